Context: an optimization exercise on an open-source flow, tuned for small area. The choices shown serve that exercise and are no tape-out recipe.
Where RTL was checked, it was by simulation tests only, not by an equivalence proof against the original.
Runs are listed by start time; runs that overlapped did not see each other's results, and the first one shown may already differ from the original design.
Not every run is shown, and edits may drop behaviour that the tests do not exercise.
Only the layout flow was run in runs 3 to 6, 9, 15 and 16; the RTL was not checked for function there.
No activity file was given, so power comes from the tool's default toggle rates.

[flow/config.mk]
export PLATFORM = sky130hd
export DESIGN_NAME = csr_counter_unit
export DESIGN_NICKNAME = csr_counter_unit
export VERILOG_FILES = /design/flow/design.v
export SDC_FILE = /design/flow/constraint.sdc
export NUM_CORES = 4
export LEC_CHECK = 0
export CAP_MARGIN = 20
export CORE_MARGIN = 2
export CORE_UTILIZATION = 40
export SLEW_MARGIN = 20
[flow/constraint.sdc]
create_clock -name core_clock -period 6.5 [get_ports {clk}]
set_input_delay 1.3000 -clock core_clock [delete_from_list [all_inputs] [get_ports {clk}]]
set_output_delay 1.3000 -clock core_clock [all_outputs]
set_load 0.01 [all_outputs]
[flow/design.v]
package core_pkg;
  typedef enum logic [2:0] {
    NO_CSR_OP = 3'd0,
    WRITE_CSR = 3'd1,
    SET_CSR   = 3'd2,
    CLEAR_CSR = 3'd3,
    SYSTEM    = 3'd4
  } csr_op_e;
  typedef logic [4:0] hpm_sel_t;
  localparam logic [11:0] CSR_MCYCLE        = 12'hB00;
  localparam logic [11:0] CSR_MINSTRET      = 12'hB02;
  localparam logic [11:0] CSR_MCYCLEH       = 12'hB80;
  localparam logic [11:0] CSR_MINSTRETH     = 12'hB82;
  localparam logic [11:0] CSR_MCOUNTINHIBIT = 12'h320;
  localparam logic [11:0] CSR_CYCLE         = 12'hC00;
  localparam logic [11:0] CSR_INSTRET       = 12'hC02;
  localparam logic [11:0] CSR_CYCLEH        = 12'hC80;
  localparam logic [11:0] CSR_INSTRETH      = 12'hC82;
  localparam logic [11:0] MHPMCOUNTER3_BASE  = 12'hB03;
  localparam logic [11:0] MHPMCOUNTER3H_BASE = 12'hB83;
  localparam logic [11:0] MHPMEVENT3_BASE    = 12'h323;
  localparam logic [11:0] HPMCOUNTER3_BASE   = 12'hC03;
  localparam logic [11:0] HPMCOUNTER3H_BASE  = 12'hC83;
  function automatic logic [31:0] csr_apply_op(input logic [2:0]  op,
                                               input logic [31:0] old_val,
                                               input logic [31:0] wdata);
    case (op)
      core_pkg::WRITE_CSR: csr_apply_op = wdata;
      core_pkg::SET_CSR:   csr_apply_op = old_val | wdata;
      core_pkg::CLEAR_CSR: csr_apply_op = old_val & ~wdata;
      default:   csr_apply_op = old_val;
    endcase
  endfunction
endpackage
module hpm_counter #(
  parameter int CNT_WIDTH = 64
) (
  input  logic                 clk,
  input  logic                 rst_n,
  input  logic                 inc,
  input  logic                 inhibit,
  input  logic                 wr_lo,
  input  logic                 wr_hi,
  input  logic [31:0]          wdata,
  output logic [CNT_WIDTH-1:0] count
);
  localparam int HI_W = CNT_WIDTH - 32;
  logic [CNT_WIDTH-1:0] count_q;
  logic [CNT_WIDTH-1:0] count_d;
  always_comb begin
    count_d = count_q;
    if (wr_lo || wr_hi) begin
      if (wr_lo) count_d[31:0] = wdata;
      if (wr_hi) count_d[CNT_WIDTH-1:32] = wdata[HI_W-1:0];
    end else if (inc && !inhibit) begin
      count_d = count_q + CNT_WIDTH'(1);
    end
  end
  always_ff @(posedge clk or negedge rst_n) begin
    if (!rst_n) count_q <= '0;
    else        count_q <= count_d;
  end
  assign count = count_q;
endmodule
module csr_counter_unit #(
  parameter int NUM_HPM    = 4,
  parameter int CNT_WIDTH  = 64,
  parameter int NUM_EVENTS = 8
) (
  input  logic                  clk,
  input  logic                  rst_n,
  input  logic                  csr_valid_i,
  input  logic [2:0]            csr_op_i,
  input  logic [11:0]           csr_addr_i,
  input  logic [31:0]           csr_wdata_i,
  output logic [31:0]           csr_rdata_o,
  output logic                  csr_hit_o,
  output logic                  csr_illegal_o,
  input  logic                  retire_i,
  input  logic [NUM_EVENTS-1:0] event_i
);
  localparam int NUM_CNT = NUM_HPM + 3;
  localparam int EVT_N   = (NUM_HPM > 0) ? NUM_HPM : 1;
  localparam logic [4:0] LAST_IDX = 5'(NUM_HPM + 2);
  localparam logic [31:0] IMPL_MASK =
    ((NUM_CNT >= 32) ? 32'hFFFF_FFFF : ((32'd1 << NUM_CNT) - 32'd1)) & ~32'd2;
  localparam logic [6:0] GRP_MCNT  = core_pkg::MHPMCOUNTER3_BASE[11:5];
  localparam logic [6:0] GRP_MCNTH = core_pkg::MHPMCOUNTER3H_BASE[11:5];
  localparam logic [6:0] GRP_UCNT  = core_pkg::HPMCOUNTER3_BASE[11:5];
  localparam logic [6:0] GRP_UCNTH = core_pkg::HPMCOUNTER3H_BASE[11:5];
  localparam logic [6:0] GRP_EVT   = core_pkg::MHPMEVENT3_BASE[11:5];
  logic [4:0] idx;
  logic [6:0] grp;
  logic       cnt_addr, evt_addr, inh_addr, is_hi, is_user;
  logic       cnt_impl, evt_impl, is_wr_op;
  logic       hit, illegal, do_write;
  logic [31:0] rdata, wdata_new;
  logic [CNT_WIDTH-1:0] cnt [NUM_CNT];
  logic [CNT_WIDTH-1:0] sel_cnt;
  core_pkg::hpm_sel_t             sel_evt;
  core_pkg::hpm_sel_t             evt_sel_q [EVT_N];
  logic [31:0]          inhibit_q;
  logic [31:0]          evt_ext;
  logic [NUM_CNT-1:0]   cnt_inc, wr_lo, wr_hi;
  always_comb begin
    idx      = csr_addr_i[4:0];
    grp      = csr_addr_i[11:5];
    is_hi    = (grp == GRP_MCNTH) || (grp == GRP_UCNTH);
    is_user  = (grp == GRP_UCNT)  || (grp == GRP_UCNTH);
    cnt_addr = ((grp == GRP_MCNT) || is_hi || is_user) && (idx != 5'd1);
    evt_addr = (grp == GRP_EVT) && (idx >= 5'd3);
    inh_addr = (csr_addr_i == core_pkg::CSR_MCOUNTINHIBIT);
    cnt_impl = (idx == 5'd0) || (idx == 5'd2) || ((idx >= 5'd3) && (idx <= LAST_IDX));
    evt_impl = (idx <= LAST_IDX);
    is_wr_op = (csr_op_i == core_pkg::WRITE_CSR) || (csr_op_i == core_pkg::SET_CSR) || (csr_op_i == core_pkg::CLEAR_CSR);
    hit      = cnt_addr || evt_addr || inh_addr;
    illegal  = csr_valid_i && ((cnt_addr && !cnt_impl) || (evt_addr && !evt_impl) ||
                               (cnt_addr && is_user && is_wr_op));
    do_write = csr_valid_i && hit && is_wr_op && !illegal;
  end
  always_comb begin
    sel_cnt = '0;
    for (int k = 0; k < NUM_CNT; k++)
      if (idx == 5'(k)) sel_cnt = cnt[k];
    sel_evt = '0;
    for (int k = 0; k < NUM_HPM; k++)
      if (idx == 5'(k + 3)) sel_evt = evt_sel_q[k];
    rdata = '0;
    if (cnt_addr && cnt_impl) rdata = is_hi ? 32'(sel_cnt >> 32) : sel_cnt[31:0];
    else if (evt_addr && evt_impl) rdata = 32'(sel_evt);
    else if (inh_addr) rdata = inhibit_q;
  end
  assign wdata_new     = core_pkg::csr_apply_op(csr_op_i, rdata, csr_wdata_i);
  assign csr_rdata_o   = rdata;
  assign csr_hit_o     = csr_valid_i && hit;
  assign csr_illegal_o = illegal;
  assign evt_ext = 32'({event_i, 1'b0});
  always_comb begin
    cnt_inc    = '0;
    cnt_inc[0] = 1'b1;
    cnt_inc[2] = retire_i;
    for (int k = 3; k < NUM_CNT; k++)
      cnt_inc[k] = evt_ext[evt_sel_q[k-3]];
  end
  always_comb begin
    wr_lo = '0;
    wr_hi = '0;
    for (int k = 0; k < NUM_CNT; k++)
      if (do_write && cnt_addr && (idx == 5'(k))) begin
        wr_lo[k] = !is_hi;
        wr_hi[k] = is_hi;
      end
  end
  for (genvar k = 0; k < NUM_CNT; k++) begin : g_cnt
    hpm_counter #(.CNT_WIDTH(CNT_WIDTH)) u_cnt (
      .clk     (clk),
      .rst_n   (rst_n),
      .inc     (cnt_inc[k]),
      .inhibit (inhibit_q[k]),
      .wr_lo   (wr_lo[k]),
      .wr_hi   (wr_hi[k]),
      .wdata   (wdata_new),
      .count   (cnt[k])
    );
  end
  always_ff @(posedge clk or negedge rst_n) begin
    if (!rst_n) begin
      for (int k = 0; k < EVT_N; k++) evt_sel_q[k] <= '0;
      inhibit_q <= '0;
    end else begin
      for (int k = 0; k < NUM_HPM; k++)
        if (do_write && evt_addr && (idx == 5'(k + 3))) evt_sel_q[k] <= wdata_new[4:0];
      if (do_write && inh_addr) inhibit_q <= wdata_new & IMPL_MASK;
    end
  end
endmodule
[flow/run.sh]
#!/bin/bash
# synth_recipe.tcl (not shown) runs the flow's synth.tcl, then flattens the netlist and writes it again
# the make line also repeats each setting of config.mk as NAME=value (left out here)
make -C /OpenROAD-flow-scripts/flow DESIGN_CONFIG=/design/flow/config.mk WORK_HOME=/design/flow/orfs CLKGATE_MAP_FILE= SYNTH_SCRIPT=/design/flow/synth_recipe.tcl finish
==> results by group, run 1 <==
Setup path
  – WP data arrival: 4.88 ns
  – Crit-path slowest cell: or3b_2
  – Crit Path Class: in2out
  – Critical Path Start Type: input port
  – Critical Path End Type: primary output
  – Crit path max fanout: 16
  – Worst path max stage delay: 0.71 ns
  – Worst-path cell chain: clkdlybuf4s50_1 > buf_4 > or3b_2 > nor2_2 > buf_4 > a221o_1 > o2111ai_1 > a31oi_1 > clkdlybuf4s50_1
  – Crit path required time: about 5.2 ns

Drt
  – Via Count: ~36000
  – Antenna Violating Nets Remaining: 0
  – DRT Wirelength: about 190000 µm
  – Pre-Repair DR Iteration Count: 7
  – Routed len/inst: 36.8 µm
  – Via/cell ratio: 7.06
  – DRC: 0
  – First DRT Iteration DRCs: between 5000 and 6000

Logic synthesis
  – Distinct cells, synth: roughly 110
  – Yosys synthesis warning count: 5
  – Syn Inst Count: between 4000 and 5000
  – Ys flop type: dfrtp_1
  – Post-synth EDFFs: 0
  – Synth Cell Area: ~33000 µm²
  – Top-area cell type share of the netlist area: 35.8%
  – Number of register bits inferred by synthesis: about 470
  – Top cells by area, synth: dfrtp_1 (36%), a21oi_1 (5.4%), o21ai_0 (4.4%)
  – FFs w/ async S/R, synth: 100%
  – Average size of a mapped cell: around 8.3 µm²
  – Dominant cell type by area after synthesis: dfrtp_1
  – Sequential area share after synthesis: between 30% and 40%

Run status
  – Status: no timing/DRC/antenna violations

Power and ir drop
  – Peak VDD IR: between 200 and 250 µV
  – Clk network pwr share: roughly 48%
  – Switching Share: between 20 and 30%
  – Pwr Total: around 7.3 mW
  – Power Dens Cells: 193 nW/µm²
  – LEAKAGE: about 15 nW
  – Sw Pwr: 2.07 mW
  – Sequential power share: between 40% and 50%
  – Combinational fraction of design power: between 10% and 20%
  – Internal power: approximately 5.2 mW

Clocking
  – CTS resizes: 0
  – CTS sink cnt: 474
  – TritonCTS clock tree: done
  – Root buf cell: clkbuf_16
  – # H-tree levels: 2
  – Clock tree buffer depth: 3
  – Worst skew pair latency: 0.67 ns
  – Total CTS buffers: 58
  – Number of setup buffers added after CTS: 0
  – CTS Hold Bufs: 0
  – Clk slew on worst S/H paths: 0.06 ns

Global route
  – Global route overflow: 0
  – First-pass GRT wire length: about 260000 µm
  – GRT Total Usage: 43.6%
  – Pin count of the biggest net entering global routing: 174
  – Antenna violations before repair: 25
  – Vias in the first global route: about 33000

STA
  – Worst rel slew slack: between 10% and 20%
  – Final setup margin: about 0.32 ns
  – Final period util: about 95%
  – Period minus WS final: about 6.2 ns
  – RSZ-0062 raised after global routing: false
  – Fmax: between 150 and 200 MHz
  – Clk_skew: ~0.043 ns
  – Endpoints failing hold: 0
  – Final Max Tran Viols: 0
  – # setup viols final: 0
  – Setup TNS: 0 ns
  – Hold slack: between 0.3 and 0.4 ns
  – Slew @ Worst Pin: about 1.2 ns

Place
  – DP HPWL: between 100000 and 150000 µm
  – DP Area: about 36000 µm²
  – Pre-CTS WS: 0.451 ns
  – Port Buf Inserts: a little over 90
  – Gp weighted congestion: 1.08

Die
  – Core Region: 82100 µm²
  – Row Count: about 110
  – Die Footprint: ~85000 µm²
  – Initial Util: a little over 40%
  – Die width: 292 µm
  – DIE HEIGHT: just under 300 µm
  – I/O pins: 93

Min path
  – HP Class: reg2reg

Final layout
  – Area grow syn2layout: 13.6%
  – Fraction of layout cells with a size suffix above 1: between 10% and 20%
  – Cell area after layout: ~38000 µm²
  – Fillers: 8089
  – Nets: between 4000 and 5000

Flow run
  – Maxcap violations: 0
registers in the layout, summed over array words and instances (netlist names):
name,flops
g_cnt.u_cnt.count_q,448
evt_sel_q,20
g_cnt.u_cnt.inhibit,6
layout by cell type, fill, tap and decap left out, drive strengths merged, types with 88 or more instances in the layout:
cell	count
dfrtp	474
nand3	259
nand4	122
nor2	359
o21ai	312
and3	103
clkdlybuf4s50	88
nand2	372
buf	198
nor3	154
a21oi	362
final timing paths:
check / start / to / slack [ns] / cells after the start
max reg2reg: g_cnt[0].u_cnt.count_q[31] / g_cnt[2].u_cnt.count_q[31] / 2.78 / 9
max in group asynchronous: rst_n / g_cnt[2].u_cnt.count_q[13] / 4.63 / 2
min in group asynchronous: rst_n / g_cnt[5].u_cnt.count_q[16] / 0.55 / 1
min: g_cnt[1].u_cnt.count_q[42] / g_cnt[1].u_cnt.count_q[42] / 0.37 / 0
max: csr_addr_i[3] / csr_rdata_o[8] / 0.32 / 9
min reg2reg: g_cnt[1].u_cnt.count_q[42] / g_cnt[1].u_cnt.count_q[42] / 0.37 / 0
cell type report:
type	instances	area [µm²]	area share [%]
repair buffers	286	2510	6.66
clock buffers	84	1680	4.46
well taps	1070	1340	3.56
multi-input cells	3132	19700	52.3
diodes	16	40.0	0.106
clock inverters	24	294	0.781
flip-flops and latches	474	11900	31.5
inverters	64	240	0.638
metrics by stage:
stage	cells	utilization, %
2_1_floorplan	4009	-
3_3_place_gp	5025	43.4
3_5_place_dp	5026	43.4
4_1_cts	5134	45.8
5_1_grt	5136	45.8
6_report	5150	45.9
synthesized netlist by cell type (46+ instances only):
cell type and number:
o211ai_1 54, nand2_1 370, o22ai_1 59, nand4_1 121
clkbuf_1 198, mux2_2 46, inv_1 61, nor3_1 138
a211oi_1 46, a21oi_1 360, dfrtp_1 474, nor2_1 348
nand3_1 257, a31oi_1 46, o21ai_0 294, buf_2 92
and3_1 103, mux2i_1 67, and4_1 46
power by group through the flow:
| stage | combinational [mW] | clock (mW) | sequential, mW |
|---|---|---|---|
| floorplan | 0.312 | 0 | 3.07 |
| global placement | 0.705 | 0 | 3.11 |
| detailed placement | 0.706 | 0 | 3.11 |
| CTS | 0.709 | 3.47 | 3.06 |
| global route | 0.755 | 3.59 | 3.06 |
| finish | 0.742 | 3.45 | 3.06 |
per-layer routing:
metal  wire length, µm  vias to the layer above  track usage (%)
met3             20800                      646             11.2
met5               110                        -                0
met2             80200                     2574             64.3
li1                  -                    15200                -
met1             73200                    17900             56.3
met4             15200                       14             29.3
cells by family after synthesis:
kind of cell               after synthesis  synth area share (%)
and+or+nand+nor                       1640                  25.5
buffers and inverters                  403                  5.40
DFF                                    474                  35.8
xor gates and xnor gates                61                  1.61
muxes                                  159                  6.64
adders and majority gates                6                 0.226
AOI/OAI and AO/OA                     1266                  24.8
critical path, delay by kind of cell:
kind,cells,cell delay (ns)
buf+inv,4,1.65
simple gates,2,1.13
compound gates,3,0.79
==> inputs of run 2 (changes only) <==
==> flow/design.v (replaced) <==
package core_pkg;
  typedef enum logic [2:0] {
    NO_CSR_OP = 3'd0,
    WRITE_CSR = 3'd1,
    SET_CSR   = 3'd2,
    CLEAR_CSR = 3'd3,
    SYSTEM    = 3'd4
  } csr_op_e;
  typedef logic [4:0] hpm_sel_t;
  localparam logic [11:0] CSR_MCYCLE        = 12'hB00;
  localparam logic [11:0] CSR_MINSTRET      = 12'hB02;
  localparam logic [11:0] CSR_MCYCLEH       = 12'hB80;
  localparam logic [11:0] CSR_MINSTRETH     = 12'hB82;
  localparam logic [11:0] CSR_MCOUNTINHIBIT = 12'h320;
  localparam logic [11:0] CSR_CYCLE         = 12'hC00;
  localparam logic [11:0] CSR_INSTRET       = 12'hC02;
  localparam logic [11:0] CSR_CYCLEH        = 12'hC80;
  localparam logic [11:0] CSR_INSTRETH      = 12'hC82;
  localparam logic [11:0] MHPMCOUNTER3_BASE  = 12'hB03;
  localparam logic [11:0] MHPMCOUNTER3H_BASE = 12'hB83;
  localparam logic [11:0] MHPMEVENT3_BASE    = 12'h323;
  localparam logic [11:0] HPMCOUNTER3_BASE   = 12'hC03;
  localparam logic [11:0] HPMCOUNTER3H_BASE  = 12'hC83;
  function automatic logic [31:0] csr_apply_op(input logic [2:0]  op,
                                               input logic [31:0] old_val,
                                               input logic [31:0] wdata);
    case (op)
      core_pkg::WRITE_CSR: csr_apply_op = wdata;
      core_pkg::SET_CSR:   csr_apply_op = old_val | wdata;
      core_pkg::CLEAR_CSR: csr_apply_op = old_val & ~wdata;
      default:   csr_apply_op = old_val;
    endcase
  endfunction
endpackage
module hpm_counter (
  input  logic        clk,
  input  logic        live,
  input  logic        en,
  input  logic        wr_lo,
  input  logic        wr_hi,
  input  logic [31:0] wdata,
  output logic [63:0] count
);
  localparam int B = 16;             
  localparam int NB = 64 / B;
  logic [63:0] count_q, count_d, sum;
  logic [64:0] c;
  logic [NB:0] g;
  logic        keep_lo, keep_hi, en_lo, en_hi;
  always_comb begin
    en_lo = en & ~wr_hi;
    en_hi = en & ~wr_lo;
    g[0] = 1'b1;
    for (int b = 0; b < NB; b++) g[b+1] = g[b] & (&count_q[B*b +: B]);
    for (int b = 0; b < NB; b++) begin
      c[B*b] = ((B*b < 32) ? en_lo : en_hi) & g[b];
      for (int i = B*b; i < B*b+B; i++) begin
        sum[i] = count_q[i] ^ c[i];
        if (i < B*b+B-1) c[i+1] = count_q[i] & c[i];
      end
    end
    c[64] = 1'b0;
    keep_lo = ~wr_lo & live;
    keep_hi = ~wr_hi & live;
    count_d[31:0]  = ({32{wr_lo}} & wdata) | ({32{keep_lo}} & sum[31:0]);
    count_d[63:32] = ({32{wr_hi}} & wdata) | ({32{keep_hi}} & sum[63:32]);
    if (!live && !wr_lo) count_d[0] = en_lo;
  end
  always_ff @(posedge clk) count_q <= count_d;
  assign count = count_q;
endmodule
module csr_counter_unit (
  input  logic        clk,
  input  logic        rst_n,
  input  logic        csr_valid_i,
  input  logic [2:0]  csr_op_i,
  input  logic [11:0] csr_addr_i,
  input  logic [31:0] csr_wdata_i,
  output logic [31:0] csr_rdata_o,
  output logic        csr_hit_o,
  output logic        csr_illegal_o,
  input  logic        retire_i,
  input  logic [7:0]  event_i
);
  logic [4:0] idx;
  logic [6:0] grp;
  logic       is_hi, is_user, cnt_addr, evt_addr, inh_addr, impl, is_wr_op;
  logic       hit, illegal, do_write;
  logic [31:0] rdata, wdata_new;
  logic [6:0]  idx_is;
  logic        live_q;
  logic [63:0] cnt [7];
  logic [4:0]  evt_sel_q [3:6];
  logic [6:0]  inhibit_q;       
  logic [6:0]  cnt_en, wr_lo, wr_hi;
  logic [3:6]  wr_evt;
  logic        wr_inh;
  always_comb begin
    idx      = csr_addr_i[4:0];
    grp      = csr_addr_i[11:5];
    for (int k = 0; k < 7; k++) idx_is[k] = (idx == 5'(k));
    is_hi    = (grp == 7'h5C) || (grp == 7'h64);
    is_user  = (grp == 7'h60) || (grp == 7'h64);
    cnt_addr = ((grp == 7'h58) || is_hi || is_user) && !idx_is[1];
    evt_addr = (grp == 7'h19) && (idx >= 5'd3);
    inh_addr = (csr_addr_i == 12'h320);
    impl     = (idx <= 5'd6);
    is_wr_op = !csr_op_i[2] && (csr_op_i[1:0] != 2'b00);
    hit      = cnt_addr || evt_addr || inh_addr;
    illegal  = csr_valid_i && (((cnt_addr || evt_addr) && !impl) ||
                               (cnt_addr && is_user && is_wr_op));
    do_write = csr_valid_i && hit && is_wr_op && !illegal;
  end
  always_comb begin
    rdata = '0;
    for (int k = 0; k < 7; k++)
      if (k != 1 && live_q && cnt_addr && idx_is[k])
        rdata = rdata | (is_hi ? cnt[k][63:32] : cnt[k][31:0]);
    for (int k = 3; k < 7; k++)
      if (live_q && evt_addr && idx_is[k]) rdata = rdata | {27'd0, evt_sel_q[k]};
    if (live_q && inh_addr) rdata = rdata | {25'd0, inhibit_q};
  end
  always_comb begin
    case (csr_op_i[1:0])
      2'd1:    wdata_new = csr_wdata_i;
      2'd2:    wdata_new = rdata | csr_wdata_i;
      default: wdata_new = rdata & ~csr_wdata_i;
    endcase
  end
  assign csr_rdata_o   = rdata;
  assign csr_hit_o     = csr_valid_i && hit;
  assign csr_illegal_o = illegal;
  always_comb begin
    cnt_en    = '0;
    cnt_en[0] = !(live_q && inhibit_q[0]);
    cnt_en[2] = retire_i && !(live_q && inhibit_q[2]);
    for (int k = 3; k < 7; k++)
      cnt_en[k] = live_q && !inhibit_q[k] &&
                  (evt_sel_q[k] >= 5'd1) && (evt_sel_q[k] <= 5'd8) &&
                  event_i[3'(evt_sel_q[k] - 5'd1)];
    for (int k = 0; k < 7; k++) begin
      wr_lo[k] = do_write && cnt_addr && idx_is[k] && !is_hi;
      wr_hi[k] = do_write && cnt_addr && idx_is[k] && is_hi;
    end
    for (int k = 3; k < 7; k++) wr_evt[k] = do_write && evt_addr && idx_is[k];
    wr_inh = do_write && inh_addr;
  end
  assign cnt[1] = '0;
  for (genvar k = 0; k < 7; k++) begin : g_cnt
    if (k != 1) begin : g_impl
      hpm_counter u_cnt (
        .clk   (clk),
        .live  (live_q),
        .en    (cnt_en[k]),
        .wr_lo (wr_lo[k]),
        .wr_hi (wr_hi[k]),
        .wdata (wdata_new),
        .count (cnt[k])
      );
    end
  end
  always_ff @(posedge clk or negedge rst_n) begin
    if (!rst_n) live_q <= 1'b0;
    else        live_q <= 1'b1;
  end
  always_ff @(posedge clk) begin
    for (int k = 3; k < 7; k++)
      evt_sel_q[k] <= ({5{wr_evt[k]}} & wdata_new[4:0]) |
                      ({5{!wr_evt[k] && live_q}} & evt_sel_q[k]);
    inhibit_q <= ({7{wr_inh}} & wdata_new[6:0] & 7'h7D) |
                 ({7{!wr_inh && live_q}} & inhibit_q);
  end
endmodule
==> results by group, run 2 <==
Setup path
  – Critical Path End Type: flip-flop (was primary output)
  – Crit path max fanout: 6 (was 16)
  – Crit-path slowest cell: clkdlybuf4s50_1 (was or3b_2)
  – Cell mode on critical path: ha_1
  – Critical Path Start Type: input port (unchanged)
  – Crit Path Class: in2reg (was in2out)
  – Delay-heaviest family, CP: adder cells (was buffers and inverters)
  – Crit path required time: 6.96 ns (was 5.20 ns)
  – WP data arrival: 6.57 ns (was 4.88 ns)
  – Worst path max stage delay: 0.47 ns (was 0.71 ns)
  – Buf+Inv Stages, Crit Path: 3 (was 4)

STA
  – Period minus WS final: 6.11 ns (was 6.18 ns)
  – Endpoints failing hold: 0 (unchanged)
  – Setup TNS: 0 ns (unchanged)
  – # setup viols final: 0 (unchanged)
  – Final period util: 94.0% (was 95.1%)
  – Worst rel slew slack: 22.6% (was 17.9%)
  – Clk_skew: 0.0273 ns (was 0.0429 ns)
  – Slew @ Worst Pin: 1.13 ns (was 1.22 ns)
  – RSZ-0062 raised after global routing: false (unchanged)
  – Final Max Tran Viols: 0 (unchanged)
  – Fmax: 164 MHz (was 162 MHz)
  – Hold slack: 0.494 ns (was 0.374 ns)

Final layout
  – Final cell count without fillers: 3401 (was 5150)
  – Area grow syn2layout: 13.4% (was 13.6%)
  – Antenna cells: 0 (was 16)
  – Post-Route Utilization: 45.9% (about the same)
  – Most frequent cells in the layout: dfxtp_1 (411), nand3_1 (409), o21ai_0 (372) (was dfrtp_1 (474), nand2_1 (370), a21oi_1 (360))
  – Fraction of layout cells with a size suffix above 1: 8.45% (was 12.5%)
  – Number of flip-flops in the largest register: 384 (was 448)
  – Fillers: 5675 (was 8089)
  – Nets: 3026 (was 4081)
  – Most common cell after layout, fill and taps aside: dfxtp_1 (was dfrtp_1)
  – Most flops, register: g_cnt.g_impl.u_cnt.count_q (was g_cnt.u_cnt.count_q)

Logic synthesis
  – Post-synth EDFFs: 0 (unchanged)
  – Number of register bits inferred by synthesis: 412 (was 474)
  – Synth Cell Area: 23900 µm² (was 33100 µm²)
  – Top-area cell type share of the netlist area: 34.4% (was 35.8%)
  – Distinct cells, synth: 70 (was 114)
  – Ys flop type: dfxtp_1 (was dfrtp_1)
  – FFs w/ async S/R, synth: 0.243% (was 100%)
  – Syn Inst Count: 2579 (was 4009)
  – Average size of a mapped cell: 9.27 µm² (was 8.27 µm²)
  – Most frequent cell after synthesis: dfxtp_1 (was dfrtp_1)
  – Sequential area share after synthesis: 34.5% (was 35.8%)
  – Synth top cells by count: dfxtp_1 (411), nand3_1 (410), o21ai_0 (372) (was dfrtp_1 (474), nand2_1 (370), a21oi_1 (360))
  – Yosys synthesis warning count: 6 (was 5)
  – Dominant cell type by area after synthesis: dfxtp_1 (was dfrtp_1)
  – Top cells by area, synth: dfxtp_1 (34%), ha_1 (19%), mux2i_1 (9.8%) (was dfrtp_1 (36%), a21oi_1 (5.4%), o21ai_0 (4.4%))

Clocking
  – Clk slew on worst S/H paths: 0.06 ns (about the same)
  – Clock tree buffer depth: 3 (unchanged)
  – Worst skew pair latency: 0.60 ns (was 0.67 ns)
  – # H-tree levels: 2 (unchanged)
  – Total CTS buffers: 45 (was 58)
  – TritonCTS clock tree: done (unchanged)
  – Root buf cell: clkbuf_16 (unchanged)
  – CTS sink cnt: 412 (was 474)

Die
  – Die width: 248 µm (was 292 µm)
  – DIE HEIGHT: 248 µm (was 292 µm)
  – Initial Util: 40.5% (was 40.4%)
  – Row Count: 89 (was 105)
  – Core Region: 59000 µm² (was 82100 µm²)
  – Die Footprint: 61700 µm² (was 85200 µm²)
  – I/O pins: 93 (unchanged)

Drt
  – Pre-Repair DR Iteration Count: 6 (was 7)
  – DRC: 0 (unchanged)
  – DRT Wirelength: 74600 µm (was 190000 µm)
  – Met3 Routed Length: 4100 µm (was 20800 µm)
  – Antenna Violating Nets Remaining: 0 (unchanged)
  – First DRT Iteration DRCs: 1787 (was 5728)
  – Via Count: 20100 (was 36400)
  – DR WL met2: 34800 µm (was 80200 µm)
  – Routed len/inst: 21.9 µm (was 36.8 µm)
  – DR top layer: met5 (unchanged)
  – Met1 wire length: 32700 µm (was 73200 µm)
  – Via/cell ratio: 5.91 (was 7.06)

Flow run
  – Maxcap violations: 0 (unchanged)

Power and ir drop
  – Pwr Total: 5.60 mW (was 7.25 mW)
  – Peak VDD IR: 161 µV (was 220 µV)
  – LEAKAGE: 12.1 nW (was 14.6 nW)
  – Power Dens Cells: 207 nW/µm² (was 193 nW/µm²)

Global route
  – Vias in the first global route: 19400 (was 32800)
  – Antenna violations before repair: 3 (was 25)
  – Global route overflow: 0 (unchanged)
  – GRT Total Usage: 23.4% (was 43.6%)
  – Pin count of the biggest net entering global routing: 108 (was 174)
  – First-pass GRT wire length: 114000 µm (was 264000 µm)

Place
  – Placed Cells: 3319 (was 5026)
  – Port Buf Inserts: 92 (unchanged)
  – Gp weighted congestion: 0.909 (was 1.08)
  – DP HPWL: 54900 µm (was 142000 µm)

Min path
  – HP Class: reg2reg (unchanged)

Run status
  – Status: no timing/DRC/antenna violations (unchanged)
[run 2: cell type report]
type / instances / area [µm²] / share of cell area, %
sequential: 412 / 8260 / 30.5
inverter: 16 / 60.1 / 0.222
multi-input combinational: 1926 / 14500 / 53.6
timing repair buffer: 195 / 1780 / 6.55
tap: 773 / 967 / 3.57
clock buffer: 67 / 1340 / 4.94
clock inverter: 12 / 185 / 0.683
[run 2: worst reg2reg max path, delay by kind of cell (launching register included)]
family / cells / cell delay (ns)
fa+ha+maj: 15 / 2.27
compound gates: 2 / 1.07
xor+xnor: 1 / 0.15
simple gates: 4 / 0.98
buf+inv: 2 / 0.27
flops: 1 / 0.60
[run 2: per-layer routing]
layer,up-vias,GRT usage (%)
met3,164,3.26
met5,-,0
met2,570,39.1
li1,9750,-
met1,9603,30.4
met4,4,9.44
[run 2: repair_timing]
item,4_1_cts,5_1_grt
endpoints found under the setup margin,0,3
hold buffers,0,0
setup buffers,0,0
gates resized for setup,0,1
[run 2: kinds of logic after synthesis]
logic type,after synthesis,synth area share [%]
compound gates,628,14.7
fa+ha+maj,371,19.4
simple gates,651,14.7
buf+inv,241,4.85
xor+xnor,28,1.03
mux,247,10.8
other cells,1,0.0157
flops,412,34.5
[run 2: path summary, 6_finish.rpt]
check,from,to,slack [ns],depth (start not counted)
worst min-delay path,inhibit_q[1],inhibit_q[1],0.49,1
worst max-delay path,csr_op_i[0],g_cnt[4].g_impl.u_cnt.count_q[63],0.39,28
min in group asynchronous,rst_n,live_q,0.86,1
worst max register to register,live_q,g_cnt[3].g_impl.u_cnt.count_q[63],1.09,24
worst min register to register,inhibit_q[1],inhibit_q[1],0.49,1
max in group asynchronous,rst_n,live_q,5.52,1
[run 2: power by group]
group	internal (mW)	leakage (nW)	total (mW)	switching (mW)
combinational	0.138	8.01	0.391	0.252
clock	1.58	0.750	2.68	1.09
sequential	2.53	3.32	2.54	0.00632
[run 2: stage by stage]
stage          instance area (µm²)  setup WS, ns
2_1_floorplan                23900         0.516
3_3_place_gp                 25500        -0.399
3_5_place_dp                 25500        -0.378
4_1_cts                      27000         0.213
5_1_grt                      27100        0.0658
6_report                     27100         0.392
==> inputs of run 3 (changes only) <==
--- a/flow/design.v
+++ b/flow/design.v
@@ -82,44 +82,63 @@
   input  logic        retire_i,
   input  logic [7:0]  event_i
 );
-  logic [4:0] idx;
-  logic [6:0] grp;
-  logic       is_hi, is_user, cnt_addr, evt_addr, inh_addr, impl, is_wr_op;
-  logic       hit, illegal, do_write;
+  localparam int NC = 6;
+  logic [4:0]  idx;
+  logic [6:0]  grp;
+  logic        g_mlo, g_mhi, g_ulo, g_uhi, g_evt, idx_lo, impl, is_wr_op, wr_ok;
+  logic        cnt_win, evt_win, inh_addr, hit;
+  logic [6:0]  idx_is;
   logic [31:0] rdata, wdata_new;
-  logic [6:0]  idx_is;
   logic        live_q;
-  logic [63:0] cnt [7];
-  logic [4:0]  evt_sel_q [3:6];
-  logic [6:0]  inhibit_q;       
-  logic [6:0]  cnt_en, wr_lo, wr_hi;
-  logic [3:6]  wr_evt;
-  logic        wr_inh;
+  logic [63:0] cnt [NC];
+  logic [4:0]  evt_sel_q [4];
+  logic [5:0]  inhibit_q;       
+  logic [NC-1:0] cnt_en, wr_lo, wr_hi, rsel_lo, rsel_hi;
+  logic [3:0]  wr_evt, rsel_evt;
+  logic        wr_inh, rsel_inh;
   always_comb begin
     idx      = csr_addr_i[4:0];
     grp      = csr_addr_i[11:5];
     for (int k = 0; k < 7; k++) idx_is[k] = (idx == 5'(k));
-    is_hi    = (grp == 7'h5C) || (grp == 7'h64);
-    is_user  = (grp == 7'h60) || (grp == 7'h64);
-    cnt_addr = ((grp == 7'h58) || is_hi || is_user) && !idx_is[1];
-    evt_addr = (grp == 7'h19) && (idx >= 5'd3);
-    inh_addr = (csr_addr_i == 12'h320);
+    g_mlo    = (grp == 7'h58);
+    g_mhi    = (grp == 7'h5C);
+    g_ulo    = (grp == 7'h60);
+    g_uhi    = (grp == 7'h64);
+    g_evt    = (grp == 7'h19);
+    cnt_win  = (g_mlo || g_mhi || g_ulo || g_uhi) && !idx_is[1];
+    evt_win  = g_evt && (idx >= 5'd3);
+    inh_addr = g_evt && idx_is[0];
     impl     = (idx <= 5'd6);
     is_wr_op = !csr_op_i[2] && (csr_op_i[1:0] != 2'b00);
-    hit      = cnt_addr || evt_addr || inh_addr;
-    illegal  = csr_valid_i && (((cnt_addr || evt_addr) && !impl) ||
-                               (cnt_addr && is_user && is_wr_op));
-    do_write = csr_valid_i && hit && is_wr_op && !illegal;
-  end
-  always_comb begin
-    rdata = '0;
-    for (int k = 0; k < 7; k++)
-      if (k != 1 && live_q && cnt_addr && idx_is[k])
-        rdata = rdata | (is_hi ? cnt[k][63:32] : cnt[k][31:0]);
-    for (int k = 3; k < 7; k++)
-      if (live_q && evt_addr && idx_is[k]) rdata = rdata | {27'd0, evt_sel_q[k]};
-    if (live_q && inh_addr) rdata = rdata | {25'd0, inhibit_q};
-  end
+    hit      = cnt_win || evt_win || inh_addr;
+    csr_hit_o     = csr_valid_i && hit;
+    csr_illegal_o = csr_valid_i && (((cnt_win || evt_win) && !impl) ||
+                                    ((g_ulo || g_uhi) && !idx_is[1] && is_wr_op));
+    wr_ok    = csr_valid_i && is_wr_op;
+    for (int k = 0; k < NC; k++) begin
+      idx_lo = idx_is[(k == 0) ? 0 : k + 1];
+      wr_lo[k]   = wr_ok && g_mlo && idx_lo;
+      wr_hi[k]   = wr_ok && g_mhi && idx_lo;
+      rsel_lo[k] = live_q && (g_mlo || g_ulo) && idx_lo;
+      rsel_hi[k] = live_q && (g_mhi || g_uhi) && idx_lo;
+    end
+    for (int k = 0; k < 4; k++) begin
+      wr_evt[k]   = wr_ok && g_evt && idx_is[k + 3];
+      rsel_evt[k] = live_q && g_evt && idx_is[k + 3];
+    end
+    wr_inh   = wr_ok && inh_addr;
+    rsel_inh = live_q && inh_addr;
+  end
+  csr_rmux u_rmux (
+    .sel_lo  (rsel_lo),
+    .sel_hi  (rsel_hi),
+    .sel_evt (rsel_evt),
+    .sel_inh (rsel_inh),
+    .cnt     ({cnt[5], cnt[4], cnt[3], cnt[2], cnt[1], cnt[0]}),
+    .evt     ({evt_sel_q[3], evt_sel_q[2], evt_sel_q[1], evt_sel_q[0]}),
+    .inh     ({inhibit_q[5:1], 1'b0, inhibit_q[0]}),
+    .rdata   (rdata)
+  );
   always_comb begin
     case (csr_op_i[1:0])
       2'd1:    wdata_new = csr_wdata_i;
@@ -127,47 +146,55 @@
       default: wdata_new = rdata & ~csr_wdata_i;
     endcase
   end
-  assign csr_rdata_o   = rdata;
-  assign csr_hit_o     = csr_valid_i && hit;
-  assign csr_illegal_o = illegal;
-  always_comb begin
-    cnt_en    = '0;
+  assign csr_rdata_o = rdata;
+  always_comb begin
     cnt_en[0] = !(live_q && inhibit_q[0]);
-    cnt_en[2] = retire_i && !(live_q && inhibit_q[2]);
-    for (int k = 3; k < 7; k++)
-      cnt_en[k] = live_q && !inhibit_q[k] &&
-                  (evt_sel_q[k] >= 5'd1) && (evt_sel_q[k] <= 5'd8) &&
-                  event_i[3'(evt_sel_q[k] - 5'd1)];
-    for (int k = 0; k < 7; k++) begin
-      wr_lo[k] = do_write && cnt_addr && idx_is[k] && !is_hi;
-      wr_hi[k] = do_write && cnt_addr && idx_is[k] && is_hi;
-    end
-    for (int k = 3; k < 7; k++) wr_evt[k] = do_write && evt_addr && idx_is[k];
-    wr_inh = do_write && inh_addr;
-  end
-  assign cnt[1] = '0;
-  for (genvar k = 0; k < 7; k++) begin : g_cnt
-    if (k != 1) begin : g_impl
-      hpm_counter u_cnt (
-        .clk   (clk),
-        .live  (live_q),
-        .en    (cnt_en[k]),
-        .wr_lo (wr_lo[k]),
-        .wr_hi (wr_hi[k]),
-        .wdata (wdata_new),
-        .count (cnt[k])
-      );
-    end
+    cnt_en[1] = retire_i && !(live_q && inhibit_q[1]);
+    for (int k = 0; k < 4; k++)
+      cnt_en[k+2] = live_q && !inhibit_q[k+2] &&
+                    (evt_sel_q[k] >= 5'd1) && (evt_sel_q[k] <= 5'd8) &&
+                    event_i[3'(evt_sel_q[k] - 5'd1)];
+  end
+  for (genvar k = 0; k < NC; k++) begin : g_cnt
+    hpm_counter u_cnt (
+      .clk   (clk),
+      .live  (live_q),
+      .en    (cnt_en[k]),
+      .wr_lo (wr_lo[k]),
+      .wr_hi (wr_hi[k]),
+      .wdata (wdata_new),
+      .count (cnt[k])
+    );
   end
   always_ff @(posedge clk or negedge rst_n) begin
     if (!rst_n) live_q <= 1'b0;
     else        live_q <= 1'b1;
   end
   always_ff @(posedge clk) begin
-    for (int k = 3; k < 7; k++)
+    for (int k = 0; k < 4; k++)
       evt_sel_q[k] <= ({5{wr_evt[k]}} & wdata_new[4:0]) |
                       ({5{!wr_evt[k] && live_q}} & evt_sel_q[k]);
-    inhibit_q <= ({7{wr_inh}} & wdata_new[6:0] & 7'h7D) |
-                 ({7{!wr_inh && live_q}} & inhibit_q);
+    inhibit_q <= ({6{wr_inh}} & {wdata_new[6:2], wdata_new[0]}) |
+                 ({6{!wr_inh && live_q}} & inhibit_q);
   end
 endmodule
+module csr_rmux (
+  input  logic [5:0]      sel_lo,
+  input  logic [5:0]      sel_hi,
+  input  logic [3:0]      sel_evt,
+  input  logic            sel_inh,
+  input  logic [6*64-1:0] cnt,
+  input  logic [19:0]     evt,
+  input  logic [6:0]      inh,
+  output logic [31:0]     rdata
+);
+  always_comb begin
+    rdata = '0;
+    for (int k = 0; k < 6; k++)
+      rdata = rdata | ({32{sel_lo[k]}} & cnt[64*k +: 32]) |
+                      ({32{sel_hi[k]}} & cnt[64*k+32 +: 32]);
+    for (int k = 0; k < 4; k++)
+      rdata = rdata | {27'd0, {5{sel_evt[k]}} & evt[5*k +: 5]};
+    rdata = rdata | {25'd0, {7{sel_inh}} & inh};
+  end
+endmodule
--- a/flow/config.mk
+++ b/flow/config.mk
@@ -8,4 +8,6 @@
 export CAP_MARGIN = 20
 export CORE_MARGIN = 2
 export CORE_UTILIZATION = 40
+export CTS_BUF_LIST = sky130_fd_sc_hd__clkbuf_4 sky130_fd_sc_hd__clkbuf_8
 export SLEW_MARGIN = 20
+export SYNTH_HIERARCHICAL = 1
==> results by group, run 3 <==
Die
  – Die width: 241 µm (was 248 µm)
  – Row Count: 87 (was 89)
  – Core Region: 56100 µm² (was 59000 µm²)
  – Initial Util: 40.2% (was 40.5%)
  – Die Footprint: 58300 µm² (was 61700 µm²)
  – I/O pins: 93 (unchanged)
  – DIE HEIGHT: 241 µm (was 248 µm)

Setup path
  – Crit path required time: 7.06 ns (was 6.96 ns)
  – Cell mode on critical path: ha_1 (unchanged)
  – Worst path max stage delay: 0.70 ns (was 0.47 ns)
  – Crit Path Class: in2reg (unchanged)
  – Worst Setup SP: event_i[1] (was csr_op_i[0])
  – Crit-path slowest cell: nor3_1 (was clkdlybuf4s50_1)
  – Critical Path End Type: flip-flop (unchanged)
  – WP data arrival: 6.67 ns (was 6.57 ns)
  – R2r startpoint: evt_sel_q[1][0] (was live_q)
  – Crit path max fanout: 3 (was 6)
  – End of the critical path: g_cnt[2].u_cnt.count_q[63] (was g_cnt[4].g_impl.u_cnt.count_q[63])
  – Delay-heaviest family, CP: adder cells (unchanged)
  – Critical Path Start Type: input port (unchanged)
  – Buf+Inv Stages, Crit Path: 2 (was 3)
  – Levels on crit path: 25 (was 28)
  – Reg2Reg Setup Slack: 0.69 ns (was 1.09 ns)
  – Worst Reg-to-Reg Cells: 25 (was 24)
  – Reg-to-reg endpoint: g_cnt[3].u_cnt.count_q[63] (was g_cnt[3].g_impl.u_cnt.count_q[63])

STA
  – Final setup margin: 0.390 ns (was 0.392 ns)
  – Final period util: 94.0% (about the same)
  – Clk_skew: 0.0390 ns (was 0.0273 ns)
  – Period minus WS final: 6.11 ns (about the same)
  – Fmax: 164 MHz (about the same)
  – Endpoints failing hold: 0 (unchanged)
  – # setup viols final: 0 (unchanged)
  – Worst rel slew slack: 33.8% (was 22.6%)
  – RSZ-0062 raised after global routing: false (unchanged)
  – Final Max Tran Viols: 0 (unchanged)
  – Slew @ Worst Pin: 0.985 ns (was 1.13 ns)

Clocking
  – TritonCTS clock tree: done (unchanged)
  – Clock tree buffer depth: 3 (unchanged)
  – Clk slew on worst S/H paths: 0.06 ns (about the same)
  – CTS sink cnt: 411 (was 412)
  – Root buf cell: clkbuf_8 (was clkbuf_16)
  – Worst skew pair latency: 0.68 ns (was 0.60 ns)
  – Total CTS buffers: 76 (was 45)
  – # H-tree levels: 3 (was 2)
  – CTS Hold Bufs: 0 (unchanged)

Logic synthesis
  – Top-area cell type share of the netlist area: 36.4% (was 34.4%)
  – Synth Cell Area: 22500 µm² (was 23900 µm²)
  – Most frequent cell after synthesis: nand2_1 (was dfxtp_1)
  – Distinct cells, synth: 53 (was 70)
  – Number of register bits inferred by synthesis: 411 (was 412)
  – Yosys synthesis warning count: 12 (was 6)
  – Dominant cell type by area after synthesis: dfxtp_1 (unchanged)
  – Post-synth EDFFs: 0 (unchanged)
  – Top cells by area, synth: dfxtp_1 (36%), ha_1 (21%), a22o_1 (11%) (was dfxtp_1 (34%), ha_1 (19%), mux2i_1 (9.8%))
  – Synth top cells by count: nand2_1 (419), dfxtp_1 (410), ha_1 (371) (was dfxtp_1 (411), nand3_1 (410), o21ai_0 (372))
  – Sequential area share after synthesis: 36.5% (was 34.5%)
  – Syn Inst Count: 2348 (was 2579)
  – Average size of a mapped cell: 9.60 µm² (was 9.27 µm²)
  – FFs w/ async S/R, synth: 0.243% (about the same)
  – Ys flop type: dfxtp_1 (unchanged)

Final layout
  – Final cell count without fillers: 3286 (was 3401)
  – Nets: 2908 (was 3026)
  – Antenna cells: 0 (unchanged)
  – Area grow syn2layout: 17.7% (was 13.4%)
  – Number of flip-flops in the largest register: 384 (unchanged)
  – Post-Route Utilization: 47.3% (was 45.9%)
  – Most flops, register: g_cnt.u_cnt.count_q (was g_cnt.g_impl.u_cnt.count_q)
  – Most common cell after layout, fill and taps aside: nand2_1 (was dfxtp_1)
  – Fraction of layout cells with a size suffix above 1: 12.6% (was 8.45%)
  – Most frequent cells in the layout: nand2_1 (419), dfxtp_1 (410), ha_1 (371) (was dfxtp_1 (411), nand3_1 (409), o21ai_0 (372))

Global route
  – GRT Total Usage: 30.5% (was 23.4%)
  – First-pass GRT wire length: 129000 µm (was 114000 µm)
  – Pin count of the biggest net entering global routing: 73 (was 108)
  – Antenna violations before repair: 1 (was 3)
  – Vias in the first global route: 19500 (was 19400)
  – Global route overflow: 0 (unchanged)

Power and ir drop
  – Power Dens Cells: 208 nW/µm² (was 207 nW/µm²)
  – LEAKAGE: 12.0 nW (was 12.1 nW)
  – Sequential power share: 46.0% (was 45.3%)
  – Sw Pwr: 1.39 mW (was 1.35 mW)
  – Combinational fraction of design power: 6.0% (was 7.0%)
  – Peak VDD IR: 139 µV (was 161 µV)
  – Switching Share: 25.2% (was 24.1%)
  – Internal power: 4.13 mW (was 4.25 mW)
  – Clk network pwr share: 48.0% (was 47.8%)

Place
  – Port Buf Inserts: 92 (unchanged)
  – DP HPWL: 64100 µm (was 54900 µm)
  – Placed Cells: 3156 (was 3319)
  – Gp weighted congestion: 0.953 (was 0.909)
  – Pre-CTS WS: -0.305 ns (was -0.378 ns)

Drt
  – Via Count: 20400 (was 20100)
  – DRC: 0 (unchanged)
  – Via/cell ratio: 6.20 (was 5.91)
  – Routed len/inst: 27.2 µm (was 21.9 µm)
  – Pre-Repair DR Iteration Count: 7 (was 6)
  – Antenna Violating Nets Remaining: 0 (unchanged)
  – DRT Wirelength: 89400 µm (was 74600 µm)
  – First DRT Iteration DRCs: 2206 (was 1787)

Run status
  – Status: no timing/DRC/antenna violations (unchanged)

Min path
  – HP Class: reg2reg (unchanged)

Flow run
  – Maxcap violations: 0 (unchanged)
==> run 3: how the worst min path moves through the flow <==
| stage | start | endpoint | cells past startpoint |
|---|---|---|---|
| final | evt_sel_q[1][4] | evt_sel_q[1][4] | 2 |
| after global routing | evt_sel_q[1][4] | evt_sel_q[1][4] | 2 |
| after CTS | evt_sel_q[1][4] | evt_sel_q[1][4] | 2 |
| after detailed placement | evt_sel_q[1][4] | evt_sel_q[1][4] | 2 |
| after global placement | inhibit_q[3] | inhibit_q[3] | 2 |
| after floorplan | evt_sel_q[2][1] | evt_sel_q[2][1] | 2 |
==> run 3: area by class of cell <==
cell class | instances | area (µm²)
clock buffers | 126 | 1560
clock inverters | 4 | 32.5
fillers | 5257 | 29500
inverters | 20 | 75.1
multi-input cells | 1767 | 13800
flip-flops and latches | 411 | 8240
well taps | 756 | 946
repair buffers | 202 | 1910
==> run 3: worst min-delay path, delay by kind of cell, from the launching register on <==
| kind | cells | cell delay [ns] |
|---|---|---|
| DFF | 1 | 0.33 |
| muxes | 1 | 0.06 |
| and+or+nand+nor | 1 | 0.07 |
==> run 3: through the flow <==
step	cell area, µm²	total power, mW	setup TNS, ns	hold slack, ns
2_1_floorplan	22500	2.72	0	0.448
5_1_grt	26500	5.66	0	0.522
6_report	26500	5.51	0	0.510
3_5_place_dp	24900	2.91	-2.51	0.497
3_3_place_gp	24900	2.91	-0.826	0.489
4_1_cts	26500	5.53	0	0.504
==> run 3: cell families (layout without fill, tap and decap cells) <==
kind of cell | count (synthesis) | after routing | synth area share (%)
other cells | 2 | 2 | 0.0333
simple gates | 693 | 693 | 14.7
compound gates | 629 | 629 | 21.4
mux | 44 | 44 | 2.41
flops | 411 | 411 | 36.5
xor+xnor | 28 | 28 | 1.09
buf+inv | 170 | 352 | 3.30
fa+ha+maj | 371 | 371 | 20.6
==> run 3: repair_timing <==
action                                  4_1_cts  5_1_grt
gates resized for setup                       0        1
endpoints found under the setup margin        0        1
setup buffers                                 0        0
==> run 3: power by group through the flow <==
| stage | combinational (mW) | sequential [mW] | clock, mW |
|---|---|---|---|
| 2_1_floorplan | 0.137 | 2.58 | 0 |
| 3_3_place_gp | 0.317 | 2.59 | 0 |
| 3_5_place_dp | 0.321 | 2.59 | 0 |
| 4_1_cts | 0.322 | 2.54 | 2.67 |
| 5_1_grt | 0.342 | 2.54 | 2.78 |
| 6_report | 0.331 | 2.54 | 2.65 |
==> run 3: Yosys stat by module (local to each module, per instance) <==
| module | cells inside | times used | area (µm²) |
|---|---|---|---|
| csr_counter_unit | 332 | 1 | 2530 |
| csr_rmux | 282 | 1 | 2150 |
| hpm_counter | 289 | 6 | 2980 |
==> run 3: routing by layer <==
layer / vias up / global-route usage [%] / part of all wire (%)
met3: 265 / 6.39 / 9.7
met1: 9809 / 38.1 / 39
li1: 9139 / - / -
met4: 0 / 16.3 / 5.8
met5: - / 0 / 0
met2: 1144 / 49.3 / 45
==> inputs of run 4 (changes only) <==
--- a/flow/config.mk
+++ b/flow/config.mk
@@ -7,7 +7,8 @@
 export LEC_CHECK = 0
 export CAP_MARGIN = 20
 export CORE_MARGIN = 2
-export CORE_UTILIZATION = 40
-export CTS_BUF_LIST = sky130_fd_sc_hd__clkbuf_4 sky130_fd_sc_hd__clkbuf_8
+export CORE_UTILIZATION = 65
+export CTS_BUF_LIST = sky130_fd_sc_hd__clkbuf_2 sky130_fd_sc_hd__clkbuf_4 sky130_fd_sc_hd__clkbuf_8
+export CTS_CLUSTER_SIZE = 30
 export SLEW_MARGIN = 20
 export SYNTH_HIERARCHICAL = 1
==> results by group, run 4 <==
Run status
  – Status: no timing/DRC/antenna violations (unchanged)

Setup path
  – Crit path required time: 7.04 ns (was 7.06 ns)
  – Crit path max fanout: 4 (was 3)
  – Worst-path cell chain: clkdlybuf4s50_1 > mux4_2 > mux2i_1 > a211oi_1 > nand4_1 > or4_4 > nor4_2 > ha_1 > ha_1 > ha_1 > ha_1 > ha_1 > ha_1 > ha_1 > ha_1 > ha_1 > ha_1 > ha_1 > ha_1 > ha_1 > ha_1 > ha_1 > xor2_1 > a22o_1
  – Buf+Inv Stages, Crit Path: 1 (was 2)
  – WP data arrival: 6.75 ns (was 6.67 ns)
  – Crit-path slowest cell: a211oi_1 (was nor3_1)
  – Crit Path Class: in2reg (unchanged)
  – Delay-heaviest family, CP: adder cells (unchanged)
  – Cell mode on critical path: ha_1 (unchanged)
  – Critical Path End Type: flip-flop (unchanged)
  – Critical Path Start Type: input port (unchanged)
  – Worst path max stage delay: 0.79 ns (was 0.70 ns)

Logic synthesis
  – Simple-gate share of the synthesized area: 14.7% (unchanged)
  – Syn Inst Count: 2348 (unchanged)
  – Sequential area share after synthesis: 36.5% (unchanged)
  – Top cells by area, synth: dfxtp_1 (36%), ha_1 (21%), a22o_1 (11%) (unchanged)
  – FFs w/ async S/R, synth: 0.243% (unchanged)
  – Most frequent cell after synthesis: nand2_1 (unchanged)
  – Yosys synthesis warning count: 12 (unchanged)
  – Number of register bits inferred by synthesis: 411 (unchanged)
  – Main combinational cell family by area after synthesis: compound AO/OA/AOI/OAI gates (unchanged)
  – Dominant cell type by area after synthesis: dfxtp_1 (unchanged)
  – Top-area cell type share of the netlist area: 36.4% (unchanged)
  – Ys flop type: dfxtp_1 (unchanged)
  – Synth top cells by count: nand2_1 (419), dfxtp_1 (410), ha_1 (371) (unchanged)
  – Xor-xnor portion of the synthesized cell area: 1.09% (unchanged)
  – Post-synth EDFFs: 0 (unchanged)
  – Synth Cell Area: 22500 µm² (unchanged)
  – Mux contribution to synthesized area: 2.41% (unchanged)
  – Distinct cells, synth: 53 (unchanged)
  – Area share of fa/ha/maj cells after synthesis: 20.6% (unchanged)
  – Average size of a mapped cell: 9.60 µm² (unchanged)
  – Compound-gate portion of the synthesized area: 21.4% (unchanged)

Die
  – Initial Util: 65.6% (was 40.2%)
  – I/O pins: 93 (unchanged)
  – Die Footprint: 36200 µm² (was 58300 µm²)
  – Die width: 190 µm (was 241 µm)
  – Core Region: 34400 µm² (was 56100 µm²)
  – Row Count: 68 (was 87)
  – DIE HEIGHT: 190 µm (was 241 µm)

Final layout
  – Multi-input logic area: 13700 µm² (was 13800 µm²)
  – Most common cell after layout, fill and taps aside: nand2_1 (unchanged)
  – Number of flip-flops in the largest register: 384 (unchanged)
  – Fillers: 2518 (was 5257)
  – Most flops, register: g_cnt.u_cnt.count_q (unchanged)
  – Fraction of layout cells with a size suffix above 1: 11.9% (was 12.6%)
  – Final cell count without fillers: 2967 (was 3286)
  – Area grow syn2layout: 15.1% (was 17.7%)
  – Nets: 2886 (was 2908)
  – Most frequent cells in the layout: nand2_1 (419), dfxtp_1 (410), ha_1 (371) (unchanged)
  – FF+latch area: 8240 µm² (unchanged)

STA
  – Fmax: 161 MHz (was 164 MHz)
  – Clk_skew: 0.0287 ns (was 0.0390 ns)
  – Hold slack: 0.502 ns (was 0.510 ns)
  – # setup viols final: 0 (unchanged)
  – Period minus WS final: 6.21 ns (was 6.11 ns)
  – Slew @ Worst Pin: 1.12 ns (was 0.985 ns)
  – Setup TNS: 0 ns (unchanged)
  – Final period util: 95.5% (was 94.0%)
  – Final Max Tran Viols: 0 (unchanged)
  – RSZ-0062 raised after global routing: false (unchanged)
  – Worst rel slew slack: 25.3% (was 33.8%)
  – Endpoints failing hold: 0 (unchanged)

Clocking
  – Total CTS buffers: 73 (was 76)
  – Root buf cell: clkbuf_8 (unchanged)
  – Clk slew on worst S/H paths: 0.06 ns (about the same)
  – TritonCTS clock tree: done (unchanged)
  – Number of setup buffers added after CTS: 0 (unchanged)
  – Clock tree buffer depth: 3 (unchanged)
  – CTS sink cnt: 411 (unchanged)
  – Worst skew pair latency: 0.65 ns (was 0.68 ns)
  – CTS resizes: 0 (unchanged)
  – # H-tree levels: 3 (unchanged)
  – CTS Hold Bufs: 0 (unchanged)

Min path
  – HP Class: reg2reg (unchanged)

Global route
  – Vias in the first global route: 20000 (was 19500)
  – Global route overflow: 0 (unchanged)
  – Pin count of the biggest net entering global routing: 158 (was 73)
  – First-pass GRT wire length: 124000 µm (was 129000 µm)
  – Antenna violations before repair: 4 (was 1)
  – GRT Total Usage: 46.5% (was 30.5%)

Drt
  – Routed len/inst: 28.5 µm (was 27.2 µm)
  – DRT Wirelength: 84600 µm (was 89400 µm)
  – First DRT Iteration DRCs: 3087 (was 2206)
  – Antenna Violating Nets Remaining: 0 (unchanged)
  – DRC: 0 (unchanged)
  – Pre-Repair DR Iteration Count: 6 (was 7)
  – Via/cell ratio: 7.04 (was 6.20)
  – Via Count: 20900 (was 20400)

Place
  – Placed Cells: 2836 (was 3156)
  – Port Buf Inserts: 92 (unchanged)
  – DP HPWL: 59900 µm (was 64100 µm)
  – Gp weighted congestion: 0.999 (was 0.953)

Power and ir drop
  – Peak VDD IR: 217 µV (was 139 µV)
  – Power Dens Cells: 211 nW/µm² (was 208 nW/µm²)
  – Pwr Total: 5.48 mW (was 5.51 mW)
  – LEAKAGE: 11.9 nW (was 12.0 nW)

Flow run
  – Maxcap violations: 0 (unchanged)
-- run 4: per-module statistics from Yosys, one instance, submodules excluded --
module,area (µm²),flops+latches,cells
csr_counter_unit,2530,27,332
csr_rmux,2150,0,282
hpm_counter,2980,64,289
-- run 4: metrics by stage --
stage	instance area [µm²]	util, %	setup WS (ns)
CTS	25900	75.5	0.455
global placement	24300	70.8	-0.0479
finish	25900	75.5	0.293
floorplan	22500	-	0.658
detailed placement	24300	70.8	-0.153
global route	25900	75.5	0.141
-- run 4: where the power goes --
part / switching, mW / internal, mW
Combinational: 0.224 / 0.0928
Sequential: 0.00749 / 2.53
Clock: 1.12 / 1.52
Total: 1.35 / 4.13
-- run 4: cell families (layout without fill, tap and decap cells) --
| kind of cell | count (synthesis) | in the layout |
|---|---|---|
| simple gates | 693 | 693 |
| buf+inv | 170 | 333 |
| compound gates | 629 | 629 |
| mux | 44 | 44 |
| other cells | 2 | 3 |
| xor+xnor | 28 | 28 |
| fa+ha+maj | 371 | 371 |
| flops | 411 | 411 |
-- run 4: final cells by class --
| class | instances | share of cell area, % |
|---|---|---|
| tap | 455 | 2.19 |
| timing repair buffer | 183 | 6.71 |
| clock buffer | 119 | 5.71 |
| antenna | 1 | 0.00964 |
| sequential | 411 | 31.7 |
| inverter | 20 | 0.289 |
| multi-input combinational | 1767 | 52.9 |
| clock inverter | 11 | 0.415 |
-- run 4: routing by layer --
metal / vias up / GRT usage, % / wire length [µm]
li1: 9126 / - / -
met1: 9870 / 55.2 / 29900
met2: 1512 / 73.5 / 37200
met3: 384 / 11.5 / 10200
met4: 2 / 33.6 / 7150
met5: - / 0 / 12
-- run 4: worst paths after layout --
kind / endpoint / from / depth (start not counted) / slack, ns
worst min-delay path: evt_sel_q[2][1] / evt_sel_q[2][1] / 2 / 0.50
worst max register to register: g_cnt[4].u_cnt.count_q[63] / evt_sel_q[2][0] / 25 / 0.57
min in group asynchronous: live_q / rst_n / 1 / 0.80
max in group asynchronous: live_q / rst_n / 1 / 5.58
worst max-delay path: g_cnt[4].u_cnt.count_q[63] / event_i[0] / 24 / 0.29
worst min register to register: evt_sel_q[2][1] / evt_sel_q[2][1] / 2 / 0.50
-- run 4: worst min-delay path, cell delays in order (launching register included) --
cell	delay [ns]
dfxtp_1	0.34
nand2_1	0.06
mux2i_1	0.05
==> inputs of run 5 (changes only) <==
--- a/flow/design.v
+++ b/flow/design.v
@@ -41,10 +41,10 @@
   input  logic [31:0] wdata,
   output logic [63:0] count
 );
-  localparam int B = 16;             
+  localparam int B = 8;              
   localparam int NB = 64 / B;
-  logic [63:0] count_q, count_d, sum;
-  logic [64:0] c;
+  logic [63:0] count_q, count_d;
+  logic [63:0] c, co;   
   logic [NB:0] g;
   logic        keep_lo, keep_hi, en_lo, en_hi;
   always_comb begin
@@ -52,22 +52,43 @@
     en_hi = en & ~wr_lo;
     g[0] = 1'b1;
     for (int b = 0; b < NB; b++) g[b+1] = g[b] & (&count_q[B*b +: B]);
-    for (int b = 0; b < NB; b++) begin
-      c[B*b] = ((B*b < 32) ? en_lo : en_hi) & g[b];
-      for (int i = B*b; i < B*b+B; i++) begin
-        sum[i] = count_q[i] ^ c[i];
-        if (i < B*b+B-1) c[i+1] = count_q[i] & c[i];
-      end
-    end
-    c[64] = 1'b0;
+    for (int b = 0; b < NB; b++) c[B*b] = ((B*b < 32) ? en_lo : en_hi) & g[b];
     keep_lo = ~wr_lo & live;
     keep_hi = ~wr_hi & live;
-    count_d[31:0]  = ({32{wr_lo}} & wdata) | ({32{keep_lo}} & sum[31:0]);
-    count_d[63:32] = ({32{wr_hi}} & wdata) | ({32{keep_hi}} & sum[63:32]);
-    if (!live && !wr_lo) count_d[0] = en_lo;
+  end
+  for (genvar i = 0; i < 64; i++) begin : g_bit
+    if (i % B != 0) begin : g_ci
+      assign c[i] = co[i-1];
+    end
+    if (i == 0) begin : g_b0
+      assign co[0] = count_q[0] & c[0];
+      assign count_d[0] = wr_lo ? wdata[0] : (live ? count_q[0] ^ c[0] : c[0]);
+    end else begin : g_bn
+      hpm_bit u_bit (
+        .q    (count_q[i]),
+        .c    (c[i]),
+        .wr   ((i < 32) ? wr_lo : wr_hi),
+        .keep ((i < 32) ? keep_lo : keep_hi),
+        .w    (wdata[i % 32]),
+        .d    (count_d[i]),
+        .co   (co[i])
+      );
+    end
   end
   always_ff @(posedge clk) count_q <= count_d;
   assign count = count_q;
+endmodule
+module hpm_bit (
+  input  logic q,
+  input  logic c,
+  input  logic wr,
+  input  logic keep,
+  input  logic w,
+  output logic d,
+  output logic co
+);
+  assign d  = (wr & w) | (keep & (q ^ c));
+  assign co = q & c;
 endmodule
 module csr_counter_unit (
   input  logic        clk,
@@ -188,13 +209,59 @@
   input  logic [6:0]      inh,
   output logic [31:0]     rdata
 );
-  always_comb begin
-    rdata = '0;
-    for (int k = 0; k < 6; k++)
-      rdata = rdata | ({32{sel_lo[k]}} & cnt[64*k +: 32]) |
-                      ({32{sel_hi[k]}} & cnt[64*k+32 +: 32]);
+  logic [31:0] xtra;        
+  always_comb begin
+    xtra = '0;
     for (int k = 0; k < 4; k++)
-      rdata = rdata | {27'd0, {5{sel_evt[k]}} & evt[5*k +: 5]};
-    rdata = rdata | {25'd0, {7{sel_inh}} & inh};
-  end
-endmodule
+      xtra = xtra | {27'd0, {5{sel_evt[k]}} & evt[5*k +: 5]};
+    xtra = xtra | {25'd0, {7{sel_inh}} & inh};
+  end
+  for (genvar b = 0; b < 32; b++) begin : g_bit
+    logic [11:0] dat;
+    for (genvar k = 0; k < 6; k++) begin : g_k
+      assign dat[2*k]   = cnt[64*k + b];
+      assign dat[2*k+1] = cnt[64*k + 32 + b];
+    end
+    if (b < 7) begin : g_x
+      csr_rmux_bitx u_bit (
+        .sel ({sel_hi[5], sel_lo[5], sel_hi[4], sel_lo[4], sel_hi[3], sel_lo[3],
+               sel_hi[2], sel_lo[2], sel_hi[1], sel_lo[1], sel_hi[0], sel_lo[0]}),
+        .dat (dat), .x (xtra[b]), .y (rdata[b]));
+    end else begin : g_n
+      csr_rmux_bit u_bit (
+        .sel ({sel_hi[5], sel_lo[5], sel_hi[4], sel_lo[4], sel_hi[3], sel_lo[3],
+               sel_hi[2], sel_lo[2], sel_hi[1], sel_lo[1], sel_hi[0], sel_lo[0]}),
+        .dat (dat), .y (rdata[b]));
+    end
+  end
+endmodule
+module csr_rmux_bit (
+  input  logic [11:0] sel,
+  input  logic [11:0] dat,
+  output logic        y
+);
+  logic [3:0] t_n;
+  for (genvar j = 0; j < 4; j++) begin : g_t
+    csr_aoi3 u_t (.s(sel[3*j +: 3]), .d(dat[3*j +: 3]), .y_n(t_n[j]));
+  end
+  assign y = ~(&t_n);
+endmodule
+module csr_rmux_bitx (
+  input  logic [11:0] sel,
+  input  logic [11:0] dat,
+  input  logic        x,
+  output logic        y
+);
+  logic [3:0] t_n;
+  for (genvar j = 0; j < 4; j++) begin : g_t
+    csr_aoi3 u_t (.s(sel[3*j +: 3]), .d(dat[3*j +: 3]), .y_n(t_n[j]));
+  end
+  assign y = ~(&t_n) | x;
+endmodule
+module csr_aoi3 (
+  input  logic [2:0] s,
+  input  logic [2:0] d,
+  output logic       y_n
+);
+  assign y_n = ~(|(s & d));
+endmodule
--- a/flow/config.mk
+++ b/flow/config.mk
@@ -8,7 +8,8 @@
 export CAP_MARGIN = 20
 export CORE_MARGIN = 2
 export CORE_UTILIZATION = 65
-export CTS_BUF_LIST = sky130_fd_sc_hd__clkbuf_2 sky130_fd_sc_hd__clkbuf_4 sky130_fd_sc_hd__clkbuf_8
+export CTS_BUF_LIST = sky130_fd_sc_hd__clkbuf_16
+export CTS_CLUSTER_DIAMETER = 100
 export CTS_CLUSTER_SIZE = 30
 export SLEW_MARGIN = 20
 export SYNTH_HIERARCHICAL = 1
==> results by group, run 5 <==
Setup path
  – Worst Reg-to-Reg Cells: 18 (was 25)
  – Crit Path Class: in2out (was in2reg)
  – Worst path max stage delay: 0.69 ns (was 0.79 ns)
  – Crit path required time: 5.20 ns (was 7.04 ns)
  – Worst Setup SP: csr_addr_i[10] (was event_i[0])
  – WP data arrival: 4.90 ns (was 6.75 ns)
  – Crit-path slowest cell: nor2_2 (was a211oi_1)
  – Critical Path Start Type: input port (unchanged)
  – Reg2Reg Setup Slack: 1.79 ns (was 0.57 ns)
  – Worst-path cell chain: clkdlybuf4s50_1 > nor3b_1 > o211ai_1 > or3_1 > nor2_2 > buf_4 > a222oi_1 > nand4_1 > clkdlybuf4s50_1 (was clkdlybuf4s50_1 > mux4_2 > mux2i_1 > a211oi_1 > nand4_1 > or4_4 > nor4_2 > ha_1 > ha_1 > ha_1 > ha_1 > ha_1 > ha_1 > ha_1 > ha_1 > ha_1 > ha_1 > ha_1 > ha_1 > ha_1 > ha_1 > ha_1 > xor2_1 > a22o_1)
  – R2r startpoint: evt_sel_q[0][0] (was evt_sel_q[2][0])
  – Critical Path End Type: primary output (was flip-flop)
  – End of the critical path: csr_rdata_o[22] (was g_cnt[4].u_cnt.count_q[63])
  – Crit path max fanout: 17 (was 4)
  – Reg-to-reg endpoint: g_cnt[2].u_cnt.count_q[63] (was g_cnt[4].u_cnt.count_q[63])
  – Cell mode on critical path: clkdlybuf4s50_1 (was ha_1)

Power and ir drop
  – Sw Pwr: 1.05 mW (was 1.35 mW)
  – Internal power: 3.14 mW (was 4.13 mW)
  – Peak VDD IR: 166 µV (was 217 µV)
  – Pwr Total: 4.19 mW (was 5.48 mW)
  – LEAKAGE: 11.2 nW (was 11.9 nW)
  – Power Dens Cells: 174 nW/µm² (was 211 nW/µm²)
  – Combinational fraction of design power: 7.8% (was 5.8%)
  – Sequential power share: 60.3% (was 46.2%)
  – Clk network pwr share: 31.9% (was 48.0%)
  – Switching Share: 25.0% (was 24.6%)

Run status
  – Status: no timing/DRC/antenna violations (unchanged)

Clocking
  – CTS sink cnt: 411 (unchanged)
  – TritonCTS clock tree: done (unchanged)
  – Clk slew on worst S/H paths: 0.11 ns (was 0.06 ns)
  – Total CTS buffers: 17 (was 73)
  – # H-tree levels: 1 (was 3)
  – Root buf cell: clkbuf_16 (was clkbuf_8)
  – Clock tree buffer depth: 3 (unchanged)
  – Number of setup buffers added after CTS: 0 (unchanged)
  – CTS Hold Bufs: 0 (unchanged)
  – Worst skew pair latency: 0.55 ns (was 0.65 ns)
  – CTS resizes: 0 (unchanged)

Final layout
  – Fraction of layout cells with a size suffix above 1: 9.15% (was 11.9%)
  – Fillers: 2431 (was 2518)
  – Most frequent cells in the layout: dfxtp_1 (410), ha_1 (395), a22o_1 (378) (was nand2_1 (419), dfxtp_1 (410), ha_1 (371))
  – Nets: 2496 (was 2886)
  – Most common cell after layout, fill and taps aside: dfxtp_1 (was nand2_1)
  – Number of flip-flops in the largest register: 384 (unchanged)
  – Most flops, register: g_cnt.u_cnt.count_q (unchanged)
  – Antenna cells: 0 (was 1)
  – Area grow syn2layout: 11.9% (was 15.1%)

Logic synthesis
  – Syn Inst Count: 1868 (was 2348)
  – Area share of fa/ha/maj cells after synthesis: 23.0% (was 20.6%)
  – Distinct cells, synth: 55 (was 53)
  – Most frequent cell after synthesis: dfxtp_1 (was nand2_1)
  – Main combinational cell family by area after synthesis: compound AO/OA/AOI/OAI gates (unchanged)
  – Ys flop type: dfxtp_1 (unchanged)
  – Top cells by area, synth: dfxtp_1 (38%), ha_1 (23%), a22o_1 (15%) (was dfxtp_1 (36%), ha_1 (21%), a22o_1 (11%))
  – Yosys synthesis warning count: 68 (was 12)
  – Sequential area share after synthesis: 38.4% (was 36.5%)
  – Number of register bits inferred by synthesis: 411 (unchanged)
  – Top-area cell type share of the netlist area: 38.2% (was 36.4%)
  – Synth top cells by count: dfxtp_1 (410), ha_1 (395), a22o_1 (378) (was nand2_1 (419), dfxtp_1 (410), ha_1 (371))
  – Average size of a mapped cell: 11.5 µm² (was 9.60 µm²)
  – FFs w/ async S/R, synth: 0.243% (unchanged)
  – Dominant cell type by area after synthesis: dfxtp_1 (unchanged)
  – Simple-gate share of the synthesized area: 11.5% (was 14.7%)
  – Post-synth EDFFs: 0 (unchanged)
  – Compound-gate portion of the synthesized area: 23.6% (was 21.4%)
  – Xor-xnor portion of the synthesized cell area: 0.163% (was 1.09%)
  – Mux contribution to synthesized area: 2.57% (was 2.41%)
  – Synth Cell Area: 21500 µm² (was 22500 µm²)

STA
  – Clk_skew: 0.0185 ns (was 0.0287 ns)
  – Final period util: 95.3% (was 95.5%)
  – Fmax: 161 MHz (about the same)
  – Worst rel slew slack: 28.0% (was 25.3%)
  – Setup TNS: 0 ns (unchanged)
  – Slew @ Worst Pin: 1.08 ns (was 1.12 ns)
  – RSZ-0062 raised after global routing: false (unchanged)
  – Endpoints failing hold: 0 (unchanged)
  – Period minus WS final: 6.20 ns (was 6.21 ns)
  – # setup viols final: 0 (unchanged)
  – Final Max Tran Viols: 0 (unchanged)

Drt
  – Via Count: 18700 (was 20900)
  – DRT Wirelength: 72400 µm (was 84600 µm)
  – Pre-Repair DR Iteration Count: 10 (was 6)
  – First DRT Iteration DRCs: 2887 (was 3087)
  – Routed len/inst: 29.1 µm (was 28.5 µm)
  – DRC: 0 (unchanged)
  – Antenna Violating Nets Remaining: 0 (unchanged)
  – Via/cell ratio: 7.52 (was 7.04)

Global route
  – Global route overflow: 0 (unchanged)
  – Pin count of the biggest net entering global routing: 48 (was 158)
  – Vias in the first global route: 17400 (was 20000)
  – Antenna violations before repair: 0 (was 4)
  – GRT Total Usage: 41.6% (was 46.5%)
  – First-pass GRT wire length: 108000 µm (was 124000 µm)

Place
  – Gp weighted congestion: 1.00 (was 0.999)
  – Port Buf Inserts: 92 (unchanged)
  – DP HPWL: 52800 µm (was 59900 µm)

Die
  – Core Region: 32500 µm² (was 34400 µm²)
  – I/O pins: 93 (unchanged)
  – Row Count: 66 (was 68)
  – Initial Util: 66.0% (was 65.6%)
  – Die Footprint: 34500 µm² (was 36200 µm²)
  – DIE HEIGHT: 186 µm (was 190 µm)
  – Die width: 186 µm (was 190 µm)

Min path
  – Hold-critical path depth: 2 (unchanged)
  – HP Class: reg2reg (unchanged)

Flow run
  – Maxcap violations: 0 (unchanged)
## run 5: Yosys stat by module (local to each module, per instance), a selection
module	area (µm²)	cells	times used	flip-flops and latches
hpm_counter	1550	100	6	64
csr_rmux	119	17	1	0
hpm_bit	21.3	2	378	0
csr_rmux_bitx	12.5	2	7	0
csr_aoi3	10.0	1	128	0
csr_rmux_bit	6.26	1	25	0
## run 5: worst min-delay path by stage
stage	start	end
floorplan	evt_sel_q[2][1]	evt_sel_q[2][1]
global placement	evt_sel_q[2][1]	evt_sel_q[2][1]
detailed placement	evt_sel_q[1][4]	evt_sel_q[1][4]
CTS	evt_sel_q[1][4]	evt_sel_q[1][4]
global route	inhibit_q[2]	inhibit_q[2]
finish	evt_sel_q[2][4]	evt_sel_q[2][4]
## run 5: worst max-delay path: cells and delay by family
| family | cells | cell delay [ns] |
|---|---|---|
| AO/OA/AOI/OAI | 2 | 0.38 |
| AND/OR/NAND/NOR | 4 | 1.75 |
| buffers and inverters | 3 | 1.46 |
## run 5: power groups by stage
stage                     registers, mW  logic [mW]  clock network (mW)
after floorplan                    2.58       0.133                   0
after global placement             2.58       0.311                   0
after detailed placement           2.58       0.315                   0
after CTS                          2.53       0.316                1.34
after global routing               2.53       0.338                1.42
final                              2.53       0.326                1.34
## run 5: layout make-up
class                   instances  area (µm²)  area share [%]
multi-input cells            1416       13200            54.8
flip-flops and latches        411        8230            34.3
repair buffers                170        1510            6.27
well taps                     442         553            2.30
clock buffers                  17         425            1.77
inverters                      26        97.6           0.406
clock inverters                 3        41.3           0.172
## run 5: cells by family after synthesis
family                   Yosys count
XOR/XNOR                           4
other                              2
buffers and inverters             41
multiplexers                      44
AND/OR/NAND/NOR                  407
AO/OA/AOI/OAI                    564
adder cells (fa/ha/maj)          395
flip-flops                       411
## run 5: per-layer routing
metal	wire, µm	track usage, %
met5	0	0
met4	3550	17.4
met3	7860	6.83
met2	31400	64.3
met1	29600	57.6
## run 5: per-stage QoR
stage	hold WS [ns]	utilization, %	setup WS (ns)	std cells	instance area [µm²]
after floorplan	0.448	-	0.678	1868	21500
after global placement	0.463	72.4	0.477	2465	23600
after detailed placement	0.475	72.4	0.484	2465	23600
after CTS	0.494	73.8	0.476	2485	24000
after global routing	0.510	73.8	0.189	2485	24000
final	0.500	73.8	0.303	2485	24000
==> inputs of run 6 (changes only) <==
==> flow/flow/run.sh (new file) <==
#!/bin/bash
set -euo pipefail
export CTS_ARGS="-sink_clustering_enable -repair_clock_nets -dont_use_dummy_load -sink_clustering_size 30 -sink_clustering_max_diameter 100 -buf_list sky130_fd_sc_hd__clkbuf_16"
export BUFFER_PORTS_ARGS="-buffer_cell sky130_fd_sc_hd__buf_1"
bash standard.sh > flow_run.log 2>&1
==> flow/standard.sh (new file) <==
#!/bin/bash
# synth_recipe.tcl (not shown) runs the flow's synth.tcl, then flattens the netlist and writes it again
# the make line also repeats each setting of config.mk as NAME=value (left out here)
make -C /OpenROAD-flow-scripts/flow DESIGN_CONFIG=/design/flow/config.mk WORK_HOME=/design/flow/orfs CLKGATE_MAP_FILE= SYNTH_SCRIPT=/design/flow/synth_recipe.tcl "${@:-finish}"
--- a/flow/config.mk
+++ b/flow/config.mk
@@ -8,8 +8,5 @@
 export CAP_MARGIN = 20
 export CORE_MARGIN = 2
 export CORE_UTILIZATION = 65
-export CTS_BUF_LIST = sky130_fd_sc_hd__clkbuf_16
-export CTS_CLUSTER_DIAMETER = 100
-export CTS_CLUSTER_SIZE = 30
 export SLEW_MARGIN = 20
 export SYNTH_HIERARCHICAL = 1
removed: flow/run.sh
==> results by group, run 6 <==
Drt
  – First DRT Iteration DRCs: 2605 (was 2887)
  – Via/cell ratio: 7.54 (was 7.52)
  – Routed len/inst: 28.9 µm (was 29.1 µm)
  – Pre-Repair DR Iteration Count: 7 (was 10)
  – DRT Wirelength: 71400 µm (was 72400 µm)
  – Antenna Violating Nets Remaining: 0 (unchanged)
  – Via Count: 18700 (about the same)
  – DRC: 0 (unchanged)

Clocking
  – CTS resizes: 0 (unchanged)
  – CTS Hold Bufs: 0 (unchanged)
  – Clock tree buffer depth: 3 (unchanged)
  – TritonCTS clock tree: done (unchanged)
  – Root buf cell: clkbuf_16 (unchanged)
  – Worst skew pair latency: 0.56 ns (was 0.55 ns)
  – # H-tree levels: 1 (unchanged)
  – Number of setup buffers added after CTS: 0 (unchanged)
  – CTS sink cnt: 411 (unchanged)
  – Clk slew on worst S/H paths: 0.12 ns (was 0.11 ns)
  – Total CTS buffers: 17 (unchanged)

Power and ir drop
  – Peak VDD IR: 205 µV (was 166 µV)
  – Power Dens Cells: 175 nW/µm² (was 174 nW/µm²)
  – Internal power: 3.07 mW (was 3.14 mW)
  – LEAKAGE: 10.9 nW (was 11.2 nW)
  – Sequential power share: 61.8% (was 60.3%)
  – Combinational fraction of design power: 7.2% (was 7.8%)
  – Clk network pwr share: 31.0% (was 31.9%)
  – Sw Pwr: 1.02 mW (was 1.05 mW)
  – Switching Share: 24.9% (was 25.0%)

Logic synthesis
  – Distinct cells, synth: 55 (unchanged)
  – Sequential area share after synthesis: 38.4% (unchanged)
  – Area share of fa/ha/maj cells after synthesis: 23.0% (unchanged)
  – Mux contribution to synthesized area: 2.57% (unchanged)
  – Syn Inst Count: 1868 (unchanged)
  – Xor-xnor portion of the synthesized cell area: 0.163% (unchanged)
  – Ys flop type: dfxtp_1 (unchanged)
  – Number of register bits inferred by synthesis: 411 (unchanged)
  – Average size of a mapped cell: 11.5 µm² (unchanged)
  – Top-area cell type share of the netlist area: 38.2% (unchanged)
  – Main combinational cell family by area after synthesis: compound AO/OA/AOI/OAI gates (unchanged)
  – Synth Cell Area: 21500 µm² (unchanged)
  – Synth top cells by count: dfxtp_1 (410), ha_1 (395), a22o_1 (378) (unchanged)
  – Post-synth EDFFs: 0 (unchanged)
  – Compound-gate portion of the synthesized area: 23.6% (unchanged)
  – Yosys synthesis warning count: 68 (unchanged)
  – FFs w/ async S/R, synth: 0.243% (unchanged)
  – Simple-gate share of the synthesized area: 11.5% (unchanged)
  – Dominant cell type by area after synthesis: dfxtp_1 (unchanged)
  – Most frequent cell after synthesis: dfxtp_1 (unchanged)
  – Top cells by area, synth: dfxtp_1 (38%), ha_1 (23%), a22o_1 (15%) (unchanged)

STA
  – Slew @ Worst Pin: 1.21 ns (was 1.08 ns)
  – Final period util: 84.9% (was 95.3%)
  – Final Max Tran Viols: 0 (unchanged)
  – Clk_skew: 0.0547 ns (was 0.0185 ns)
  – Fmax: 181 MHz (was 161 MHz)
  – # setup viols final: 0 (unchanged)
  – RSZ-0062 raised after global routing: false (unchanged)
  – Period minus WS final: 5.52 ns (was 6.20 ns)
  – Worst rel slew slack: 18.9% (was 28.0%)
  – Endpoints failing hold: 0 (unchanged)
  – Setup TNS: 0 ns (unchanged)

Setup path
  – Crit-path slowest cell: nor2_2 (unchanged)
  – Delay-heaviest family, CP: simple AND/OR/NAND/NOR gates (unchanged)
  – Worst Setup SP: csr_addr_i[10] (unchanged)
  – Crit path required time: 5.20 ns (about the same)
  – Crit path max fanout: 16 (was 17)
  – R2r startpoint: live_q (was evt_sel_q[0][0])
  – Buf+Inv Stages, Crit Path: 3 (unchanged)
  – Critical Path Start Type: input port (unchanged)
  – Crit Path Class: in2out (unchanged)
  – Cell mode on critical path: buf_1 (was clkdlybuf4s50_1)
  – Worst path max stage delay: 0.91 ns (was 0.69 ns)
  – Worst-path cell chain: buf_1 > nor3b_1 > o211ai_1 > or3_1 > nor2_2 > buf_4 > a222oi_1 > nand4_1 > buf_1 (was clkdlybuf4s50_1 > nor3b_1 > o211ai_1 > or3_1 > nor2_2 > buf_4 > a222oi_1 > nand4_1 > clkdlybuf4s50_1)
  – WP data arrival: 4.22 ns (was 4.90 ns)
  – Critical Path End Type: primary output (unchanged)

Global route
  – Pin count of the biggest net entering global routing: 35 (was 48)
  – Global route overflow: 0 (unchanged)
  – First-pass GRT wire length: 107000 µm (was 108000 µm)
  – Antenna violations before repair: 0 (unchanged)
  – GRT Total Usage: 41.0% (was 41.6%)
  – Vias in the first global route: 17200 (was 17400)

Final layout
  – Most common cell after layout, fill and taps aside: dfxtp_1 (unchanged)
  – Fraction of layout cells with a size suffix above 1: 8.80% (was 9.15%)
  – FF+latch area: 8230 µm² (unchanged)
  – Area grow syn2layout: 9.07% (was 11.9%)
  – Fillers: 2521 (was 2431)
  – Multi-input logic area: 13200 µm² (unchanged)
  – Number of flip-flops in the largest register: 384 (unchanged)
  – Post-Route Utilization: 71.9% (was 73.8%)
  – Most flops, register: g_cnt.u_cnt.count_q (unchanged)
  – Most frequent cells in the layout: dfxtp_1 (410), ha_1 (395), a22o_1 (378) (unchanged)
  – Nets: 2490 (was 2496)
  – Antenna cells: 0 (unchanged)

Place
  – Gp weighted congestion: 1.04 (was 1.00)
  – DP HPWL: 51900 µm (was 52800 µm)
  – Port Buf Inserts: 92 (unchanged)

Die
  – I/O pins: 93 (unchanged)
  – Initial Util: 66.0% (unchanged)
  – DIE HEIGHT: 186 µm (unchanged)
  – Die width: 186 µm (unchanged)
  – Die Footprint: 34500 µm² (unchanged)
  – Row Count: 66 (unchanged)
  – Core Region: 32500 µm² (unchanged)

Flow run
  – Maxcap violations: 0 (unchanged)

Min path
  – HP Class: in2async (was reg2reg)

Run status
  – Status: no timing/DRC/antenna violations (unchanged)
[run 6: cell counts after synthesis]
No cell type changed its count.
[run 6: area by class of cell]
cell class,count,share of cell area [%]
inverters,26,0.417
repair buffers,164,4.00
flip-flops and latches,411,35.2
well taps,442,2.36
clock buffers,17,1.82
multi-input cells,1416,56.2
[run 6: Yosys stat by module (local to each module, per instance)]
module	copies in the design	flip-flops and latches	cell area (µm²)
hpm_bit	378	0	21.3
csr_rmux	1	0	119
hpm_counter	6	64	1550
csr_aoi3	128	0	10.0
csr_counter_unit	1	27	2490
csr_rmux_bit	25	0	6.26
csr_rmux_bitx	7	0	12.5
[run 6: layer usage]
metal	vias up	track usage, %	wire length [µm]
li1	8164	-	-
met1	9109	55.9	28900
met2	1173	63.0	30500
met3	231	7.14	7750
met4	0	19.5	4250
met5	-	0	0
[run 6: final timing paths]
check,slack [ns],depth (start not counted),to
max,0.98,9,csr_rdata_o[26]
min in group core_clock,0.50,2,evt_sel_q[2][4]
max reg2reg,1.35,16,g_cnt[3].u_cnt.count_q[63]
min,0.48,1,live_q
max in group asynchronous,5.93,1,live_q
min reg2reg,0.50,2,evt_sel_q[2][4]
[run 6: per-stage QoR]
stage	std cells	worst slack (ns)	power, mW	area, µm²	hold WS, ns
after CTS	2476	1.15	4.09	23400	0.479
final	2476	0.983	4.09	23400	0.476
after global routing	2476	0.938	4.19	23400	0.475
after detailed placement	2459	0.935	2.87	23000	0.475
after floorplan	1868	0.678	2.72	21500	0.448
after global placement	2459	1.04	2.87	23000	0.463
[run 6: power by group through the flow]
stage | clock network (mW) | logic, mW | registers, mW
final | 1.27 | 0.295 | 2.53
after floorplan | 0 | 0.133 | 2.58
after global placement | 0 | 0.281 | 2.59
after global routing | 1.35 | 0.307 | 2.53
after detailed placement | 0 | 0.286 | 2.59
after CTS | 1.28 | 0.286 | 2.53
[run 6: cell families (layout without fill, tap and decap cells)]
kind of cell    after synthesis  count (layout)
simple gates                407             407
mux                          44              44
xor+xnor                      4               4
buf+inv                      41             207
flops                       411             411
other cells                   2               2
compound gates              564             564
fa+ha+maj                   395             395
==> inputs of run 7 (changes only) <==
--- a/flow/design.v
+++ b/flow/design.v
@@ -160,21 +160,20 @@
     .inh     ({inhibit_q[5:1], 1'b0, inhibit_q[0]}),
     .rdata   (rdata)
   );
-  always_comb begin
-    case (csr_op_i[1:0])
-      2'd1:    wdata_new = csr_wdata_i;
-      2'd2:    wdata_new = rdata | csr_wdata_i;
-      default: wdata_new = rdata & ~csr_wdata_i;
-    endcase
-  end
+  logic op_w1, op_r1;
+  assign op_w1 = !(csr_op_i[1] && csr_op_i[0]);     
+  assign op_r1 = csr_op_i[1];                        
+  assign wdata_new = (csr_wdata_i & {32{op_w1}}) | (rdata & ~csr_wdata_i & {32{op_r1}});
   assign csr_rdata_o = rdata;
+  logic [7:0] evt_ext;
+  assign evt_ext = {event_i[6:0], 1'b0};
   always_comb begin
     cnt_en[0] = !(live_q && inhibit_q[0]);
     cnt_en[1] = retire_i && !(live_q && inhibit_q[1]);
     for (int k = 0; k < 4; k++)
-      cnt_en[k+2] = live_q && !inhibit_q[k+2] &&
-                    (evt_sel_q[k] >= 5'd1) && (evt_sel_q[k] <= 5'd8) &&
-                    event_i[3'(evt_sel_q[k] - 5'd1)];
+      cnt_en[k+2] = live_q && !inhibit_q[k+2] && !evt_sel_q[k][4] &&
+                    (evt_sel_q[k][3] ? (evt_sel_q[k][2:0] == 3'd0) && event_i[7]
+                                     : evt_ext[evt_sel_q[k][2:0]]);
   end
   for (genvar k = 0; k < NC; k++) begin : g_cnt
     hpm_counter u_cnt (
==> flow/flow/run.sh (replaced) <==
#!/bin/bash
set -euo pipefail
export CTS_ARGS="-sink_clustering_enable -repair_clock_nets -dont_use_dummy_load -sink_clustering_size 24 -sink_clustering_max_diameter 100 -buf_list sky130_fd_sc_hd__clkbuf_16"
export BUFFER_PORTS_ARGS="-buffer_cell sky130_fd_sc_hd__buf_1"
bash standard.sh > flow_run.log 2>&1
==> results by group, run 7 <==
Logic synthesis
  – Most frequent cell after synthesis: dfxtp_1 (unchanged)
  – Top-area cell type share of the netlist area: 39.0% (was 38.2%)
  – Distinct cells, synth: 50 (was 55)
  – Synth top cells by count: dfxtp_1 (410), ha_1 (384), a22o_1 (378) (was dfxtp_1 (410), ha_1 (395), a22o_1 (378))
  – Number of register bits inferred by synthesis: 411 (unchanged)
  – Average size of a mapped cell: 11.6 µm² (was 11.5 µm²)
  – Dominant cell type by area after synthesis: dfxtp_1 (unchanged)
  – Yosys synthesis warning count: 68 (unchanged)
  – Top cells by area, synth: dfxtp_1 (39%), ha_1 (23%), a22o_1 (16%) (was dfxtp_1 (38%), ha_1 (23%), a22o_1 (15%))
  – FFs w/ async S/R, synth: 0.243% (unchanged)
  – Synth Cell Area: 21100 µm² (was 21500 µm²)
  – Sequential area share after synthesis: 39.1% (was 38.4%)
  – Post-synth EDFFs: 0 (unchanged)
  – Syn Inst Count: 1819 (was 1868)
  – Ys flop type: dfxtp_1 (unchanged)

Clocking
  – Clock tree buffer depth: 3 (unchanged)
  – CTS resizes: 0 (unchanged)
  – CTS sink cnt: 411 (unchanged)
  – Total CTS buffers: 21 (was 17)
  – Worst skew pair latency: 0.55 ns (was 0.56 ns)
  – # H-tree levels: 1 (unchanged)
  – Root buf cell: clkbuf_16 (unchanged)
  – TritonCTS clock tree: done (unchanged)
  – Clk slew on worst S/H paths: 0.10 ns (was 0.12 ns)
  – CTS Hold Bufs: 0 (unchanged)
  – Number of setup buffers added after CTS: 0 (unchanged)

Die
  – DIE HEIGHT: 184 µm (was 186 µm)
  – Core Region: 31700 µm² (was 32500 µm²)
  – Initial Util: 66.4% (was 66.0%)
  – I/O pins: 93 (unchanged)
  – Die Footprint: 33900 µm² (was 34500 µm²)
  – Row Count: 65 (was 66)
  – Die width: 184 µm (was 186 µm)

Run status
  – Status: no timing/DRC/antenna violations (unchanged)

Setup path
  – Cell mode on critical path: buf_1 (unchanged)
  – Worst path max stage delay: 1.02 ns (was 0.91 ns)
  – Delay-heaviest family, CP: simple AND/OR/NAND/NOR gates (unchanged)
  – Crit Path Class: in2out (unchanged)
  – Critical Path End Type: primary output (unchanged)
  – Crit path max fanout: 19 (was 16)
  – Crit-path slowest cell: nor2_2 (unchanged)
  – Buf+Inv Stages, Crit Path: 3 (unchanged)
  – Crit path required time: 5.20 ns (about the same)
  – Worst-path cell chain: buf_1 > or3b_2 > a21oi_1 > nand3b_1 > nor2_2 > buf_4 > a222oi_1 > nand4_1 > buf_1 (was buf_1 > nor3b_1 > o211ai_1 > or3_1 > nor2_2 > buf_4 > a222oi_1 > nand4_1 > buf_1)
  – WP data arrival: 4.45 ns (was 4.22 ns)
  – Critical Path Start Type: input port (unchanged)

Power and ir drop
  – Internal power: 3.16 mW (was 3.07 mW)
  – Combinational fraction of design power: 5.4% (was 7.2%)
  – LEAKAGE: 10.8 nW (was 10.9 nW)
  – Sequential power share: 61.0% (was 61.8%)
  – Clk network pwr share: 33.6% (was 31.0%)
  – Pwr Total: 4.15 mW (was 4.09 mW)
  – Peak VDD IR: 194 µV (was 205 µV)
  – Switching Share: 23.9% (was 24.9%)
  – Power Dens Cells: 180 nW/µm² (was 175 nW/µm²)
  – Sw Pwr: 0.989 mW (was 1.02 mW)

Final layout
  – Cell area after layout: 23000 µm² (was 23400 µm²)
  – Area grow syn2layout: 9.39% (was 9.07%)
  – Final cell count without fillers: 2393 (was 2476)
  – Most flops, register: g_cnt.u_cnt.count_q (unchanged)
  – Most frequent cells in the layout: dfxtp_1 (410), ha_1 (384), a22o_1 (378) (was dfxtp_1 (410), ha_1 (395), a22o_1 (378))
  – Fraction of layout cells with a size suffix above 1: 8.94% (was 8.80%)
  – Most common cell after layout, fill and taps aside: dfxtp_1 (unchanged)
  – Post-Route Utilization: 72.7% (was 71.9%)
  – Antenna cells: 0 (unchanged)
  – Number of flip-flops in the largest register: 384 (unchanged)
  – Nets: 2436 (was 2490)

STA
  – Slew @ Worst Pin: 1.15 ns (was 1.21 ns)
  – Endpoints failing hold: 0 (unchanged)
  – Final Max Tran Viols: 0 (unchanged)
  – Final period util: 88.5% (was 84.9%)
  – Hold slack: 0.496 ns (was 0.476 ns)
  – Fmax: 174 MHz (was 181 MHz)
  – Worst rel slew slack: 23.2% (was 18.9%)
  – Period minus WS final: 5.75 ns (was 5.52 ns)
  – RSZ-0062 raised after global routing: false (unchanged)
  – Setup TNS: 0 ns (unchanged)
  – Final setup margin: 0.751 ns (was 0.983 ns)
  – Clk_skew: 0.0636 ns (was 0.0547 ns)
  – # setup viols final: 0 (unchanged)

Place
  – Pre-CTS WS: 0.875 ns (was 0.935 ns)
  – Placed Cells: 2372 (was 2459)
  – DP HPWL: 50700 µm (was 51900 µm)
  – Gp weighted congestion: 1.06 (was 1.04)
  – Port Buf Inserts: 92 (unchanged)
  – DP Area: 22500 µm² (was 23000 µm²)

Global route
  – Pin count of the biggest net entering global routing: 47 (was 35)
  – Antenna violations before repair: 1 (was 0)
  – GRT Total Usage: 41.1% (was 41.0%)
  – Vias in the first global route: 17300 (was 17200)
  – First-pass GRT wire length: 106000 µm (was 107000 µm)
  – Global route overflow: 0 (unchanged)

Drt
  – DRC: 0 (unchanged)
  – Via Count: 18300 (was 18700)
  – Via/cell ratio: 7.63 (was 7.54)
  – Pre-Repair DR Iteration Count: 9 (was 7)
  – First DRT Iteration DRCs: 2807 (was 2605)
  – Antenna Violating Nets Remaining: 0 (unchanged)
  – Routed len/inst: 29.3 µm (was 28.9 µm)
  – DRT Wirelength: 70200 µm (was 71400 µm)

Flow run
  – Maxcap violations: 0 (unchanged)

Min path
  – HP Class: in2async (unchanged)
## run 7: area by class of cell
class                   count  area (µm²)
clock buffers              21         526
fillers                  2412        8670
inverters                  12        45.0
multi-input cells        1382       12800
flip-flops and latches    411        8230
well taps                 402         503
repair buffers            165         920
## run 7: cell families (layout without fill, tap and decap cells)
family,count (synthesis),after routing,synth area share [%]
other cells,2,2,0.0357
fa+ha+maj,384,384,22.8
simple gates,342,342,10.7
compound gates,610,610,24.7
mux,44,44,2.14
flops,411,411,39.1
buf+inv,26,198,0.499
## run 7: worst paths after layout
path                                       from                         end  slack, ns  depth (start not counted)
worst min-delay path                      rst_n                      live_q       0.50                          1
worst min register to register  evt_sel_q[2][4]             evt_sel_q[2][4]       0.50                          2
worst max register to register  evt_sel_q[0][0]  g_cnt[2].u_cnt.count_q[47]       1.83                         17
min in group core_clock         evt_sel_q[2][4]             evt_sel_q[2][4]       0.50                          2
worst max-delay path              csr_addr_i[8]             csr_rdata_o[21]       0.75                          9
max in group asynchronous                 rst_n                      live_q       5.90                          1
## run 7: routing by layer
| layer | GRT usage, % | vias to the layer above | share of wire (%) |
|---|---|---|---|
| met3 | 8.46 | 208 | 11 |
| met2 | 64.5 | 1168 | 43 |
| met4 | 15.7 | 2 | 4.7 |
| met1 | 55.8 | 8861 | 41 |
| li1 | - | 8029 | - |
| met5 | 0 | - | 0.020 |
## run 7: Yosys stat by module, one instance, submodules excluded
module / times used / cells / flops+latches
csr_rmux_bit: 25 / 1 / 0
hpm_bit: 378 / 2 / 0
csr_rmux_bitx: 7 / 2 / 0
csr_rmux: 1 / 17 / 0
csr_counter_unit: 1 / 279 / 27
hpm_counter: 6 / 100 / 64
csr_aoi3: 128 / 1 / 0
## run 7: power by group through the flow
stage                     clock (mW)  sequential, mW  combinational, mW
final                           1.39            2.53              0.225
after floorplan                    0            2.58              0.101
after detailed placement           0            2.58              0.218
after global routing            1.49            2.53              0.235
after CTS                       1.40            2.53              0.219
after global placement             0            2.58              0.213
==> inputs of run 8 (changes only) <==
==> flow/flow/run.sh (replaced) <==
#!/bin/bash
set -euo pipefail
export CTS_ARGS="-sink_clustering_enable -repair_clock_nets -dont_use_dummy_load -sink_clustering_size 24 -sink_clustering_max_diameter 100 -buf_list sky130_fd_sc_hd__clkbuf_16"
export BUFFER_PORTS_ARGS="-buffer_cell sky130_fd_sc_hd__buf_1"
export REMOVE_ABC_BUFFERS=1
export RECOVER_POWER=100
bash standard.sh > flow_run.log 2>&1
--- a/flow/config.mk
+++ b/flow/config.mk
@@ -5,8 +5,8 @@
 export SDC_FILE = /design/flow/constraint.sdc
 export NUM_CORES = 4
 export LEC_CHECK = 0
-export CAP_MARGIN = 20
+export CAP_MARGIN = 0
 export CORE_MARGIN = 2
 export CORE_UTILIZATION = 65
-export SLEW_MARGIN = 20
+export SLEW_MARGIN = 0
 export SYNTH_HIERARCHICAL = 1
==> results by group, run 8 <==
Run status
  – Status: failed layout checks (was no timing/DRC/antenna violations)
  – Layout check faults: max-capacitance violations, max-slew violations

Die
  – Die width: 184 µm (unchanged)
  – DIE HEIGHT: 184 µm (unchanged)
  – Row Count: 65 (unchanged)
  – Core Region: 31700 µm² (unchanged)
  – I/O pins: 93 (unchanged)
  – Initial Util: 66.4% (unchanged)
  – Die Footprint: 33900 µm² (unchanged)

Drt
  – DRT Wirelength: 69500 µm (was 70200 µm)
  – Pre-Repair DR Iteration Count: 10 (was 9)
  – First DRT Iteration DRCs: 2696 (was 2807)
  – Routed len/inst: 29.0 µm (was 29.3 µm)
  – Via Count: 18300 (about the same)
  – Via/cell ratio: 7.65 (was 7.63)
  – Antenna Violating Nets Remaining: 0 (unchanged)
  – DRC: 0 (unchanged)

Clocking
  – TritonCTS clock tree: done (unchanged)
  – CTS sink cnt: 411 (unchanged)
  – Clock tree buffer depth: 3 (unchanged)
  – Worst skew pair latency: 0.56 ns (was 0.55 ns)
  – Root buf cell: clkbuf_16 (unchanged)
  – # H-tree levels: 1 (unchanged)
  – Number of setup buffers added after CTS: 0 (unchanged)
  – CTS Hold Bufs: 0 (unchanged)
  – CTS resizes: 0 (unchanged)
  – Clk slew on worst S/H paths: 0.10 ns (about the same)
  – Total CTS buffers: 21 (unchanged)

Setup path
  – Critical Path Start Type: input port (unchanged)
  – Buf+Inv Stages, Crit Path: 3 (unchanged)
  – R2r startpoint: live_q (was evt_sel_q[0][0])
  – Crit path max fanout: 18 (was 19)
  – Critical Path End Type: primary output (unchanged)
  – Crit Path Class: in2out (unchanged)
  – Worst Setup SP: csr_addr_i[8] (unchanged)
  – Worst path max stage delay: 1.02 ns (about the same)
  – Worst-path cell chain: buf_1 > or3b_2 > a21oi_1 > nand3_1 > nor2_2 > clkbuf_1 > a222oi_1 > nand4_1 > buf_1 (was buf_1 > or3b_2 > a21oi_1 > nand3b_1 > nor2_2 > buf_4 > a222oi_1 > nand4_1 > buf_1)
  – Delay-heaviest family, CP: simple AND/OR/NAND/NOR gates (unchanged)
  – Cell mode on critical path: buf_1 (unchanged)
  – Crit path required time: 5.20 ns (about the same)
  – WP data arrival: 4.81 ns (was 4.45 ns)
  – Crit-path slowest cell: nor2_2 (unchanged)

Logic synthesis
  – Yosys synthesis warning count: 68 (unchanged)
  – FFs w/ async S/R, synth: 0.243% (unchanged)
  – Ys flop type: dfxtp_1 (unchanged)
  – Synth Cell Area: 21100 µm² (unchanged)
  – Most frequent cell after synthesis: dfxtp_1 (unchanged)
  – Synth top cells by count: dfxtp_1 (410), ha_1 (384), a22o_1 (378) (unchanged)
  – Top cells by area, synth: dfxtp_1 (39%), ha_1 (23%), a22o_1 (16%) (unchanged)
  – Distinct cells, synth: 50 (unchanged)
  – Dominant cell type by area after synthesis: dfxtp_1 (unchanged)
  – Top-area cell type share of the netlist area: 39.0% (unchanged)
  – Post-synth EDFFs: 0 (unchanged)
  – Average size of a mapped cell: 11.6 µm² (unchanged)
  – Syn Inst Count: 1819 (unchanged)
  – Number of register bits inferred by synthesis: 411 (unchanged)
  – Sequential area share after synthesis: 39.1% (unchanged)

Final layout
  – Fillers: 2467 (was 2412)
  – Fraction of layout cells with a size suffix above 1: 6.48% (was 8.94%)
  – Antenna cells: 0 (unchanged)
  – FF+latch area: 8230 µm² (unchanged)
  – Multi-input logic area: 12700 µm² (was 12800 µm²)
  – Final cell count without fillers: 2393 (unchanged)
  – Most flops, register: g_cnt.u_cnt.count_q (unchanged)
  – Most common cell after layout, fill and taps aside: dfxtp_1 (unchanged)
  – Number of flip-flops in the largest register: 384 (unchanged)
  – Most frequent cells in the layout: dfxtp_1 (410), ha_1 (384), a22o_1 (378) (unchanged)
  – Post-Route Utilization: 71.9% (was 72.7%)
  – Nets: 2436 (unchanged)
  – Area grow syn2layout: 8.25% (was 9.39%)

Power and ir drop
  – Clk network pwr share: 33.8% (was 33.6%)
  – Pwr Total: 4.15 mW (about the same)
  – Internal power: 3.15 mW (was 3.16 mW)
  – Peak VDD IR: 249 µV (was 194 µV)
  – Sequential power share: 60.9% (was 61.0%)
  – Sw Pwr: 1.00 mW (was 0.989 mW)
  – Switching Share: 24.2% (was 23.9%)
  – Combinational fraction of design power: 5.3% (was 5.4%)
  – Power Dens Cells: 182 nW/µm² (was 180 nW/µm²)
  – LEAKAGE: 10.6 nW (was 10.8 nW)

Global route
  – Global route overflow: 0 (unchanged)
  – Pin count of the biggest net entering global routing: 35 (was 47)
  – GRT Total Usage: 40.4% (was 41.1%)
  – Antenna violations before repair: 2 (was 1)
  – Vias in the first global route: 17200 (was 17300)
  – First-pass GRT wire length: 104000 µm (was 106000 µm)

STA
  – Setup TNS: 0 ns (unchanged)
  – Worst rel slew slack: -18.7% (was 23.2%)
  – RSZ-0062 raised after global routing: false (unchanged)
  – # setup viols final: 0 (unchanged)
  – Final period util: 94.0% (was 88.5%)
  – Clk_skew: 0.0672 ns (was 0.0636 ns)
  – Fmax: 164 MHz (was 174 MHz)
  – Period minus WS final: 6.11 ns (was 5.75 ns)
  – Slew @ Worst Pin: 1.78 ns (was 1.15 ns)
  – Final Max Tran Viols: 39 (was 0)
  – Final setup margin: 0.389 ns (was 0.751 ns)
  – Endpoints failing hold: 0 (unchanged)

Place
  – Pre-CTS WS: 0.823 ns (was 0.875 ns)
  – Gp weighted congestion: 0.999 (was 1.06)
  – DP HPWL: 50400 µm (was 50700 µm)
  – Placed Cells: 2372 (unchanged)
  – Port Buf Inserts: 92 (unchanged)

Flow run
  – Maxcap violations: 3 (was 0)

Min path
  – HP Class: in2async (unchanged)
run 8: cell count changes in the layout (fill, tap and decap cells not counted), sizes merged:
cell	previous run	this run
buf	164	144
clkbuf	22	42
clkinv	0	4
inv	12	8
run 8: cells by family after synthesis:
logic type	share of synthesized area, %
AO/OA/AOI/OAI	24.7
adder cells (fa/ha/maj)	22.8
multiplexers	2.14
AND/OR/NAND/NOR	10.7
other	0.0357
flip-flops	39.1
buffers and inverters	0.499
run 8: path summary, 6_finish.rpt:
| path | endpoint | slack, ns | cells after the start |
|---|---|---|---|
| min in group core_clock | evt_sel_q[0][4] | 0.49 | 2 |
| hold reg to reg | evt_sel_q[0][4] | 0.49 | 2 |
| hold / removal | live_q | 0.49 | 1 |
| max in group asynchronous | live_q | 5.92 | 1 |
| setup reg to reg | g_cnt[4].u_cnt.count_q[55] | 1.71 | 15 |
| setup / recovery | csr_rdata_o[24] | 0.39 | 9 |
run 8: power by group through the flow:
| stage | logic, mW | registers [mW] | clock network (mW) |
|---|---|---|---|
| final | 0.218 | 2.53 | 1.40 |
| after CTS | 0.218 | 2.53 | 1.41 |
| after floorplan | 0.0952 | 2.59 | 0 |
| after detailed placement | 0.218 | 2.59 | 0 |
| after global routing | 0.228 | 2.53 | 1.49 |
| after global placement | 0.214 | 2.59 | 0 |
run 8: final cells by class:
| class | instances | area share [%] |
|---|---|---|
| clock buffers | 21 | 2.30 |
| inverters | 12 | 0.198 |
| multi-input cells | 1382 | 55.5 |
| flip-flops and latches | 411 | 36.1 |
| well taps | 402 | 2.21 |
| repair buffers | 165 | 3.64 |
run 8: per-module statistics from Yosys, one instance, submodules excluded:
module,area [µm²],cells inside
csr_rmux,119,17
hpm_bit,21.3,2
csr_aoi3,10.0,1
csr_rmux_bitx,12.5,2
csr_rmux_bit,6.26,1
hpm_counter,1550,100
csr_counter_unit,2090,279
run 8: layer usage:
layer	GRT usage, %	up-vias	wire length (µm)
met2	62.4	1166	30100
met5	0	-	26
met1	53.5	8890	27600
met3	9.89	218	8240
met4	18.2	4	3530
li1	-	8022	-
run 8: stage by stage:
step                      instance area, µm²  hold slack [ns]
after floorplan                        21000            0.453
after global placement                 22500            0.466
after detailed placement               22500            0.478
after CTS                              23000            0.484
after global routing                   22800            0.489
final                                  22800            0.490
==> inputs of run 9 (changes only) <==
--- a/flow/design.v
+++ b/flow/design.v
@@ -38,18 +38,20 @@
   input  logic        en,
   input  logic        wr_lo,
   input  logic        wr_hi,
+  input  logic        blk_lo,
+  input  logic        blk_hi,
   input  logic [31:0] wdata,
   output logic [63:0] count
 );
-  localparam int B = 8;              
+  localparam int B = 16;             
   localparam int NB = 64 / B;
   logic [63:0] count_q, count_d;
   logic [63:0] c, co;   
   logic [NB:0] g;
   logic        keep_lo, keep_hi, en_lo, en_hi;
   always_comb begin
-    en_lo = en & ~wr_hi;
-    en_hi = en & ~wr_lo;
+    en_lo = en & ~blk_lo;
+    en_hi = en & ~blk_hi;
     g[0] = 1'b1;
     for (int b = 0; b < NB; b++) g[b+1] = g[b] & (&count_q[B*b +: B]);
     for (int b = 0; b < NB; b++) c[B*b] = ((B*b < 32) ? en_lo : en_hi) & g[b];
@@ -175,6 +177,14 @@
                     (evt_sel_q[k][3] ? (evt_sel_q[k][2:0] == 3'd0) && event_i[7]
                                      : evt_ext[evt_sel_q[k][2:0]]);
   end
+  logic [NC-1:0] blk_lo, blk_hi;
+  csr_wr_dec u_wr_dec (
+    .valid (csr_valid_i),
+    .op    (csr_op_i),
+    .addr  (csr_addr_i),
+    .wr_lo (blk_hi),
+    .wr_hi (blk_lo)
+  );
   for (genvar k = 0; k < NC; k++) begin : g_cnt
     hpm_counter u_cnt (
       .clk   (clk),
@@ -182,6 +192,8 @@
       .en    (cnt_en[k]),
       .wr_lo (wr_lo[k]),
       .wr_hi (wr_hi[k]),
+      .blk_lo(blk_lo[k]),
+      .blk_hi(blk_hi[k]),
       .wdata (wdata_new),
       .count (cnt[k])
     );
@@ -196,6 +208,20 @@
                       ({5{!wr_evt[k] && live_q}} & evt_sel_q[k]);
     inhibit_q <= ({6{wr_inh}} & {wdata_new[6:2], wdata_new[0]}) |
                  ({6{!wr_inh && live_q}} & inhibit_q);
+  end
+endmodule
+module csr_wr_dec (
+  input  logic        valid,
+  input  logic [2:0]  op,
+  input  logic [11:0] addr,
+  output logic [5:0]  wr_lo,
+  output logic [5:0]  wr_hi
+);
+  logic wr_ok;
+  assign wr_ok = valid && !op[2] && (op[1:0] != 2'b00);
+  for (genvar k = 0; k < 6; k++) begin : g_k
+    assign wr_lo[k] = wr_ok && (addr == 12'hB00 + 12'((k == 0) ? 0 : k + 1));
+    assign wr_hi[k] = wr_ok && (addr == 12'hB80 + 12'((k == 0) ? 0 : k + 1));
   end
 endmodule
 module csr_rmux (
--- a/flow/config.mk
+++ b/flow/config.mk
@@ -5,8 +5,8 @@
 export SDC_FILE = /design/flow/constraint.sdc
 export NUM_CORES = 4
 export LEC_CHECK = 0
-export CAP_MARGIN = 0
+export CAP_MARGIN = 20
 export CORE_MARGIN = 2
 export CORE_UTILIZATION = 65
-export SLEW_MARGIN = 0
+export SLEW_MARGIN = 20
 export SYNTH_HIERARCHICAL = 1
==> results by group, run 9 <==
Logic synthesis
  – Distinct cells, synth: 48 (was 50)
  – Synth Cell Area: 20900 µm² (was 21100 µm²)
  – Number of register bits inferred by synthesis: 411 (unchanged)
  – Xor-xnor portion of the synthesized cell area: 0% (unchanged)
  – FFs w/ async S/R, synth: 0.243% (unchanged)
  – Synth top cells by count: dfxtp_1 (410), ha_1 (384), a22o_1 (378) (unchanged)
  – Mux contribution to synthesized area: 2.15% (was 2.14%)
  – Area share of fa/ha/maj cells after synthesis: 23.0% (was 22.8%)
  – Ys flop type: dfxtp_1 (unchanged)
  – Simple-gate share of the synthesized area: 9.95% (was 10.7%)
  – Top cells by area, synth: dfxtp_1 (39%), ha_1 (23%), a22o_1 (16%) (unchanged)
  – Most frequent cell after synthesis: dfxtp_1 (unchanged)
  – Post-synth EDFFs: 0 (unchanged)
  – Sequential area share after synthesis: 39.4% (was 39.1%)
  – Top-area cell type share of the netlist area: 39.3% (was 39.0%)
  – Main combinational cell family by area after synthesis: compound AO/OA/AOI/OAI gates (unchanged)
  – Compound-gate portion of the synthesized area: 24.9% (was 24.7%)
  – Syn Inst Count: 1793 (was 1819)
  – Dominant cell type by area after synthesis: dfxtp_1 (unchanged)
  – Average size of a mapped cell: 11.7 µm² (was 11.6 µm²)
  – Yosys synthesis warning count: 72 (was 68)

Drt
  – DR WL met2: 29900 µm (was 30100 µm)
  – Pre-Repair DR Iteration Count: 8 (was 10)
  – Via Count: 17900 (was 18300)
  – Antenna Violating Nets Remaining: 0 (unchanged)
  – Met3 Routed Length: 7900 µm (was 8240 µm)
  – DRT Wirelength: 68200 µm (was 69500 µm)
  – Routed len/inst: 28.7 µm (was 29.0 µm)
  – DRC: 0 (unchanged)
  – DR top layer: met5 (unchanged)
  – Met1 wire length: 27900 µm (was 27600 µm)
  – Via/cell ratio: 7.54 (was 7.65)
  – First DRT Iteration DRCs: 2462 (was 2696)

Flow run
  – Maxcap violations: 12 (was 3)

Final layout
  – Area grow syn2layout: 8.98% (was 8.25%)
  – Fraction of layout cells with a size suffix above 1: 7.39% (was 6.48%)
  – Nets: 2420 (was 2436)
  – Most flops, register: g_cnt.u_cnt.count_q (unchanged)
  – Final cell count without fillers: 2378 (was 2393)
  – Fillers: 2500 (was 2467)
  – Most frequent cells in the layout: dfxtp_1 (410), ha_1 (384), a22o_1 (378) (unchanged)
  – Number of flip-flops in the largest register: 384 (unchanged)
  – Most common cell after layout, fill and taps aside: dfxtp_1 (unchanged)

Place
  – Gp weighted congestion: 0.955 (was 0.999)
  – Port Buf Inserts: 92 (unchanged)
  – DP HPWL: 49700 µm (was 50400 µm)
  – Placed Cells: 2356 (was 2372)
  – Pre-CTS WS: -0.472 ns (was 0.823 ns)

Setup path
  – Crit path max fanout: 34 (was 18)
  – Crit-path slowest cell: clkbuf_1 (was nor2_2)
  – Worst Reg-to-Reg Cells: 25 (was 15)
  – Critical Path End Type: flip-flop (was primary output)
  – Reg2Reg Setup Slack: 0.66 ns (was 1.71 ns)
  – Worst-path cell chain: clkbuf_1 > clkbuf_1 > nor2_1 > nor4b_1 > nand3_1 > nor2_2 > clkbuf_1 > nor2b_2 > clkbuf_4 > a22o_1 (was buf_1 > or3b_2 > a21oi_1 > nand3_1 > nor2_2 > clkbuf_1 > a222oi_1 > nand4_1 > buf_1)
  – Crit path required time: 6.94 ns (was 5.20 ns)
  – WP data arrival: 6.73 ns (was 4.81 ns)
  – Worst path max stage delay: 1.61 ns (was 1.02 ns)
  – Critical Path Start Type: input port (unchanged)
  – Delay-heaviest family, CP: buffers and inverters (was simple AND/OR/NAND/NOR gates)
  – Reg-to-reg endpoint: g_cnt[2].u_cnt.count_q[63] (was g_cnt[4].u_cnt.count_q[55])
  – R2r startpoint: evt_sel_q[0][0] (was live_q)
  – Buf+Inv Stages, Crit Path: 4 (was 3)
  – Crit Path Class: in2reg (was in2out)
  – Cell mode on critical path: clkbuf_1 (was buf_1)

STA
  – Final Max Tran Viols: 272 (was 39)
  – Fmax: 159 MHz (was 164 MHz)
  – RSZ-0062 raised after global routing: false (unchanged)
  – Endpoints failing hold: 0 (unchanged)
  – Worst rel slew slack: -50.2% (was -18.7%)
  – Setup TNS: 0 ns (unchanged)
  – Final period util: 96.8% (was 94.0%)
  – Clk_skew: 0.0597 ns (was 0.0672 ns)
  – Final setup margin: 0.206 ns (was 0.389 ns)
  – Slew @ Worst Pin: 2.25 ns (was 1.78 ns)
  – Period minus WS final: 6.29 ns (was 6.11 ns)
  – # setup viols final: 0 (unchanged)
  – Hold slack: 0.491 ns (was 0.490 ns)

Global route
  – Global route overflow: 0 (unchanged)
  – First-pass GRT wire length: 102000 µm (was 104000 µm)
  – Antenna violations before repair: 1 (was 2)
  – Pin count of the biggest net entering global routing: 35 (unchanged)
  – GRT Total Usage: 39.8% (was 40.4%)
  – Vias in the first global route: 16900 (was 17200)

Die
  – I/O pins: 93 (unchanged)
  – Die Footprint: 33600 µm² (was 33900 µm²)
  – Die width: 183 µm (was 184 µm)
  – Initial Util: 66.1% (was 66.4%)
  – DIE HEIGHT: 183 µm (was 184 µm)
  – Row Count: 65 (unchanged)
  – Core Region: 31600 µm² (was 31700 µm²)

Clocking
  – Root buf cell: clkbuf_16 (unchanged)
  – CTS Hold Bufs: 0 (unchanged)
  – # H-tree levels: 1 (unchanged)
  – TritonCTS clock tree: done (unchanged)
  – Number of setup buffers added after CTS: 0 (unchanged)
  – Clock tree buffer depth: 3 (unchanged)
  – Total CTS buffers: 21 (unchanged)
  – Clk slew on worst S/H paths: 0.10 ns (about the same)
  – CTS sink cnt: 411 (unchanged)
  – Worst skew pair latency: 0.55 ns (was 0.56 ns)

Power and ir drop
  – Sequential power share: 60.6% (was 60.9%)
  – Sw Pwr: 1.02 mW (was 1.00 mW)
  – Power Dens Cells: 183 nW/µm² (was 182 nW/µm²)
  – Internal power: 3.15 mW (about the same)
  – LEAKAGE: 10.6 nW (about the same)
  – Clk network pwr share: 33.7% (was 33.8%)
  – Combinational fraction of design power: 5.6% (was 5.3%)
  – Peak VDD IR: 173 µV (was 249 µV)
  – Pwr Total: 4.17 mW (was 4.15 mW)
  – Switching Share: 24.3% (was 24.2%)

Min path
  – HP Class: in2async (unchanged)

Run status
  – Layout check faults: max-capacitance violations, max-slew violations (unchanged)
  – Status: failed layout checks (unchanged)
==> run 9: per-layer routing <==
| metal | up-vias | track usage, % |
|---|---|---|
| met5 | - | 0 |
| met4 | 2 | 13.0 |
| met3 | 159 | 8.34 |
| met2 | 1042 | 62.8 |
| met1 | 8746 | 54.4 |
| li1 | 7975 | - |
==> run 9: repair_timing <==
action | 4_1_cts | 5_1_grt
resized for setup | 0 | 4
hold endpoints to repair | 0 | 0
endpoints found under the setup margin | 0 | 4
==> run 9: power groups by stage <==
stage	sequential (mW)	combinational (mW)	clock, mW
after floorplan	2.59	0.101	0
after global placement	2.59	0.231	0
after detailed placement	2.59	0.233	0
after CTS	2.53	0.234	1.41
after global routing	2.53	0.245	1.49
final	2.53	0.234	1.41
==> run 9: cells by family (layout without fill, tap and decap cells) <==
logic type	after synthesis	after routing
compound gates	611	611
flops	411	411
fa+ha+maj	384	384
simple gates	314	314
mux	44	44
buf+inv	27	209
other cells	2	3
==> run 9: stage by stage <==
stage | instance area [µm²] | util [%]
after CTS | 23000 | 72.6
after global placement | 22500 | 71.0
after global routing | 22800 | 72.0
final | 22800 | 72.0
after detailed placement | 22500 | 71.0
after floorplan | 20800 | -
==> run 9: worst max-delay path by stage <==
stage	start	endpoint	slack, ns	cells after the start
2_1_floorplan	csr_addr_i[3]	g_cnt[0].u_cnt.count_q[47]	0.61	22
3_3_place_gp	event_i[7]	g_cnt[5].u_cnt.count_q[63]	-0.42	25
3_5_place_dp	event_i[6]	g_cnt[5].u_cnt.count_q[63]	-0.47	26
4_1_cts	event_i[6]	g_cnt[5].u_cnt.count_q[63]	0.1	26
5_1_grt	event_i[7]	g_cnt[4].u_cnt.count_q[63]	0.005	25
6_report	csr_op_i[1]	g_cnt[4].u_cnt.count_q[59]	0.21	10
==> run 9: area by class of cell <==
type	count	area (µm²)	area share (%)
clock buffer	21	526	2.31
inverter	6	22.5	0.0989
tap	402	503	2.21
multi-input combinational	1355	12600	55.2
sequential	411	8230	36.1
antenna	1	2.50	0.0110
timing repair buffer	182	910	3.99
==> run 9: modules after synthesis, one instance, submodules excluded, excerpt <==
module	flip-flops and latches	area [µm²]	cells inside
csr_aoi3	0	10.0	1
csr_rmux	0	119	17
hpm_bit	0	21.3	2
csr_rmux_bitx	0	12.5	2
csr_counter_unit	27	2090	279
csr_rmux_bit	0	6.26	1
csr_wr_dec	0	322	34
==> inputs of run 10 (changes only) <==
--- a/flow/design.v
+++ b/flow/design.v
@@ -41,56 +41,93 @@
   input  logic        blk_lo,
   input  logic        blk_hi,
   input  logic [31:0] wdata,
-  output logic [63:0] count
+  output logic [63:0] store
 );
-  localparam int B = 16;             
-  localparam int NB = 64 / B;
-  logic [63:0] count_q, count_d;
-  logic [63:0] c, co;   
-  logic [NB:0] g;
+  localparam logic [63:0] ODD = {32{2'b10}};
+  logic [63:0] st_q, st_d;
+  logic [64:0] cc;      
+  logic [63:0] val;     
+  logic [4:0]  g;       
   logic        keep_lo, keep_hi, en_lo, en_hi;
   always_comb begin
-    en_lo = en & ~blk_lo;
-    en_hi = en & ~blk_hi;
-    g[0] = 1'b1;
-    for (int b = 0; b < NB; b++) g[b+1] = g[b] & (&count_q[B*b +: B]);
-    for (int b = 0; b < NB; b++) c[B*b] = ((B*b < 32) ? en_lo : en_hi) & g[b];
+    en_lo   = en & ~blk_lo;
+    en_hi   = en & ~blk_hi;
+    val     = st_q ^ ODD;
+    g[0]    = 1'b1;
+    for (int b = 0; b < 4; b++) g[b+1] = g[b] & (&val[16*b +: 16]);
     keep_lo = ~wr_lo & live;
     keep_hi = ~wr_hi & live;
   end
+  assign cc[0]  = en_lo;
+  assign cc[16] = en_lo & g[1];
+  assign cc[32] = en_hi & g[2];
+  assign cc[48] = en_hi & g[3];
   for (genvar i = 0; i < 64; i++) begin : g_bit
-    if (i % B != 0) begin : g_ci
-      assign c[i] = co[i-1];
+    logic co;
+    if (i % 16 != 15) begin : g_cc
+      assign cc[i+1] = co;
     end
     if (i == 0) begin : g_b0
-      assign co[0] = count_q[0] & c[0];
-      assign count_d[0] = wr_lo ? wdata[0] : (live ? count_q[0] ^ c[0] : c[0]);
-    end else begin : g_bn
-      hpm_bit u_bit (
-        .q    (count_q[i]),
-        .c    (c[i]),
+      assign co = ~(st_q[0] & cc[0]);
+      assign st_d[0] = wr_lo ? wdata[0] : (live ? st_q[0] ^ cc[0] : cc[0]);
+    end else if (i % 2 == 0) begin : g_e
+      hpm_bit_e u_bit (
+        .q    (st_q[i]),
+        .c    (cc[i]),
         .wr   ((i < 32) ? wr_lo : wr_hi),
         .keep ((i < 32) ? keep_lo : keep_hi),
         .w    (wdata[i % 32]),
-        .d    (count_d[i]),
-        .co   (co[i])
+        .d    (st_d[i])
       );
+      hpm_carry_e u_carry (.q(st_q[i]), .c(cc[i]), .co_n(co));
+    end else begin : g_o
+      hpm_bit_o u_bit (
+        .q_n  (st_q[i]),
+        .c_n  (cc[i]),
+        .wr   ((i < 32) ? wr_lo : wr_hi),
+        .keep ((i < 32) ? keep_lo : keep_hi),
+        .w    (wdata[i % 32]),
+        .d_n  (st_d[i])
+      );
+      hpm_carry_o u_carry (.q_n(st_q[i]), .c_n(cc[i]), .co(co));
     end
   end
-  always_ff @(posedge clk) count_q <= count_d;
-  assign count = count_q;
+  always_ff @(posedge clk) st_q <= st_d;
+  assign store = st_q;
 endmodule
-module hpm_bit (
+module hpm_bit_e (
   input  logic q,
   input  logic c,
   input  logic wr,
   input  logic keep,
   input  logic w,
-  output logic d,
+  output logic d
+);
+  assign d = (wr & w) | (keep & (q ^ c));
+endmodule
+module hpm_bit_o (
+  input  logic q_n,
+  input  logic c_n,
+  input  logic wr,
+  input  logic keep,
+  input  logic w,
+  output logic d_n
+);
+  assign d_n = ~((wr & w) | (keep & (q_n ^ c_n)));
+endmodule
+module hpm_carry_e (
+  input  logic q,
+  input  logic c,
+  output logic co_n
+);
+  assign co_n = ~(q & c);
+endmodule
+module hpm_carry_o (
+  input  logic q_n,
+  input  logic c_n,
   output logic co
 );
-  assign d  = (wr & w) | (keep & (q ^ c));
-  assign co = q & c;
+  assign co = ~(q_n | c_n);
 endmodule
 module csr_counter_unit (
   input  logic        clk,
@@ -113,7 +150,7 @@
   logic [6:0]  idx_is;
   logic [31:0] rdata, wdata_new;
   logic        live_q;
-  logic [63:0] cnt [NC];
+  logic [63:0] cnt [NC];        
   logic [4:0]  evt_sel_q [4];
   logic [5:0]  inhibit_q;       
   logic [NC-1:0] cnt_en, wr_lo, wr_hi, rsel_lo, rsel_hi;
@@ -165,7 +202,10 @@
   logic op_w1, op_r1;
   assign op_w1 = !(csr_op_i[1] && csr_op_i[0]);     
   assign op_r1 = csr_op_i[1];                        
-  assign wdata_new = (csr_wdata_i & {32{op_w1}}) | (rdata & ~csr_wdata_i & {32{op_r1}});
+  for (genvar b = 0; b < 32; b++) begin : g_new
+    csr_new_bit u_new (.w(csr_wdata_i[b]), .r(rdata[b]), .w1(op_w1), .r1(op_r1),
+                       .y(wdata_new[b]));
+  end
   assign csr_rdata_o = rdata;
   logic [7:0] evt_ext;
   assign evt_ext = {event_i[6:0], 1'b0};
@@ -177,14 +217,6 @@
                     (evt_sel_q[k][3] ? (evt_sel_q[k][2:0] == 3'd0) && event_i[7]
                                      : evt_ext[evt_sel_q[k][2:0]]);
   end
-  logic [NC-1:0] blk_lo, blk_hi;
-  csr_wr_dec u_wr_dec (
-    .valid (csr_valid_i),
-    .op    (csr_op_i),
-    .addr  (csr_addr_i),
-    .wr_lo (blk_hi),
-    .wr_hi (blk_lo)
-  );
   for (genvar k = 0; k < NC; k++) begin : g_cnt
     hpm_counter u_cnt (
       .clk   (clk),
@@ -192,38 +224,57 @@
       .en    (cnt_en[k]),
       .wr_lo (wr_lo[k]),
       .wr_hi (wr_hi[k]),
-      .blk_lo(blk_lo[k]),
-      .blk_hi(blk_hi[k]),
+      .blk_lo(wr_hi[k]),
+      .blk_hi(wr_lo[k]),
       .wdata (wdata_new),
-      .count (cnt[k])
+      .store (cnt[k])
     );
   end
   always_ff @(posedge clk or negedge rst_n) begin
     if (!rst_n) live_q <= 1'b0;
     else        live_q <= 1'b1;
   end
+  logic [4:0] evt_sel_d [4];
+  logic [5:0] inhibit_d;
+  logic [3:0] keep_evt;
+  logic       keep_inh;
+  always_comb begin
+    for (int k = 0; k < 4; k++) keep_evt[k] = !wr_evt[k] && live_q;
+    keep_inh = !wr_inh && live_q;
+  end
+  for (genvar k = 0; k < 4; k++) begin : g_evts
+    for (genvar b = 0; b < 5; b++) begin : g_b
+      csr_reg_bit u_d (.wr(wr_evt[k]), .w(wdata_new[b]), .keep(keep_evt[k]),
+                       .q(evt_sel_q[k][b]), .d(evt_sel_d[k][b]));
+    end
+  end
+  for (genvar b = 0; b < 6; b++) begin : g_inh
+    csr_reg_bit u_d (.wr(wr_inh), .w(wdata_new[(b == 0) ? 0 : b + 1]), .keep(keep_inh),
+                     .q(inhibit_q[b]), .d(inhibit_d[b]));
+  end
   always_ff @(posedge clk) begin
-    for (int k = 0; k < 4; k++)
-      evt_sel_q[k] <= ({5{wr_evt[k]}} & wdata_new[4:0]) |
-                      ({5{!wr_evt[k] && live_q}} & evt_sel_q[k]);
-    inhibit_q <= ({6{wr_inh}} & {wdata_new[6:2], wdata_new[0]}) |
-                 ({6{!wr_inh && live_q}} & inhibit_q);
-  end
-endmodule
-module csr_wr_dec (
-  input  logic        valid,
-  input  logic [2:0]  op,
-  input  logic [11:0] addr,
-  output logic [5:0]  wr_lo,
-  output logic [5:0]  wr_hi
-);
-  logic wr_ok;
-  assign wr_ok = valid && !op[2] && (op[1:0] != 2'b00);
-  for (genvar k = 0; k < 6; k++) begin : g_k
-    assign wr_lo[k] = wr_ok && (addr == 12'hB00 + 12'((k == 0) ? 0 : k + 1));
-    assign wr_hi[k] = wr_ok && (addr == 12'hB80 + 12'((k == 0) ? 0 : k + 1));
+    for (int k = 0; k < 4; k++) evt_sel_q[k] <= evt_sel_d[k];
+    inhibit_q <= inhibit_d;
   end
 endmodule
+module csr_new_bit (
+  input  logic w,
+  input  logic r,
+  input  logic w1,
+  input  logic r1,
+  output logic y
+);
+  assign y = w ? w1 : (r & r1);
+endmodule
+module csr_reg_bit (
+  input  logic wr,
+  input  logic w,
+  input  logic keep,
+  input  logic q,
+  output logic d
+);
+  assign d = (wr & w) | (keep & q);
+endmodule
 module csr_rmux (
   input  logic [5:0]      sel_lo,
   input  logic [5:0]      sel_hi,
@@ -235,11 +286,17 @@
   output logic [31:0]     rdata
 );
   logic [31:0] xtra;        
+  logic [11:0] sel, sel_n;
   always_comb begin
     xtra = '0;
     for (int k = 0; k < 4; k++)
       xtra = xtra | {27'd0, {5{sel_evt[k]}} & evt[5*k +: 5]};
     xtra = xtra | {25'd0, {7{sel_inh}} & inh};
+    for (int k = 0; k < 6; k++) begin
+      sel[2*k]   = sel_lo[k];
+      sel[2*k+1] = sel_hi[k];
+    end
+    sel_n = ~sel;
   end
   for (genvar b = 0; b < 32; b++) begin : g_bit
     logic [11:0] dat;
@@ -247,16 +304,12 @@
       assign dat[2*k]   = cnt[64*k + b];
       assign dat[2*k+1] = cnt[64*k + 32 + b];
     end
-    if (b < 7) begin : g_x
-      csr_rmux_bitx u_bit (
-        .sel ({sel_hi[5], sel_lo[5], sel_hi[4], sel_lo[4], sel_hi[3], sel_lo[3],
-               sel_hi[2], sel_lo[2], sel_hi[1], sel_lo[1], sel_hi[0], sel_lo[0]}),
-        .dat (dat), .x (xtra[b]), .y (rdata[b]));
-    end else begin : g_n
-      csr_rmux_bit u_bit (
-        .sel ({sel_hi[5], sel_lo[5], sel_hi[4], sel_lo[4], sel_hi[3], sel_lo[3],
-               sel_hi[2], sel_lo[2], sel_hi[1], sel_lo[1], sel_hi[0], sel_lo[0]}),
-        .dat (dat), .y (rdata[b]));
+    if (b % 2 == 1) begin : g_o
+      csr_rmux_bitn u_bit (.sel_n(sel_n), .dat_n(dat), .x(xtra[b]), .y(rdata[b]));
+    end else if (b < 7) begin : g_x
+      csr_rmux_bitx u_bit (.sel(sel), .dat(dat), .x(xtra[b]), .y(rdata[b]));
+    end else begin : g_e
+      csr_rmux_bit u_bit (.sel(sel), .dat(dat), .y(rdata[b]));
     end
   end
 endmodule
@@ -283,6 +336,18 @@
   end
   assign y = ~(&t_n) | x;
 endmodule
+module csr_rmux_bitn (
+  input  logic [11:0] sel_n,
+  input  logic [11:0] dat_n,
+  input  logic        x,
+  output logic        y
+);
+  logic [5:0] t;
+  for (genvar j = 0; j < 6; j++) begin : g_t
+    csr_oai2 u_t (.s_n(sel_n[2*j +: 2]), .d_n(dat_n[2*j +: 2]), .y(t[j]));
+  end
+  assign y = (|t) | x;
+endmodule
 module csr_aoi3 (
   input  logic [2:0] s,
   input  logic [2:0] d,
@@ -290,3 +355,10 @@
 );
   assign y_n = ~(|(s & d));
 endmodule
+module csr_oai2 (
+  input  logic [1:0] s_n,
+  input  logic [1:0] d_n,
+  output logic       y
+);
+  assign y = ~((s_n[0] | d_n[0]) & (s_n[1] | d_n[1]));
+endmodule
==> flow/flow/run.sh (replaced) <==
#!/bin/bash
set -euo pipefail
here=$(pwd)
{
  echo 'proc abc {args} {'
  echo '  set i [lsearch -exact $args -script]'
  echo "  if {\$i >= 0} { lset args [expr {\$i + 1}] $here/flow/abc_area_delay.script }"
  echo '  yosys abc {*}$args'
  echo '}'
  cat synth_recipe.tcl
} > flow_synth.tcl
export CTS_ARGS="-sink_clustering_enable -repair_clock_nets -dont_use_dummy_load -sink_clustering_size 16 -sink_clustering_max_diameter 60 -buf_list \"sky130_fd_sc_hd__clkbuf_8 sky130_fd_sc_hd__clkbuf_16\""
export BUFFER_PORTS_ARGS="-buffer_cell sky130_fd_sc_hd__buf_1"
export REMOVE_ABC_BUFFERS=1
bash standard.sh SYNTH_SCRIPT="$here/flow_synth.tcl" finish > flow_run.log 2>&1
==> flow/flow/abc_area_delay.script (new file) <==
&get -n
&st
&dch
&nf
&st
&syn2
&if -g -K 6
&synch2
&nf
&st
&syn2
&if -g -K 6
&synch2
&nf
&st
&syn2
&if -g -K 6
&synch2
&nf
&st
&syn2
&if -g -K 6
&synch2
&nf
&st
&syn2
&if -g -K 6
&synch2
&nf
&put
topo
==> results by group, run 10 <==
Logic synthesis
  – Post-synth EDFFs: 0 (unchanged)
  – Syn Inst Count: 2195 (was 1793)
  – Ys flop type: dfxtp_1 (unchanged)
  – FFs w/ async S/R, synth: 0.243% (unchanged)
  – Number of register bits inferred by synthesis: 411 (unchanged)
  – Most frequent cell after synthesis: dfxtp_1 (unchanged)
  – Top cells by area, synth: dfxtp_1 (41%), xor2_1 (16%), a22o_1 (9.2%) (was dfxtp_1 (39%), ha_1 (23%), a22o_1 (16%))
  – Synth top cells by count: dfxtp_1 (410), xor2_1 (378), nand2_1 (305) (was dfxtp_1 (410), ha_1 (384), a22o_1 (378))
  – Average size of a mapped cell: 9.22 µm² (was 11.7 µm²)
  – Top-area cell type share of the netlist area: 40.5% (was 39.3%)
  – Distinct cells, synth: 36 (was 48)
  – Yosys synthesis warning count: 13 (was 72)
  – Sequential area share after synthesis: 40.7% (was 39.4%)
  – Synth Cell Area: 20200 µm² (was 20900 µm²)
  – Dominant cell type by area after synthesis: dfxtp_1 (unchanged)

Die
  – I/O pins: 93 (unchanged)
  – Core Region: 30700 µm² (was 31600 µm²)
  – DIE HEIGHT: 180 µm (was 183 µm)
  – Initial Util: 66.0% (was 66.1%)
  – Die Footprint: 32600 µm² (was 33600 µm²)
  – Die width: 180 µm (was 183 µm)
  – Row Count: 64 (was 65)

Place
  – Gp weighted congestion: 0.993 (was 0.955)
  – DP HPWL: 50700 µm (was 49700 µm)
  – Pre-CTS WS: 0.247 ns (was -0.472 ns)
  – Port Buf Inserts: 92 (unchanged)

Power and ir drop
  – Power Dens Cells: 204 nW/µm² (was 183 nW/µm²)
  – Peak VDD IR: 205 µV (was 173 µV)
  – LEAKAGE: 8.29 nW (was 10.6 nW)

Flow run
  – Maxcap violations: 0 (was 12)

Global route
  – GRT Total Usage: 42.1% (was 39.8%)
  – First-pass GRT wire length: 107000 µm (was 102000 µm)
  – Vias in the first global route: 18400 (was 16900)
  – Global route overflow: 0 (unchanged)
  – Pin count of the biggest net entering global routing: 35 (unchanged)
  – Antenna violations before repair: 0 (was 1)

STA
  – Clk_skew: 0.0683 ns (was 0.0597 ns)
  – Final setup margin: 0.565 ns (was 0.206 ns)
  – Setup TNS: 0 ns (unchanged)
  – RSZ-0062 raised after global routing: false (unchanged)
  – Final period util: 91.3% (was 96.8%)
  – Fmax: 168 MHz (was 159 MHz)
  – Final Max Tran Viols: 0 (was 272)
  – Endpoints failing hold: 0 (unchanged)
  – # setup viols final: 0 (unchanged)
  – Worst rel slew slack: 47.3% (was -50.2%)
  – Slew @ Worst Pin: 0.791 ns (was 2.25 ns)
  – Period minus WS final: 5.94 ns (was 6.29 ns)

Final layout
  – Nets: 2481 (was 2420)
  – Fraction of layout cells with a size suffix above 1: 6.05% (was 7.39%)
  – Antenna cells: 0 (was 1)
  – Most common cell after layout, fill and taps aside: dfxtp_1 (unchanged)
  – Area grow syn2layout: 11.9% (was 8.98%)
  – Most frequent cells in the layout: dfxtp_1 (410), xor2_1 (378), nand2_1 (305) (was dfxtp_1 (410), ha_1 (384), a22o_1 (378))
  – Number of flip-flops in the largest register: 384 (unchanged)
  – Most flops, register: g_cnt.u_cnt.st_q (was g_cnt.u_cnt.count_q)

Min path
  – HP Class: reg2reg (was in2async)
  – Hold-critical path depth: 1

Clocking
  – Worst skew pair latency: 0.53 ns (was 0.55 ns)
  – Number of setup buffers added after CTS: 0 (unchanged)
  – Root buf cell: clkbuf_16 (unchanged)
  – # H-tree levels: 2 (was 1)
  – Clock tree buffer depth: 3 (unchanged)
  – CTS resizes: 0 (unchanged)
  – CTS sink cnt: 411 (unchanged)
  – Clk slew on worst S/H paths: 0.07 ns (was 0.10 ns)
  – TritonCTS clock tree: done (unchanged)
  – CTS Hold Bufs: 0 (unchanged)
  – Total CTS buffers: 34 (was 21)

Drt
  – Routed len/inst: 25.4 µm (was 28.7 µm)
  – First DRT Iteration DRCs: 2748 (was 2462)
  – Pre-Repair DR Iteration Count: 12 (was 8)
  – Antenna Violating Nets Remaining: 0 (unchanged)
  – DRT Wirelength: 71400 µm (was 68200 µm)
  – Via/cell ratio: 6.98 (was 7.54)
  – DRC: 0 (unchanged)
  – Via Count: 19600 (was 17900)

Setup path
  – Crit path required time: 5.20 ns (was 6.94 ns)
  – Critical Path Start Type: input port (unchanged)
  – Crit path max fanout: 17 (was 34)
  – Critical Path End Type: primary output (was flip-flop)
  – WP data arrival: 4.64 ns (was 6.73 ns)
  – Worst Reg-to-Reg Cells: 22 (was 25)
  – Crit Path Class: in2out (was in2reg)

Run status
  – Status: no timing/DRC/antenna violations (was failed layout checks)
run 10: cell types whose count changed in the layout (fill, tap and decap cells not counted), sizes merged, moves of 36 or more:
cell / delta
nor2: +183
a21oi: -62
a22o: -166
o22ai: +96
mux2i: -36
nand4: -63
a222oi: -64
nand2: +258
xor2: +378
a22oi: +193
ha: -378
run 10: per-stage QoR:
step                      area, µm²  instances  utilization, %  power, mW  hold WS, ns
after floorplan               20300       2207               -       2.69        0.456
after global placement        21800       2775            71.1       2.84        0.481
after detailed placement      21800       2775            71.1       2.85        0.483
after CTS                     22700       2809            73.9       4.61        0.499
after global routing          22700       2810            73.9       4.72        0.515
final                         22700       2810            73.9       4.62        0.500
run 10: final cells by class:
type	count	area, µm²
Fill cell	2388	8010
Sequential cell	411	8230
Tap cell	396	495
Multi-Input combinational cell	1773	12000
Clock buffer	34	851
Inverter	23	86.3
Timing Repair Buffer	173	955
run 10: cells by family after synthesis:
kind of cell	count (synthesis)	synth area share, %
buffers and inverters	23	0.426
flip-flops	411	40.7
XOR/XNOR	378	16.4
other	3	0.0556
multiplexers	14	0.964
AND/OR/NAND/NOR	729	16.7
adder cells (fa/ha/maj)	6	0.371
AO/OA/AOI/OAI	631	24.4
run 10: per-layer routing:
| metal | up-vias | routed length, µm | track usage, % |
|---|---|---|---|
| li1 | 8780 | - | - |
| met1 | 9133 | 27300 | 57.8 |
| met2 | 1450 | 30700 | 63.8 |
| met3 | 257 | 9070 | 6.95 |
| met4 | 0 | 4310 | 21.9 |
| met5 | - | 0 | 0 |
run 10: report_power, final:
group	switching, mW	total [mW]	internal [mW]
Combinational	0.208	0.274	0.0660
Clock	0.894	1.82	0.926
Sequential	0.00793	2.53	2.52
Total	1.11	4.62	3.51
run 10: critical path, stage by stage:
cell and delay (ns):
buf_1 0.12, or3b_1 0.41, a21boi_0 0.36, nand3_1 0.53, nor2_1 0.23, buf_4 0.28
clkinv_1 0.51, o22ai_1 0.42, nor3_1 0.14, nand2_1 0.16, buf_1 0.17
run 10: path summary, 6_finish.rpt:
path                                      from                       to  slack (ns)
worst max-delay path            csr_addr_i[10]          csr_rdata_o[11]        0.56
worst min-delay path              inhibit_q[5]             inhibit_q[5]        0.50
worst max register to register          live_q  g_cnt[1].u_cnt.st_q[47]        0.98
worst min register to register    inhibit_q[5]             inhibit_q[5]        0.50
max in group asynchronous                rst_n                   live_q        5.89
min in group asynchronous                rst_n                   live_q        0.52
run 10: per-module statistics from Yosys, one instance, submodules excluded, a selection:
module	copies in the design	flip-flops and latches	cell area [µm²]	cells inside
csr_aoi3	64	0	10.0	1
csr_counter_unit	1	27	1280	159
csr_new_bit	32	0	12.5	3
csr_rmux	1	0	168	30
hpm_bit_e	186	0	17.5	2
hpm_carry_o	168	0	3.75	1
hpm_counter	6	64	1480	91
==> inputs of run 11 (changes only) <==
==> flow/flow/run.sh (replaced) <==
#!/bin/bash
set -euo pipefail
here=$(pwd)
{
  echo 'proc abc {args} {'
  echo '  set i [lsearch -exact $args -script]'
  echo "  if {\$i >= 0} { lset args [expr {\$i + 1}] $here/flow/abc_area_delay.script }"
  echo '  yosys abc {*}$args'
  echo '}'
  cat synth_recipe.tcl
} > flow_synth.tcl
export CTS_ARGS="-sink_clustering_enable -repair_clock_nets -dont_use_dummy_load -sink_clustering_size 24 -sink_clustering_max_diameter 100 -buf_list sky130_fd_sc_hd__clkbuf_16"
export BUFFER_PORTS_ARGS="-buffer_cell sky130_fd_sc_hd__buf_1"
export REMOVE_ABC_BUFFERS=1
bash standard.sh SYNTH_SCRIPT="$here/flow_synth.tcl" finish > flow_run.log 2>&1
==> results by group, run 11 <==
Drt
  – Met1 wire length: 27700 µm (was 27300 µm)
  – DR top layer: met4 (unchanged)
  – DRT Wirelength: 70600 µm (was 71400 µm)
  – Routed len/inst: 25.3 µm (was 25.4 µm)
  – DR WL met2: 30200 µm (was 30700 µm)
  – Via/cell ratio: 7.00 (was 6.98)
  – Met3 Routed Length: 8210 µm (was 9070 µm)
  – Pre-Repair DR Iteration Count: 10 (was 12)
  – First DRT Iteration DRCs: 3054 (was 2748)
  – Via Count: 19600 (about the same)
  – DRC: 0 (unchanged)
  – Antenna Violating Nets Remaining: 0 (unchanged)

Clocking
  – CTS Hold Bufs: 0 (unchanged)
  – Clock tree buffer depth: 3 (unchanged)
  – CTS resizes: 0 (unchanged)
  – Number of setup buffers added after CTS: 0 (unchanged)
  – Root buf cell: clkbuf_16 (unchanged)
  – Total CTS buffers: 21 (was 34)
  – Clk slew on worst S/H paths: 0.09 ns (was 0.07 ns)
  – CTS sink cnt: 411 (unchanged)
  – TritonCTS clock tree: done (unchanged)
  – # H-tree levels: 1 (was 2)
  – Worst skew pair latency: 0.55 ns (was 0.53 ns)

Final layout
  – Area grow syn2layout: 10.3% (was 11.9%)
  – Antenna cells: 0 (unchanged)
  – Nets: 2468 (was 2481)
  – Fraction of layout cells with a size suffix above 1: 5.54% (was 6.05%)
  – Most flops, register: g_cnt.u_cnt.st_q (unchanged)
  – Number of flip-flops in the largest register: 384 (unchanged)
  – Most frequent cells in the layout: dfxtp_1 (410), xor2_1 (378), nand2_1 (305) (unchanged)
  – Post-Route Utilization: 72.8% (was 73.9%)
  – Most common cell after layout, fill and taps aside: dfxtp_1 (unchanged)

Logic synthesis
  – Post-synth EDFFs: 0 (unchanged)
  – Distinct cells, synth: 36 (unchanged)
  – Number of register bits inferred by synthesis: 411 (unchanged)
  – Dominant cell type by area after synthesis: dfxtp_1 (unchanged)
  – Syn Inst Count: 2195 (unchanged)
  – Top-area cell type share of the netlist area: 40.5% (unchanged)
  – Sequential area share after synthesis: 40.7% (unchanged)
  – Synth top cells by count: dfxtp_1 (410), xor2_1 (378), nand2_1 (305) (unchanged)
  – Ys flop type: dfxtp_1 (unchanged)
  – FFs w/ async S/R, synth: 0.243% (unchanged)
  – Synth Cell Area: 20200 µm² (unchanged)
  – Top cells by area, synth: dfxtp_1 (41%), xor2_1 (16%), a22o_1 (9.2%) (unchanged)
  – Yosys synthesis warning count: 13 (unchanged)
  – Most frequent cell after synthesis: dfxtp_1 (unchanged)
  – Average size of a mapped cell: 9.22 µm² (unchanged)

Setup path
  – Crit path max fanout: 17 (unchanged)
  – Worst path max stage delay: 0.52 ns (was 0.53 ns)
  – Critical Path Start Type: input port (unchanged)
  – Crit-path slowest cell: nand3_1 (unchanged)
  – Worst-path cell chain: buf_1 > or3b_1 > a21boi_0 > nand3_1 > nor2_1 > buf_4 > clkinv_1 > o22ai_1 > nor3_1 > nand2_1 > buf_1 (unchanged)
  – Delay-heaviest family, CP: simple AND/OR/NAND/NOR gates (unchanged)
  – Critical Path End Type: primary output (unchanged)
  – Crit path required time: 5.20 ns (about the same)
  – Crit Path Class: in2out (unchanged)
  – Buf+Inv Stages, Crit Path: 4 (unchanged)
  – Cell mode on critical path: buf_1 (unchanged)
  – WP data arrival: 4.62 ns (was 4.64 ns)

Die
  – I/O pins: 93 (unchanged)
  – Initial Util: 66.0% (unchanged)
  – Row Count: 64 (unchanged)
  – DIE HEIGHT: 180 µm (unchanged)
  – Die Footprint: 32600 µm² (unchanged)
  – Die width: 180 µm (unchanged)
  – Core Region: 30700 µm² (unchanged)

STA
  – Final Max Tran Viols: 0 (unchanged)
  – Endpoints failing hold: 0 (unchanged)
  – Period minus WS final: 5.92 ns (was 5.94 ns)
  – # setup viols final: 0 (unchanged)
  – Slew @ Worst Pin: 0.873 ns (was 0.791 ns)
  – RSZ-0062 raised after global routing: false (unchanged)
  – Final setup margin: 0.582 ns (was 0.565 ns)
  – Setup TNS: 0 ns (unchanged)
  – Fmax: 169 MHz (was 168 MHz)
  – Final period util: 91.1% (was 91.3%)
  – Clk_skew: 0.0353 ns (was 0.0683 ns)
  – Worst rel slew slack: 41.8% (was 47.3%)

Power and ir drop
  – Peak VDD IR: 170 µV (was 205 µV)
  – Switching Share: 24.5% (was 24.0%)
  – LEAKAGE: 8.13 nW (was 8.29 nW)
  – Combinational fraction of design power: 6.5% (was 5.9%)
  – Clk network pwr share: 33.2% (was 39.4%)
  – Pwr Total: 4.20 mW (was 4.62 mW)
  – Sw Pwr: 1.03 mW (was 1.11 mW)
  – Sequential power share: 60.3% (was 54.7%)
  – Internal power: 3.17 mW (was 3.51 mW)
  – Power Dens Cells: 188 nW/µm² (was 204 nW/µm²)

Global route
  – Antenna violations before repair: 0 (unchanged)
  – Pin count of the biggest net entering global routing: 35 (unchanged)
  – Global route overflow: 0 (unchanged)
  – Vias in the first global route: 18200 (was 18400)
  – GRT Total Usage: 41.7% (was 42.1%)
  – First-pass GRT wire length: 107000 µm (about the same)

Run status
  – Status: no timing/DRC/antenna violations (unchanged)

Flow run
  – Maxcap violations: 0 (unchanged)

Min path
  – HP Class: in2async (was reg2reg)

Place
  – Port Buf Inserts: 92 (unchanged)
  – DP HPWL: 50700 µm (unchanged)
  – Gp weighted congestion: 0.993 (unchanged)
  – Pre-CTS WS: 0.247 ns (unchanged)
run 11: cell count changes in the layout (fill, tap and decap cells not counted):
cell       delta
clkbuf_16    -13
run 11: cell type report:
type	instances	area (µm²)
multi-input combinational	1773	12000
tap	396	495
timing repair buffer	173	955
fill	2438	8330
inverter	23	86.3
clock buffer	21	526
sequential	411	8230
run 11: final timing paths:
check	startpoint	end	slack, ns	depth (start not counted)
worst max-delay path	csr_addr_i[10]	csr_rdata_o[15]	0.58	11
worst min-delay path	rst_n	live_q	0.50	1
worst max register to register	live_q	g_cnt[1].u_cnt.st_q[47]	0.99	22
worst min register to register	inhibit_q[5]	inhibit_q[5]	0.51	1
max in group asynchronous	rst_n	live_q	5.91	1
min in group core_clock	inhibit_q[5]	inhibit_q[5]	0.51	1
run 11: power groups by stage:
stage	Clock, mW	Sequential [mW]	Combinational, mW
after floorplan	0	2.59	0.109
after global placement	0	2.59	0.257
after detailed placement	0	2.59	0.259
after CTS	1.40	2.53	0.260
after global routing	1.48	2.53	0.279
final	1.39	2.53	0.273
run 11: layer usage:
metal	vias up	global-route usage, %
met5	-	0
li1	8738	-
met1	9241	57.6
met4	0	22.0
met3	247	6.71
met2	1358	62.8
run 11: metrics by stage:
step	std cells	cell area [µm²]	hold slack, ns
CTS	2796	22300	0.493
floorplan	2207	20300	0.456
finish	2797	22300	0.499
global route	2797	22300	0.490
global placement	2775	21800	0.481
detailed placement	2775	21800	0.483
run 11: cell families (layout without fill, tap and decap cells):
family	Yosys count	in the layout	share of synthesized area, %
simple gates	729	729	16.7
compound gates	631	631	24.4
flops	411	411	40.7
xor+xnor	378	378	16.4
buf+inv	23	217	0.426
mux	14	14	0.964
fa+ha+maj	6	6	0.371
other cells	3	15	0.0556
run 11: modules after synthesis, one instance, submodules excluded, a selection:
module            copies in the design  flops+latches  cells inside
csr_oai2                            96              0             1
csr_rmux_bit                        12              0             1
csr_aoi3                            64              0             1
hpm_carry_e                        186              0             1
csr_rmux_bitn                       16              0             3
hpm_carry_o                        168              0             1
csr_counter_unit                     1             27           159
==> inputs of run 12 (changes only) <==
--- a/flow/design.v
+++ b/flow/design.v
@@ -304,8 +304,10 @@
       assign dat[2*k]   = cnt[64*k + b];
       assign dat[2*k+1] = cnt[64*k + 32 + b];
     end
-    if (b % 2 == 1) begin : g_o
-      csr_rmux_bitn u_bit (.sel_n(sel_n), .dat_n(dat), .x(xtra[b]), .y(rdata[b]));
+    if (b % 2 == 1 && b < 7) begin : g_ox
+      csr_rmux_bitnx u_bit (.sel_n(sel_n), .dat_n(dat), .x(xtra[b]), .y(rdata[b]));
+    end else if (b % 2 == 1) begin : g_o
+      csr_rmux_bitn u_bit (.sel_n(sel_n), .dat_n(dat), .y(rdata[b]));
     end else if (b < 7) begin : g_x
       csr_rmux_bitx u_bit (.sel(sel), .dat(dat), .x(xtra[b]), .y(rdata[b]));
     end else begin : g_e
@@ -339,6 +341,17 @@
 module csr_rmux_bitn (
   input  logic [11:0] sel_n,
   input  logic [11:0] dat_n,
+  output logic        y
+);
+  logic [5:0] t;
+  for (genvar j = 0; j < 6; j++) begin : g_t
+    csr_oai2 u_t (.s_n(sel_n[2*j +: 2]), .d_n(dat_n[2*j +: 2]), .y(t[j]));
+  end
+  assign y = |t;
+endmodule
+module csr_rmux_bitnx (
+  input  logic [11:0] sel_n,
+  input  logic [11:0] dat_n,
   input  logic        x,
   output logic        y
 );
--- a/flow/config.mk
+++ b/flow/config.mk
@@ -7,6 +7,7 @@
 export LEC_CHECK = 0
 export CAP_MARGIN = 20
 export CORE_MARGIN = 2
-export CORE_UTILIZATION = 65
+export CORE_UTILIZATION = 78
+export PLACE_DENSITY = 0.86
 export SLEW_MARGIN = 20
 export SYNTH_HIERARCHICAL = 1
==> results by group, run 12 <==
Global route
  – Antenna violations before repair: 0 (unchanged)
  – Vias in the first global route: 19100 (was 18200)
  – Pin count of the biggest net entering global routing: 35 (unchanged)
  – Global route overflow: 0 (unchanged)
  – GRT Total Usage: 49.5% (was 41.7%)
  – First-pass GRT wire length: 104000 µm (was 107000 µm)

STA
  – RSZ-0062 raised after global routing: false (unchanged)
  – Hold slack: 0.511 ns (was 0.499 ns)
  – Final period util: 92.2% (was 91.1%)
  – Worst rel slew slack: 18.4% (was 41.8%)
  – Fmax: 167 MHz (was 169 MHz)
  – Period minus WS final: 5.99 ns (was 5.92 ns)
  – Final setup margin: 0.505 ns (was 0.582 ns)
  – Clk_skew: 0.0575 ns (was 0.0353 ns)
  – Setup TNS: 0 ns (unchanged)
  – Endpoints failing hold: 0 (unchanged)
  – Final Max Tran Viols: 0 (unchanged)
  – Slew @ Worst Pin: 1.22 ns (was 0.873 ns)
  – # setup viols final: 0 (unchanged)

Final layout
  – Nets: 2439 (was 2468)
  – Post-Route Utilization: 87.3% (was 72.8%)
  – Area grow syn2layout: 9.28% (was 10.3%)
  – Most flops, register: g_cnt.u_cnt.st_q (unchanged)
  – Most common cell after layout, fill and taps aside: dfxtp_1 (unchanged)
  – Antenna cells: 0 (unchanged)
  – Fraction of layout cells with a size suffix above 1: 5.02% (was 5.54%)
  – Most frequent cells in the layout: dfxtp_1 (410), xor2_1 (378), nand2_1 (305) (unchanged)
  – Number of flip-flops in the largest register: 384 (unchanged)

Logic synthesis
  – Xor-xnor portion of the synthesized cell area: 16.4% (about the same)
  – Synth top cells by count: dfxtp_1 (410), xor2_1 (378), nand2_1 (305) (unchanged)
  – Yosys synthesis warning count: 13 (unchanged)
  – Dominant cell type by area after synthesis: dfxtp_1 (unchanged)
  – Top-area cell type share of the netlist area: 40.6% (was 40.5%)
  – Distinct cells, synth: 36 (unchanged)
  – Synth Cell Area: 20200 µm² (about the same)
  – Simple-gate share of the synthesized area: 16.7% (about the same)
  – Sequential area share after synthesis: 40.7% (about the same)
  – Ys flop type: dfxtp_1 (unchanged)
  – Main combinational cell family by area after synthesis: compound AO/OA/AOI/OAI gates (unchanged)
  – Most frequent cell after synthesis: dfxtp_1 (unchanged)
  – Top cells by area, synth: dfxtp_1 (41%), xor2_1 (16%), a22o_1 (9.2%) (unchanged)
  – Area share of fa/ha/maj cells after synthesis: 0.371% (about the same)
  – Post-synth EDFFs: 0 (unchanged)
  – Average size of a mapped cell: 9.22 µm² (about the same)
  – Number of register bits inferred by synthesis: 411 (unchanged)
  – FFs w/ async S/R, synth: 0.243% (unchanged)
  – Compound-gate portion of the synthesized area: 24.5% (was 24.4%)
  – Syn Inst Count: 2194 (was 2195)
  – Mux contribution to synthesized area: 0.965% (was 0.964%)

Die
  – I/O pins: 93 (unchanged)
  – Core Region: 25300 µm² (was 30700 µm²)
  – DIE HEIGHT: 165 µm (was 180 µm)
  – Die width: 165 µm (was 180 µm)
  – Row Count: 58 (was 64)
  – Initial Util: 79.9% (was 66.0%)
  – Die Footprint: 27200 µm² (was 32600 µm²)

Power and ir drop
  – Sw Pwr: 0.984 mW (was 1.03 mW)
  – Clk network pwr share: 33.4% (was 33.2%)
  – Power Dens Cells: 187 nW/µm² (was 188 nW/µm²)
  – Sequential power share: 61.1% (was 60.3%)
  – LEAKAGE: 8.06 nW (was 8.13 nW)
  – Peak VDD IR: 311 µV (was 170 µV)
  – Switching Share: 23.8% (was 24.5%)
  – Combinational fraction of design power: 5.5% (was 6.5%)
  – Internal power: 3.16 mW (was 3.17 mW)

Clocking
  – # H-tree levels: 1 (unchanged)
  – CTS sink cnt: 411 (unchanged)
  – Total CTS buffers: 21 (unchanged)
  – Root buf cell: clkbuf_16 (unchanged)
  – Worst skew pair latency: 0.56 ns (was 0.55 ns)
  – Number of setup buffers added after CTS: 0 (unchanged)
  – Clock tree buffer depth: 3 (unchanged)
  – CTS resizes: 0 (unchanged)
  – TritonCTS clock tree: done (unchanged)
  – Clk slew on worst S/H paths: 0.10 ns (was 0.09 ns)
  – CTS Hold Bufs: 0 (unchanged)

Place
  – Gp weighted congestion: 1.07 (was 0.993)
  – Port Buf Inserts: 92 (unchanged)
  – Pre-CTS WS: 0.255 ns (was 0.247 ns)
  – DP HPWL: 48600 µm (was 50700 µm)

Drt
  – Routed len/inst: 25.6 µm (was 25.3 µm)
  – First DRT Iteration DRCs: 3672 (was 3054)
  – Via Count: 20300 (was 19600)
  – Pre-Repair DR Iteration Count: 10 (unchanged)
  – Antenna Violating Nets Remaining: 0 (unchanged)
  – DRT Wirelength: 69300 µm (was 70600 µm)
  – Via/cell ratio: 7.50 (was 7.00)
  – DRC: 0 (unchanged)

Flow run
  – Maxcap violations: 0 (unchanged)

Setup path
  – Critical Path Start Type: input port (unchanged)
  – Crit Path Class: in2reg (was in2out)
  – Crit path required time: 6.89 ns (was 5.20 ns)
  – WP data arrival: 6.38 ns (was 4.62 ns)
  – Delay-heaviest family, CP: simple AND/OR/NAND/NOR gates (unchanged)
  – Critical Path End Type: flip-flop (was primary output)
  – Crit path max fanout: 6 (was 17)
  – Crit-path slowest cell: or4_1 (was nand3_1)
  – Worst path max stage delay: 0.58 ns (was 0.52 ns)
  – Buf+Inv Stages, Crit Path: 2 (was 4)

Run status
  – Status: no timing/DRC/antenna violations (unchanged)

Min path
  – HP Class: in2async (unchanged)
-- run 12: changes by cell type after synthesis, sizes merged --
cell,previous run,this run
conb,3,2
nor3,23,10
nor2,217,230
-- run 12: power by group through the flow --
| stage | logic (mW) | clock network, mW | registers (mW) |
|---|---|---|---|
| 6_report | 0.228 | 1.38 | 2.53 |
| 5_1_grt | 0.232 | 1.46 | 2.53 |
| 4_1_cts | 0.213 | 1.37 | 2.53 |
| 3_5_place_dp | 0.213 | 0 | 2.59 |
| 3_3_place_gp | 0.205 | 0 | 2.59 |
| 2_1_floorplan | 0.0956 | 0 | 2.59 |
-- run 12: metal layers --
layer,GRT usage (%),wire length [µm],share of wire [%]
met2,71.8,28200,41
met4,36.2,6290,9.1
met1,61.8,24300,35
met5,0,0,0
met3,15.6,10500,15
-- run 12: final cells by class --
class,instances,area [µm²]
clock buffers,21,526
fillers,1374,3230
inverters,23,86.3
multi-input cells,1760,12000
flip-flops and latches,411,8230
well taps,330,413
repair buffers,157,838
-- run 12: path summary, 6_finish.rpt --
kind / startpoint / end / slack, ns / cells past startpoint
max in group asynchronous: rst_n / live_q / 5.89 / 1
hold reg to reg: evt_sel_q[0][4] / evt_sel_q[0][4] / 0.52 / 1
hold / removal: rst_n / live_q / 0.51 / 1
setup reg to reg: evt_sel_q[1][2] / g_cnt[3].u_cnt.st_q[63] / 0.98 / 24
setup / recovery: csr_op_i[1] / g_cnt[4].u_cnt.st_q[47] / 0.51 / 26
min in group core_clock: evt_sel_q[0][4] / evt_sel_q[0][4] / 0.52 / 1
-- run 12: metrics by stage --
step	cells	power, mW	area [µm²]
global route	2702	4.22	22100
CTS	2702	4.11	22100
global placement	2680	2.79	21500
floorplan	2194	2.68	20200
detailed placement	2681	2.80	21600
finish	2702	4.14	22100
-- run 12: cell families after synthesis --
kind of cell | Yosys count
simple gates | 729
compound gates | 631
flops | 411
xor+xnor | 378
buf+inv | 23
mux | 14
fa+ha+maj | 6
other cells | 2
-- run 12: worst register-to-register path, delay by kind of cell, from the launching register on --
kind             cells  cell delay [ns]
multiplexers         1             0.18
AO/OA/AOI/OAI        3             0.89
XOR/XNOR             1             0.16
AND/OR/NAND/NOR     19             3.77
flip-flops           1             0.46
-- run 12: modules after synthesis, one instance, submodules excluded, a selection --
module            cells inside  copies in the design  flops+latches
hpm_counter                 91                     6             64
csr_oai2                     1                    96              0
csr_aoi3                     1                    64              0
csr_rmux_bitn                3                    13              0
csr_counter_unit           159                     1             27
csr_rmux_bitx                2                     4              0
hpm_carry_o                  1                   168              0
hpm_bit_e                    2                   186              0
hpm_carry_e                  1                   186              0
==> inputs of run 13 (changes only) <==
==> flow/config.mk (replaced) <==
export PLATFORM = sky130hd
export DESIGN_NAME = csr_counter_unit
export DESIGN_NICKNAME = csr_counter_unit
export VERILOG_FILES = /design/flow/design.v
export SDC_FILE = /design/flow/constraint.sdc
export NUM_CORES = 4
export LEC_CHECK = 0
export CAP_MARGIN = 0
export CORE_MARGIN = 2
export CORE_UTILIZATION = 65
export SLEW_MARGIN = 0
export SYNTH_HIERARCHICAL = 1
==> results by group, run 13 <==
Run status
  – Status: no timing/DRC/antenna violations (unchanged)

Final layout
  – Antenna cells: 0 (unchanged)
  – Most common cell after layout, fill and taps aside: dfxtp_1 (unchanged)
  – Most frequent cells in the layout: dfxtp_1 (410), xor2_1 (378), nand2_1 (305) (unchanged)
  – Fraction of layout cells with a size suffix above 1: 5.14% (was 5.02%)
  – Most flops, register: g_cnt.u_cnt.st_q (unchanged)
  – Number of flip-flops in the largest register: 384 (unchanged)
  – Area grow syn2layout: 9.68% (was 9.28%)
  – Nets: 2442 (was 2439)

Setup path
  – R2r startpoint: live_q (was evt_sel_q[1][2])
  – Crit Path Class: in2reg (unchanged)
  – Levels on crit path: 25 (was 26)
  – Worst path max stage delay: 0.59 ns (was 0.58 ns)
  – Crit path required time: 6.99 ns (was 6.89 ns)
  – Cell mode on critical path: nand2_1
  – Crit-path slowest cell: or4_1 (unchanged)
  – Reg-to-reg endpoint: g_cnt[2].u_cnt.st_q[47] (was g_cnt[3].u_cnt.st_q[63])
  – Crit path max fanout: 4 (was 6)
  – WP data arrival: 6.29 ns (was 6.38 ns)
  – Worst Reg-to-Reg Cells: 22 (was 24)
  – Worst Setup SP: event_i[2] (was csr_op_i[1])
  – Reg2Reg Setup Slack: 0.92 ns (was 0.98 ns)
  – End of the critical path: g_cnt[2].u_cnt.st_q[47] (was g_cnt[4].u_cnt.st_q[47])
  – Critical Path End Type: flip-flop (unchanged)
  – Delay-heaviest family, CP: simple AND/OR/NAND/NOR gates (unchanged)
  – Buf+Inv Stages, Crit Path: 1 (was 2)
  – Critical Path Start Type: input port (unchanged)

Flow run
  – Maxcap violations: 0 (unchanged)

Die
  – Core Region: 30600 µm² (was 25300 µm²)
  – Die Footprint: 32500 µm² (was 27200 µm²)
  – I/O pins: 93 (unchanged)
  – Row Count: 64 (was 58)
  – DIE HEIGHT: 180 µm (was 165 µm)
  – Die width: 180 µm (was 165 µm)
  – Initial Util: 66.1% (was 79.9%)

Logic synthesis
  – Dominant cell type by area after synthesis: dfxtp_1 (unchanged)
  – Top cells by area, synth: dfxtp_1 (41%), xor2_1 (16%), a22o_1 (9.2%) (unchanged)
  – Post-synth EDFFs: 0 (unchanged)
  – Xor-xnor portion of the synthesized cell area: 16.4% (unchanged)
  – Ys flop type: dfxtp_1 (unchanged)
  – Synth top cells by count: dfxtp_1 (410), xor2_1 (378), nand2_1 (305) (unchanged)
  – Yosys synthesis warning count: 13 (unchanged)
  – Syn Inst Count: 2194 (unchanged)
  – Top-area cell type share of the netlist area: 40.6% (unchanged)
  – Main combinational cell family by area after synthesis: compound AO/OA/AOI/OAI gates (unchanged)
  – Most frequent cell after synthesis: dfxtp_1 (unchanged)
  – Simple-gate share of the synthesized area: 16.7% (unchanged)
  – Average size of a mapped cell: 9.22 µm² (unchanged)
  – Compound-gate portion of the synthesized area: 24.5% (unchanged)
  – Number of register bits inferred by synthesis: 411 (unchanged)
  – Mux contribution to synthesized area: 0.965% (unchanged)
  – Synth Cell Area: 20200 µm² (unchanged)
  – FFs w/ async S/R, synth: 0.243% (unchanged)
  – Sequential area share after synthesis: 40.7% (unchanged)
  – Distinct cells, synth: 36 (unchanged)
  – Area share of fa/ha/maj cells after synthesis: 0.371% (unchanged)

Drt
  – First DRT Iteration DRCs: 2655 (was 3672)
  – Pre-Repair DR Iteration Count: 6 (was 10)
  – Routed len/inst: 24.1 µm (was 25.6 µm)
  – Via Count: 19200 (was 20300)
  – Antenna Violating Nets Remaining: 0 (unchanged)
  – DRT Wirelength: 66700 µm (was 69300 µm)
  – DRC: 0 (unchanged)
  – Via/cell ratio: 6.92 (was 7.50)

Min path
  – HP Class: in2async (unchanged)

STA
  – # setup viols final: 0 (unchanged)
  – Final Max Tran Viols: 0 (unchanged)
  – Period minus WS final: 5.80 ns (was 5.99 ns)
  – Final setup margin: 0.700 ns (was 0.505 ns)
  – Hold slack: 0.512 ns (was 0.511 ns)
  – Setup TNS: 0 ns (unchanged)
  – Final period util: 89.2% (was 92.2%)
  – Endpoints failing hold: 0 (unchanged)
  – Worst rel slew slack: 10.1% (was 18.4%)
  – Slew @ Worst Pin: 1.34 ns (was 1.22 ns)
  – RSZ-0062 raised after global routing: false (unchanged)
  – Fmax: 172 MHz (was 167 MHz)
  – Clk_skew: 0.0592 ns (was 0.0575 ns)

Power and ir drop
  – Combinational fraction of design power: 5.4% (was 5.5%)
  – Power Dens Cells: 187 nW/µm² (about the same)
  – Clk network pwr share: 33.6% (was 33.4%)
  – Sequential power share: 61.0% (was 61.1%)
  – Peak VDD IR: 250 µV (was 311 µV)
  – Sw Pwr: 0.992 mW (was 0.984 mW)
  – LEAKAGE: 8.06 nW (about the same)
  – Switching Share: 23.9% (was 23.8%)
  – Pwr Total: 4.15 mW (was 4.14 mW)
  – Internal power: 3.16 mW (about the same)

Clocking
  – TritonCTS clock tree: done (unchanged)
  – # H-tree levels: 1 (unchanged)
  – Total CTS buffers: 21 (unchanged)
  – Worst skew pair latency: 0.56 ns (about the same)
  – Clock tree buffer depth: 3 (unchanged)
  – CTS Hold Bufs: 0 (unchanged)
  – Clk slew on worst S/H paths: 0.10 ns (about the same)
  – CTS resizes: 0 (unchanged)
  – Number of setup buffers added after CTS: 0 (unchanged)
  – Root buf cell: clkbuf_16 (unchanged)
  – CTS sink cnt: 411 (unchanged)

Global route
  – Met1 GRT Util: 54.8% (was 61.8%)
  – Global route overflow: 0 (unchanged)
  – Routing usage on met2: 59.5% (was 71.8%)
  – GRT Total Usage: 39.6% (was 49.5%)
  – Pin count of the biggest net entering global routing: 35 (unchanged)
  – Antenna violations before repair: 0 (unchanged)
  – Vias in the first global route: 17900 (was 19100)
  – First-pass GRT wire length: 103000 µm (was 104000 µm)
  – Top Usage Layer GRT: met2 (unchanged)
  – Met3 global-route usage: 8.19% (was 15.6%)

Place
  – DP HPWL: 49000 µm (was 48600 µm)
  – Pre-CTS WS: 0.345 ns (was 0.255 ns)
  – Port Buf Inserts: 92 (unchanged)
  – Gp weighted congestion: 1.04 (was 1.07)
run 13: changes by cell type in the layout (fill, tap and decap cells not counted):
cell     change
o21ai_1      +7
nor2b_4      -4
buf_6        -1
buf_4        +4
o21ai_0      -7
nor2b_2      +4
run 13: power groups by stage:
| stage | sequential, mW | clock (mW) | combinational [mW] |
|---|---|---|---|
| 2_1_floorplan | 2.59 | 0 | 0.0956 |
| 3_3_place_gp | 2.59 | 0 | 0.210 |
| 3_5_place_dp | 2.59 | 0 | 0.214 |
| 4_1_cts | 2.53 | 1.40 | 0.215 |
| 5_1_grt | 2.53 | 1.48 | 0.232 |
| 6_report | 2.53 | 1.39 | 0.223 |
run 13: cells by family after synthesis:
| logic type | count (synthesis) |
|---|---|
| and+or+nand+nor | 729 |
| buffers and inverters | 23 |
| xor gates and xnor gates | 378 |
| DFF | 411 |
| other | 2 |
| AOI/OAI and AO/OA | 631 |
| muxes | 14 |
| adders and majority gates | 6 |
run 13: how the worst min path moves through the flow:
stage / startpoint / endpoint / slack, ns
after floorplan: inhibit_q[4] / inhibit_q[4] / 0.46
after global placement: evt_sel_q[0][4] / evt_sel_q[0][4] / 0.49
after detailed placement: evt_sel_q[3][4] / evt_sel_q[3][4] / 0.49
after CTS: rst_n / live_q / 0.50
after global routing: rst_n / live_q / 0.50
final: rst_n / live_q / 0.51
run 13: per-layer routing:
metal / part of all wire [%] / wire length [µm]
met4: 5.4 / 3570
met5: 0 / 0
met1: 41 / 27100
met3: 11 / 7590
met2: 43 / 28400
run 13: layout make-up:
type | instances | area [µm²]
Fill cell | 2495 | 8410
Multi-Input combinational cell | 1760 | 12000
Tap cell | 396 | 495
Inverter | 23 | 86.3
Sequential cell | 411 | 8230
Timing Repair Buffer | 160 | 857
Clock buffer | 21 | 526
run 13: stage by stage:
stage               utilization, %  instance area (µm²)  instances
global route                  72.5                22200       2771
global placement              70.8                21700       2750
finish                        72.5                22200       2771
floorplan                        -                20200       2194
CTS                           72.5                22200       2771
detailed placement            70.8                21700       2750
run 13: per-module statistics from Yosys, one instance, submodules excluded, excerpt:
| module | cells | flip-flops and latches | times used |
|---|---|---|---|
| csr_aoi3 | 1 | 0 | 64 |
| csr_counter_unit | 159 | 27 | 1 |
| csr_new_bit | 3 | 0 | 32 |
| csr_oai2 | 1 | 0 | 96 |
| csr_reg_bit | 1 | 0 | 26 |
| csr_rmux | 29 | 0 | 1 |
| csr_rmux_bit | 1 | 0 | 12 |
| csr_rmux_bitn | 3 | 0 | 13 |
| csr_rmux_bitnx | 3 | 0 | 3 |
| csr_rmux_bitx | 2 | 0 | 4 |
| hpm_bit_e | 2 | 0 | 186 |
| hpm_bit_o | 2 | 0 | 192 |
| hpm_carry_e | 1 | 0 | 186 |
| hpm_carry_o | 1 | 0 | 168 |
run 13: worst register-to-register path, stage by stage, from the launching register on:
cell and delay (ns):
dfrtp_1 1.07, nand2_1 0.12, a21oi_1 0.59, nand4b_1 0.19
or4_1 0.59, nor3_1 0.42, nand2_1 0.16, nor2_1 0.20
nand2_1 0.13, nor2_1 0.20, nand2_1 0.11, nor2_1 0.19
nand2_1 0.11, nor2_1 0.20, nand2_1 0.12, nor2_1 0.18
nand2_1 0.10, nor2_1 0.19, nand2_1 0.12, nor2_1 0.17
nand2_1 0.08, xor2_1 0.16, a22oi_1 0.14
==> inputs of run 14 (changes only) <==
--- a/flow/config.mk
+++ b/flow/config.mk
@@ -5,8 +5,8 @@
 export SDC_FILE = /design/flow/constraint.sdc
 export NUM_CORES = 4
 export LEC_CHECK = 0
-export CAP_MARGIN = 0
+export CAP_MARGIN = 5
 export CORE_MARGIN = 2
 export CORE_UTILIZATION = 65
-export SLEW_MARGIN = 0
+export SLEW_MARGIN = 5
 export SYNTH_HIERARCHICAL = 1
==> results by group, run 14 <==
Place
  – Gp weighted congestion: 1.04 (unchanged)
  – DP HPWL: 49000 µm (unchanged)
  – Port Buf Inserts: 92 (unchanged)

Drt
  – Antenna Violating Nets Remaining: 0 (unchanged)
  – Routed len/inst: 24.1 µm (unchanged)
  – DRT Wirelength: 66700 µm (unchanged)
  – Via/cell ratio: 6.92 (unchanged)
  – Via Count: 19200 (unchanged)
  – Pre-Repair DR Iteration Count: 6 (unchanged)
  – DRC: 0 (unchanged)
  – First DRT Iteration DRCs: 2655 (unchanged)

Global route
  – Antenna violations before repair: 0 (unchanged)
  – GRT Total Usage: 39.6% (unchanged)
  – Top Usage Layer GRT: met2 (unchanged)
  – Pin count of the biggest net entering global routing: 35 (unchanged)
  – First-pass GRT wire length: 103000 µm (unchanged)
  – Met3 global-route usage: 8.19% (unchanged)
  – Met1 GRT Util: 54.8% (unchanged)
  – Routing usage on met2: 59.5% (unchanged)
  – Vias in the first global route: 17900 (unchanged)
  – Global route overflow: 0 (unchanged)

Setup path
  – Reg2Reg Setup Slack: 0.92 ns (about the same)
  – Crit path required time: 6.99 ns (about the same)
  – Critical Path Start Type: input port (unchanged)
  – Crit Path Class: in2reg (unchanged)
  – Crit path max fanout: 4 (unchanged)
  – Levels on crit path: 25 (unchanged)
  – Critical Path End Type: flip-flop (unchanged)
  – Buf+Inv Stages, Crit Path: 1 (unchanged)
  – WP data arrival: 6.29 ns (about the same)
  – Delay-heaviest family, CP: simple AND/OR/NAND/NOR gates (unchanged)
  – Worst Reg-to-Reg Cells: 22 (unchanged)
  – Cell mode on critical path: nand2_1 (unchanged)
  – Crit-path slowest cell: or4_1 (unchanged)
  – Worst path max stage delay: 0.59 ns (about the same)

STA
  – # setup viols final: 0 (unchanged)
  – Clk_skew: 0.0592 ns (unchanged)
  – Worst rel slew slack: 10.1% (unchanged)
  – Fmax: 172 MHz (unchanged)
  – RSZ-0062 raised after global routing: false (unchanged)
  – Endpoints failing hold: 0 (unchanged)
  – Slew @ Worst Pin: 1.34 ns (unchanged)
  – Hold slack: 0.512 ns (unchanged)
  – Setup TNS: 0 ns (unchanged)
  – Final period util: 89.2% (unchanged)
  – Period minus WS final: 5.80 ns (unchanged)
  – Final Max Tran Viols: 0 (unchanged)

Logic synthesis
  – Main combinational cell family by area after synthesis: compound AO/OA/AOI/OAI gates (unchanged)
  – Top-area cell type share of the netlist area: 40.6% (unchanged)
  – Post-synth EDFFs: 0 (unchanged)
  – Mux contribution to synthesized area: 0.965% (unchanged)
  – Sequential area share after synthesis: 40.7% (unchanged)
  – Area share of fa/ha/maj cells after synthesis: 0.371% (unchanged)
  – Simple-gate share of the synthesized area: 16.7% (unchanged)
  – Syn Inst Count: 2194 (unchanged)
  – Distinct cells, synth: 36 (unchanged)
  – Average size of a mapped cell: 9.22 µm² (unchanged)
  – Compound-gate portion of the synthesized area: 24.5% (unchanged)
  – Synth Cell Area: 20200 µm² (unchanged)
  – Most frequent cell after synthesis: dfxtp_1 (unchanged)
  – Dominant cell type by area after synthesis: dfxtp_1 (unchanged)
  – Top cells by area, synth: dfxtp_1 (41%), xor2_1 (16%), a22o_1 (9.2%) (unchanged)
  – Number of register bits inferred by synthesis: 411 (unchanged)
  – Xor-xnor portion of the synthesized cell area: 16.4% (unchanged)
  – Ys flop type: dfxtp_1 (unchanged)
  – Synth top cells by count: dfxtp_1 (410), xor2_1 (378), nand2_1 (305) (unchanged)
  – Yosys synthesis warning count: 13 (unchanged)
  – FFs w/ async S/R, synth: 0.243% (unchanged)

Final layout
  – Most flops, register: g_cnt.u_cnt.st_q (unchanged)
  – Most frequent cells in the layout: dfxtp_1 (410), xor2_1 (378), nand2_1 (305) (unchanged)
  – Nets: 2442 (unchanged)
  – Antenna cells: 0 (unchanged)
  – Area grow syn2layout: 9.68% (unchanged)
  – Fraction of layout cells with a size suffix above 1: 5.14% (unchanged)
  – Most common cell after layout, fill and taps aside: dfxtp_1 (unchanged)
  – Number of flip-flops in the largest register: 384 (unchanged)

Clocking
  – # H-tree levels: 1 (unchanged)
  – CTS resizes: 0 (unchanged)
  – CTS sink cnt: 411 (unchanged)
  – Clock tree buffer depth: 3 (unchanged)
  – TritonCTS clock tree: done (unchanged)
  – CTS Hold Bufs: 0 (unchanged)
  – Total CTS buffers: 21 (unchanged)
  – Worst skew pair latency: 0.56 ns (about the same)
  – Root buf cell: clkbuf_16 (unchanged)
  – Number of setup buffers added after CTS: 0 (unchanged)
  – Clk slew on worst S/H paths: 0.10 ns (about the same)

Power and ir drop
  – Peak VDD IR: 250 µV (unchanged)
  – LEAKAGE: 8.06 nW (unchanged)
  – Power Dens Cells: 187 nW/µm² (unchanged)

Flow run
  – Maxcap violations: 0 (unchanged)

Die
  – Die width: 180 µm (unchanged)
  – Row Count: 64 (unchanged)
  – Core Region: 30600 µm² (unchanged)
  – Die Footprint: 32500 µm² (unchanged)
  – DIE HEIGHT: 180 µm (unchanged)
  – I/O pins: 93 (unchanged)
  – Initial Util: 66.1% (unchanged)

Min path
  – HP Class: in2async (unchanged)

Run status
  – Status: no timing/DRC/antenna violations (unchanged)
-- run 14: cell counts in the layout (fill, tap and decap cells not counted) --
Identical to the previous run, type by type.
-- run 14: power by group --
group | internal [mW] | leakage (nW) | switching [mW]
logic | 0.0546 | 4.48 | 0.169
clock network | 0.579 | 0.259 | 0.814
registers | 2.52 | 3.32 | 0.00968
total | 3.16 | 8.06 | 0.992
-- run 14: routing by layer --
metal	share of wire, %	up-vias
li1	-	8686
met1	41	9028
met2	43	1251
met3	11	197
met4	5.4	0
met5	0	-
-- run 14: cell type report --
| type | instances | area (µm²) |
|---|---|---|
| Clock buffer | 21 | 526 |
| Fill cell | 2495 | 8410 |
| Inverter | 23 | 86.3 |
| Multi-Input combinational cell | 1760 | 12000 |
| Sequential cell | 411 | 8230 |
| Tap cell | 396 | 495 |
| Timing Repair Buffer | 160 | 857 |
-- run 14: final timing paths --
kind / to / from
min: live_q / rst_n
max reg2reg: g_cnt[2].u_cnt.st_q[47] / live_q
min reg2reg: evt_sel_q[3][4] / evt_sel_q[3][4]
max in group asynchronous: live_q / rst_n
min in group core_clock: evt_sel_q[3][4] / evt_sel_q[3][4]
max: g_cnt[2].u_cnt.st_q[47] / event_i[2]
-- run 14: Yosys stat by module, one instance, submodules excluded, excerpt --
module,cells,times used,flops+latches
csr_aoi3,1,64,0
csr_rmux_bitx,2,4,0
hpm_counter,91,6,64
csr_rmux_bitn,3,13,0
csr_oai2,1,96,0
csr_rmux_bitnx,3,3,0
hpm_bit_e,2,186,0
csr_new_bit,3,32,0
hpm_carry_e,1,186,0
csr_reg_bit,1,26,0
hpm_carry_o,1,168,0
csr_rmux_bit,1,12,0
-- run 14: logic make-up after synthesis --
group | Yosys count
AND/OR/NAND/NOR | 729
multiplexers | 14
buffers and inverters | 23
AO/OA/AOI/OAI | 631
other | 2
flip-flops | 411
XOR/XNOR | 378
adder cells (fa/ha/maj) | 6
-- run 14: metrics by stage --
step	cell area [µm²]	util, %	instances	setup slack [ns]	power (mW)
2_1_floorplan	20200	-	2194	1.00	2.68
3_3_place_gp	21700	70.8	2750	0.400	2.80
3_5_place_dp	21700	70.8	2750	0.345	2.80
4_1_cts	22200	72.5	2771	0.852	4.14
5_1_grt	22200	72.5	2771	0.248	4.24
6_report	22200	72.5	2771	0.700	4.15
==> inputs of run 15 (changes only) <==
--- a/flow/design.v
+++ b/flow/design.v
@@ -286,7 +286,8 @@
   output logic [31:0]     rdata
 );
   logic [31:0] xtra;        
-  logic [11:0] sel, sel_n;
+  logic [11:0] sel;
+  logic        any;
   always_comb begin
     xtra = '0;
     for (int k = 0; k < 4; k++)
@@ -296,7 +297,7 @@
       sel[2*k]   = sel_lo[k];
       sel[2*k+1] = sel_hi[k];
     end
-    sel_n = ~sel;
+    any = |sel;
   end
   for (genvar b = 0; b < 32; b++) begin : g_bit
     logic [11:0] dat;
@@ -305,9 +306,9 @@
       assign dat[2*k+1] = cnt[64*k + 32 + b];
     end
     if (b % 2 == 1 && b < 7) begin : g_ox
-      csr_rmux_bitnx u_bit (.sel_n(sel_n), .dat_n(dat), .x(xtra[b]), .y(rdata[b]));
+      csr_rmux_bitnx u_bit (.sel(sel), .any(any), .dat_n(dat), .x(xtra[b]), .y(rdata[b]));
     end else if (b % 2 == 1) begin : g_o
-      csr_rmux_bitn u_bit (.sel_n(sel_n), .dat_n(dat), .y(rdata[b]));
+      csr_rmux_bitn u_bit (.sel(sel), .any(any), .dat_n(dat), .y(rdata[b]));
     end else if (b < 7) begin : g_x
       csr_rmux_bitx u_bit (.sel(sel), .dat(dat), .x(xtra[b]), .y(rdata[b]));
     end else begin : g_e
@@ -339,27 +340,29 @@
   assign y = ~(&t_n) | x;
 endmodule
 module csr_rmux_bitn (
-  input  logic [11:0] sel_n,
+  input  logic [11:0] sel,
+  input  logic        any,
   input  logic [11:0] dat_n,
   output logic        y
 );
-  logic [5:0] t;
-  for (genvar j = 0; j < 6; j++) begin : g_t
-    csr_oai2 u_t (.s_n(sel_n[2*j +: 2]), .d_n(dat_n[2*j +: 2]), .y(t[j]));
+  logic [3:0] t_n;
+  for (genvar j = 0; j < 4; j++) begin : g_t
+    csr_aoi3 u_t (.s(sel[3*j +: 3]), .d(dat_n[3*j +: 3]), .y_n(t_n[j]));
   end
-  assign y = |t;
+  assign y = any & (&t_n);
 endmodule
 module csr_rmux_bitnx (
-  input  logic [11:0] sel_n,
+  input  logic [11:0] sel,
+  input  logic        any,
   input  logic [11:0] dat_n,
   input  logic        x,
   output logic        y
 );
-  logic [5:0] t;
-  for (genvar j = 0; j < 6; j++) begin : g_t
-    csr_oai2 u_t (.s_n(sel_n[2*j +: 2]), .d_n(dat_n[2*j +: 2]), .y(t[j]));
+  logic [3:0] t_n;
+  for (genvar j = 0; j < 4; j++) begin : g_t
+    csr_aoi3 u_t (.s(sel[3*j +: 3]), .d(dat_n[3*j +: 3]), .y_n(t_n[j]));
   end
-  assign y = (|t) | x;
+  assign y = (any & (&t_n)) | x;
 endmodule
 module csr_aoi3 (
   input  logic [2:0] s,
@@ -368,10 +371,3 @@
 );
   assign y_n = ~(|(s & d));
 endmodule
-module csr_oai2 (
-  input  logic [1:0] s_n,
-  input  logic [1:0] d_n,
-  output logic       y
-);
-  assign y = ~((s_n[0] | d_n[0]) & (s_n[1] | d_n[1]));
-endmodule
==> results by group, run 15 <==
Final layout
  – Area grow syn2layout: 10.2% (was 9.68%)
  – Number of flip-flops in the largest register: 384 (unchanged)
  – Cell area after layout: 22300 µm² (was 22200 µm²)
  – Fraction of layout cells with a size suffix above 1: 6.06% (was 5.14%)
  – Fillers: 2417 (was 2495)
  – Most flops, register: g_cnt.u_cnt.st_q (unchanged)
  – Most frequent cells in the layout: dfxtp_1 (410), xor2_1 (378), nand2_1 (302) (was dfxtp_1 (410), xor2_1 (378), nand2_1 (305))
  – Nets: 2409 (was 2442)
  – Most common cell after layout, fill and taps aside: dfxtp_1 (unchanged)

Setup path
  – Buf+Inv Stages, Crit Path: 1 (unchanged)
  – Crit path required time: 6.96 ns (was 6.99 ns)
  – Critical Path Start Type: input port (unchanged)
  – Crit path max fanout: 4 (unchanged)
  – WP data arrival: 6.40 ns (was 6.29 ns)
  – Delay-heaviest family, CP: simple AND/OR/NAND/NOR gates (unchanged)
  – Worst path max stage delay: 0.56 ns (was 0.59 ns)
  – Worst Reg-to-Reg Cells: 24 (was 22)
  – Critical Path End Type: flip-flop (unchanged)
  – Levels on crit path: 25 (unchanged)
  – Cell mode on critical path: nand2_1 (unchanged)
  – Crit-path slowest cell: or4_1 (unchanged)
  – Crit Path Class: in2reg (unchanged)

Logic synthesis
  – Mux contribution to synthesized area: 0.965% (about the same)
  – Number of register bits inferred by synthesis: 411 (unchanged)
  – Ys flop type: dfxtp_1 (unchanged)
  – Yosys synthesis warning count: 13 (unchanged)
  – Synth top cells by count: dfxtp_1 (410), xor2_1 (378), nand2_1 (302) (was dfxtp_1 (410), xor2_1 (378), nand2_1 (305))
  – Post-synth EDFFs: 0 (unchanged)
  – Area share of fa/ha/maj cells after synthesis: 0.371% (about the same)
  – Top cells by area, synth: dfxtp_1 (41%), xor2_1 (16%), a22o_1 (9.2%) (unchanged)
  – Average size of a mapped cell: 9.40 µm² (was 9.22 µm²)
  – Most frequent cell after synthesis: dfxtp_1 (unchanged)
  – Distinct cells, synth: 37 (was 36)
  – Syn Inst Count: 2151 (was 2194)
  – Compound-gate portion of the synthesized area: 24.8% (was 24.5%)
  – Synth Cell Area: 20200 µm² (about the same)
  – FFs w/ async S/R, synth: 0.243% (unchanged)
  – Xor-xnor portion of the synthesized cell area: 16.4% (about the same)
  – Simple-gate share of the synthesized area: 16.6% (was 16.7%)
  – Main combinational cell family by area after synthesis: compound AO/OA/AOI/OAI gates (unchanged)
  – Sequential area share after synthesis: 40.7% (about the same)
  – Dominant cell type by area after synthesis: dfxtp_1 (unchanged)
  – Top-area cell type share of the netlist area: 40.6% (about the same)

Flow run
  – Maxcap violations: 0 (unchanged)

Drt
  – Pre-Repair DR Iteration Count: 11 (was 6)
  – DRT Wirelength: 69200 µm (was 66700 µm)
  – Routed len/inst: 25.3 µm (was 24.1 µm)
  – First DRT Iteration DRCs: 3005 (was 2655)
  – Antenna Violating Nets Remaining: 0 (unchanged)
  – Via Count: 19500 (was 19200)
  – DRC: 0 (unchanged)
  – Via/cell ratio: 7.11 (was 6.92)

Die
  – Die width: 180 µm (about the same)
  – DIE HEIGHT: 180 µm (about the same)
  – Row Count: 64 (unchanged)
  – Die Footprint: 32500 µm² (about the same)
  – Core Region: 30600 µm² (unchanged)
  – Initial Util: 66.1% (about the same)
  – I/O pins: 93 (unchanged)

Place
  – DP HPWL: 49600 µm (was 49000 µm)
  – DP Area: 21800 µm² (was 21700 µm²)
  – Port Buf Inserts: 92 (unchanged)
  – Gp weighted congestion: 0.992 (was 1.04)

STA
  – Period minus WS final: 5.94 ns (was 5.80 ns)
  – Endpoints failing hold: 0 (unchanged)
  – Final Max Tran Viols: 0 (unchanged)
  – Fmax: 168 MHz (was 172 MHz)
  – Slew @ Worst Pin: 1.14 ns (was 1.34 ns)
  – # setup viols final: 0 (unchanged)
  – Setup TNS: 0 ns (unchanged)
  – Worst rel slew slack: 23.0% (was 10.1%)
  – RSZ-0062 raised after global routing: false (unchanged)
  – Clk_skew: 0.0529 ns (was 0.0592 ns)
  – Final period util: 91.4% (was 89.2%)

Global route
  – Global route overflow: 0 (unchanged)
  – Vias in the first global route: 18200 (was 17900)
  – First-pass GRT wire length: 106000 µm (was 103000 µm)
  – Pin count of the biggest net entering global routing: 35 (unchanged)
  – Antenna violations before repair: 1 (was 0)
  – GRT Total Usage: 40.9% (was 39.6%)

Clocking
  – # H-tree levels: 1 (unchanged)
  – Clk slew on worst S/H paths: 0.10 ns (about the same)
  – Worst skew pair latency: 0.56 ns (about the same)
  – CTS Hold Bufs: 0 (unchanged)
  – CTS sink cnt: 411 (unchanged)
  – Root buf cell: clkbuf_16 (unchanged)
  – CTS resizes: 0 (unchanged)
  – Total CTS buffers: 21 (unchanged)
  – Number of setup buffers added after CTS: 0 (unchanged)
  – TritonCTS clock tree: done (unchanged)
  – Clock tree buffer depth: 3 (unchanged)

Min path
  – HP Class: in2async (unchanged)

Power and ir drop
  – Power Dens Cells: 187 nW/µm² (about the same)
  – LEAKAGE: 8.22 nW (was 8.06 nW)
  – Peak VDD IR: 186 µV (was 250 µV)

Run status
  – Status: no timing/DRC/antenna violations (unchanged)
## run 15: cell types whose count changed after synthesis
cell,change
nor3_1,-3
and3_1,+3
a222oi_1,+64
nand2_1,-3
o22ai_1,-96
a31o_1,+3
clkinv_1,-12
nand3_1,+14
nor4_1,-13
## run 15: per-layer routing
metal | share of wire (%) | routed length, µm | track usage, %
met1 | 39 | 26900 | 55.0
met2 | 44 | 30400 | 64.3
met3 | 11 | 7920 | 7.01
met4 | 5.6 | 3890 | 19.2
met5 | 0 | 0 | 0
## run 15: path summary, 6_finish.rpt
kind	start	end	slack, ns
worst max-delay path	event_i[4]	g_cnt[3].u_cnt.st_q[47]	0.56
worst min-delay path	rst_n	live_q	0.51
worst max register to register	evt_sel_q[1][2]	g_cnt[3].u_cnt.st_q[47]	0.97
worst min register to register	evt_sel_q[0][4]	evt_sel_q[0][4]	0.53
max in group asynchronous	rst_n	live_q	5.90
min in group core_clock	evt_sel_q[0][4]	evt_sel_q[0][4]	0.53
## run 15: cell families (layout without fill, tap and decap cells)
logic type,Yosys count,count (layout)
AND/OR/NAND/NOR,727,727
AO/OA/AOI/OAI,602,602
flip-flops,411,411
XOR/XNOR,378,378
multiplexers,14,14
buffers and inverters,11,202
adder cells (fa/ha/maj),6,6
other,2,3
## run 15: worst reg2reg max path: cells and delay by family, from the launching register on
family	cells	cell delay [ns]
simple gates	19	3.67
compound gates	3	0.97
flops	1	0.48
mux	1	0.19
xor+xnor	1	0.16
## run 15: area by class of cell
type	instances	area (µm²)	area share, %
tap	396	495	2.22
multi-input combinational	1729	12100	54.1
antenna	1	2.50	0.0112
clock buffer	21	526	2.36
timing repair buffer	170	932	4.18
inverter	11	41.3	0.185
sequential	411	8230	37.0
## run 15: metrics by stage
| step | hold WS [ns] | utilization [%] | setup slack [ns] | power, mW | cells |
|---|---|---|---|---|---|
| 3_3_place_gp | 0.493 | 71.1 | 0.339 | 2.81 | 2717 |
| 3_5_place_dp | 0.492 | 71.1 | 0.187 | 2.81 | 2717 |
| 4_1_cts | 0.502 | 72.8 | 0.709 | 4.15 | 2738 |
| 5_1_grt | 0.503 | 72.8 | 0.173 | 4.26 | 2738 |
| 6_report | 0.507 | 72.8 | 0.558 | 4.16 | 2739 |
| 2_1_floorplan | 0.456 | - | 0.895 | 2.68 | 2151 |
## run 15: where the power goes
group | total, mW | internal (mW) | switching, mW
Sequential | 2.53 | 2.52 | 0.00854
Combinational | 0.238 | 0.0589 | 0.179
Clock | 1.39 | 0.580 | 0.808
Total | 4.16 | 3.16 | 0.996
## run 15: per-module statistics from Yosys (local to each module, per instance)
module	times used	area, µm²	flops+latches
csr_new_bit	32	12.5	0
hpm_counter	6	1480	64
csr_rmux_bitnx	3	15.0	0
hpm_carry_o	168	3.75	0
hpm_bit_e	186	17.5	0
csr_rmux_bitn	13	12.5	0
csr_rmux	1	143	0
csr_counter_unit	1	1280	27
csr_rmux_bitx	4	12.5	0
hpm_bit_o	192	16.3	0
csr_rmux_bit	12	6.26	0
hpm_carry_e	186	3.75	0
csr_reg_bit	26	8.76	0
csr_aoi3	128	10.0	0
==> inputs of run 16 (changes only) <==
--- a/flow/config.mk
+++ b/flow/config.mk
@@ -8,5 +8,6 @@
 export CAP_MARGIN = 5
 export CORE_MARGIN = 2
 export CORE_UTILIZATION = 65
+export PLACE_DENSITY = 0.75
 export SLEW_MARGIN = 5
 export SYNTH_HIERARCHICAL = 1
==> results by group, run 16 <==
Clocking
  – Worst skew pair latency: 0.56 ns (about the same)
  – # H-tree levels: 1 (unchanged)
  – CTS resizes: 0 (unchanged)
  – Clock tree buffer depth: 3 (unchanged)
  – Root buf cell: clkbuf_16 (unchanged)
  – Number of setup buffers added after CTS: 0 (unchanged)
  – CTS sink cnt: 411 (unchanged)
  – CTS Hold Bufs: 0 (unchanged)
  – Clk slew on worst S/H paths: 0.10 ns (about the same)
  – TritonCTS clock tree: done (unchanged)
  – Total CTS buffers: 21 (unchanged)

Logic synthesis
  – Yosys synthesis warning count: 13 (unchanged)
  – Sequential area share after synthesis: 40.7% (unchanged)
  – Main combinational cell family by area after synthesis: compound AO/OA/AOI/OAI gates (unchanged)
  – Number of register bits inferred by synthesis: 411 (unchanged)
  – Average size of a mapped cell: 9.40 µm² (unchanged)
  – Most frequent cell after synthesis: dfxtp_1 (unchanged)
  – FFs w/ async S/R, synth: 0.243% (unchanged)
  – Syn Inst Count: 2151 (unchanged)
  – Area share of fa/ha/maj cells after synthesis: 0.371% (unchanged)
  – Synth Cell Area: 20200 µm² (unchanged)
  – Ys flop type: dfxtp_1 (unchanged)
  – Top-area cell type share of the netlist area: 40.6% (unchanged)
  – Mux contribution to synthesized area: 0.965% (unchanged)
  – Synth top cells by count: dfxtp_1 (410), xor2_1 (378), nand2_1 (302) (unchanged)
  – Compound-gate portion of the synthesized area: 24.8% (unchanged)
  – Dominant cell type by area after synthesis: dfxtp_1 (unchanged)
  – Simple-gate share of the synthesized area: 16.6% (unchanged)
  – Xor-xnor portion of the synthesized cell area: 16.4% (unchanged)
  – Post-synth EDFFs: 0 (unchanged)
  – Distinct cells, synth: 37 (unchanged)
  – Top cells by area, synth: dfxtp_1 (41%), xor2_1 (16%), a22o_1 (9.2%) (unchanged)

Power and ir drop
  – Internal power: 3.16 mW (unchanged)
  – Switching Share: 24.0% (unchanged)
  – LEAKAGE: 8.22 nW (unchanged)
  – Clk network pwr share: 33.4% (about the same)
  – Peak VDD IR: 186 µV (unchanged)
  – Sequential power share: 60.9% (about the same)
  – Power Dens Cells: 187 nW/µm² (unchanged)
  – Combinational fraction of design power: 5.7% (about the same)
  – Sw Pwr: 0.996 mW (unchanged)

Global route
  – GRT Total Usage: 40.9% (unchanged)
  – Top Usage Layer GRT: met2 (unchanged)
  – Routing usage on met2: 64.3% (unchanged)
  – Antenna violations before repair: 1 (unchanged)
  – Pin count of the biggest net entering global routing: 35 (unchanged)
  – Vias in the first global route: 18200 (unchanged)
  – Global route overflow: 0 (unchanged)
  – Met3 global-route usage: 7.01% (unchanged)
  – Met1 GRT Util: 55.0% (unchanged)
  – First-pass GRT wire length: 106000 µm (unchanged)

Final layout
  – Post-Route Utilization: 72.8% (unchanged)
  – Number of flip-flops in the largest register: 384 (unchanged)
  – Most common cell after layout, fill and taps aside: dfxtp_1 (unchanged)
  – Final cell count without fillers: 2739 (unchanged)
  – Area grow syn2layout: 10.2% (unchanged)
  – Fillers: 2417 (unchanged)
  – Nets: 2409 (unchanged)
  – Most frequent cells in the layout: dfxtp_1 (410), xor2_1 (378), nand2_1 (302) (unchanged)
  – Cell area after layout: 22300 µm² (unchanged)
  – Most flops, register: g_cnt.u_cnt.st_q (unchanged)
  – Fraction of layout cells with a size suffix above 1: 6.06% (unchanged)

Setup path
  – Critical Path End Type: flip-flop (unchanged)
  – End of the critical path: g_cnt[3].u_cnt.st_q[47] (unchanged)
  – Reg-to-reg endpoint: g_cnt[3].u_cnt.st_q[47] (unchanged)
  – Crit Path Class: in2reg (unchanged)
  – Reg2Reg Setup Slack: 0.97 ns (about the same)
  – Worst Setup SP: event_i[4] (unchanged)
  – R2r startpoint: evt_sel_q[1][2] (unchanged)
  – Critical Path Start Type: input port (unchanged)
  – Worst path max stage delay: 0.56 ns (about the same)
  – Cell mode on critical path: nand2_1 (unchanged)
  – Levels on crit path: 25 (unchanged)
  – Crit-path slowest cell: or4_1 (unchanged)
  – Worst Reg-to-Reg Cells: 24 (unchanged)
  – WP data arrival: 6.40 ns (about the same)
  – Delay-heaviest family, CP: simple AND/OR/NAND/NOR gates (unchanged)
  – Buf+Inv Stages, Crit Path: 1 (unchanged)
  – Crit path max fanout: 4 (unchanged)
  – Crit path required time: 6.96 ns (about the same)

Drt
  – First DRT Iteration DRCs: 3005 (unchanged)
  – Via/cell ratio: 7.11 (unchanged)
  – Pre-Repair DR Iteration Count: 11 (unchanged)
  – DRC: 0 (unchanged)
  – Antenna Violating Nets Remaining: 0 (unchanged)
  – DRT Wirelength: 69200 µm (unchanged)
  – Via Count: 19500 (unchanged)
  – Routed len/inst: 25.3 µm (unchanged)

Place
  – Placed Cells: 2717 (unchanged)
  – Port Buf Inserts: 92 (unchanged)
  – DP Area: 21800 µm² (unchanged)
  – DP HPWL: 49600 µm (unchanged)
  – Gp weighted congestion: 0.992 (unchanged)

STA
  – Endpoints failing hold: 0 (unchanged)
  – Fmax: 168 MHz (unchanged)
  – Hold slack: 0.507 ns (unchanged)
  – Setup TNS: 0 ns (unchanged)
  – Final period util: 91.4% (unchanged)
  – Clk_skew: 0.0529 ns (unchanged)
  – Worst rel slew slack: 23.0% (unchanged)
  – # setup viols final: 0 (unchanged)
  – Period minus WS final: 5.94 ns (unchanged)
  – RSZ-0062 raised after global routing: false (unchanged)
  – Slew @ Worst Pin: 1.14 ns (unchanged)
  – Final Max Tran Viols: 0 (unchanged)

Die
  – Die width: 180 µm (unchanged)
  – Die Footprint: 32500 µm² (unchanged)
  – Core Region: 30600 µm² (unchanged)
  – DIE HEIGHT: 180 µm (unchanged)
  – Initial Util: 66.1% (unchanged)
  – I/O pins: 93 (unchanged)
  – Row Count: 64 (unchanged)

Min path
  – HP Class: in2async (unchanged)

Run status
  – Status: no timing/DRC/antenna violations (unchanged)

Flow run
  – Maxcap violations: 0 (unchanged)
run 16: worst reg2reg max path: stages, from the launching register on:
cell and delay [ns]:
dfxtp_1 0.48, mux2_1 0.19, nand2_1 0.05, a221o_1 0.32, a21oi_1 0.48, nand4b_1 0.24
or4_1 0.56, nor3_1 0.49, nand2_1 0.17, nor2_1 0.22, nand2_1 0.11, nor2_1 0.18
nand2_1 0.12, nor2_1 0.18, nand2_1 0.12, nor2_1 0.19, nand2_1 0.12, nor2_1 0.20
nand2_1 0.11, nor2_1 0.22, nand2_1 0.13, nor2_1 0.18, nand2_1 0.08, xor2_1 0.16
a22oi_1 0.17
run 16: cells by family after synthesis:
family / Yosys count
compound gates: 602
xor+xnor: 378
fa+ha+maj: 6
buf+inv: 11
flops: 411
mux: 14
other cells: 2
simple gates: 727
run 16: final cells by class:
| class | count | area [µm²] | area share (%) |
|---|---|---|---|
| Timing Repair Buffer | 170 | 932 | 4.18 |
| Antenna cell | 1 | 2.50 | 0.0112 |
| Sequential cell | 411 | 8230 | 37.0 |
| Clock buffer | 21 | 526 | 2.36 |
| Tap cell | 396 | 495 | 2.22 |
| Inverter | 11 | 41.3 | 0.185 |
| Multi-Input combinational cell | 1729 | 12100 | 54.1 |
run 16: how the worst min path moves through the flow:
stage | start | to | slack [ns]
floorplan | inhibit_q[4] | inhibit_q[4] | 0.46
global placement | evt_sel_q[0][4] | evt_sel_q[0][4] | 0.49
detailed placement | evt_sel_q[0][4] | evt_sel_q[0][4] | 0.49
CTS | rst_n | live_q | 0.50
global route | rst_n | live_q | 0.50
finish | rst_n | live_q | 0.51
run 16: modules after synthesis (local to each module, per instance), a selection:
| module | area (µm²) | times used | flip-flops and latches | cells |
|---|---|---|---|---|
| csr_aoi3 | 10.0 | 128 | 0 | 1 |
| csr_rmux_bitx | 12.5 | 4 | 0 | 2 |
| csr_reg_bit | 8.76 | 26 | 0 | 1 |
| hpm_bit_o | 16.3 | 192 | 0 | 2 |
| csr_rmux_bitn | 12.5 | 13 | 0 | 3 |
| hpm_carry_o | 3.75 | 168 | 0 | 1 |
| hpm_bit_e | 17.5 | 186 | 0 | 2 |
| csr_new_bit | 12.5 | 32 | 0 | 3 |
run 16: power groups by stage:
stage                     registers, mW  clock network, mW  logic, mW
after global routing               2.53               1.48      0.245
after CTS                          2.53               1.39      0.227
final                              2.53               1.39      0.238
after detailed placement           2.59                  0      0.227
after floorplan                    2.59                  0     0.0969
after global placement             2.59                  0      0.222
run 16: metrics by stage:
| stage | power [mW] | setup WS (ns) |
|---|---|---|
| final | 4.16 | 0.558 |
| after global routing | 4.26 | 0.173 |
| after CTS | 4.15 | 0.709 |
| after detailed placement | 2.81 | 0.187 |
| after global placement | 2.81 | 0.339 |
| after floorplan | 2.68 | 0.895 |
run 16: layer usage:
layer	wire, µm	share of wire (%)
met1	26900	39
met2	30400	44
met3	7920	11
met4	3890	5.6
met5	0	0
==> inputs of run 17 (changes only) <==
==> flow/design.v: back to that of run 12 <==
==> flow/flow/run.sh (replaced) <==
#!/bin/bash
set -euo pipefail
here=$(pwd)
{
  echo 'proc abc {args} {'
  echo '  set i [lsearch -exact $args -script]'
  echo "  if {\$i >= 0} { lset args [expr {\$i + 1}] $here/flow/abc_area_delay.script }"
  echo '  yosys abc {*}$args'
  echo '}'
  cat synth_recipe.tcl
} > flow_synth.tcl
export CTS_ARGS="-sink_clustering_enable -repair_clock_nets -dont_use_dummy_load -sink_clustering_size 27 -sink_clustering_max_diameter 100 -buf_list sky130_fd_sc_hd__clkbuf_16"
export BUFFER_PORTS_ARGS="-buffer_cell sky130_fd_sc_hd__buf_1"
export REMOVE_ABC_BUFFERS=1
bash standard.sh SYNTH_SCRIPT="$here/flow_synth.tcl" finish > flow_run.log 2>&1
--- a/flow/config.mk
+++ b/flow/config.mk
@@ -8,6 +8,5 @@
 export CAP_MARGIN = 5
 export CORE_MARGIN = 2
 export CORE_UTILIZATION = 65
-export PLACE_DENSITY = 0.75
 export SLEW_MARGIN = 5
 export SYNTH_HIERARCHICAL = 1
==> results by group, run 17 <==
Logic synthesis
  – Yosys synthesis warning count: 13 (unchanged)
  – Synth Cell Area: 20200 µm² (about the same)
  – Sequential area share after synthesis: 40.7% (about the same)
  – Post-synth EDFFs: 0 (unchanged)
  – Dominant cell type by area after synthesis: dfxtp_1 (unchanged)
  – Synth top cells by count: dfxtp_1 (410), xor2_1 (378), nand2_1 (305) (was dfxtp_1 (410), xor2_1 (378), nand2_1 (302))
  – Number of register bits inferred by synthesis: 411 (unchanged)
  – Main combinational cell family by area after synthesis: compound AO/OA/AOI/OAI gates (unchanged)
  – Compound-gate portion of the synthesized area: 24.5% (was 24.8%)
  – Syn Inst Count: 2194 (was 2151)
  – Distinct cells, synth: 36 (was 37)
  – Area share of fa/ha/maj cells after synthesis: 0.371% (about the same)
  – Ys flop type: dfxtp_1 (unchanged)
  – FFs w/ async S/R, synth: 0.243% (unchanged)
  – Mux contribution to synthesized area: 0.965% (about the same)
  – Most frequent cell after synthesis: dfxtp_1 (unchanged)
  – Average size of a mapped cell: 9.22 µm² (was 9.40 µm²)
  – Xor-xnor portion of the synthesized cell area: 16.4% (about the same)
  – Simple-gate share of the synthesized area: 16.7% (was 16.6%)
  – Top cells by area, synth: dfxtp_1 (41%), xor2_1 (16%), a22o_1 (9.2%) (unchanged)
  – Top-area cell type share of the netlist area: 40.6% (about the same)

Setup path
  – Crit path required time: 6.99 ns (was 6.96 ns)
  – Critical Path End Type: flip-flop (unchanged)
  – Worst Setup SP: event_i[2] (was event_i[4])
  – Crit path max fanout: 4 (unchanged)
  – R2r startpoint: live_q (was evt_sel_q[1][2])
  – Critical Path Start Type: input port (unchanged)
  – Crit Path Class: in2reg (unchanged)
  – WP data arrival: 6.32 ns (was 6.40 ns)

Flow run
  – Maxcap violations: 0 (unchanged)

Final layout
  – Multi-input logic area: 12000 µm² (was 12100 µm²)
  – Fraction of layout cells with a size suffix above 1: 5.06% (was 6.06%)
  – Area grow syn2layout: 9.43% (was 10.2%)
  – Antenna cells: 0 (was 1)
  – Most flops, register: g_cnt.u_cnt.st_q (unchanged)
  – Number of flip-flops in the largest register: 384 (unchanged)
  – Most common cell after layout, fill and taps aside: dfxtp_1 (unchanged)
  – Most frequent cells in the layout: dfxtp_1 (410), xor2_1 (378), nand2_1 (305) (was dfxtp_1 (410), xor2_1 (378), nand2_1 (302))
  – Fillers: 2493 (was 2417)
  – Nets: 2440 (was 2409)
  – FF+latch area: 8230 µm² (unchanged)
  – Final cell count without fillers: 2769 (was 2739)

Place
  – Pre-CTS WS: 0.345 ns (was 0.187 ns)
  – Port Buf Inserts: 92 (unchanged)
  – Gp weighted congestion: 1.04 (was 0.992)
  – Placed Cells: 2750 (was 2717)
  – DP HPWL: 49000 µm (was 49600 µm)

STA
  – Fmax: 172 MHz (was 168 MHz)
  – Clk_skew: 0.0575 ns (was 0.0529 ns)
  – Setup TNS: 0 ns (unchanged)
  – Worst rel slew slack: 8.84% (was 23.0%)
  – Final Max Tran Viols: 0 (unchanged)
  – Period minus WS final: 5.83 ns (was 5.94 ns)
  – # setup viols final: 0 (unchanged)
  – Final period util: 89.7% (was 91.4%)
  – Slew @ Worst Pin: 1.36 ns (was 1.14 ns)
  – Final setup margin: 0.669 ns (was 0.558 ns)
  – Endpoints failing hold: 0 (unchanged)
  – RSZ-0062 raised after global routing: false (unchanged)

Die
  – Die Footprint: 32500 µm² (about the same)
  – Core Region: 30600 µm² (unchanged)
  – Initial Util: 66.1% (about the same)
  – Row Count: 64 (unchanged)
  – I/O pins: 93 (unchanged)
  – Die width: 180 µm (about the same)
  – DIE HEIGHT: 180 µm (about the same)

Run status
  – Status: no timing/DRC/antenna violations (unchanged)

Global route
  – Global route overflow: 0 (unchanged)
  – Pin count of the biggest net entering global routing: 35 (unchanged)
  – GRT Total Usage: 39.6% (was 40.9%)
  – First-pass GRT wire length: 103000 µm (was 106000 µm)
  – Vias in the first global route: 17900 (was 18200)
  – Antenna violations before repair: 0 (was 1)

Drt
  – First DRT Iteration DRCs: 2680 (was 3005)
  – Via/cell ratio: 6.94 (was 7.11)
  – Via Count: 19200 (was 19500)
  – Pre-Repair DR Iteration Count: 9 (was 11)
  – Antenna Violating Nets Remaining: 0 (unchanged)
  – Routed len/inst: 24.1 µm (was 25.3 µm)
  – DRC: 0 (unchanged)
  – DRT Wirelength: 66800 µm (was 69200 µm)

Clocking
  – Root buf cell: clkbuf_16 (unchanged)
  – Clock tree buffer depth: 3 (unchanged)
  – Clk slew on worst S/H paths: 0.10 ns (about the same)
  – Worst skew pair latency: 0.56 ns (about the same)
  – CTS Hold Bufs: 0 (unchanged)
  – CTS resizes: 0 (unchanged)
  – Total CTS buffers: 19 (was 21)
  – Number of setup buffers added after CTS: 0 (unchanged)
  – # H-tree levels: 1 (unchanged)
  – TritonCTS clock tree: done (unchanged)
  – CTS sink cnt: 411 (unchanged)

Power and ir drop
  – Power Dens Cells: 185 nW/µm² (was 187 nW/µm²)
  – LEAKAGE: 8.03 nW (was 8.22 nW)
  – Peak VDD IR: 184 µV (was 186 µV)

Min path
  – HP Class: in2async (unchanged)
## run 17: changes by cell type in the layout (fill, tap and decap cells not counted), moves of 10 or more
cell / previous run / this run
o22ai_1: 0 / 96
a222oi_1: 133 / 69
nand3_1: 21 / 7
nor4_1: 15 / 28
clkinv_1: 11 / 23
nor2_1: 206 / 218
nor2_2: 24 / 12
buf_4: 78 / 68
## run 17: power breakdown
group	total [mW]	switching [mW]	leakage, nW	internal (mW)
Sequential	2.53	0.00971	3.32	2.52
Combinational	0.222	0.168	4.48	0.0547
Clock	1.33	0.805	0.234	0.528
## run 17: logic make-up after synthesis
logic type,after synthesis
xor+xnor,378
fa+ha+maj,6
compound gates,631
mux,14
simple gates,729
buf+inv,23
flops,411
other cells,2
## run 17: worst paths after layout
| path | end | slack (ns) | cells past startpoint |
|---|---|---|---|
| max | g_cnt[2].u_cnt.st_q[47] | 0.67 | 25 |
| min | live_q | 0.52 | 1 |
| max reg2reg | g_cnt[2].u_cnt.st_q[47] | 0.90 | 22 |
| min reg2reg | evt_sel_q[3][4] | 0.52 | 1 |
| max in group asynchronous | live_q | 5.89 | 1 |
| min in group core_clock | evt_sel_q[3][4] | 0.52 | 1 |
## run 17: critical path, stage by stage
cell	delay, ns
buf_1	0.14
mux2_1	0.16
nand2_1	0.05
a221o_1	0.33
a21oi_1	0.52
nand4b_1	0.18
or4_1	0.58
nor3_1	0.45
nand2_1	0.18
nor2_1	0.21
nand2_1	0.13
nor2_1	0.19
nand2_1	0.11
nor2_1	0.19
nand2_1	0.12
nor2_1	0.19
nand2_1	0.12
nor2_1	0.18
nand2_1	0.11
nor2_1	0.20
nand2_1	0.12
nor2_1	0.17
nand2_1	0.08
xor2_1	0.16
a22oi_1	0.14
## run 17: through the flow
step	hold slack (ns)	power (mW)	utilization [%]	cell area [µm²]
2_1_floorplan	0.456	2.68	-	20200
3_3_place_gp	0.493	2.80	70.8	21700
3_5_place_dp	0.488	2.80	70.8	21700
4_1_cts	0.506	4.07	72.3	22100
5_1_grt	0.502	4.18	72.4	22100
6_report	0.517	4.09	72.4	22100
## run 17: per-module statistics from Yosys (local to each module, per instance)
| module | copies in the design | flops+latches | cells |
|---|---|---|---|
| csr_aoi3 | 64 | 0 | 1 |
| csr_counter_unit | 1 | 27 | 159 |
| csr_new_bit | 32 | 0 | 3 |
| csr_oai2 | 96 | 0 | 1 |
| csr_reg_bit | 26 | 0 | 1 |
| csr_rmux | 1 | 0 | 29 |
| csr_rmux_bit | 12 | 0 | 1 |
| csr_rmux_bitn | 13 | 0 | 3 |
| csr_rmux_bitnx | 3 | 0 | 3 |
| csr_rmux_bitx | 4 | 0 | 2 |
| hpm_bit_e | 186 | 0 | 2 |
| hpm_bit_o | 192 | 0 | 2 |
| hpm_carry_e | 186 | 0 | 1 |
| hpm_carry_o | 168 | 0 | 1 |
| hpm_counter | 6 | 64 | 91 |
## run 17: final cells by class
| type | instances | area share, % |
|---|---|---|
| Multi-Input combinational cell | 1760 | 54.2 |
| Sequential cell | 411 | 37.2 |
| Timing Repair Buffer | 160 | 3.87 |
| Tap cell | 396 | 2.24 |
| Clock buffer | 19 | 2.15 |
| Inverter | 23 | 0.390 |
## run 17: layer usage
metal  track usage (%)  up-vias  part of all wire [%]
li1                  -     8689                     -
met1              55.4     9079                    41
met2              59.5     1249                    43
met3              7.15      201                    11
met4              18.3        0                   5.4
met5                 0        -                     0

-- separate check: timing with driven ports --
In the flow no input, the clock included, has a driving cell. The finished layouts below were timed again as built, in two steps. Step 1, drivers: a clkbuf_16 drives clk and a buf_2 each remaining input, both assumed. Step 2 adds t to the input delays and takes it off the output delays; t is the mean of the earliest and latest rising clock arrival at the registers after step 1. Input paths then give back, and output paths get back, about the clock's delay inside the block. Three values: ideal, step 1, step 2; two values: the first two.
| run | t, ns | setup WS [ns] | worst setup path at the end | clock arrival spread, ns |
|---|---|---|---|---|
| run 1 | 0.725 | 0.319 / 0.296 / 0.296 | input to output | 0.044 / 0.044 |
| run 2 | 0.642 | 0.392 / 0.423 / -0.219 | input to register | 0.028 / 0.028 |
| run 3 | 0.722 | 0.390 / 0.407 / -0.306 | input to register | 0.039 / 0.039 |
| run 4 | 0.690 | 0.293 / 0.321 / -0.369 | input to register | 0.029 / 0.028 |
| run 5 | 0.595 | 0.303 / 0.268 / 0.268 | input to output | 0.021 / 0.021 |
| run 6 | 0.584 | 0.983 / 0.959 / 0.836 | input to register | 0.055 / 0.055 |
| run 7 | 0.579 | 0.751 / 0.727 / 0.727 | input to output | 0.063 / 0.064 |
| run 8 | 0.575 | 0.389 / 0.369 / 0.213 | input to register | 0.067 / 0.068 |
| run 9 | 0.577 | 0.206 / 0.239 / -0.338 | input to register | 0.060 / 0.060 |
| run 10 | 0.553 | 0.565 / 0.541 / 0.114 | input to register | 0.068 / 0.068 |
| run 11 | 0.584 | 0.582 / 0.557 / 0.098 | input to register | 0.035 / 0.036 |
| run 12 | 0.581 | 0.505 / 0.494 / -0.046 | input to register | 0.058 / 0.058 |
| run 13 | 0.588 | 0.700 / 0.716 / 0.143 | input to register | 0.059 / 0.059 |
| run 14 | 0.588 | 0.700 / 0.716 / 0.143 | input to register | 0.059 / 0.059 |
| run 15 | 0.589 | 0.558 / 0.590 / 0.001 | input to register | 0.053 / 0.053 |
| run 16 | 0.589 | 0.558 / 0.590 / 0.001 | input to register | 0.053 / 0.053 |
| run 17 | 0.587 | 0.669 / 0.698 / 0.112 | input to register | 0.058 / 0.057 |
For run 3, which loses most, drivers alone change the setup slack by +0.017 ns; drivers and shift together by -0.696 ns.
